What follows belongs to an exercise in optimizing a design on an open flow for small area, a short achievable clock period and few clock cycles per item; a production flow would make more cautious choices.
At most, simulation tests tie the RTL to the original design; equivalence was not proved.
Order is by start time. A run may have started before the one above it ended, and the first run may already hold edits.
Not every run is shown, and edits may drop behaviour that the tests do not exercise.
Only the layout flow was run in runs 3 to 6 and 13; the RTL was not checked for function there.
Power figures rest on the tool's default switching activity, not on a simulated workload.

[design/flow/run.sh]
#!/bin/bash
# synth_recipe.tcl (not shown) runs the flow's synth.tcl, then flattens the netlist and writes it again
# the make line also repeats each setting of config.mk as NAME=value (left out here)
make -C /OpenROAD-flow-scripts/flow DESIGN_CONFIG=/design/flow/config.mk WORK_HOME=/design/flow/orfs CLKGATE_MAP_FILE= SYNTH_SCRIPT=/design/flow/synth_recipe.tcl finish
[design/flow/config.mk]
export PLATFORM = sky130hd
export DESIGN_NAME = sensor_window_average_history_core
export DESIGN_NICKNAME = sensor_window_average_history_core
export VERILOG_FILES = /design/flow/design.v
export SDC_FILE = /design/flow/constraint.sdc
export NUM_CORES = 4
export LEC_CHECK = 0
export CAP_MARGIN = 20
export CORE_MARGIN = 2
export CORE_UTILIZATION = 40
export PLACE_DENSITY = 0.6
export SLEW_MARGIN = 20
[design/flow/constraint.sdc]
create_clock -name core_clock -period 8.0 [get_ports {aclk}]
set_input_delay 1.6000 -clock core_clock [delete_from_list [all_inputs] [get_ports {aclk}]]
set_output_delay 1.6000 -clock core_clock [all_outputs]
set_load 0.01 [all_outputs]
[design/flow/design.v]
package swah_pkg;
    localparam int NCH = 3;
    localparam int FIELD_W  = 24;
    localparam int HOURS_W  = 7;
    localparam int CMD_W    = 2;
    localparam int S_DATA_W = 72;
    localparam int S_USER_W = 8;
    localparam int M_DATA_W = 80;
    localparam int WIN       = 12;
    localparam int HOURS_MAX = 8;
    localparam int DELTA_W = FIELD_W + 1;
    localparam logic [CMD_W-1:0] CMD_INIT = 2'd0;
    localparam logic [CMD_W-1:0] CMD_PUSH = 2'd1;
    localparam logic [CMD_W-1:0] CMD_TICK = 2'd2;
    localparam logic [CMD_W-1:0] CMD_DAY  = 2'd3;
endpackage
import swah_pkg::*;
module swah_ctrl
(
    input  logic                       aclk,
    input  logic                       aresetn,
    input  logic                       s_tvalid,
    input  logic [swah_pkg::CMD_W-1:0] s_cmd,
    input  logic                       m_tready,
    output logic                       s_tready,
    output logic                       m_tvalid,
    output logic                       go,
    output logic                       p_en,
    output logic                       p_push,
    output logic                       p_init,
    output logic                       full,
    output logic                       d_en,
    output logic                       d_init,
    output logic                       c_en,
    output logic                       c_init,
    output logic                       h_en,
    output logic                       h_sel_t,
    output logic                       t_en,
    output logic [3:0]                 hours
);
    logic                       in_v, p_v, d_v;
    logic [swah_pkg::CMD_W-1:0] in_cmd, p_cmd, d_cmd;
    logic [3:0]                 fill_cnt;
    logic                       pending;
    logic [1:0]                 cnt;
    logic                       mv;
    logic                       wr;
    logic                       pop;
    logic [1:0]                 cnt_next;
    assign go       = !pending || (cnt != 2'd2);
    assign s_tready = go;
    assign m_tvalid = mv;
    assign p_en   = go && in_v;
    assign p_push = (in_cmd == CMD_PUSH);
    assign p_init = (in_cmd == CMD_INIT);
    assign d_en   = go && p_v;
    assign d_init = (p_cmd == CMD_INIT);
    assign c_en   = go && d_v;
    assign c_init = (d_cmd == CMD_INIT);
    assign wr      = pending && (cnt != 2'd2);
    assign pop     = mv && m_tready;
    assign h_en    = (cnt == 2'd0) || m_tready;
    assign h_sel_t = (cnt == 2'd2);
    assign t_en    = (cnt != 2'd2);
    always_comb begin
        cnt_next = cnt;
        if (wr && !pop)      cnt_next = cnt + 2'd1;
        else if (!wr && pop) cnt_next = cnt - 2'd1;
    end
    always_ff @(posedge aclk) begin
        if (!aresetn) begin
            in_v     <= 1'b0;
            p_v      <= 1'b0;
            d_v      <= 1'b0;
            pending  <= 1'b0;
            cnt      <= 2'd0;
            mv       <= 1'b0;
            fill_cnt <= 4'd0;
            full     <= 1'b0;
            hours    <= 4'd0;
        end else begin
            if (go) begin
                in_v <= s_tvalid;
                p_v  <= in_v;
                d_v  <= p_v;
            end
            pending <= c_en || (pending && !wr);
            cnt     <= cnt_next;
            mv      <= (cnt_next != 2'd0);
            if (p_en && p_init) begin
                fill_cnt <= 4'd0;
                full     <= 1'b0;
            end else if (p_en && p_push && !full) begin
                fill_cnt <= fill_cnt + 4'd1;
                full     <= (fill_cnt == 4'(WIN - 1));
            end
            if (c_en && c_init) begin
                hours <= 4'd0;
            end else if (c_en && d_cmd == CMD_TICK && hours != 4'(HOURS_MAX)) begin
                hours <= hours + 4'd1;
            end
        end
    end
    always_ff @(posedge aclk) begin
        if (go) begin
            in_cmd <= s_cmd;
            p_cmd  <= in_cmd;
            d_cmd  <= p_cmd;
        end
    end
endmodule
import swah_pkg::*;
module swah_dp
(
    input  logic                        aclk,
    input  logic                        aresetn,
    input  logic [swah_pkg::FIELD_W-1:0] in_x,
    input  logic                        go,
    input  logic                        p_en,
    input  logic                        p_push,
    input  logic                        p_init,
    input  logic                        full,
    input  logic                        d_en,
    input  logic                        d_init,
    input  logic                        c_en,
    input  logic                        c_init,
    output logic [swah_pkg::FIELD_W-1:0] avg
);
    localparam int W = FIELD_W;
    logic [W-1:0]         win_reg [WIN];
    logic [W-1:0]         init_reg;
    logic [W-1:0]         oldest;
    logic [DELTA_W-1:0]   delta_reg;
    logic [W-1:0]         da_reg;
    logic [3:0]           db_reg;
    logic [W-1:0]         q_reg;
    logic [3:0]           r_reg;
    assign oldest = full ? win_reg[0] : init_reg;
    always_ff @(posedge aclk) begin
        if (p_en && p_push) begin
            for (int i = 0; i < WIN - 1; i++) begin
                win_reg[i] <= win_reg[i+1];
            end
            win_reg[WIN-1] <= in_x;
        end
    end
    always_ff @(posedge aclk) begin
        if (!aresetn) begin
            init_reg <= '0;
        end else if (p_en && p_init) begin
            init_reg <= in_x;
        end
    end
    always_ff @(posedge aclk) begin
        if (go) begin
            if (p_init) begin
                delta_reg <= {in_x[W-1], in_x};
            end else if (p_push) begin
                delta_reg <= {in_x[W-1], in_x} - {oldest[W-1], oldest};
            end else begin
                delta_reg <= '0;
            end
        end
    end
    function automatic logic [1:0] add3(input logic [1:0] a, input logic [1:0] b);
        logic [2:0] s;
        logic [2:0] t;
        s = {1'b0, a} + {1'b0, b};
        t = s - 3'd3;
        add3 = (s >= 3'd3) ? t[1:0] : s[1:0];
    endfunction
    logic [23:0] v;
    logic [1:0]  dig  [12];
    logic [1:0]  scan [5][12];
    logic [1:0]  rem  [13];
    logic [23:0] quo;
    logic [3:0]  db_next;
    logic [W-1:0] da_next;
    always_comb begin
        v = {1'b1, ~delta_reg[DELTA_W-1], delta_reg[DELTA_W-2:2]};
        for (int k = 0; k < 12; k++) begin
            dig[k]     = v[2*k +: 2];
            scan[0][k] = (dig[k] == 2'd3) ? 2'd0 : dig[k];
        end
        for (int l = 0; l < 4; l++) begin
            for (int k = 0; k < 12; k++) begin
                if (k + (1 << l) < 12) begin
                    scan[l+1][k] = add3(scan[l][k], scan[l][k + (1 << l)]);
                end else begin
                    scan[l+1][k] = scan[l][k];
                end
            end
        end
        for (int k = 0; k < 12; k++) begin
            rem[k] = scan[4][k];
        end
        rem[12] = 2'd0;
        for (int k = 0; k < 12; k++) begin
            case ({rem[k+1], dig[k]})
                4'b00_00, 4'b00_01, 4'b00_10: quo[2*k +: 2] = 2'd0;
                4'b00_11, 4'b01_00, 4'b01_01: quo[2*k +: 2] = 2'd1;
                4'b01_10, 4'b01_11, 4'b10_00: quo[2*k +: 2] = 2'd2;
                default:                      quo[2*k +: 2] = 2'd3;
            endcase
        end
        da_next = {{(W-22){quo[21]}}, quo[21:0]};
        db_next = {rem[0], delta_reg[1:0]};
    end
    always_ff @(posedge aclk) begin
        if (go) begin
            if (d_init) begin
                da_reg <= delta_reg[W-1:0];
                db_reg <= 4'd0;
            end else begin
                da_reg <= da_next;
                db_reg <= db_next;
            end
        end
    end
    logic [4:0] rsum;
    logic [4:0] rsum_wrap;
    logic       carry;
    assign rsum  = {1'b0, r_reg} + {1'b0, db_reg};
    assign rsum_wrap = rsum - 5'd12;
    assign carry = (rsum >= 5'd12);
    always_ff @(posedge aclk) begin
        if (!aresetn) begin
            q_reg <= '0;
            r_reg <= '0;
        end else if (c_en) begin
            if (c_init) begin
                q_reg <= da_reg;
                r_reg <= '0;
            end else begin
                q_reg <= q_reg + da_reg + W'(carry);
                r_reg <= carry ? rsum_wrap[3:0] : rsum[3:0];
            end
        end
    end
    assign avg = q_reg + W'(q_reg[W-1] && (r_reg != 4'd0));
endmodule
import swah_pkg::*;
module sensor_window_average_history_core
(
    input  logic                aclk,
    input  logic                aresetn,
    input  logic                s_tvalid,
    output logic                s_tready,
    input  logic [swah_pkg::S_DATA_W-1:0] s_tdata,
    input  logic [swah_pkg::S_USER_W-1:0] s_tuser,
    output logic                m_tvalid,
    input  logic                m_tready,
    output logic [swah_pkg::M_DATA_W-1:0] m_tdata
);
    localparam int RES_W = NCH * FIELD_W + 4;
    logic                  go;
    logic                  p_en, p_push, p_init, full;
    logic                  d_en, d_init;
    logic                  c_en, c_init;
    logic                  h_en, h_sel_t, t_en;
    logic [3:0]            hours;
    logic [S_DATA_W-1:0]   in_data;
    logic [FIELD_W-1:0]    avg [NCH];
    logic [RES_W-1:0]      res;
    logic [RES_W-1:0]      head_reg;
    logic [RES_W-1:0]      tail_reg;
    swah_ctrl u_ctrl (
        .aclk     (aclk),
        .aresetn  (aresetn),
        .s_tvalid (s_tvalid),
        .s_cmd    (s_tuser[CMD_W-1:0]),
        .m_tready (m_tready),
        .s_tready (s_tready),
        .m_tvalid (m_tvalid),
        .go       (go),
        .p_en     (p_en),
        .p_push   (p_push),
        .p_init   (p_init),
        .full     (full),
        .d_en     (d_en),
        .d_init   (d_init),
        .c_en     (c_en),
        .c_init   (c_init),
        .h_en     (h_en),
        .h_sel_t  (h_sel_t),
        .t_en     (t_en),
        .hours    (hours)
    );
    always_ff @(posedge aclk) begin
        if (go) begin
            in_data <= s_tdata;
        end
    end
    for (genvar c = 0; c < NCH; c++) begin : g_ch
        swah_dp u_dp (
            .aclk    (aclk),
            .aresetn (aresetn),
            .in_x    (in_data[c*FIELD_W +: FIELD_W]),
            .go      (go),
            .p_en    (p_en),
            .p_push  (p_push),
            .p_init  (p_init),
            .full    (full),
            .d_en    (d_en),
            .d_init  (d_init),
            .c_en    (c_en),
            .c_init  (c_init),
            .avg     (avg[c])
        );
    end
    assign res = {hours, avg[2], avg[1], avg[0]};
    always_ff @(posedge aclk) begin
        if (t_en) begin
            tail_reg <= res;
        end
        if (h_en) begin
            head_reg <= h_sel_t ? tail_reg : res;
        end
    end
    assign m_tdata = {1'b0, 3'b000, head_reg};
endmodule
==> results of run 1 <==
routing by layer:
layer	vias to the layer above	global-route usage (%)	share of wire [%]
met5	-	0	0
met4	0	3.82	1.8
met3	157	2.67	4.5
met2	731	21.1	41
met1	18100	23.5	53
li1	18700	-	-
through the flow:
step | instances | util, % | hold slack, ns | setup WS, ns | instance area [um^2]
after floorplan | 4903 | - | 0.400 | -7.15 | 65000
after global placement | 7116 | 42.9 | 0.400 | 1.05 | 69100
after detailed placement | 7116 | 42.9 | 0.405 | 0.815 | 69100
after CTS | 7397 | 46.1 | 0.377 | 0.710 | 74200
after global routing | 7398 | 46.1 | 0.395 | 0.197 | 74300
final | 7403 | 46.1 | 0.385 | 0.734 | 74300
critical path, delay by kind of cell, from the launching register on:
kind / cells / cell delay [ns]
buffers and inverters: 1 / 0.06
AND/OR/NAND/NOR: 6 / 1.53
XOR/XNOR: 1 / 0.12
adder cells (fa/ha/maj): 10 / 3.18
multiplexers: 1 / 0.30
flip-flops: 1 / 0.48
AO/OA/AOI/OAI: 6 / 1.28
layout make-up:
cell class	instances	area share, %
Clock inverter	79	1.35
Antenna cell	5	0.0168
Clock buffer	202	5.55
Multi-Input combinational cell	3139	30.6
Tap cell	2160	3.64
Inverter	206	1.05
Timing Repair Buffer	187	2.51
Sequential cell	1425	55.3
kinds of logic after synthesis:
| logic type | synth area share, % |
|---|---|
| XOR/XNOR | 2.74 |
| adder cells (fa/ha/maj) | 9.85 |
| AO/OA/AOI/OAI | 9.78 |
| other | 0.00577 |
| flip-flops | 63.2 |
| buffers and inverters | 1.98 |
| AND/OR/NAND/NOR | 9.06 |
| multiplexers | 3.39 |
how the worst max path moves through the flow:
stage                                          from                              endpoint  slack [ns]  cells past startpoint
3_5_place_dp   g_ch[0].u_dp.delta_reg[12]$_DFFE_PN_      g_ch[0].u_dp.da_reg[1]$_DFFE_PN_        0.81                     25
6_report       g_ch[0].u_dp.delta_reg[12]$_DFFE_PN_      g_ch[0].u_dp.da_reg[1]$_DFFE_PN_        0.73                     25
2_1_floorplan              u_ctrl.cnt[0]$_SDFF_PN0_  g_ch[0].u_dp.win_reg[0][0]$_DFFE_PP_       -7.15                      6
5_1_grt        g_ch[0].u_dp.delta_reg[12]$_DFFE_PN_      g_ch[0].u_dp.da_reg[1]$_DFFE_PN_        0.20                     25
3_3_place_gp    g_ch[0].u_dp.delta_reg[9]$_DFFE_PN_      g_ch[0].u_dp.da_reg[1]$_DFFE_PN_        1.05                     26
4_1_cts        g_ch[0].u_dp.delta_reg[12]$_DFFE_PN_      g_ch[0].u_dp.da_reg[1]$_DFFE_PN_        0.71                     25
cell usage after synthesis, types with 93 or more instances:
| master | count | area [um^2] |
|---|---|---|
| xnor2_1 | 137 | 1200 |
| nand3_1 | 93 | 465 |
| mux2_2 | 101 | 1140 |
| fa_1 | 99 | 1980 |
| nor2b_1 | 98 | 613 |
| inv_1 | 203 | 762 |
| clkbuf_1 | 110 | 413 |
| ha_1 | 353 | 4420 |
| nor2_1 | 305 | 1140 |
| a21oi_1 | 360 | 1800 |
| o21ai_0 | 191 | 956 |
| mux2i_1 | 105 | 1050 |
| edfxtp_1 | 1253 | 37600 |
| nand2_1 | 478 | 1790 |
| dfxtp_1 | 172 | 3440 |
placed cells by master, fill, tap and decap left out, types with 38 or more instances in the layout:
cell / netlist / final
clkbuf_1: 110 / 38
or3_1: 41 / 41
clkdlybuf4s50_1: 0 / 155
a21o_1: 64 / 64
a311oi_1: 38 / 38
clkbuf_16: 0 / 153
dfxtp_1: 172 / 170
o21ai_0: 191 / 191
xnor2_1: 137 / 137
a31oi_1: 43 / 43
nor2_1: 305 / 302
o21a_1: 42 / 42
a211oi_1: 42 / 42
nand3_1: 93 / 92
fa_1: 99 / 99
nand2_1: 478 / 475
nor3_1: 84 / 83
nor2b_1: 98 / 98
mux2_2: 101 / 101
inv_1: 203 / 202
a21oi_1: 360 / 360
mux2i_1: 105 / 105
edfxtp_1: 1253 / 1253
ha_1: 353 / 352
xor2_1: 66 / 66
==> impl_metrics.env, run 1 <==
export IMPL_postCtsSetupBuffers=0
export IMPL_cpMostUsedCell="ha_1"
export IMPL_cp_required_ns=8.47
export IMPL_htree_num_levels=4
export IMPL_syn_to_final_growth_pct=14.3
export IMPL_cts_hold_buf=0
export IMPL_ant_nets=0
export IMPL_place_gp_congestion=0.848
export IMPL_yosys_warnings=8
export IMPL_tritoncts="built"
export IMPL_antenna_found_initial=3
export IMPL_dieArea_mm2=0.166
export IMPL_io_pins=166
export IMPL_arrival_ns=7.74
export IMPL_synth_edff_count=1253
export IMPL_cts_root_buf="clkbuf_16"
export IMPL_crit_path_end_kind="register"
export IMPL_num_rows=147
export IMPL_drc_errors=0
export IMPL_fp_dieW_um=407
export IMPL_drt_pass1_iterations=5
export IMPL_num_fill_cells=14200
export IMPL_status="finished clean"
export IMPL_critPathSlowestCell="fa_1"
export IMPL_clk_pin_slew_worst_paths_ns=0.07
export IMPL_holdCritStartpoint="g_ch[0].u_dp.win_reg[2][12]$_DFFE_PP_"
export IMPL_wire_per_inst_um=16.8
export IMPL_grt_max_degree=166
export IMPL_path_max_fanout=7
export IMPL_syn_instance_count=4900
export IMPL_finalCriticalPeriod_ns=7.27
export IMPL_setup_violations=0
export IMPL_crit_type="register to register"
export IMPL_maxSlewViolCount=0
export IMPL_cpPeakStageDelay_ns=0.55
export IMPL_rsz0062_at_grt="false"
export IMPL_dp_final_hpwl_um=85000
export IMPL_die_height_um=407
export IMPL_yosysSeqAreaShare_pct=63.2
export IMPL_reg2reg_depth=25
export IMPL_grt_use_total_pct=15.0
export IMPL_synth_seq_cells=1425
export IMPL_worstSetupStartpointType="register"
export IMPL_synthArstFlopShare_pct=0
export IMPL_placement_io_buffers=155
export IMPL_fin_nets=5648
export IMPL_wirelength_um=124000
export IMPL_drt_iter0_markers=2776
export IMPL_hold_violations=0
export IMPL_synth_cell_area_mm2=0.0650
export IMPL_max_cap_viol_count=0
export IMPL_drive_gt1_share_pct=7.96
export IMPL_seqCellArea_mm2=0.0411
export IMPL_num_vias=37800
export IMPL_multi_input_area_mm2=0.0227
export IMPL_hold_path_endpoint="g_ch[0].u_dp.win_reg[1][12]$_DFFE_PP_"
export IMPL_clk_latency_ns=0.80
export IMPL_initial_utilization_pct=40.4
export IMPL_grt_pass1_wl_um=196000
export IMPL_clock_skew_ns=0.0548
export IMPL_largest_reg_flops=864
export IMPL_r2r_end="g_ch[0].u_dp.da_reg[1]$_DFFE_PN_"
export IMPL_period_share_pct=90.8
export IMPL_viasPerCell=5.10
export IMPL_whs_path_depth=0
export IMPL_tns_ns=0
export IMPL_ctsResizeCount=0
export IMPL_core_area_mm2=0.161
export IMPL_cts_made_buffers=153
export IMPL_cts_buffer_depth=3
export IMPL_slew_headroom_pct=32.3
export IMPL_clock_sinks=1425
export IMPL_avgSynthCellArea_um2=13.3
export IMPL_overflow=0
export IMPL_reg2reg_slack_ns=0.73
export IMPL_grt_pass1_vias=36100
export IMPL_synth_ff_type="edfxtp_1"
export IMPL_yosysUniqueCellTypes=91
export IMPL_r2r_start="g_ch[0].u_dp.delta_reg[12]$_DFFE_PN_"
export IMPL_max_freq_mhz=138
export IMPL_worst_slew_pin_slew_ns=1.02
export IMPL_hp_class="register to register"
Testbench counts, summed over its fixed seeds: cycles 12,040, items 12,000.
Power of run 1 is not shown: the default activity estimate is doubtful for this run.
==> run 2, diff against run 1 <==
--- a/design/flow/config.mk
+++ b/design/flow/config.mk
@@ -6,7 +6,9 @@
 export NUM_CORES = 4
 export LEC_CHECK = 0
+export ABC_CLOCK_PERIOD_IN_PS = 3000
 export CAP_MARGIN = 20
 export CORE_MARGIN = 2
 export CORE_UTILIZATION = 40
 export PLACE_DENSITY = 0.6
+export SETUP_SLACK_MARGIN = 4.0
 export SLEW_MARGIN = 20
==> run 2 against run 1 <==
Net effect: hold slack got worse by 0.00087 ns; area after synthesis unchanged; maximum frequency increased by 9.7%; non-clock buffer count increased by 434; die area unchanged; highest routed layer unchanged.
==> impl_metrics.env, run 2 <==
export IMPL_status="finished clean"
export IMPL_synth_cell_area_mm2=0.0650
export IMPL_drt_pass1_iterations=5
export IMPL_dp_final_hpwl_um=84700
export IMPL_synth_simple_gate_area_share_pct=9.06
export IMPL_rsz0062_at_grt="true"
export IMPL_arrival_ns=7.26
export IMPL_grt_pass1_wl_um=209000
export IMPL_hold_violations=0
export IMPL_yosys_area_top_type_share_pct=57.9
export IMPL_cpPeakStageDelay_ns=0.50
export IMPL_whs_path_depth=0
export IMPL_cts_made_buffers=153
export IMPL_hp_class="register to register"
export IMPL_io_pins=166
export IMPL_final_common_cell="edfxtp_1"
export IMPL_place_gp_congestion=0.838
export IMPL_layout_common_cells="edfxtp_1, nand2_1, buf_4"
export IMPL_placement_io_buffers=155
export IMPL_grt_pass1_vias=38200
export IMPL_synth_edff_count=1253
export IMPL_drive_gt1_share_pct=26.6
export IMPL_die_height_um=407
export IMPL_hold_path_endpoint="g_ch[2].u_dp.win_reg[3][7]$_DFFE_PP_"
export IMPL_crit_path_end_kind="register"
export IMPL_ant_nets=0
export IMPL_drc_errors=0
export IMPL_initial_utilization_pct=40.4
export IMPL_viasPerCell=5.15
export IMPL_critPathSlowestCell="edfxtp_1"
export IMPL_yosys_warnings=8
export IMPL_yosys_cell_count_top_type="edfxtp_1"
export IMPL_syn_to_final_growth_pct=26.0
export IMPL_finalCriticalPeriod_ns=6.62
export IMPL_syn_instance_count=4900
export IMPL_seqCellArea_mm2=0.0411
export IMPL_synth_fa_ha_area_share_pct=9.85
export IMPL_worst_slew_pin_slew_ns=1.01
export IMPL_yosysUniqueCellTypes=91
export IMPL_num_rows=147
export IMPL_tritoncts="built"
export IMPL_overflow=0
export IMPL_crit_type="register to register"
export IMPL_multi_input_area_mm2=0.0267
export IMPL_num_vias=40400
export IMPL_synth_comb_area_leader="adder cells"
export IMPL_grt_use_total_pct=15.9
export IMPL_setup_violations=0
export IMPL_fp_dieW_um=407
export IMPL_synth_compound_area_share_pct=9.78
export IMPL_synth_area_leaders="edfxtp_1, ha_1, dfxtp_1"
export IMPL_synth_ff_type="edfxtp_1"
export IMPL_path_max_fanout=3
export IMPL_fin_nets=6082
export IMPL_yosys_top_cells_count="edfxtp_1, nand2_1, a21oi_1, ha_1, nor2_1"
export IMPL_reg2reg_slack_ns=1.38
export IMPL_slew_headroom_pct=32.6
export IMPL_clock_skew_ns=0.0464
export IMPL_synthMuxAreaShare_pct=3.39
export IMPL_cts_root_buf="clkbuf_16"
export IMPL_num_fill_cells=13400
export IMPL_stdcell_area_mm2=0.0819
export IMPL_antenna_found_initial=5
export IMPL_synthArstFlopShare_pct=0
export IMPL_max_freq_mhz=151
export IMPL_htree_num_levels=4
export IMPL_grt_max_degree=192
export IMPL_largest_reg_flops=864
export IMPL_dieArea_mm2=0.166
export IMPL_dpl_cell_area_mm2=0.0693
export IMPL_synth_xor_xnor_area_share_pct=2.74
export IMPL_holdCritStartpoint="g_ch[2].u_dp.win_reg[4][7]$_DFFE_PP_"
export IMPL_cpMostUsedCell="ha_2"
export IMPL_cp_required_ns=8.64
export IMPL_core_area_mm2=0.161
export IMPL_crit_buf_inv=4
export IMPL_yosys_area_top_type="edfxtp_1"
export IMPL_reg2reg_depth=29
export IMPL_period_share_pct=82.8
export IMPL_cts_buffer_depth=3
export IMPL_max_cap_viol_count=0
export IMPL_clk_pin_slew_worst_paths_ns=0.06
export IMPL_maxSlewViolCount=0
export IMPL_drt_iter0_markers=2979
export IMPL_clock_sinks=1425
export IMPL_synth_seq_cells=1425
export IMPL_wirelength_um=137000
export IMPL_critPathTopFamily="adder cells"
export IMPL_yosysSeqAreaShare_pct=63.2
export IMPL_wire_per_inst_um=17.5
export IMPL_clk_latency_ns=0.79
export IMPL_avgSynthCellArea_um2=13.3
export IMPL_r2r_start="g_ch[2].u_dp.delta_reg[19]$_DFFE_PN_"
export IMPL_worstSetupStartpointType="register"
export IMPL_r2r_end="g_ch[2].u_dp.da_reg[2]$_DFFE_PN_"
[run 2: worst reg2reg max path: cells and delay by family (launching register included)]
| kind | cells | cell delay, ns |
|---|---|---|
| and+or+nand+nor | 7 | 1.32 |
| buffers and inverters | 4 | 0.31 |
| adders and majority gates | 11 | 3.35 |
| AOI/OAI and AO/OA | 7 | 0.98 |
| DFF | 1 | 0.50 |
[run 2: area by class of cell]
class                   instances  area share, %
flip-flops and latches       1425           50.2
multi-input cells            3139           32.7
repair buffers                621           6.72
clock buffers                 196           5.05
well taps                    2160           3.30
clock inverters                88           1.14
inverters                     206          0.975
diodes                          3        0.00917
[run 2: worst max path at each step]
stage                                               from                              endpoint  slack [ns]  cells after the start
CTS                 g_ch[2].u_dp.delta_reg[10]$_DFFE_PN_      g_ch[2].u_dp.da_reg[2]$_DFFE_PN_        1.60                     26
detailed placement   g_ch[0].u_dp.delta_reg[9]$_DFFE_PN_      g_ch[0].u_dp.da_reg[0]$_DFFE_PN_        0.80                     26
floorplan                       u_ctrl.cnt[0]$_SDFF_PN0_  g_ch[0].u_dp.win_reg[0][0]$_DFFE_PP_       -7.15                      6
finish              g_ch[2].u_dp.delta_reg[19]$_DFFE_PN_      g_ch[2].u_dp.da_reg[2]$_DFFE_PN_        1.38                     29
global route        g_ch[0].u_dp.delta_reg[17]$_DFFE_PN_      g_ch[0].u_dp.da_reg[1]$_DFFE_PN_        1.21                     27
global placement    g_ch[0].u_dp.delta_reg[11]$_DFFE_PN_      g_ch[0].u_dp.da_reg[0]$_DFFE_PN_        1.07                     26
[run 2: cell families (layout without fill, tap and decap cells)]
group,count (synthesis),after routing
adders and majority gates,452,452
muxes,207,207
DFF,1425,1425
buffers and inverters,339,1111
xor gates and xnor gates,203,203
and+or+nand+nor,1275,1275
AOI/OAI and AO/OA,998,998
other,1,7
[run 2: through the flow]
stage	worst slack (ns)	setup TNS [ns]	instances	hold WS [ns]	util, %
2_1_floorplan	-7.15	-6181.07	4903	0.400	-
3_3_place_gp	1.07	0	7116	0.400	43.0
3_5_place_dp	0.797	0	7116	0.405	43.0
4_1_cts	1.60	0	7691	0.376	49.1
5_1_grt	1.21	0	7836	0.383	50.9
6_report	1.38	0	7838	0.384	50.9
[run 2: per-layer routing]
layer | global-route usage [%] | vias to the layer above | routed length (um)
met5 | 0 | - | 0
met4 | 4.50 | 0 | 2970
met3 | 2.57 | 225 | 6750
met2 | 23.0 | 960 | 59500
met1 | 24.4 | 19600 | 68200
li1 | - | 19600 | -
[run 2: what timing repair did]
action                                  CTS  global route
endpoints found under the setup margin  118           113
hold buffers                              0             0
setup buffers                           291           143
resized for setup                       643           399
pin swaps                               234           252
Power of run 2 is not shown: default switching activity piles up to over one toggle a cycle in this logic, so the estimate is an artifact.
==> run 3, diff against run 2 <==
--- a/design/flow/design.v
+++ b/design/flow/design.v
@@ -26,9 +26,9 @@
     output logic                       m_tvalid,
     output logic                       go,
-    output logic                       p_en,
+    output logic                       p_shift,
+    output logic                       p_load,
     output logic                       p_push,
     output logic                       p_init,
     output logic                       full,
-    output logic                       d_en,
     output logic                       d_init,
     output logic                       c_en,
@@ -48,54 +48,77 @@
     logic                       pop;
     logic [1:0]                 cnt_next;
-    assign go       = !pending || (cnt != 2'd2);
-    assign s_tready = go;
+    logic                       pending_next;
+    logic                       go_next;
+    logic                       in_v_next, p_v_next, d_v_next;
+    logic [swah_pkg::CMD_W-1:0] in_cmd_next, p_cmd_next, d_cmd_next;
+    logic                       go_reg, shift_reg, load_reg, c_en_reg, t_en_reg, sel_t_reg;
+    assign go       = go_reg;
+    assign s_tready = go_reg;
     assign m_tvalid = mv;
-    assign p_en   = go && in_v;
-    assign p_push = (in_cmd == CMD_PUSH);
-    assign p_init = (in_cmd == CMD_INIT);
-    assign d_en   = go && p_v;
-    assign d_init = (p_cmd == CMD_INIT);
-    assign c_en   = go && d_v;
-    assign c_init = (d_cmd == CMD_INIT);
-    assign wr      = pending && (cnt != 2'd2);
+    assign p_shift = shift_reg;
+    assign p_load  = load_reg;
+    assign p_push  = (in_cmd == CMD_PUSH);
+    assign p_init  = (in_cmd == CMD_INIT);
+    assign d_init  = (p_cmd == CMD_INIT);
+    assign c_en    = c_en_reg;
+    assign c_init  = (d_cmd == CMD_INIT);
+    assign wr      = pending && t_en_reg;
     assign pop     = mv && m_tready;
-    assign h_en    = (cnt == 2'd0) || m_tready;
-    assign h_sel_t = (cnt == 2'd2);
-    assign t_en    = (cnt != 2'd2);
+    assign h_en    = !mv || m_tready;
+    assign h_sel_t = sel_t_reg;
+    assign t_en    = t_en_reg;
     always_comb begin
         cnt_next = cnt;
         if (wr && !pop)      cnt_next = cnt + 2'd1;
         else if (!wr && pop) cnt_next = cnt - 2'd1;
+        pending_next = c_en_reg || (pending && !wr);
+        go_next      = !pending_next || (cnt_next != 2'd2);
+        in_v_next    = go_reg ? s_tvalid : in_v;
+        in_cmd_next  = go_reg ? s_cmd    : in_cmd;
+        p_v_next     = go_reg ? in_v     : p_v;
+        p_cmd_next   = go_reg ? in_cmd   : p_cmd;
+        d_v_next     = go_reg ? p_v      : d_v;
+        d_cmd_next   = go_reg ? p_cmd    : d_cmd;
     end
     always_ff @(posedge aclk) begin
         if (!aresetn) begin
-            in_v     <= 1'b0;
-            p_v      <= 1'b0;
-            d_v      <= 1'b0;
-            pending  <= 1'b0;
-            cnt      <= 2'd0;
-            mv       <= 1'b0;
-            fill_cnt <= 4'd0;
-            full     <= 1'b0;
-            hours    <= 4'd0;
+            in_v      <= 1'b0;
+            p_v       <= 1'b0;
+            d_v       <= 1'b0;
+            pending   <= 1'b0;
+            cnt       <= 2'd0;
+            mv        <= 1'b0;
+            go_reg    <= 1'b1;
+            shift_reg <= 1'b0;
+            load_reg  <= 1'b0;
+            c_en_reg  <= 1'b0;
+            t_en_reg  <= 1'b1;
+            sel_t_reg <= 1'b0;
+            fill_cnt  <= 4'd0;
+            full      <= 1'b0;
+            hours     <= 4'd0;
         end else begin
-            if (go) begin
-                in_v <= s_tvalid;
-                p_v  <= in_v;
-                d_v  <= p_v;
-            end
-            pending <= c_en || (pending && !wr);
-            cnt     <= cnt_next;
-            mv      <= (cnt_next != 2'd0);
-            if (p_en && p_init) begin
+            in_v      <= in_v_next;
+            p_v       <= p_v_next;
+            d_v       <= d_v_next;
+            pending   <= pending_next;
+            cnt       <= cnt_next;
+            mv        <= (cnt_next != 2'd0);
+            go_reg    <= go_next;
+            shift_reg <= go_next && in_v_next && (in_cmd_next == CMD_PUSH);
+            load_reg  <= go_next && in_v_next && (in_cmd_next == CMD_INIT);
+            c_en_reg  <= go_next && d_v_next;
+            t_en_reg  <= (cnt_next != 2'd2);
+            sel_t_reg <= (cnt_next == 2'd2);
+            if (load_reg) begin
                 fill_cnt <= 4'd0;
                 full     <= 1'b0;
-            end else if (p_en && p_push && !full) begin
+            end else if (shift_reg && !full) begin
                 fill_cnt <= fill_cnt + 4'd1;
                 full     <= (fill_cnt == 4'(WIN - 1));
             end
-            if (c_en && c_init) begin
+            if (c_en_reg && c_init) begin
                 hours <= 4'd0;
-            end else if (c_en && d_cmd == CMD_TICK && hours != 4'(HOURS_MAX)) begin
+            end else if (c_en_reg && d_cmd == CMD_TICK && hours != 4'(HOURS_MAX)) begin
                 hours <= hours + 4'd1;
             end
@@ -103,9 +126,7 @@
     end
     always_ff @(posedge aclk) begin
-        if (go) begin
-            in_cmd <= s_cmd;
-            p_cmd  <= in_cmd;
-            d_cmd  <= p_cmd;
-        end
+        in_cmd <= in_cmd_next;
+        p_cmd  <= p_cmd_next;
+        d_cmd  <= d_cmd_next;
     end
 endmodule
@@ -117,9 +138,9 @@
     input  logic [swah_pkg::FIELD_W-1:0] in_x,
     input  logic                        go,
-    input  logic                        p_en,
+    input  logic                        p_shift,
+    input  logic                        p_load,
     input  logic                        p_push,
     input  logic                        p_init,
     input  logic                        full,
-    input  logic                        d_en,
     input  logic                        d_init,
     input  logic                        c_en,
@@ -138,5 +159,5 @@
     assign oldest = full ? win_reg[0] : init_reg;
     always_ff @(posedge aclk) begin
-        if (p_en && p_push) begin
+        if (p_shift) begin
             for (int i = 0; i < WIN - 1; i++) begin
                 win_reg[i] <= win_reg[i+1];
@@ -148,5 +169,5 @@
         if (!aresetn) begin
             init_reg <= '0;
-        end else if (p_en && p_init) begin
+        end else if (p_load) begin
             init_reg <= in_x;
         end
@@ -163,15 +184,13 @@
         end
     end
-    function automatic logic [1:0] add3(input logic [1:0] a, input logic [1:0] b);
-        logic [2:0] s;
-        logic [2:0] t;
-        s = {1'b0, a} + {1'b0, b};
-        t = s - 3'd3;
-        add3 = (s >= 3'd3) ? t[1:0] : s[1:0];
+    function automatic logic [2:0] add3(input logic [2:0] a, input logic [2:0] b);
+        add3[0] = (a[0] & b[0]) | (a[1] & b[2]) | (a[2] & b[1]);
+        add3[1] = (a[0] & b[1]) | (a[1] & b[0]) | (a[2] & b[2]);
+        add3[2] = (a[0] & b[2]) | (a[2] & b[0]) | (a[1] & b[1]);
     endfunction
     logic [23:0] v;
     logic [1:0]  dig  [12];
-    logic [1:0]  scan [5][12];
-    logic [1:0]  rem  [13];
+    logic [2:0]  scan [5][12];
+    logic [2:0]  rem  [13];
     logic [23:0] quo;
     logic [3:0]  db_next;
@@ -181,5 +200,5 @@
         for (int k = 0; k < 12; k++) begin
             dig[k]     = v[2*k +: 2];
-            scan[0][k] = (dig[k] == 2'd3) ? 2'd0 : dig[k];
+            scan[0][k] = {dig[k] == 2'd2, dig[k] == 2'd1, dig[k] == 2'd0 || dig[k] == 2'd3};
         end
         for (int l = 0; l < 4; l++) begin
@@ -195,15 +214,13 @@
             rem[k] = scan[4][k];
         end
-        rem[12] = 2'd0;
+        rem[12] = 3'b001;
         for (int k = 0; k < 12; k++) begin
-            case ({rem[k+1], dig[k]})
-                4'b00_00, 4'b00_01, 4'b00_10: quo[2*k +: 2] = 2'd0;
-                4'b00_11, 4'b01_00, 4'b01_01: quo[2*k +: 2] = 2'd1;
-                4'b01_10, 4'b01_11, 4'b10_00: quo[2*k +: 2] = 2'd2;
-                default:                      quo[2*k +: 2] = 2'd3;
-            endcase
+            quo[2*k+1] = (rem[k+1][1] & dig[k][1]) | rem[k+1][2];
+            quo[2*k]   = (rem[k+1][0] & (dig[k] == 2'd3)) |
+                         (rem[k+1][1] & !dig[k][1]) |
+                         (rem[k+1][2] & (dig[k] != 2'd0));
         end
         da_next = {{(W-22){quo[21]}}, quo[21:0]};
-        db_next = {rem[0], delta_reg[1:0]};
+        db_next = {rem[0][2], rem[0][1], delta_reg[1:0]};
     end
     always_ff @(posedge aclk) begin
@@ -221,4 +238,7 @@
     logic [4:0] rsum_wrap;
     logic       carry;
+    logic [W-1:0] q_plus0, q_plus1;
+    assign q_plus0 = q_reg + da_reg;
+    assign q_plus1 = q_reg + da_reg + W'(1);
     assign rsum  = {1'b0, r_reg} + {1'b0, db_reg};
     assign rsum_wrap = rsum - 5'd12;
@@ -233,5 +253,5 @@
                 r_reg <= '0;
             end else begin
-                q_reg <= q_reg + da_reg + W'(carry);
+                q_reg <= carry ? q_plus1 : q_plus0;
                 r_reg <= carry ? rsum_wrap[3:0] : rsum[3:0];
             end
@@ -255,6 +275,6 @@
     localparam int RES_W = NCH * FIELD_W + 4;
     logic                  go;
-    logic                  p_en, p_push, p_init, full;
-    logic                  d_en, d_init;
+    logic                  p_shift, p_load, p_push, p_init, full;
+    logic                  d_init;
     logic                  c_en, c_init;
     logic                  h_en, h_sel_t, t_en;
@@ -274,9 +294,9 @@
         .m_tvalid (m_tvalid),
         .go       (go),
-        .p_en     (p_en),
+        .p_shift  (p_shift),
+        .p_load   (p_load),
         .p_push   (p_push),
         .p_init   (p_init),
         .full     (full),
-        .d_en     (d_en),
         .d_init   (d_init),
         .c_en     (c_en),
@@ -298,9 +318,9 @@
             .in_x    (in_data[c*FIELD_W +: FIELD_W]),
             .go      (go),
-            .p_en    (p_en),
+            .p_shift (p_shift),
+            .p_load  (p_load),
             .p_push  (p_push),
             .p_init  (p_init),
             .full    (full),
-            .d_en    (d_en),
             .d_init  (d_init),
             .c_en    (c_en),
--- a/design/flow/config.mk
+++ b/design/flow/config.mk
@@ -6,9 +6,7 @@
 export NUM_CORES = 4
 export LEC_CHECK = 0
-export ABC_CLOCK_PERIOD_IN_PS = 3000
 export CAP_MARGIN = 20
 export CORE_MARGIN = 2
 export CORE_UTILIZATION = 40
 export PLACE_DENSITY = 0.6
-export SETUP_SLACK_MARGIN = 4.0
 export SLEW_MARGIN = 20
==> run 3 against run 2 <==
Net effect: still clean; final cell count decreased by 9.1%; critical path depth decreased by 15; global-route usage is 0.39 points lower; register-to-register slack improved by 2.0 ns; area after synthesis shrank 1.6%; sequential share of layout area grew 6.3 points; critical endpoint is now g_ch[2].u_dp.delta_reg[24]$_DFFE_PP_.
==> impl_metrics.env, run 3 <==
export IMPL_status="finished clean"
export IMPL_setup_violations=0
export IMPL_grt_use_total_pct=15.5
export IMPL_syn_instance_count=4697
export IMPL_finalPower_mw=19.8
export IMPL_antenna_found_initial=2
export IMPL_io_pins=166
export IMPL_worst_hold_slack_ns=0.405
export IMPL_clk_pin_slew_worst_paths_ns=0.06
export IMPL_cp_required_ns=8.62
export IMPL_synthMuxAreaShare_pct=4.97
export IMPL_worst_slew_pin_slew_ns=1.12
export IMPL_yosys_top_cells_count="edfxtp_1, nor2_1, ha_1, mux2i_1, dfxtp_1"
export IMPL_yosysSeqAreaShare_pct=64.4
export IMPL_hp_class="register to register"
export IMPL_synthArstFlopShare_pct=0
export IMPL_clk_latency_ns=0.78
export IMPL_yosys_cell_count_top_type="edfxtp_1"
export IMPL_dpl_cell_area_mm2=0.0679
export IMPL_synth_comb_area_leader="compound AO/OA/AOI/OAI gates"
export IMPL_grt_pass1_wl_um=200000
export IMPL_crit_path_end_kind="register"
export IMPL_stdcell_count=7122
export IMPL_period_share_pct=57.4
export IMPL_yosys_warnings=8
export IMPL_grt_pass1_vias=35800
export IMPL_synth_xor_xnor_area_share_pct=3.60
export IMPL_core_area_mm2=0.159
export IMPL_yosysUniqueCellTypes=97
export IMPL_drt_pass1_iterations=7
export IMPL_tritoncts="built"
export IMPL_worstSetupStartpointType="register"
export IMPL_max_freq_mhz=218
export IMPL_postCtsSetupBuffers=0
export IMPL_dp_cells=6834
export IMPL_syn_to_final_growth_pct=14.2
export IMPL_ir_worst_vdd_mv=0.199
export IMPL_synth_area_leaders="edfxtp_1, ha_1, dfxtp_1"
export IMPL_synth_seq_cells=1431
export IMPL_wirelength_um=129000
export IMPL_clock_sinks=1431
export IMPL_placement_io_buffers=155
export IMPL_cts_made_buffers=153
export IMPL_synth_ff_type="edfxtp_1"
export IMPL_die_height_um=404
export IMPL_num_vias=37600
export IMPL_dieArea_mm2=0.163
export IMPL_fin_nets=5311
export IMPL_synth_compound_area_share_pct=10.8
export IMPL_cts_buffer_depth=3
export IMPL_slew_headroom_pct=25.0
export IMPL_hold_violations=0
export IMPL_viasPerCell=5.28
export IMPL_drt_iter0_markers=3225
export IMPL_power_density_mw_per_mm2=271
export IMPL_crit_type="register to register"
export IMPL_maxSlewViolCount=0
export IMPL_cts_root_buf="clkbuf_16"
export IMPL_tns_ns=0
export IMPL_yosys_area_top_type="edfxtp_1"
export IMPL_place_gp_congestion=0.840
export IMPL_yosys_area_top_type_share_pct=58.8
export IMPL_avgSynthCellArea_um2=13.6
export IMPL_grt_max_degree=183
export IMPL_ant_nets=0
export IMPL_path_max_fanout=28
export IMPL_drc_errors=0
export IMPL_synth_edff_count=1251
export IMPL_final_common_cell="edfxtp_1"
export IMPL_largest_reg_flops=864
export IMPL_clock_skew_ns=0.0248
export IMPL_stdcell_area_mm2=0.0730
export IMPL_synth_simple_gate_area_share_pct=8.29
export IMPL_ctsResizeCount=0
export IMPL_htree_num_levels=4
export IMPL_dp_final_hpwl_um=87500
export IMPL_synth_cell_area_mm2=0.0639
export IMPL_power_leakage_nw=25.7
export IMPL_arrival_ns=5.21
export IMPL_fp_dieW_um=404
export IMPL_synth_fa_ha_area_share_pct=6.15
export IMPL_finalCriticalPeriod_ns=4.59
export IMPL_layout_common_cells="edfxtp_1, nor2_1, ha_1"
export IMPL_overflow=0
export IMPL_max_cap_viol_count=0
export IMPL_drive_gt1_share_pct=7.97
export IMPL_initial_utilization_pct=40.3
export IMPL_wire_per_inst_um=18.0
export IMPL_cts_hold_buf=0
export IMPL_num_rows=146
export IMPL_rsz0062_at_grt="false"
-- run 3: cell count changes after synthesis, sizes merged, moves of 53 or more --
cell | previous run | this run
a222oi | 4 | 151
ha | 353 | 300
nor2 | 305 | 503
nand2 | 478 | 168
mux2i | 105 | 212
nor2b | 98 | 164
fa | 99 | 9
o22ai | 20 | 148
a21oi | 363 | 167
-- run 3: path summary, 6_finish.rpt --
kind | startpoint | endpoint | slack [ns] | cells past startpoint
max | u_ctrl.full$_SDFFE_PP0P_ | g_ch[2].u_dp.delta_reg[24]$_DFFE_PP_ | 3.41 | 14
min | g_ch[0].u_dp.win_reg[3][17]$_DFFE_PP_ | g_ch[0].u_dp.win_reg[2][17]$_DFFE_PP_ | 0.41 | 0
max reg2reg | u_ctrl.full$_SDFFE_PP0P_ | g_ch[2].u_dp.delta_reg[24]$_DFFE_PP_ | 3.41 | 14
min reg2reg | g_ch[0].u_dp.win_reg[3][17]$_DFFE_PP_ | g_ch[0].u_dp.win_reg[2][17]$_DFFE_PP_ | 0.41 | 0
-- run 3: kinds of logic (layout without fill, tap and decap cells) --
kind of cell    count (synthesis)  in the layout
flops                        1431           1431
simple gates                 1111           1111
compound gates                980            980
fa+ha+maj                     309            309
mux                           306            306
buf+inv                       298            643
xor+xnor                      261            261
other cells                     1              9
-- run 3: layout make-up --
class,instances,area [um^2]
fill,14000,85600
sequential,1431,41200
multi-input combinational,2971,21600
clock buffer,190,4030
tap,2072,2590
timing repair buffer,188,1860
clock inverter,92,1030
inverter,173,649
antenna,5,12.5
-- run 3: through the flow --
stage	util (%)	worst slack, ns
5_1_grt	46.0	3.06
2_1_floorplan	-	0.897
4_1_cts	46.0	3.31
6_report	46.0	3.41
3_3_place_gp	42.8	3.36
3_5_place_dp	42.8	3.34
-- run 3: worst max-delay path, cell delays in order (launching register included) --
cell       delay [ns]
dfxtp_4          0.71
buf_4            0.48
mux2i_1          0.19
fa_1             0.43
a21o_1           0.20
a21o_1           0.21
a211oi_1         0.36
nor3_1           0.11
nor2_1           0.24
a211oi_1         0.14
o21ai_0          0.46
a221oi_1         0.23
a2111oi_0        0.45
a311oi_1         0.08
nor2_1           0.12
-- run 3: where the power goes --
group          switching, mW  internal (mW)  total [mW]
Clock                   2.92           4.07        6.99
Sequential             0.415           8.76        9.17
Combinational           2.18           1.45        3.62
-- run 3: per-layer routing --
| layer | share of wire, % | up-vias | global-route usage (%) |
|---|---|---|---|
| li1 | - | 18500 | - |
| met1 | 52 | 18100 | 24.3 |
| met2 | 41 | 867 | 21.7 |
| met3 | 5.1 | 189 | 2.66 |
| met4 | 2.2 | 0 | 4.60 |
| met5 | 0 | - | 0 |
==> run 4, diff against run 3 <==
--- a/design/flow/config.mk
+++ b/design/flow/config.mk
@@ -10,3 +10,4 @@
 export CORE_UTILIZATION = 40
 export PLACE_DENSITY = 0.6
+export SETUP_SLACK_MARGIN = 4.0
 export SLEW_MARGIN = 20
==> run 4 against run 3 <==
Net effect: still clean on timing, DRC and antenna; design area rose by 1.1%; sequential power about the same; via count is 0.48% higher; sequential cell count did not move; die area unchanged; routed wire length is 0.71% higher; area after synthesis stayed put; global-route usage hardly changed; setup slack gained 0.71 ns; critical path depth is 1 lower; critical endpoint is now g_ch[1].u_dp.q_reg[20]$_SDFFE_PN0P_.
==> impl_metrics.env, run 4 <==
export IMPL_p_sw_share_pct=27.9
export IMPL_clock_skew_ns=0.0310
export IMPL_dp_slack_ns=3.45
export IMPL_clock_sinks=1431
export IMPL_reg2reg_slack_ns=4.12
export IMPL_clk_latency_ns=0.79
export IMPL_fp_dieW_um=404
export IMPL_cpPeakStageDelay_ns=0.44
export IMPL_arrival_ns=4.55
export IMPL_cp_startpoint="g_ch[1].u_dp.da_reg[0]$_DFFE_PP_"
export IMPL_fin_nets=5371
export IMPL_max_freq_mhz=258
export IMPL_initial_utilization_pct=40.3
export IMPL_stdcell_count=7178
export IMPL_yosysSeqAreaShare_pct=64.4
export IMPL_multi_input_area_mm2=0.0219
export IMPL_grt_max_degree=181
export IMPL_avgSynthCellArea_um2=13.6
export IMPL_num_vias=37800
export IMPL_clk_pin_slew_worst_paths_ns=0.06
export IMPL_finalPower_mw=20.0
export IMPL_yosys_area_top_type_share_pct=58.8
export IMPL_switchingPower_mw=5.58
export IMPL_crit_buf_inv=0
export IMPL_slew_headroom_pct=27.6
export IMPL_dieArea_mm2=0.163
export IMPL_viasPerCell=5.27
export IMPL_synth_ff_type="edfxtp_1"
export IMPL_die_height_um=404
export IMPL_worstSetupStartpointType="register"
export IMPL_pwr_share_seq_pct=46.0
export IMPL_reg2reg_depth=13
export IMPL_dp_final_hpwl_um=87300
export IMPL_fin_ws_ns=4.12
export IMPL_wire_per_inst_um=18.0
export IMPL_crit_path_end_kind="register"
export IMPL_dp_cells=6830
export IMPL_io_pins=166
export IMPL_endpoint="g_ch[1].u_dp.q_reg[20]$_SDFFE_PN0P_"
export IMPL_maxSlewViolCount=0
export IMPL_synth_area_leaders="edfxtp_1, ha_1, dfxtp_1"
export IMPL_yosys_cell_count_top_type="edfxtp_1"
export IMPL_place_gp_congestion=0.862
export IMPL_syn_instance_count=4697
export IMPL_antenna_found_initial=6
export IMPL_power_leakage_nw=26.1
export IMPL_wirelength_um=129000
export IMPL_rsz0062_at_grt="true"
export IMPL_cts_buffer_depth=3
export IMPL_critPathSlowestCell="or3b_4"
export IMPL_p_comb_share_pct=18.9
export IMPL_overflow=0
export IMPL_drt_iter0_markers=3710
export IMPL_drc_errors=0
export IMPL_layout_common_cells="edfxtp_1, nor2_1, ha_1"
export IMPL_period_share_pct=48.5
export IMPL_drt_pass1_iterations=12
export IMPL_cp_required_ns=8.66
export IMPL_grt_pass1_vias=35800
export IMPL_synth_edff_count=1251
export IMPL_power_internal_mw=14.4
export IMPL_cts_hold_buf=0
export IMPL_hold_violations=0
export IMPL_final_common_cell="edfxtp_1"
export IMPL_yosysUniqueCellTypes=97
export IMPL_num_rows=146
export IMPL_crit_type="register to register"
export IMPL_worst_slew_pin_slew_ns=1.09
export IMPL_placement_io_buffers=155
export IMPL_tritoncts="built"
export IMPL_cp_num_cells=13
export IMPL_max_cap_viol_count=0
export IMPL_num_fill_cells=13900
export IMPL_setup_violations=0
export IMPL_grt_pass1_wl_um=201000
export IMPL_path_max_fanout=6
export IMPL_cts_made_buffers=151
export IMPL_status="finished clean"
export IMPL_synth_cell_area_mm2=0.0639
export IMPL_tns_ns=0
export IMPL_syn_to_final_growth_pct=15.4
export IMPL_synth_seq_cells=1431
export IMPL_synthArstFlopShare_pct=0
export IMPL_critPathTopFamily="simple AND/OR/NAND/NOR gates"
export IMPL_grt_use_total_pct=15.5
export IMPL_power_density_mw_per_mm2=271
export IMPL_r2r_start="g_ch[1].u_dp.da_reg[0]$_DFFE_PP_"
export IMPL_yosys_warnings=8
export IMPL_hp_class="register to register"
export IMPL_yosys_top_cells_count="edfxtp_1, nor2_1, ha_1, mux2i_1, dfxtp_1"
export IMPL_ir_worst_vdd_mv=0.204
export IMPL_seqCellArea_mm2=0.0412
export IMPL_crit_chain="ha_2 -> fa_2 -> a21o_1 -> a221oi_4 -> xnor2_2 -> nand3_2 -> or3b_4 -> or4_4 -> or3_4 -> nor3_2 -> xnor2_1 -> a222oi_1 -> nor2b_1"
export IMPL_htree_num_levels=4
export IMPL_clkPwrFrac_pct=35.1
export IMPL_r2r_end="g_ch[1].u_dp.q_reg[20]$_SDFFE_PN0P_"
export IMPL_yosys_area_top_type="edfxtp_1"
export IMPL_ant_nets=0
export IMPL_drive_gt1_share_pct=9.89
export IMPL_core_area_mm2=0.159
export IMPL_finalCriticalPeriod_ns=3.88
export IMPL_cts_root_buf="clkbuf_16"
export IMPL_largest_reg_flops=864
==> run 4: cell counts after synthesis <==
No cell type changed its count.
==> run 4: power groups by stage <==
stage                     registers, mW  clock network, mW  logic [mW]
after floorplan                    9.26                  0        2.50
after global placement             9.33                  0        3.50
after detailed placement           9.34                  0        3.57
after CTS                          9.18               7.26        3.60
after global routing               9.25               7.55        4.18
final                              9.18               7.01        3.78
==> run 4: kinds of logic after synthesis <==
kind of cell	synth area share [%]
XOR/XNOR	3.60
AND/OR/NAND/NOR	8.29
flip-flops	64.4
AO/OA/AOI/OAI	10.8
multiplexers	4.97
other	0.00586
buffers and inverters	1.84
adder cells (fa/ha/maj)	6.15
==> run 4: routing by layer <==
metal	vias to the layer above	wire length (um)	global-route usage (%)
li1	18600	-	-
met1	18200	67700	24.4
met2	851	53200	22.0
met3	190	5830	2.48
met4	0	2690	4.38
met5	-	0	0
==> run 4: per-stage QoR <==
| stage | instance area, um^2 | hold WS, ns | utilization, % |
|---|---|---|---|
| CTS | 73100 | 0.392 | 46.1 |
| global route | 73800 | 0.395 | 46.5 |
| finish | 73800 | 0.399 | 46.6 |
| detailed placement | 67900 | 0.405 | 42.8 |
| global placement | 67900 | 0.400 | 42.8 |
| floorplan | 64000 | 0.400 | - |
==> run 4: final cells by class <==
class / instances / area share, %
sequential: 1431 / 55.8
clock inverter: 78 / 1.26
tap: 2072 / 3.51
clock buffer: 202 / 5.62
antenna: 1 / 0.00339
inverter: 173 / 0.880
multi-input combinational: 2971 / 29.7
timing repair buffer: 250 / 3.22
==> run 4: worst register-to-register path, cell delays in order, from the launching register on <==
cell      delay, ns
edfxtp_1       0.40
ha_2           0.22
fa_2           0.43
a21o_1         0.23
a221oi_4       0.35
xnor2_2        0.17
nand3_2        0.12
or3b_4         0.44
or4_4          0.44
or3_4          0.38
nor3_2         0.19
xnor2_1        0.09
a222oi_1       0.24
nor2b_1        0.08
==> run 4: how the worst min path moves through the flow <==
stage	start	endpoint	slack, ns	cells past startpoint
after floorplan	g_ch[0].u_dp.win_reg[1][0]$_DFFE_PP_	g_ch[0].u_dp.win_reg[0][0]$_DFFE_PP_	0.40	0
after global placement	g_ch[2].u_dp.win_reg[8][23]$_DFFE_PP_	g_ch[2].u_dp.win_reg[7][23]$_DFFE_PP_	0.40	0
after detailed placement	g_ch[0].u_dp.win_reg[1][15]$_DFFE_PP_	g_ch[0].u_dp.win_reg[0][15]$_DFFE_PP_	0.40	0
after CTS	g_ch[0].u_dp.win_reg[1][20]$_DFFE_PP_	g_ch[0].u_dp.win_reg[0][20]$_DFFE_PP_	0.39	0
after global routing	g_ch[0].u_dp.win_reg[4][9]$_DFFE_PP_	g_ch[0].u_dp.win_reg[3][9]$_DFFE_PP_	0.39	0
final	g_ch[0].u_dp.win_reg[1][20]$_DFFE_PP_	g_ch[0].u_dp.win_reg[0][20]$_DFFE_PP_	0.40	0
==> run 4: timing repair <==
action,in CTS,in global routing
setup buffers,7,60
resized for setup,14,49
pin swaps,2,48
endpoints found under the setup margin,32,51
endpoints found under the hold margin,0,0
==> run 5, diff against run 4 <==
--- a/design/flow/design.v
+++ b/design/flow/design.v
@@ -31,6 +31,8 @@
     output logic                       p_init,
     output logic                       full,
+    output logic                       full_next,
+    output logic                       p_next_init,
     output logic                       d_init,
-    output logic                       c_en,
+    output logic                       c_upd,
     output logic                       c_init,
     output logic                       h_en,
@@ -53,6 +55,7 @@
     logic [swah_pkg::CMD_W-1:0] in_cmd_next, p_cmd_next, d_cmd_next;
     logic                       go_reg, shift_reg, load_reg, c_en_reg, t_en_reg, sel_t_reg;
+    logic                       ready_reg, c_upd_reg;
     assign go       = go_reg;
-    assign s_tready = go_reg;
+    assign s_tready = ready_reg;
     assign m_tvalid = mv;
     assign p_shift = shift_reg;
@@ -61,5 +64,5 @@
     assign p_init  = (in_cmd == CMD_INIT);
     assign d_init  = (p_cmd == CMD_INIT);
-    assign c_en    = c_en_reg;
+    assign c_upd   = c_upd_reg;
     assign c_init  = (d_cmd == CMD_INIT);
     assign wr      = pending && t_en_reg;
@@ -74,5 +77,5 @@
         pending_next = c_en_reg || (pending && !wr);
         go_next      = !pending_next || (cnt_next != 2'd2);
-        in_v_next    = go_reg ? s_tvalid : in_v;
+        in_v_next    = go_reg ? (s_tvalid && ready_reg) : in_v;
         in_cmd_next  = go_reg ? s_cmd    : in_cmd;
         p_v_next     = go_reg ? in_v     : p_v;
@@ -80,4 +83,12 @@
         d_v_next     = go_reg ? p_v      : d_v;
         d_cmd_next   = go_reg ? p_cmd    : d_cmd;
+        if (!aresetn || load_reg) begin
+            full_next = 1'b0;
+        end else if (shift_reg && !full) begin
+            full_next = (fill_cnt == 4'(WIN - 1));
+        end else begin
+            full_next = full;
+        end
+        p_next_init = (in_cmd_next == CMD_INIT);
     end
     always_ff @(posedge aclk) begin
@@ -90,4 +101,6 @@
             mv        <= 1'b0;
             go_reg    <= 1'b1;
+            ready_reg <= 1'b0;
+            c_upd_reg <= 1'b0;
             shift_reg <= 1'b0;
             load_reg  <= 1'b0;
@@ -96,5 +109,4 @@
             sel_t_reg <= 1'b0;
             fill_cnt  <= 4'd0;
-            full      <= 1'b0;
             hours     <= 4'd0;
         end else begin
@@ -106,4 +118,7 @@
             mv        <= (cnt_next != 2'd0);
             go_reg    <= go_next;
+            ready_reg <= go_next;
+            c_upd_reg <= go_next && d_v_next &&
+                         (d_cmd_next == CMD_PUSH || d_cmd_next == CMD_INIT);
             shift_reg <= go_next && in_v_next && (in_cmd_next == CMD_PUSH);
             load_reg  <= go_next && in_v_next && (in_cmd_next == CMD_INIT);
@@ -113,8 +128,6 @@
             if (load_reg) begin
                 fill_cnt <= 4'd0;
-                full     <= 1'b0;
             end else if (shift_reg && !full) begin
                 fill_cnt <= fill_cnt + 4'd1;
-                full     <= (fill_cnt == 4'(WIN - 1));
             end
             if (c_en_reg && c_init) begin
@@ -126,4 +139,5 @@
     end
     always_ff @(posedge aclk) begin
+        full   <= full_next;
         in_cmd <= in_cmd_next;
         p_cmd  <= p_cmd_next;
@@ -142,7 +156,8 @@
     input  logic                        p_push,
     input  logic                        p_init,
-    input  logic                        full,
+    input  logic                        full_next,
+    input  logic                        p_next_init,
     input  logic                        d_init,
-    input  logic                        c_en,
+    input  logic                        c_upd,
     input  logic                        c_init,
     output logic [swah_pkg::FIELD_W-1:0] avg
@@ -151,5 +166,8 @@
     logic [W-1:0]         win_reg [WIN];
     logic [W-1:0]         init_reg;
-    logic [W-1:0]         oldest;
+    logic [W-1:0]         old_reg;
+    logic [W-1:0]         init_next;
+    logic [W-1:0]         head_next;
+    logic                 cy_reg;
     logic [DELTA_W-1:0]   delta_reg;
     logic [W-1:0]         da_reg;
@@ -157,5 +175,4 @@
     logic [W-1:0]         q_reg;
     logic [3:0]           r_reg;
-    assign oldest = full ? win_reg[0] : init_reg;
     always_ff @(posedge aclk) begin
         if (p_shift) begin
@@ -166,20 +183,29 @@
         end
     end
-    always_ff @(posedge aclk) begin
+    always_comb begin
         if (!aresetn) begin
-            init_reg <= '0;
+            init_next = '0;
         end else if (p_load) begin
-            init_reg <= in_x;
+            init_next = in_x;
+        end else begin
+            init_next = init_reg;
+        end
+        head_next = p_shift ? win_reg[1] : win_reg[0];
+    end
+    always_ff @(posedge aclk) begin
+        init_reg <= init_next;
+    end
+    always_ff @(posedge aclk) begin
+        if (p_next_init) begin
+            old_reg <= '0;
+        end else if (full_next) begin
+            old_reg <= head_next;
+        end else begin
+            old_reg <= init_next;
         end
     end
     always_ff @(posedge aclk) begin
         if (go) begin
-            if (p_init) begin
-                delta_reg <= {in_x[W-1], in_x};
-            end else if (p_push) begin
-                delta_reg <= {in_x[W-1], in_x} - {oldest[W-1], oldest};
-            end else begin
-                delta_reg <= '0;
-            end
+            delta_reg <= {in_x[W-1], in_x} - {old_reg[W-1], old_reg};
         end
     end
@@ -237,22 +263,40 @@
     logic [4:0] rsum;
     logic [4:0] rsum_wrap;
-    logic       carry;
-    logic [W-1:0] q_plus0, q_plus1;
-    assign q_plus0 = q_reg + da_reg;
-    assign q_plus1 = q_reg + da_reg + W'(1);
-    assign rsum  = {1'b0, r_reg} + {1'b0, db_reg};
+    logic [3:0] r_next;
+    logic [3:0] db_in_next;
+    logic [4:0] cy_sum;
+    logic [W:0] q_sum;
+    assign rsum      = {1'b0, r_reg} + {1'b0, db_reg};
     assign rsum_wrap = rsum - 5'd12;
-    assign carry = (rsum >= 5'd12);
+    assign q_sum     = {q_reg, cy_reg} + {da_reg, cy_reg};
+    always_comb begin
+        if (!aresetn) begin
+            r_next = '0;
+        end else if (c_upd) begin
+            if (c_init) begin
+                r_next = '0;
+            end else begin
+                r_next = cy_reg ? rsum_wrap[3:0] : rsum[3:0];
+            end
+        end else begin
+            r_next = r_reg;
+        end
+        if (go) begin
+            db_in_next = d_init ? 4'd0 : db_next;
+        end else begin
+            db_in_next = db_reg;
+        end
+        cy_sum = {1'b0, r_next} + {1'b0, db_in_next};
+    end
     always_ff @(posedge aclk) begin
+        r_reg  <= r_next;
+        cy_reg <= (cy_sum >= 5'd12);
         if (!aresetn) begin
             q_reg <= '0;
-            r_reg <= '0;
-        end else if (c_en) begin
+        end else if (c_upd) begin
             if (c_init) begin
                 q_reg <= da_reg;
-                r_reg <= '0;
             end else begin
-                q_reg <= carry ? q_plus1 : q_plus0;
-                r_reg <= carry ? rsum_wrap[3:0] : rsum[3:0];
+                q_reg <= q_sum[W:1];
             end
         end
@@ -275,7 +319,7 @@
     localparam int RES_W = NCH * FIELD_W + 4;
     logic                  go;
-    logic                  p_shift, p_load, p_push, p_init, full;
+    logic                  p_shift, p_load, p_push, p_init, full, full_next, p_next_init;
     logic                  d_init;
-    logic                  c_en, c_init;
+    logic                  c_upd, c_init;
     logic                  h_en, h_sel_t, t_en;
     logic [3:0]            hours;
@@ -299,6 +343,8 @@
         .p_init   (p_init),
         .full     (full),
+        .full_next   (full_next),
+        .p_next_init (p_next_init),
         .d_init   (d_init),
-        .c_en     (c_en),
+        .c_upd    (c_upd),
         .c_init   (c_init),
         .h_en     (h_en),
@@ -322,7 +368,8 @@
             .p_push  (p_push),
             .p_init  (p_init),
-            .full    (full),
+            .full_next   (full_next),
+            .p_next_init (p_next_init),
             .d_init  (d_init),
-            .c_en    (c_en),
+            .c_upd   (c_upd),
             .c_init  (c_init),
             .avg     (avg[c])
--- a/design/flow/config.mk
+++ b/design/flow/config.mk
@@ -10,4 +10,3 @@
 export CORE_UTILIZATION = 40
 export PLACE_DENSITY = 0.6
-export SETUP_SLACK_MARGIN = 4.0
 export SLEW_MARGIN = 20
==> run 5 against run 4 <==
Net effect: die area up 0.29%; sequential cell count is 77 higher; final cell count rose by 1.4%; clock skew is 0.019 ns higher; area after synthesis up 0.29%; clock-buffer cell count fell by 7; first-iteration DRC count fell by 9.9%; routed wire length shrank 4.7%; design area fell by 0.50%; largest cell class unchanged; largest power group unchanged.
==> impl_metrics.env, run 5 <==
export IMPL_status="finished clean"
export IMPL_io_pins=166
export IMPL_htree_num_levels=4
export IMPL_cts_hold_buf=0
export IMPL_viasPerCell=5.19
export IMPL_cp_required_ns=8.66
export IMPL_layout_common_cells="edfxtp_1, nor2_1, dfxtp_1"
export IMPL_postCtsSetupBuffers=0
export IMPL_dp_cells=6976
export IMPL_drive_gt1_share_pct=8.69
export IMPL_clk_latency_ns=0.79
export IMPL_fin_nets=5480
export IMPL_maxSlewViolCount=0
export IMPL_synth_seq_cells=1508
export IMPL_yosysSeqAreaShare_pct=65.3
export IMPL_worstSetupStartpointType="register"
export IMPL_period_share_pct=51.3
export IMPL_hold_violations=0
export IMPL_finalCriticalPeriod_ns=4.10
export IMPL_core_area_mm2=0.159
export IMPL_synth_area_leaders="edfxtp_1, dfxtp_1, ha_1"
export IMPL_crit_type="register to register"
export IMPL_yosys_area_top_type="edfxtp_1"
export IMPL_cts_root_buf="clkbuf_16"
export IMPL_antenna_found_initial=1
export IMPL_yosysUniqueCellTypes=68
export IMPL_cts_made_buffers=160
export IMPL_syn_to_final_growth_pct=14.5
export IMPL_final_common_cell="edfxtp_1"
export IMPL_initial_utilization_pct=40.4
export IMPL_tritoncts="built"
export IMPL_hp_class="register to register"
export IMPL_wirelength_um=123000
export IMPL_cpPeakStageDelay_ns=0.82
export IMPL_ant_nets=0
export IMPL_tns_ns=0
export IMPL_overflow=0
export IMPL_synth_ff_type="edfxtp_1"
export IMPL_grt_pass1_vias=35200
export IMPL_fp_dieW_um=404
export IMPL_clock_sinks=1508
export IMPL_max_freq_mhz=244
export IMPL_placement_io_buffers=155
export IMPL_setup_violations=0
export IMPL_place_gp_congestion=0.871
export IMPL_grt_max_degree=196
export IMPL_arrival_ns=4.76
export IMPL_critPathSlowestCell="a222oi_1"
export IMPL_dieArea_mm2=0.164
export IMPL_num_vias=37700
export IMPL_power_density_mw_per_mm2=279
export IMPL_grt_pass1_wl_um=194000
export IMPL_yosys_cell_count_top_type="edfxtp_1"
export IMPL_synth_cell_area_mm2=0.0641
export IMPL_crit_chain="inv_1 -> ha_1 -> inv_1 -> a222oi_1 -> o22ai_1 -> nor2_1 -> o22a_1 -> o21ai_0 -> a222oi_1 -> o22ai_1 -> ha_1 -> nor2_1 -> o21ai_0 -> nand2_1 -> nand2_1 -> nand3_1"
export IMPL_worst_slew_pin_slew_ns=1.11
export IMPL_drc_errors=0
export IMPL_largest_reg_flops=864
export IMPL_clock_skew_ns=0.0503
export IMPL_cts_buffer_depth=3
export IMPL_syn_instance_count=4848
export IMPL_wire_per_inst_um=16.9
export IMPL_slew_headroom_pct=26.0
export IMPL_dp_final_hpwl_um=81500
export IMPL_path_max_fanout=7
export IMPL_die_height_um=404
export IMPL_drt_iter0_markers=3341
export IMPL_yosys_warnings=8
export IMPL_ctsResizeCount=0
export IMPL_power_leakage_nw=26.7
export IMPL_num_rows=146
export IMPL_finalPower_mw=20.5
export IMPL_crit_path_end_kind="register"
export IMPL_rsz0062_at_grt="false"
export IMPL_yosys_area_top_type_share_pct=54.6
export IMPL_drt_pass1_iterations=10
export IMPL_postLayoutCoreUtil_pct=46.3
export IMPL_stdcell_count=7276
export IMPL_worst_hold_slack_ns=0.389
export IMPL_ir_worst_vdd_mv=0.227
export IMPL_clk_pin_slew_worst_paths_ns=0.06
export IMPL_synth_edff_count=1166
export IMPL_grt_use_total_pct=14.8
export IMPL_max_cap_viol_count=0
export IMPL_synthArstFlopShare_pct=0
export IMPL_yosys_top_cells_count="edfxtp_1, nor2_1, dfxtp_1, ha_1, inv_1"
export IMPL_avgSynthCellArea_um2=13.2
==> run 5: final timing paths <==
path	startpoint	endpoint	slack [ns]	cells after the start
min reg2reg	g_ch[0].u_dp.win_reg[7][2]$_DFFE_PP_	g_ch[0].u_dp.win_reg[6][2]$_DFFE_PP_	0.39	0
min	g_ch[0].u_dp.win_reg[7][2]$_DFFE_PP_	g_ch[0].u_dp.win_reg[6][2]$_DFFE_PP_	0.39	0
max reg2reg	g_ch[0].u_dp.delta_reg[15]$_DFFE_PP_	g_ch[0].u_dp.cy_reg$_DFF_P_	3.90	16
max	g_ch[0].u_dp.delta_reg[15]$_DFFE_PP_	g_ch[0].u_dp.cy_reg$_DFF_P_	3.90	16
==> run 5: per-stage QoR <==
step | cell area [um^2] | setup slack [ns]
floorplan | 64100 | 0.517
global placement | 68100 | 3.46
detailed placement | 68100 | 3.51
CTS | 73400 | 3.92
global route | 73400 | 3.52
finish | 73400 | 3.90
==> run 5: logic make-up after synthesis <==
logic type	share of synthesized area (%)
simple gates	7.22
buf+inv	2.40
other cells	0.00585
xor+xnor	2.66
flops	65.3
mux	5.48
fa+ha+maj	6.58
compound gates	10.4
==> run 5: routing by layer <==
metal / share of wire (%) / up-vias / track usage, %
li1: - / 18500 / -
met1: 53 / 18200 / 23.5
met2: 40 / 864 / 20.4
met3: 5.0 / 172 / 2.50
met4: 2.1 / 0 / 4.50
met5: 0 / - / 0
==> run 5: where the power goes <==
| group | leakage [nW] | switching, mW | internal, mW | total, mW |
|---|---|---|---|---|
| registers | 14.2 | 0.454 | 9.08 | 9.54 |
| clock network | 2.58 | 3.08 | 4.27 | 7.36 |
| logic | 10.0 | 2.15 | 1.46 | 3.61 |
| total | 26.7 | 5.69 | 14.8 | 20.5 |
==> run 5: final cells by class <==
| class | instances | area [um^2] |
|---|---|---|
| clock buffers | 195 | 4230 |
| inverters | 279 | 1050 |
| fillers | 14000 | 85300 |
| multi-input cells | 2937 | 20800 |
| flip-flops and latches | 1508 | 41900 |
| well taps | 2072 | 2590 |
| diodes | 3 | 7.51 |
| repair buffers | 180 | 1790 |
| clock inverters | 102 | 1120 |
==> run 5: worst max-delay path: cells and delay by family (launching register included) <==
| kind | cells | cell delay [ns] |
|---|---|---|
| DFF | 1 | 0.48 |
| and+or+nand+nor | 5 | 0.62 |
| buffers and inverters | 2 | 0.22 |
| adders and majority gates | 2 | 0.69 |
| AOI/OAI and AO/OA | 7 | 1.96 |
==> run 6, diff against run 5 <==
--- a/design/flow/config.mk
+++ b/design/flow/config.mk
@@ -10,3 +10,4 @@
 export CORE_UTILIZATION = 40
 export PLACE_DENSITY = 0.6
+export SETUP_SLACK_MARGIN = 5.0
 export SLEW_MARGIN = 20
==> run 6 against run 5 <==
Net effect: synthesized cell count unchanged; sequential power down 0.7%; non-clock buffer count up 399; clock power down 3.8%; area after synthesis unchanged; die area unchanged; critical path depth down 4; power up 6.5%; routed wire length up 7.8%; design area up 7.6%; critical path type unchanged; highest routed layer unchanged.
==> impl_metrics.env, run 6 <==
export IMPL_whs_path_depth=0
export IMPL_r2r_start="g_ch[2].u_dp.delta_reg[13]$_DFFE_PP_"
export IMPL_status="finished clean"
export IMPL_synth_cell_area_mm2=0.0641
export IMPL_layout_common_cells="edfxtp_1, nor2_1, buf_4"
export IMPL_finalCriticalPeriod_ns=3.41
export IMPL_antenna_found_initial=6
export IMPL_ir_worst_vdd_mv=0.268
export IMPL_io_pins=166
export IMPL_drc_errors=0
export IMPL_placement_io_buffers=155
export IMPL_grt_max_degree=217
export IMPL_wire_per_inst_um=17.3
export IMPL_synthArstFlopShare_pct=0
export IMPL_maxSlewViolCount=0
export IMPL_tritoncts="built"
export IMPL_synth_edff_count=1166
export IMPL_yosys_warnings=8
export IMPL_cp_required_ns=8.48
export IMPL_clk_latency_ns=0.81
export IMPL_arrival_ns=3.90
export IMPL_fin_nets=5875
export IMPL_crit_type="register to register"
export IMPL_syn_instance_count=4848
export IMPL_dp_final_hpwl_um=82700
export IMPL_max_cap_viol_count=0
export IMPL_power_density_mw_per_mm2=276
export IMPL_num_vias=39700
export IMPL_yosys_area_top_type="edfxtp_1"
export IMPL_clkPwrFrac_pct=32.4
export IMPL_yosys_top_cells_count="edfxtp_1, nor2_1, dfxtp_1, ha_1, inv_1"
export IMPL_power_internal_mw=15.5
export IMPL_drive_gt1_share_pct=24.9
export IMPL_finalPower_mw=21.8
export IMPL_worstSetupStartpointType="register"
export IMPL_period_share_pct=42.7
export IMPL_path_max_fanout=4
export IMPL_synth_area_leaders="edfxtp_1, dfxtp_1, ha_1"
export IMPL_dieArea_mm2=0.164
export IMPL_fp_dieW_um=404
export IMPL_power_leakage_nw=29.2
export IMPL_grt_pass1_vias=37400
export IMPL_yosysSeqAreaShare_pct=65.3
export IMPL_crit_path_end_kind="register"
export IMPL_clk_pin_slew_worst_paths_ns=0.06
export IMPL_drt_pass1_iterations=12
export IMPL_worst_slew_pin_slew_ns=0.892
export IMPL_core_area_mm2=0.159
export IMPL_clock_sinks=1508
export IMPL_cts_buffer_depth=3
export IMPL_pwr_share_seq_pct=43.4
export IMPL_synth_seq_cells=1508
export IMPL_tns_ns=0
export IMPL_cts_hold_buf=0
export IMPL_max_freq_mhz=293
export IMPL_syn_to_final_growth_pct=23.2
export IMPL_hp_class="register to register"
export IMPL_p_comb_share_pct=24.2
export IMPL_clock_skew_ns=0.0604
export IMPL_final_common_cell="edfxtp_1"
export IMPL_die_height_um=404
export IMPL_switchingPower_mw=6.32
export IMPL_hold_violations=0
export IMPL_wirelength_um=133000
export IMPL_place_gp_congestion=0.869
export IMPL_viasPerCell=5.17
export IMPL_setup_violations=0
export IMPL_yosys_area_top_type_share_pct=54.6
export IMPL_htree_num_levels=4
export IMPL_holdCritStartpoint="g_ch[0].u_dp.win_reg[2][18]$_DFFE_PP_"
export IMPL_yosysUniqueCellTypes=68
export IMPL_grt_pass1_wl_um=203000
export IMPL_largest_reg_flops=864
export IMPL_slew_headroom_pct=40.6
export IMPL_p_sw_share_pct=28.9
export IMPL_cts_made_buffers=156
export IMPL_ant_nets=0
export IMPL_synth_ff_type="edfxtp_1"
export IMPL_num_rows=146
export IMPL_initial_utilization_pct=40.4
export IMPL_drt_iter0_markers=3523
export IMPL_cp_startpoint="g_ch[2].u_dp.delta_reg[13]$_DFFE_PP_"
export IMPL_grt_use_total_pct=15.5
export IMPL_avgSynthCellArea_um2=13.2
export IMPL_cts_root_buf="clkbuf_16"
export IMPL_overflow=0
export IMPL_yosys_cell_count_top_type="edfxtp_1"
export IMPL_reg2reg_depth=12
export IMPL_rsz0062_at_grt="true"
## run 6: logic make-up (layout without fill, tap and decap cells)
family,Yosys count,in the layout,share of synthesized area (%)
buffers and inverters,406,1148,2.40
and+or+nand+nor,1077,1077,7.22
other,1,8,0.00585
adders and majority gates,330,330,6.58
AOI/OAI and AO/OA,1000,1000,10.4
muxes,331,331,5.48
xor gates and xnor gates,195,195,2.66
DFF,1508,1508,65.3
## run 6: layout make-up
class | count | area (um^2)
clock buffers | 208 | 4240
clock inverters | 82 | 871
repair buffers | 579 | 4650
fillers | 13600 | 79700
well taps | 2072 | 2590
flip-flops and latches | 1508 | 41900
diodes | 4 | 10.0
inverters | 279 | 1080
multi-input cells | 2937 | 23700
## run 6: path summary, 6_finish.rpt
kind         slack (ns)                                     to
min                0.39  g_ch[0].u_dp.win_reg[1][18]$_DFFE_PP_
max                4.59       g_ch[2].u_dp.da_reg[2]$_DFFE_PP_
min reg2reg        0.39  g_ch[0].u_dp.win_reg[1][18]$_DFFE_PP_
max reg2reg        4.59       g_ch[2].u_dp.da_reg[2]$_DFFE_PP_
## run 6: layer usage
layer	wire, um	track usage, %	vias to the layer above
met1	68000	24.2	19200
met5	0	0	-
li1	-	-	19300
met4	2530	4.25	0
met2	55500	21.9	953
met3	6910	2.96	207
## run 6: critical path, stage by stage, from the launching register on
cell and delay, ns:
edfxtp_1 0.46, inv_2 0.11, ha_4 0.30, nor2b_1 0.04, a221o_1 0.33, buf_4 0.16, a222oi_1 0.32, buf_4 0.18
o22a_1 0.17, o21ai_2 0.09, a221o_1 0.40, a222oi_1 0.41, a21oi_2 0.12
## run 6: power groups by stage
stage	registers, mW	clock network [mW]	logic (mW)
4_1_cts	9.46	7.34	4.41
3_3_place_gp	9.64	0	3.57
5_1_grt	9.54	7.63	5.73
2_1_floorplan	9.55	0	2.60
6_report	9.47	7.08	5.29
3_5_place_dp	9.65	0	3.66
## run 6: timing repair
action	CTS	global route
pin swaps	209	252
cloned	0	0
setup buffers	270	124
gates resized for setup	636	365
setup endpoints to repair	606	282
## run 6: stage by stage
step / std cells / worst slack [ns] / util [%] / hold WS (ns) / area, um^2
CTS: 7540 / 4.66 / 48.1 / 0.383 / 76300
global route: 7665 / 4.42 / 49.8 / 0.390 / 79000
finish: 7669 / 4.59 / 49.8 / 0.386 / 79000
floorplan: 4851 / 0.748 / - / 0.400 / 64600
detailed placement: 6980 / 3.91 / 43.1 / 0.405 / 68400
global placement: 6980 / 3.96 / 43.1 / 0.400 / 68400
==> run 7, diff against run 6 <==
--- a/design/flow/design.v
+++ b/design/flow/design.v
@@ -30,7 +30,7 @@
     output logic                       p_push,
     output logic                       p_init,
+    output logic                       p_zero,
     output logic                       full,
     output logic                       full_next,
-    output logic                       p_next_init,
     output logic                       d_init,
     output logic                       c_upd,
@@ -55,5 +55,5 @@
     logic [swah_pkg::CMD_W-1:0] in_cmd_next, p_cmd_next, d_cmd_next;
     logic                       go_reg, shift_reg, load_reg, c_en_reg, t_en_reg, sel_t_reg;
-    logic                       ready_reg, c_upd_reg;
+    logic                       ready_reg, c_upd_reg, zero_reg;
     assign go       = go_reg;
     assign s_tready = ready_reg;
@@ -63,4 +63,5 @@
     assign p_push  = (in_cmd == CMD_PUSH);
     assign p_init  = (in_cmd == CMD_INIT);
+    assign p_zero  = zero_reg;
     assign d_init  = (p_cmd == CMD_INIT);
     assign c_upd   = c_upd_reg;
@@ -90,5 +91,4 @@
             full_next = full;
         end
-        p_next_init = (in_cmd_next == CMD_INIT);
     end
     always_ff @(posedge aclk) begin
@@ -139,5 +139,6 @@
     end
     always_ff @(posedge aclk) begin
-        full   <= full_next;
+        full     <= full_next;
+        zero_reg <= (in_cmd_next == CMD_INIT);
         in_cmd <= in_cmd_next;
         p_cmd  <= p_cmd_next;
@@ -156,6 +157,6 @@
     input  logic                        p_push,
     input  logic                        p_init,
+    input  logic                        p_zero,
     input  logic                        full_next,
-    input  logic                        p_next_init,
     input  logic                        d_init,
     input  logic                        c_upd,
@@ -165,5 +166,4 @@
     localparam int W = FIELD_W;
     logic [W-1:0]         win_reg [WIN];
-    logic [W-1:0]         init_reg;
     logic [W-1:0]         old_reg;
     logic [W-1:0]         init_next;
@@ -189,23 +189,16 @@
             init_next = in_x;
         end else begin
-            init_next = init_reg;
+            init_next = old_reg;
         end
         head_next = p_shift ? win_reg[1] : win_reg[0];
     end
     always_ff @(posedge aclk) begin
-        init_reg <= init_next;
-    end
-    always_ff @(posedge aclk) begin
-        if (p_next_init) begin
-            old_reg <= '0;
-        end else if (full_next) begin
-            old_reg <= head_next;
-        end else begin
-            old_reg <= init_next;
-        end
+        old_reg <= full_next ? head_next : init_next;
     end
+    logic [W-1:0] sub;
+    assign sub = p_zero ? '0 : old_reg;
     always_ff @(posedge aclk) begin
         if (go) begin
-            delta_reg <= {in_x[W-1], in_x} - {old_reg[W-1], old_reg};
+            delta_reg <= {in_x[W-1], in_x} - {sub[W-1], sub};
         end
     end
@@ -264,6 +257,8 @@
     logic [4:0] rsum_wrap;
     logic [3:0] r_next;
-    logic [3:0] db_in_next;
     logic [4:0] cy_sum;
+    logic [2:0] cy_cand;
+    logic       cy_go;
+    logic       cy_next;
     logic [W:0] q_sum;
     assign rsum      = {1'b0, r_reg} + {1'b0, db_reg};
@@ -282,14 +277,16 @@
             r_next = r_reg;
         end
-        if (go) begin
-            db_in_next = d_init ? 4'd0 : db_next;
-        end else begin
-            db_in_next = db_reg;
-        end
-        cy_sum = {1'b0, r_next} + {1'b0, db_in_next};
+        cy_cand[0] = ({1'b0, r_next} + {3'b0, delta_reg[1:0]}) >= 5'd12;
+        cy_cand[1] = ({1'b0, r_next} + {3'b0, delta_reg[1:0]}) >= 5'd8;
+        cy_cand[2] = ({1'b0, r_next} + {3'b0, delta_reg[1:0]}) >= 5'd4;
+        cy_go   = !d_init && ((rem[0][0] && cy_cand[0]) ||
+                              (rem[0][1] && cy_cand[1]) ||
+                              (rem[0][2] && cy_cand[2]));
+        cy_sum  = {1'b0, r_next} + {1'b0, db_reg};
+        cy_next = go ? cy_go : (cy_sum >= 5'd12);
     end
     always_ff @(posedge aclk) begin
         r_reg  <= r_next;
-        cy_reg <= (cy_sum >= 5'd12);
+        cy_reg <= cy_next;
         if (!aresetn) begin
             q_reg <= '0;
@@ -319,5 +316,5 @@
     localparam int RES_W = NCH * FIELD_W + 4;
     logic                  go;
-    logic                  p_shift, p_load, p_push, p_init, full, full_next, p_next_init;
+    logic                  p_shift, p_load, p_push, p_init, p_zero, full, full_next;
     logic                  d_init;
     logic                  c_upd, c_init;
@@ -342,7 +339,7 @@
         .p_push   (p_push),
         .p_init   (p_init),
+        .p_zero   (p_zero),
         .full     (full),
         .full_next   (full_next),
-        .p_next_init (p_next_init),
         .d_init   (d_init),
         .c_upd    (c_upd),
@@ -368,6 +365,6 @@
             .p_push  (p_push),
             .p_init  (p_init),
+            .p_zero  (p_zero),
             .full_next   (full_next),
-            .p_next_init (p_next_init),
             .d_init  (d_init),
             .c_upd   (c_upd),
--- a/design/flow/config.mk
+++ b/design/flow/config.mk
@@ -12,2 +12,3 @@
 export SETUP_SLACK_MARGIN = 5.0
 export SLEW_MARGIN = 20
+export TNS_END_PERCENT = 10
==> run 7 against run 6 <==
Net effect: still clean; area after synthesis decreased by 1.6%; clock-buffer cell count decreased by 17; first-iteration DRC count decreased by 13%; sequential power decreased by 0.8%; critical path type unchanged; critical endpoint is now g_ch[0].u_dp.da_reg[2]$_DFFE_PP_.
==> impl_metrics.env, run 7 <==
export IMPL_status="finished clean"
export IMPL_arrival_ns=3.81
export IMPL_crit_type="register to register"
export IMPL_ir_worst_vdd_mv=0.205
export IMPL_io_pins=166
export IMPL_worstSetupStartpointType="register"
export IMPL_synth_comb_area_leader="compound AO/OA/AOI/OAI gates"
export IMPL_crit_path_end_kind="register"
export IMPL_yosysSeqAreaShare_pct=65.4
export IMPL_worst_hold_slack_ns=0.399
export IMPL_synth_ff_type="edfxtp_1"
export IMPL_syn_instance_count=4634
export IMPL_drt_pass1_iterations=8
export IMPL_period_share_pct=42.0
export IMPL_cpPeakStageDelay_ns=0.53
export IMPL_hold_violations=0
export IMPL_synth_area_leaders="edfxtp_1, ha_1, dfxtp_1"
export IMPL_max_cap_viol_count=0
export IMPL_clk_latency_ns=0.80
export IMPL_cts_buffer_depth=3
export IMPL_viasPerCell=5.24
export IMPL_drc_errors=0
export IMPL_synth_simple_gate_area_share_pct=7.99
export IMPL_ant_nets=0
export IMPL_hp_class="register to register"
export IMPL_core_area_mm2=0.156
export IMPL_fp_dieW_um=401
export IMPL_place_gp_congestion=0.861
export IMPL_grt_pass1_wl_um=204000
export IMPL_initial_utilization_pct=40.4
export IMPL_dp_final_hpwl_um=82800
export IMPL_grt_max_degree=192
export IMPL_htree_num_levels=4
export IMPL_yosys_warnings=8
export IMPL_cp_required_ns=8.45
export IMPL_grt_pass1_vias=36400
export IMPL_synth_fa_ha_area_share_pct=6.60
export IMPL_drt_iter0_markers=3073
export IMPL_setup_violations=0
export IMPL_cts_root_buf="clkbuf_16"
export IMPL_avgSynthCellArea_um2=13.6
export IMPL_synthMuxAreaShare_pct=3.21
export IMPL_layout_common_cells="edfxtp_1, nor2_1, nand2_1"
export IMPL_yosys_area_top_type_share_pct=59.5
export IMPL_placement_io_buffers=155
export IMPL_yosys_top_cells_count="edfxtp_1, nor2_1, ha_1, nand2_1, o21ai_0"
export IMPL_cts_made_buffers=151
export IMPL_synth_compound_area_share_pct=12.2
export IMPL_syn_to_final_growth_pct=20.0
export IMPL_clk_pin_slew_worst_paths_ns=0.06
export IMPL_fin_nets=5506
export IMPL_crit_buf_inv=3
export IMPL_tns_ns=0
export IMPL_overflow=0
export IMPL_dieArea_mm2=0.161
export IMPL_grt_use_total_pct=15.9
export IMPL_tritoncts="built"
export IMPL_wire_per_inst_um=18.0
export IMPL_antenna_found_initial=8
export IMPL_critPathTopFamily="compound AO/OA/AOI/OAI gates"
export IMPL_finalPower_mw=23.5
export IMPL_power_leakage_nw=28.7
export IMPL_crit_chain="inv_2 -> ha_4 -> inv_2 -> a221o_1 -> a222oi_1 -> buf_4 -> o22a_1 -> o21ai_2 -> a222oi_1 -> nor2b_1 -> nor3_2 -> a21oi_2"
export IMPL_worst_slew_pin_slew_ns=1.05
export IMPL_largest_reg_flops=864
export IMPL_synth_cell_area_mm2=0.0631
export IMPL_slew_headroom_pct=30.1
export IMPL_maxSlewViolCount=0
export IMPL_final_common_cell="edfxtp_1"
export IMPL_wirelength_um=131000
export IMPL_drive_gt1_share_pct=18.0
export IMPL_clock_skew_ns=0.0585
export IMPL_critPathSlowestCell="a222oi_1"
export IMPL_rsz0062_at_grt="true"
export IMPL_num_vias=38200
export IMPL_synth_seq_cells=1437
export IMPL_synth_xor_xnor_area_share_pct=2.52
export IMPL_yosysUniqueCellTypes=78
export IMPL_clock_sinks=1437
export IMPL_finalCriticalPeriod_ns=3.36
export IMPL_num_rows=145
export IMPL_synth_edff_count=1250
export IMPL_path_max_fanout=4
export IMPL_synthArstFlopShare_pct=0
export IMPL_yosys_cell_count_top_type="edfxtp_1"
export IMPL_max_freq_mhz=298
export IMPL_power_density_mw_per_mm2=310
export IMPL_die_height_um=401
export IMPL_yosys_area_top_type="edfxtp_1"
## run 7: cell types whose count changed after synthesis, moves of 25 or more
| cell | change |
|---|---|
| nor2_1 | -244 |
| dfxtp_1 | -155 |
| mux2i_1 | -141 |
| edfxtp_1 | +84 |
| and3_1 | +76 |
| a21o_1 | +68 |
| nand2b_1 | +68 |
| inv_1 | -63 |
| o22ai_1 | -55 |
| a221o_1 | +26 |
| o21ai_0 | +25 |
## run 7: worst paths after layout
check | startpoint | to | slack [ns] | cells after the start
hold / removal | g_ch[0].u_dp.win_reg[3][6]$_DFFE_PP_ | g_ch[0].u_dp.win_reg[2][6]$_DFFE_PP_ | 0.40 | 0
setup / recovery | g_ch[0].u_dp.delta_reg[8]$_DFFE_PP_ | g_ch[0].u_dp.da_reg[2]$_DFFE_PP_ | 4.64 | 12
setup reg to reg | g_ch[0].u_dp.delta_reg[8]$_DFFE_PP_ | g_ch[0].u_dp.da_reg[2]$_DFFE_PP_ | 4.64 | 12
hold reg to reg | g_ch[0].u_dp.win_reg[3][6]$_DFFE_PP_ | g_ch[0].u_dp.win_reg[2][6]$_DFFE_PP_ | 0.40 | 0
## run 7: cell type report
cell class / instances / area [um^2]
inverter: 220 / 841
clock buffer: 191 / 4000
sequential: 1437 / 41300
clock inverter: 88 / 1090
timing repair buffer: 430 / 3960
tap: 2058 / 2570
multi-input combinational: 2858 / 21900
fill: 13700 / 80700
antenna: 11 / 27.5
## run 7: cells by family (layout without fill, tap and decap cells)
family / Yosys count / count (layout)
AO/OA/AOI/OAI: 1115 / 1115
XOR/XNOR: 177 / 177
adder cells (fa/ha/maj): 324 / 324
buffers and inverters: 344 / 929
flip-flops: 1437 / 1437
multiplexers: 183 / 183
other: 1 / 15
AND/OR/NAND/NOR: 1053 / 1055
## run 7: layer usage
layer	part of all wire, %	GRT usage, %	up-vias	routed length (um)
met5	0.0076	0	-	10
met4	2.2	4.66	2	2900
li1	-	-	18700	-
met1	51	24.1	18400	66400
met2	42	23.0	889	55200
met3	5.1	2.84	203	6730
## run 7: through the flow
step | area [um^2] | utilization, % | std cells | worst slack (ns)
global route | 75700 | 48.4 | 7282 | 4.56
detailed placement | 67100 | 42.9 | 6755 | 3.38
global placement | 67100 | 42.9 | 6754 | 3.44
finish | 75700 | 48.4 | 7293 | 4.64
floorplan | 63100 | - | 4637 | 0.246
CTS | 74700 | 47.8 | 7220 | 4.67
## run 7: report_power, final
| part | leakage, nW | switching [mW] | internal, mW | total (mW) |
|---|---|---|---|---|
| clock network | 2.47 | 2.96 | 4.09 | 7.05 |
| registers | 13.8 | 0.453 | 8.94 | 9.39 |
| logic | 12.4 | 3.90 | 3.15 | 7.05 |
## run 7: timing repair
item | CTS | global route
pin swaps | 143 | 69
hold buffers | 0 | 0
setup buffers | 179 | 60
setup endpoints to repair | 517 | 354
cloned | 7 | 0
resized for setup | 259 | 137
Testbench counts for the RTL of run 7, summed over its fixed seeds: cycles 12,048, items 12,000.
==> run 8, diff against run 7 <==
==> design/flow/flow/run.sh (new file) <==
#!/bin/bash
# Layout flow: the standard ORFS flow (standard.sh) with two changes that
# leave the design, constraints and measurement alone:
#  - the port buffers that buffer_ports inserts are plain buf cells rather than
#    whatever buffer it picks by default (it picks delay cells on sky130hd);
#  - the resizer may swap a cell for one with another footprint.
# Each tool's output goes to a log file in this folder.
set -euo pipefail
sed 's| "\${@:-finish}"| MATCH_CELL_FOOTPRINT=0 BUFFER_PORTS_ARGS="-buffer_cell sky130_fd_sc_hd__buf_2" "${@:-finish}"|' \
    standard.sh > flow_standard.sh
grep -q 'MATCH_CELL_FOOTPRINT=0' flow_standard.sh
bash flow_standard.sh > orfs_make.log 2>&1
test -s out/final.def
==> design/flow/standard.sh (new file) <==
#!/bin/bash
# synth_recipe.tcl (not shown) runs the flow's synth.tcl, then flattens the netlist and writes it again
# the make line also repeats each setting of config.mk as NAME=value (left out here)
make -C /OpenROAD-flow-scripts/flow DESIGN_CONFIG=/design/flow/config.mk WORK_HOME=/design/flow/orfs CLKGATE_MAP_FILE= SYNTH_SCRIPT=/design/flow/synth_recipe.tcl "${@:-finish}"
--- a/design/flow/config.mk
+++ b/design/flow/config.mk
@@ -9,4 +9,5 @@
 export CORE_MARGIN = 2
 export CORE_UTILIZATION = 40
+export CTS_BUF_LIST = sky130_fd_sc_hd__clkbuf_4 sky130_fd_sc_hd__clkbuf_8
 export PLACE_DENSITY = 0.6
 export SETUP_SLACK_MARGIN = 5.0
removed: design/flow/run.sh
==> run 8 against run 7 <==
Net effect: now fails the layout checks on antenna violations; combinational power grew 3.1%; die area unchanged; routed wire length is 0.19% lower; non-clock buffer count up 23; utilization decreased by 0.54 points; hold slack got worse by 0.025 ns; sequential share of layout area increased by 0.60 points; synthesized cell count unchanged; register-to-register slack improved by 0.11 ns; global-route usage down 0.24 points; area after synthesis unchanged; critical path type unchanged; largest power group unchanged; highest routed layer is now met4.
==> impl_metrics.env, run 8 <==
export IMPL_status="complete, but fails checks"
export IMPL_violations="antenna violations"
export IMPL_grt_busiest_layer="met1"
export IMPL_rsz0062_at_grt="true"
export IMPL_placement_io_buffers=155
export IMPL_worstSetupStartpointType="register"
export IMPL_path_max_fanout=5
export IMPL_finalPower_mw=23.2
export IMPL_antenna_found_initial=9
export IMPL_yosys_warnings=8
export IMPL_synth_ff_type="edfxtp_1"
export IMPL_layout_common_cells="edfxtp_1, nor2_1, buf_4"
export IMPL_synthArstFlopShare_pct=0
export IMPL_core_area_mm2=0.156
export IMPL_max_cap_viol_count=0
export IMPL_power_density_mw_per_mm2=310
export IMPL_place_gp_congestion=0.861
export IMPL_die_height_um=401
export IMPL_largest_reg_flops=864
export IMPL_synth_simple_gate_area_share_pct=7.99
export IMPL_synthMuxAreaShare_pct=3.21
export IMPL_wirelength_um=131000
export IMPL_yosys_area_top_type="edfxtp_1"
export IMPL_cts_buffer_depth=3
export IMPL_initial_utilization_pct=40.4
export IMPL_synth_area_leaders="edfxtp_1, ha_1, dfxtp_1"
export IMPL_tns_ns=0
export IMPL_drt_pass1_iterations=9
export IMPL_tritoncts="built"
export IMPL_crit_type="register to register"
export IMPL_avgSynthCellArea_um2=13.6
export IMPL_fin_ws_ns=4.76
export IMPL_cts_made_buffers=230
export IMPL_clk_pin_slew_worst_paths_ns=0.06
export IMPL_grt_pass1_wl_um=201000
export IMPL_yosys_cell_count_top_type="edfxtp_1"
export IMPL_overflow=0
export IMPL_hold_violations=0
export IMPL_yosysUniqueCellTypes=78
export IMPL_htree_num_levels=4
export IMPL_grt_util_met3_pct=3.02
export IMPL_num_fill_cells=13800
export IMPL_dieArea_mm2=0.161
export IMPL_hp_class="register to register"
export IMPL_num_vias=38800
export IMPL_dp_final_hpwl_um=82800
export IMPL_worst_hold_slack_ns=0.374
export IMPL_worst_slew_pin_slew_ns=1.04
export IMPL_maxSlewViolCount=0
export IMPL_grt_use_met2_pct=21.8
export IMPL_crit_path_end_kind="register"
export IMPL_max_freq_mhz=308
export IMPL_yosys_area_top_type_share_pct=59.5
export IMPL_grt_pass1_vias=36000
export IMPL_period_share_pct=40.6
export IMPL_syn_to_final_growth_pct=18.6
export IMPL_clock_sinks=1437
export IMPL_cts_root_buf="clkbuf_8"
export IMPL_slew_headroom_pct=30.6
export IMPL_drive_gt1_share_pct=24.1
export IMPL_num_rows=145
export IMPL_grt_use_total_pct=15.6
export IMPL_io_pins=166
export IMPL_ant_nets=1
export IMPL_fp_dieW_um=401
export IMPL_drc_errors=0
export IMPL_final_common_cell="edfxtp_1"
export IMPL_grt_max_degree=183
export IMPL_drt_iter0_markers=3145
export IMPL_viasPerCell=5.19
export IMPL_finalCriticalPeriod_ns=3.24
export IMPL_dp_slack_ns=3.34
export IMPL_ir_worst_vdd_mv=0.171
export IMPL_setup_violations=0
export IMPL_grt_util_met1_pct=24.2
export IMPL_power_leakage_nw=28.8
export IMPL_synth_edff_count=1250
export IMPL_clk_latency_ns=0.96
export IMPL_yosys_top_cells_count="edfxtp_1, nor2_1, ha_1, nand2_1, o21ai_0"
export IMPL_cts_hold_buf=0
export IMPL_syn_instance_count=4634
export IMPL_wire_per_inst_um=17.5
export IMPL_yosysSeqAreaShare_pct=65.4
export IMPL_synth_fa_ha_area_share_pct=6.60
export IMPL_cp_required_ns=8.78
export IMPL_clock_skew_ns=0.0727
export IMPL_arrival_ns=4.02
export IMPL_synth_seq_cells=1437
export IMPL_synth_cell_area_mm2=0.0631
export IMPL_synth_comb_area_leader="compound AO/OA/AOI/OAI gates"
export IMPL_synth_compound_area_share_pct=12.2
export IMPL_fin_nets=5606
export IMPL_synth_xor_xnor_area_share_pct=2.52
run 8: cell count changes in the layout (fill, tap and decap cells not counted), sizes merged, moves of 3 or more:
cell / previous run / this run
diode: 11 / 20
clkbuf: 194 / 317
clkdlybuf4s50: 120 / 0
buf: 274 / 447
dlygate4sd2: 29 / 0
bufbuf: 3 / 0
clkinv: 62 / 92
run 8: logic make-up (layout without fill, tap and decap cells):
logic type,Yosys count,count (layout)
flip-flops,1437,1437
AO/OA/AOI/OAI,1115,1115
AND/OR/NAND/NOR,1053,1053
buffers and inverters,344,1104
adder cells (fa/ha/maj),324,324
multiplexers,183,183
XOR/XNOR,177,177
other,1,24
run 8: area by class of cell:
cell class / instances / area, um^2 / area share, %
antenna: 20 / 50.0 / 0.0668
clock buffer: 311 / 3800 / 5.07
clock inverter: 120 / 1080 / 1.44
inverter: 220 / 853 / 1.14
multi-input combinational: 2856 / 21900 / 29.3
sequential: 1437 / 41300 / 55.2
tap: 2058 / 2570 / 3.44
timing repair buffer: 453 / 3290 / 4.39
run 8: routing by layer:
| metal | part of all wire [%] | vias to the layer above | wire length, um |
|---|---|---|---|
| met5 | 0 | - | 0 |
| met4 | 2.0 | 0 | 2600 |
| met3 | 4.8 | 186 | 6260 |
| met2 | 42 | 922 | 54800 |
| met1 | 51 | 18700 | 67300 |
| li1 | - | 19000 | - |
run 8: final timing paths:
check | start | to | slack [ns] | depth (start not counted)
setup / recovery | u_ctrl.zero_reg$_DFF_P_ | g_ch[2].u_dp.delta_reg[24]$_DFFE_PP_ | 4.76 | 13
hold / removal | g_ch[2].u_dp.win_reg[10][17]$_DFFE_PP_ | g_ch[2].u_dp.win_reg[9][17]$_DFFE_PP_ | 0.37 | 0
setup reg to reg | u_ctrl.zero_reg$_DFF_P_ | g_ch[2].u_dp.delta_reg[24]$_DFFE_PP_ | 4.76 | 13
hold reg to reg | g_ch[2].u_dp.win_reg[10][17]$_DFFE_PP_ | g_ch[2].u_dp.win_reg[9][17]$_DFFE_PP_ | 0.37 | 0
run 8: timing repair:
action	in CTS	in global routing
resized for setup	98	305
gates cloned	4	1
hold endpoints to repair	0	0
endpoints found under the setup margin	411	376
setup buffers	138	120
pin swaps	72	139
run 8: worst max-delay path, cell delays in order (launching register included):
cell       delay (ns)
dfxtp_4          0.40
buf_12           0.17
nor2b_2          0.11
ha_2             0.20
fa_2             0.23
nor2b_2          0.06
o31a_1           0.27
o311a_1          0.39
o211ai_1         0.30
a31oi_2          0.19
o2111ai_2        0.28
nand3_2          0.13
a311oi_2         0.26
a21o_1           0.12
run 8: report_power, final:
group / switching (mW) / internal, mW / leakage, nW
registers: 0.446 / 8.94 / 13.8
logic: 4.04 / 3.22 / 12.5
clock network: 2.94 / 3.59 / 2.58
total: 7.43 / 15.7 / 28.8
run 8: metrics by stage:
stage                     instance area, um^2  std cells  util [%]
after global placement                  66300       6760      42.4
final                                   74900       7475      47.9
after global routing                    74800       7456      47.9
after detailed placement                66300       6761      42.4
after floorplan                         63100       4637         -
after CTS                               72800       7334      46.5
==> run 9, diff against run 8 <==
--- a/design/flow/design.v
+++ b/design/flow/design.v
@@ -165,8 +165,6 @@
 );
     localparam int W = FIELD_W;
-    logic [W-1:0]         win_reg [WIN];
+    logic [W-1:0]         win_reg [1:WIN-1];
     logic [W-1:0]         old_reg;
-    logic [W-1:0]         init_next;
-    logic [W-1:0]         head_next;
     logic                 cy_reg;
     logic [DELTA_W-1:0]   delta_reg;
@@ -177,5 +175,5 @@
     always_ff @(posedge aclk) begin
         if (p_shift) begin
-            for (int i = 0; i < WIN - 1; i++) begin
+            for (int i = 1; i < WIN - 1; i++) begin
                 win_reg[i] <= win_reg[i+1];
             end
@@ -183,16 +181,12 @@
         end
     end
-    always_comb begin
+    always_ff @(posedge aclk) begin
         if (!aresetn) begin
-            init_next = '0;
+            old_reg <= '0;
         end else if (p_load) begin
-            init_next = in_x;
-        end else begin
-            init_next = old_reg;
+            old_reg <= in_x;
+        end else if (full_next && p_shift) begin
+            old_reg <= win_reg[1];
         end
-        head_next = p_shift ? win_reg[1] : win_reg[0];
-    end
-    always_ff @(posedge aclk) begin
-        old_reg <= full_next ? head_next : init_next;
     end
     logic [W-1:0] sub;
==> design/flow/run.sh (new file) <==
#!/bin/bash
# synth_recipe.tcl (not shown) runs the flow's synth.tcl, then flattens the netlist and writes it again
# the make line also repeats each setting of config.mk as NAME=value (left out here)
make -C /OpenROAD-flow-scripts/flow DESIGN_CONFIG=/design/flow/config.mk WORK_HOME=/design/flow/orfs CLKGATE_MAP_FILE= SYNTH_SCRIPT=/design/flow/synth_recipe.tcl finish
--- a/design/flow/config.mk
+++ b/design/flow/config.mk
@@ -9,5 +9,4 @@
 export CORE_MARGIN = 2
 export CORE_UTILIZATION = 40
-export CTS_BUF_LIST = sky130_fd_sc_hd__clkbuf_4 sky130_fd_sc_hd__clkbuf_8
 export PLACE_DENSITY = 0.6
 export SETUP_SLACK_MARGIN = 5.0
removed: design/flow/flow/run.sh
removed: design/flow/standard.sh
==> run 9 against run 8 <==
Net effect: the run now finishes clean; clock power barely moved; final cell count shrank 4.0%; design area fell by 2.6%; routed wire length fell by 3.4%; sequential share of layout area fell by 1.5 points; sequential cell count down 72; sequential power fell by 7.2%; critical path depth down 1; setup slack got worse by 0.19 ns; combinational power down 33%; critical endpoint is now g_ch[2].u_dp.da_reg[0]$_DFFE_PP_; largest power group unchanged.
==> impl_metrics.env, run 9 <==
export IMPL_avgSynthCellArea_um2=13.3
export IMPL_setup_violations=0
export IMPL_period_share_pct=42.9
export IMPL_die_height_um=392
export IMPL_holdCritStartpoint="g_ch[1].u_dp.win_reg[6][23]$_DFFE_PP_"
export IMPL_drive_gt1_share_pct=18.7
export IMPL_crit_buf_inv=2
export IMPL_synth_area_leaders="edfxtp_1, ha_1, dfxtp_1"
export IMPL_yosys_area_top_type="edfxtp_1"
export IMPL_critPathSlowestCell="a222oi_1"
export IMPL_fin_nets=5444
export IMPL_yosysSeqAreaShare_pct=64.8
export IMPL_cpMostUsedCell="a222oi_1"
export IMPL_placement_io_buffers=155
export IMPL_power_leakage_nw=26.4
export IMPL_drt_pass1_iterations=12
export IMPL_synth_ff_type="edfxtp_1"
export IMPL_crit_type="register to register"
export IMPL_drt_iter0_markers=2932
export IMPL_yosys_top_cells_count="edfxtp_1, nor2_1, ha_1, nand2_1, a21oi_1"
export IMPL_final_common_cell="edfxtp_1"
export IMPL_io_pins=166
export IMPL_cts_buffer_depth=3
export IMPL_slew_headroom_pct=26.4
export IMPL_yosysUniqueCellTypes=79
export IMPL_fp_dieW_um=392
export IMPL_layout_common_cells="edfxtp_1, nor2_1, buf_4"
export IMPL_cp_required_ns=8.47
export IMPL_worst_slew_pin_slew_ns=1.10
export IMPL_clk_pin_slew_worst_paths_ns=0.06
export IMPL_grt_use_total_pct=15.6
export IMPL_core_area_mm2=0.150
export IMPL_syn_to_final_growth_pct=20.8
export IMPL_grt_pass1_vias=33900
export IMPL_place_gp_congestion=0.850
export IMPL_grt_pass1_wl_um=189000
export IMPL_crit_path_end_kind="register"
export IMPL_ir_worst_vdd_mv=0.150
export IMPL_clock_skew_ns=0.0310
export IMPL_cts_root_buf="clkbuf_16"
export IMPL_worst_hold_slack_ns=0.410
export IMPL_hold_violations=0
export IMPL_tritoncts="built"
export IMPL_hp_class="register to register"
export IMPL_dieArea_mm2=0.154
export IMPL_rsz0062_at_grt="true"
export IMPL_cp_startpoint="g_ch[2].u_dp.delta_reg[11]$_DFFE_PP_"
export IMPL_synth_cell_area_mm2=0.0604
export IMPL_yosys_area_top_type_share_pct=58.6
export IMPL_synth_edff_count=1178
export IMPL_overflow=0
export IMPL_viasPerCell=5.19
export IMPL_tns_ns=0
export IMPL_antenna_found_initial=2
export IMPL_clock_sinks=1365
export IMPL_maxSlewViolCount=0
export IMPL_cts_hold_buf=0
export IMPL_wirelength_um=126000
export IMPL_yosys_warnings=8
export IMPL_max_freq_mhz=291
export IMPL_clk_latency_ns=0.78
export IMPL_status="finished clean"
export IMPL_yosys_cell_count_top_type="edfxtp_1"
export IMPL_cpPeakStageDelay_ns=0.56
export IMPL_critPathTopFamily="compound AO/OA/AOI/OAI gates"
export IMPL_power_density_mw_per_mm2=276
export IMPL_syn_instance_count=4528
export IMPL_dp_final_hpwl_um=80800
export IMPL_num_vias=37200
export IMPL_r2r_start="g_ch[2].u_dp.delta_reg[11]$_DFFE_PP_"
export IMPL_drc_errors=0
export IMPL_wire_per_inst_um=17.6
export IMPL_largest_reg_flops=792
export IMPL_num_rows=142
export IMPL_max_cap_viol_count=0
export IMPL_htree_num_levels=4
export IMPL_worstSetupStartpointType="register"
export IMPL_path_max_fanout=6
export IMPL_finalCriticalPeriod_ns=3.43
export IMPL_initial_utilization_pct=40.3
export IMPL_synth_seq_cells=1365
export IMPL_synthArstFlopShare_pct=0
export IMPL_crit_chain="buf_6 -> ha_4 -> nor2b_1 -> a221o_1 -> a222oi_1 -> buf_4 -> o22a_1 -> o21ai_2 -> nor2b_2 -> or2_1 -> a222oi_1 -> a21oi_1"
export IMPL_cts_made_buffers=145
export IMPL_arrival_ns=3.90
export IMPL_ant_nets=0
export IMPL_grt_max_degree=194
## run 9: changes by cell type after synthesis, sizes merged, moves of 15 or more
| cell | delta |
|---|---|
| and3 | -83 |
| o21a | -21 |
| edfxtp | -72 |
| nor2 | +102 |
| nor3 | -19 |
| o21ai | -16 |
| a21o | -72 |
| o221ai | -15 |
| a31oi | -15 |
| xnor2 | +22 |
| a21oi | +40 |
| mux2i | +67 |
| mux2 | -63 |
| a211oi | +64 |
## run 9: layer usage
layer | global-route usage, % | wire, um | part of all wire, % | up-vias
li1 | - | - | - | 18300
met3 | 2.80 | 5880 | 4.6 | 190
met1 | 24.1 | 64600 | 51 | 17900
met4 | 4.48 | 2610 | 2.1 | 0
met5 | 0 | 0 | 0 | -
met2 | 22.1 | 53400 | 42 | 821
## run 9: report_power, final
part | total [mW] | internal [mW] | switching, mW
Combinational | 4.85 | 2.21 | 2.64
Clock | 6.54 | 3.74 | 2.80
Sequential | 8.70 | 8.31 | 0.396
## run 9: final timing paths
kind                                            to  slack (ns)  cells past startpoint
min reg2reg  g_ch[1].u_dp.win_reg[5][23]$_DFFE_PP_        0.41                      0
max               g_ch[2].u_dp.da_reg[0]$_DFFE_PP_        4.57                     12
max reg2reg       g_ch[2].u_dp.da_reg[0]$_DFFE_PP_        4.57                     12
min          g_ch[1].u_dp.win_reg[5][23]$_DFFE_PP_        0.41                      0
## run 9: cell type report
type | instances | area (um^2)
Inverter | 220 | 842
Clock inverter | 77 | 857
Sequential cell | 1365 | 39200
Timing Repair Buffer | 476 | 4150
Antenna cell | 2 | 5.00
Clock buffer | 189 | 3840
Fill cell | 13000 | 76900
Multi-Input combinational cell | 2828 | 21500
Tap cell | 2016 | 2520
## run 9: kinds of logic (layout without fill, tap and decap cells)
group / count (synthesis) / in the layout / share of synthesized area [%]
buffers and inverters: 343 / 962 / 2.16
other: 1 / 6 / 0.00621
XOR/XNOR: 192 / 192 / 2.79
AO/OA/AOI/OAI: 1090 / 1092 / 12.3
adder cells (fa/ha/maj): 324 / 324 / 6.90
flip-flops: 1365 / 1365 / 64.8
AND/OR/NAND/NOR: 1026 / 1029 / 7.71
multiplexers: 187 / 187 / 3.29
## run 9: what timing repair did
| action | CTS | global route |
|---|---|---|
| gates resized for setup | 51 | 385 |
| cloned | 2 | 6 |
| endpoints found under the setup margin | 512 | 530 |
| setup buffers | 105 | 190 |
| pin swaps | 61 | 179 |
## run 9: through the flow
| stage | cells | total power, mW | instance area, um^2 | utilization (%) | setup WS, ns |
|---|---|---|---|---|---|
| after global placement | 6602 | 12.4 | 64200 | 42.9 | 3.66 |
| after CTS | 6975 | 19.4 | 69900 | 46.7 | 4.52 |
| after detailed placement | 6602 | 12.5 | 64200 | 42.9 | 3.55 |
| after global routing | 7171 | 21.1 | 72900 | 48.7 | 4.44 |
| after floorplan | 4531 | 11.3 | 60500 | - | 0.870 |
| final | 7173 | 20.1 | 72900 | 48.7 | 4.57 |
Testbench counts for the RTL of run 9, summed over its fixed seeds: cycles 12,048, items 12,000.
==> run 10, diff against run 9 <==
==> design/flow/flow/run.sh (new file) <==
#!/bin/bash
# Layout flow: the standard ORFS flow (standard.sh) with two changes that
# leave the design, constraints and measurement alone:
#  - the port buffers that buffer_ports inserts are plain buf cells rather than
#    whatever buffer it picks by default (it picks delay cells on sky130hd);
#  - the resizer may swap a cell for one with another footprint.
# Each tool's output goes to a log file in this folder.
set -euo pipefail
sed 's| "\${@:-finish}"| MATCH_CELL_FOOTPRINT=0 MAX_REPAIR_ANTENNAS_ITER_DRT=10 MAX_REPAIR_ANTENNAS_ITER_GRT=10 BUFFER_PORTS_ARGS="-buffer_cell sky130_fd_sc_hd__buf_2" "${@:-finish}"|' \
    standard.sh > flow_standard.sh
grep -q 'MATCH_CELL_FOOTPRINT=0' flow_standard.sh
bash flow_standard.sh > orfs_make.log 2>&1
test -s out/final.def
==> design/flow/standard.sh (new file) <==
#!/bin/bash
# synth_recipe.tcl (not shown) runs the flow's synth.tcl, then flattens the netlist and writes it again
# the make line also repeats each setting of config.mk as NAME=value (left out here)
make -C /OpenROAD-flow-scripts/flow DESIGN_CONFIG=/design/flow/config.mk WORK_HOME=/design/flow/orfs CLKGATE_MAP_FILE= SYNTH_SCRIPT=/design/flow/synth_recipe.tcl "${@:-finish}"
--- a/design/flow/config.mk
+++ b/design/flow/config.mk
@@ -9,4 +9,5 @@
 export CORE_MARGIN = 2
 export CORE_UTILIZATION = 40
+export CTS_BUF_LIST = sky130_fd_sc_hd__clkbuf_4 sky130_fd_sc_hd__clkbuf_8
 export PLACE_DENSITY = 0.6
 export SETUP_SLACK_MARGIN = 5.0
removed: design/flow/run.sh
==> run 10 against run 9 <==
Net effect: die area is the same; hold slack lost 0.049 ns; critical endpoint is now g_ch[1].u_dp.delta_reg[22]$_DFFE_PP_; clock power shrank 7.5%; via count grew 1.5%; final cell count grew 2.2%; synthesized cell count is the same.
==> impl_metrics.env, run 10 <==
export IMPL_synth_compound_area_share_pct=12.3
export IMPL_dp_final_hpwl_um=80300
export IMPL_slew_headroom_pct=20.9
export IMPL_cts_hold_buf=0
export IMPL_grt_use_total_pct=15.9
export IMPL_tritoncts="built"
export IMPL_yosys_warnings=8
export IMPL_worst_slew_pin_slew_ns=1.19
export IMPL_yosys_area_top_type="edfxtp_1"
export IMPL_worst_hold_slack_ns=0.361
export IMPL_syn_to_final_growth_pct=19.2
export IMPL_cts_made_buffers=219
export IMPL_synth_edff_count=1178
export IMPL_ir_worst_vdd_mv=0.146
export IMPL_maxSlewViolCount=0
export IMPL_dp_cells=6605
export IMPL_period_share_pct=41.7
export IMPL_power_leakage_nw=26.7
export IMPL_initial_utilization_pct=40.3
export IMPL_die_height_um=392
export IMPL_cpMostUsedCell="buf_6"
export IMPL_yosysUniqueCellTypes=79
export IMPL_num_vias=37800
export IMPL_synth_fa_ha_area_share_pct=6.90
export IMPL_clock_skew_ns=0.0765
export IMPL_yosys_cell_count_top_type="edfxtp_1"
export IMPL_io_pins=166
export IMPL_yosys_top_cells_count="edfxtp_1, nor2_1, ha_1, nand2_1, a21oi_1"
export IMPL_drt_iter0_markers=3061
export IMPL_finalCriticalPeriod_ns=3.33
export IMPL_cts_buffer_depth=3
export IMPL_arrival_ns=4.13
export IMPL_num_rows=142
export IMPL_yosysSeqAreaShare_pct=64.8
export IMPL_wirelength_um=127000
export IMPL_drc_errors=0
export IMPL_viasPerCell=5.15
export IMPL_setup_violations=0
export IMPL_synth_cell_area_mm2=0.0604
export IMPL_synthArstFlopShare_pct=0
export IMPL_largest_reg_flops=792
export IMPL_stdcell_count=7333
export IMPL_status="finished clean"
export IMPL_layout_common_cells="edfxtp_1, nor2_1, buf_4"
export IMPL_cpPeakStageDelay_ns=0.52
export IMPL_clk_pin_slew_worst_paths_ns=0.06
export IMPL_synth_area_leaders="edfxtp_1, ha_1, dfxtp_1"
export IMPL_cp_required_ns=8.80
export IMPL_crit_type="register to register"
export IMPL_max_cap_viol_count=0
export IMPL_yosys_area_top_type_share_pct=58.6
export IMPL_hp_class="register to register"
export IMPL_rsz0062_at_grt="true"
export IMPL_fp_dieW_um=392
export IMPL_drive_gt1_share_pct=23.9
export IMPL_crit_path_end_kind="register"
export IMPL_clock_sinks=1365
export IMPL_synth_simple_gate_area_share_pct=7.71
export IMPL_wire_per_inst_um=17.3
export IMPL_synth_ff_type="edfxtp_1"
export IMPL_synthMuxAreaShare_pct=3.29
export IMPL_path_max_fanout=4
export IMPL_worstSetupStartpointType="register"
export IMPL_grt_pass1_vias=35500
export IMPL_place_gp_congestion=0.852
export IMPL_grt_pass1_wl_um=194000
export IMPL_overflow=0
export IMPL_max_freq_mhz=300
export IMPL_synth_comb_area_leader="compound AO/OA/AOI/OAI gates"
export IMPL_dieArea_mm2=0.154
export IMPL_final_common_cell="edfxtp_1"
export IMPL_antenna_found_initial=2
export IMPL_core_area_mm2=0.150
export IMPL_tns_ns=0
export IMPL_power_density_mw_per_mm2=272
export IMPL_clk_latency_ns=0.96
export IMPL_htree_num_levels=4
export IMPL_num_fill_cells=13200
export IMPL_crit_chain="inv_2 -> ha_4 -> fa_2 -> nor2b_4 -> o2111ai_4 -> a32oi_2 -> nand2_2 -> a311oi_2 -> o21a_1 -> o21ai_2 -> a2111oi_4 -> buf_4 -> buf_6 -> buf_6 -> o31a_1"
export IMPL_grt_max_degree=207
export IMPL_drt_pass1_iterations=11
export IMPL_placement_io_buffers=155
export IMPL_synth_seq_cells=1365
export IMPL_finalPower_mw=19.5
export IMPL_ant_nets=0
export IMPL_cts_root_buf="clkbuf_8"
export IMPL_syn_instance_count=4528
export IMPL_hold_violations=0
export IMPL_avgSynthCellArea_um2=13.3
export IMPL_fin_nets=5524
export IMPL_critPathSlowestCell="edfxtp_1"
export IMPL_synth_xor_xnor_area_share_pct=2.79
## run 10: cell counts after synthesis
No cell type changed its count.
## run 10: cells by family (layout without fill, tap and decap cells)
logic type                 count (synthesis)  in the layout
muxes                                    187            187
adders and majority gates                324            324
and+or+nand+nor                         1026           1028
other                                      1             13
buffers and inverters                    343           1117
xor gates and xnor gates                 192            192
DFF                                     1365           1365
AOI/OAI and AO/OA                       1090           1091
## run 10: area by class of cell
class | instances | area [um^2] | share of cell area (%)
clock inverters | 95 | 694 | 0.965
flip-flops and latches | 1365 | 39100 | 54.4
clock buffers | 318 | 3860 | 5.37
repair buffers | 484 | 3440 | 4.79
well taps | 2016 | 2520 | 3.51
diodes | 9 | 22.5 | 0.0313
multi-input cells | 2826 | 21400 | 29.8
inverters | 220 | 845 | 1.17
## run 10: repair_timing
action                                  CTS  global route
gates resized for setup                 175           244
hold endpoints to repair                  0             0
pin swaps                               108           156
endpoints found under the setup margin  216           501
setup buffers                           173           127
gates cloned                              3             3
## run 10: metrics by stage
step           cell area (um^2)  setup slack [ns]  utilization (%)
3_5_place_dp              63500              3.69             42.4
5_1_grt                   71900              4.50             48.0
3_3_place_gp              63500              3.73             42.4
4_1_cts                   70100              4.52             46.8
2_1_floorplan             60500             0.928                -
6_report                  72000              4.67             48.0
## run 10: layer usage
metal / up-vias / part of all wire (%) / routed length (um) / GRT usage, %
li1: 18500 / - / - / -
met5: - / 0 / 0 / 0
met2: 934 / 42 / 53400 / 22.5
met3: 222 / 5.4 / 6910 / 3.21
met4: 0 / 2.3 / 2860 / 5.17
met1: 18100 / 50 / 63900 / 24.1
## run 10: critical path, delay by kind of cell (launching register included)
family	cells	cell delay, ns
buffers and inverters	4	0.41
DFF	1	0.52
and+or+nand+nor	2	0.27
AOI/OAI and AO/OA	7	1.39
adders and majority gates	2	0.56
## run 10: power breakdown
group          total (mW)  internal, mW  switching, mW
Sequential           8.71          8.31          0.397
Combinational        4.79          2.14           2.65
Clock                6.05          3.25           2.80
Total                19.5          13.7           5.85
## run 10: final timing paths
| kind | start | end | slack, ns | cells after the start |
|---|---|---|---|---|
| max | in_data[24]$_DFFE_PP_ | g_ch[1].u_dp.delta_reg[22]$_DFFE_PP_ | 4.67 | 15 |
| max reg2reg | in_data[24]$_DFFE_PP_ | g_ch[1].u_dp.delta_reg[22]$_DFFE_PP_ | 4.67 | 15 |
| min | g_ch[2].u_dp.win_reg[11][8]$_DFFE_PP_ | g_ch[2].u_dp.win_reg[10][8]$_DFFE_PP_ | 0.36 | 0 |
| min reg2reg | g_ch[2].u_dp.win_reg[11][8]$_DFFE_PP_ | g_ch[2].u_dp.win_reg[10][8]$_DFFE_PP_ | 0.36 | 0 |
==> run 11, diff against run 10 <==
--- a/design/flow/config.mk
+++ b/design/flow/config.mk
@@ -8,7 +8,8 @@
 export CAP_MARGIN = 20
 export CORE_MARGIN = 2
-export CORE_UTILIZATION = 40
-export CTS_BUF_LIST = sky130_fd_sc_hd__clkbuf_4 sky130_fd_sc_hd__clkbuf_8
-export PLACE_DENSITY = 0.6
+export CORE_UTILIZATION = 60
+export CTS_CLUSTER_DIAMETER = 100
+export CTS_CLUSTER_SIZE = 20
+export PLACE_DENSITY = 0.75
 export SETUP_SLACK_MARGIN = 5.0
 export SLEW_MARGIN = 20
==> run 11 against run 10 <==
Net effect: synthesized cell count unchanged; critical endpoint is now g_ch[2].u_dp.da_reg[0]$_DFFE_PP_; power fell by 9.1%; sequential share of layout area is 1.9 points higher; area after synthesis unchanged; utilization up 22 points; sequential cell count unchanged; first-iteration DRC count rose by 18%; maximum frequency up 0.54%; largest cell class unchanged; final cell count shrank 13%; die area is 33% lower; clock power down about 30%; register-to-register slack better by 0.02 ns; still clean on timing, DRC and antenna.
==> impl_metrics.env, run 11 <==
export IMPL_clk_pin_slew_worst_paths_ns=0.08
export IMPL_power_density_mw_per_mm2=256
export IMPL_cp_startpoint="g_ch[2].u_dp.delta_reg[9]$_DFFE_PP_"
export IMPL_ir_worst_vdd_mv=0.266
export IMPL_crit_type="register to register"
export IMPL_pwr_share_seq_pct=49.0
export IMPL_syn_instance_count=4528
export IMPL_switchingPower_mw=5.28
export IMPL_power_internal_mw=12.5
export IMPL_yosys_warnings=8
export IMPL_place_gp_congestion=0.891
export IMPL_reg2reg_depth=12
export IMPL_synth_simple_gate_area_share_pct=7.71
export IMPL_num_vias=37500
export IMPL_cts_hold_buf=0
export IMPL_yosys_area_top_type_share_pct=58.6
export IMPL_placement_io_buffers=155
export IMPL_synthMuxAreaShare_pct=3.29
export IMPL_ant_nets=0
export IMPL_yosysUniqueCellTypes=79
export IMPL_layout_common_cells="edfxtp_1, nor2_1, buf_4"
export IMPL_drc_errors=0
export IMPL_io_pins=166
export IMPL_p_sw_share_pct=29.7
export IMPL_cts_root_buf="clkbuf_16"
export IMPL_synth_comb_area_leader="compound AO/OA/AOI/OAI gates"
export IMPL_htree_num_levels=3
export IMPL_finalCriticalPeriod_ns=3.32
export IMPL_r2r_start="g_ch[2].u_dp.delta_reg[9]$_DFFE_PP_"
export IMPL_period_share_pct=41.4
export IMPL_clk_latency_ns=0.69
export IMPL_hold_violations=0
export IMPL_die_height_um=321
export IMPL_num_rows=116
export IMPL_synth_seq_cells=1365
export IMPL_max_freq_mhz=302
export IMPL_synth_compound_area_share_pct=12.3
export IMPL_r2r_end="g_ch[2].u_dp.da_reg[0]$_DFFE_PP_"
export IMPL_fp_dieW_um=321
export IMPL_reg2reg_slack_ns=4.68
export IMPL_crit_chain="inv_1 -> ha_4 -> nor2b_1 -> a221o_1 -> a222oi_1 -> buf_4 -> o22a_1 -> o21ai_2 -> nor2b_1 -> or2_1 -> a222oi_1 -> a21oi_1"
export IMPL_drt_iter0_markers=3603
export IMPL_yosys_top_cells_count="edfxtp_1, nor2_1, ha_1, nand2_1, a21oi_1"
export IMPL_p_comb_share_pct=27.2
export IMPL_dp_final_hpwl_um=74800
export IMPL_cts_made_buffers=79
export IMPL_clock_skew_ns=0.0362
export IMPL_arrival_ns=3.70
export IMPL_synth_xor_xnor_area_share_pct=2.79
export IMPL_critPathTopFamily="compound AO/OA/AOI/OAI gates"
export IMPL_wire_per_inst_um=19.0
export IMPL_initial_utilization_pct=60.4
export IMPL_dieArea_mm2=0.103
export IMPL_finalPower_mw=17.8
export IMPL_core_area_mm2=0.0999
export IMPL_grt_use_total_pct=22.1
export IMPL_grt_pass1_wl_um=181000
export IMPL_endpoint="g_ch[2].u_dp.da_reg[0]$_DFFE_PP_"
export IMPL_critPathSlowestCell="a222oi_1"
export IMPL_clock_sinks=1365
export IMPL_largest_reg_flops=792
export IMPL_cp_required_ns=8.39
export IMPL_viasPerCell=5.91
export IMPL_cp_num_cells=12
export IMPL_synth_cell_area_mm2=0.0604
export IMPL_maxSlewViolCount=0
export IMPL_hp_class="register to register"
export IMPL_synth_area_leaders="edfxtp_1, ha_1, dfxtp_1"
export IMPL_fin_nets=5398
export IMPL_rsz0062_at_grt="true"
export IMPL_synth_ff_type="edfxtp_1"
export IMPL_power_leakage_nw=25.6
export IMPL_antenna_found_initial=2
export IMPL_tns_ns=0
export IMPL_setup_violations=0
export IMPL_path_max_fanout=4
export IMPL_synth_fa_ha_area_share_pct=6.90
export IMPL_postLayoutCoreUtil_pct=69.6
export IMPL_avgSynthCellArea_um2=13.3
export IMPL_yosysSeqAreaShare_pct=64.8
export IMPL_synth_edff_count=1178
export IMPL_num_fill_cells=6781
export IMPL_worstSetupStartpointType="register"
export IMPL_yosys_area_top_type="edfxtp_1"
export IMPL_tritoncts="built"
export IMPL_grt_max_degree=227
export IMPL_syn_to_final_growth_pct=15.1
export IMPL_crit_buf_inv=2
export IMPL_cpPeakStageDelay_ns=0.46
export IMPL_antenna_cells=0
export IMPL_wirelength_um=121000
export IMPL_cts_buffer_depth=3
export IMPL_status="finished clean"
export IMPL_worst_slew_pin_slew_ns=1.06
export IMPL_final_common_cell="edfxtp_1"
export IMPL_clkPwrFrac_pct=23.8
export IMPL_overflow=0
export IMPL_drt_pass1_iterations=10
export IMPL_slew_headroom_pct=29.1
export IMPL_grt_pass1_vias=33600
export IMPL_drive_gt1_share_pct=20.8
export IMPL_synthArstFlopShare_pct=0
export IMPL_max_cap_viol_count=0
export IMPL_crit_path_end_kind="register"
export IMPL_yosys_cell_count_top_type="edfxtp_1"
## run 11: cell counts after synthesis
Identical to the previous run, type by type.
## run 11: through the flow
stage | worst slack [ns] | instances | hold WS [ns] | area, um^2
after floorplan | 0.928 | 4531 | 0.400 | 60500
after global placement | 3.51 | 5883 | 0.400 | 62500
after detailed placement | 3.38 | 5883 | 0.405 | 62500
after CTS | 4.52 | 6119 | 0.390 | 66100
after global routing | 4.58 | 6354 | 0.396 | 69500
final | 4.68 | 6354 | 0.393 | 69500
## run 11: power by group through the flow
stage | clock [mW] | sequential, mW | combinational (mW)
6_report | 4.23 | 8.70 | 4.84
5_1_grt | 4.59 | 8.76 | 5.22
2_1_floorplan | 0 | 8.75 | 2.55
3_5_place_dp | 0 | 8.88 | 3.38
3_3_place_gp | 0 | 8.85 | 3.30
4_1_cts | 4.35 | 8.71 | 3.65
## run 11: layout make-up
type | count | area [um^2] | area share [%]
clock buffers | 138 | 2280 | 3.28
clock inverters | 9 | 148 | 0.212
inverters | 220 | 842 | 1.21
multi-input cells | 2826 | 21800 | 31.3
flip-flops and latches | 1365 | 39100 | 56.3
well taps | 1298 | 1620 | 2.34
repair buffers | 498 | 3690 | 5.31
## run 11: logic make-up after synthesis
logic type      after synthesis
flops                      1365
compound gates             1090
simple gates               1026
buf+inv                     343
fa+ha+maj                   324
xor+xnor                    192
mux                         187
other cells                   1
## run 11: how the worst min path moves through the flow
stage	from	end	slack, ns	cells past startpoint
CTS	g_ch[0].u_dp.win_reg[4][0]$_DFFE_PP_	g_ch[0].u_dp.win_reg[3][0]$_DFFE_PP_	0.39	0
floorplan	g_ch[0].u_dp.win_reg[11][0]$_DFFE_PP_	g_ch[0].u_dp.win_reg[10][0]$_DFFE_PP_	0.40	0
global placement	g_ch[1].u_dp.win_reg[2][19]$_DFFE_PP_	g_ch[1].u_dp.win_reg[1][19]$_DFFE_PP_	0.40	0
global route	g_ch[0].u_dp.win_reg[4][2]$_DFFE_PP_	g_ch[0].u_dp.win_reg[3][2]$_DFFE_PP_	0.40	0
detailed placement	g_ch[0].u_dp.win_reg[11][12]$_DFFE_PP_	g_ch[0].u_dp.win_reg[10][12]$_DFFE_PP_	0.40	0
finish	g_ch[0].u_dp.win_reg[4][0]$_DFFE_PP_	g_ch[0].u_dp.win_reg[3][0]$_DFFE_PP_	0.39	0
## run 11: repair_timing
action                                  CTS  global route
endpoints found under the setup margin  528           466
pin swaps                                76           208
cloned                                    5             3
setup buffers                            84           231
resized for setup                        98           395
## run 11: routing by layer
layer / share of wire (%) / track usage [%] / vias up
li1: - / - / 18100
met1: 49 / 34.9 / 18100
met2: 44 / 32.6 / 1132
met3: 5.4 / 2.49 / 157
met4: 2.0 / 5.87 / 0
met5: 0 / 0 / -
==> run 12, diff against run 11 <==
--- a/design/flow/config.mk
+++ b/design/flow/config.mk
@@ -8,8 +8,8 @@
 export CAP_MARGIN = 20
 export CORE_MARGIN = 2
-export CORE_UTILIZATION = 60
+export CORE_UTILIZATION = 40
 export CTS_CLUSTER_DIAMETER = 100
 export CTS_CLUSTER_SIZE = 20
-export PLACE_DENSITY = 0.75
+export PLACE_DENSITY = 0.6
 export SETUP_SLACK_MARGIN = 5.0
 export SLEW_MARGIN = 20
==> run 12 against run 11 <==
Net effect: via count down 1.5%; setup slack improved by 0.027 ns; first-iteration DRC count is 11% lower; synthesized cell count did not move; largest cell class unchanged.
==> impl_metrics.env, run 12 <==
export IMPL_status="finished clean"
export IMPL_finalCriticalPeriod_ns=3.29
export IMPL_syn_to_final_growth_pct=15.2
export IMPL_crit_type="register to register"
export IMPL_grt_pass1_wl_um=189000
export IMPL_worst_hold_slack_ns=0.392
export IMPL_synth_ff_type="edfxtp_1"
export IMPL_num_vias=37000
export IMPL_p_comb_share_pct=26.2
export IMPL_clk_pin_slew_worst_paths_ns=0.08
export IMPL_drt_iter0_markers=3206
export IMPL_maxSlewViolCount=0
export IMPL_period_share_pct=41.1
export IMPL_layout_common_cells="edfxtp_1, nor2_1, buf_4"
export IMPL_synthArstFlopShare_pct=0
export IMPL_io_pins=166
export IMPL_fin_nets=5365
export IMPL_max_cap_viol_count=0
export IMPL_power_density_mw_per_mm2=255
export IMPL_synth_cell_area_mm2=0.0604
export IMPL_rsz0062_at_grt="true"
export IMPL_avgSynthCellArea_um2=13.3
export IMPL_dp_final_hpwl_um=80300
export IMPL_clkPwrFrac_pct=24.7
export IMPL_antenna_found_initial=3
export IMPL_dieArea_mm2=0.154
export IMPL_synth_area_leaders="edfxtp_1, ha_1, dfxtp_1"
export IMPL_postLayoutCoreUtil_pct=46.4
export IMPL_grt_max_degree=207
export IMPL_viasPerCell=5.24
export IMPL_die_height_um=392
export IMPL_yosys_area_top_type="edfxtp_1"
export IMPL_path_max_fanout=9
export IMPL_hp_class="register to register"
export IMPL_slew_headroom_pct=28.5
export IMPL_overflow=0
export IMPL_fp_dieW_um=392
export IMPL_yosys_warnings=8
export IMPL_clock_skew_ns=0.0505
export IMPL_cts_made_buffers=82
export IMPL_p_sw_share_pct=30.0
export IMPL_cts_buffer_depth=3
export IMPL_dpl_cell_area_mm2=0.0635
export IMPL_htree_num_levels=3
export IMPL_wire_per_inst_um=17.7
export IMPL_placement_io_buffers=155
export IMPL_grt_pass1_vias=34100
export IMPL_worstSetupStartpointType="register"
export IMPL_crit_path_end_kind="register"
export IMPL_synth_edff_count=1178
export IMPL_clk_latency_ns=0.71
export IMPL_reg2reg_depth=15
export IMPL_pwr_share_seq_pct=49.0
export IMPL_yosys_top_cells_count="edfxtp_1, nor2_1, ha_1, nand2_1, a21oi_1"
export IMPL_drive_gt1_share_pct=18.6
export IMPL_ant_nets=0
export IMPL_yosysSeqAreaShare_pct=64.8
export IMPL_r2r_end="g_ch[1].u_dp.delta_reg[22]$_DFFE_PP_"
export IMPL_dp_slack_ns=3.69
export IMPL_yosysUniqueCellTypes=79
export IMPL_stdcell_area_mm2=0.0696
export IMPL_setup_violations=0
export IMPL_num_rows=142
export IMPL_core_area_mm2=0.150
export IMPL_drt_pass1_iterations=8
export IMPL_max_freq_mhz=304
export IMPL_final_common_cell="edfxtp_1"
export IMPL_syn_instance_count=4528
export IMPL_place_gp_congestion=0.852
export IMPL_largest_reg_flops=792
export IMPL_worst_slew_pin_slew_ns=1.07
export IMPL_grt_use_total_pct=15.4
export IMPL_cts_hold_buf=0
export IMPL_hold_violations=0
export IMPL_cts_root_buf="clkbuf_16"
export IMPL_power_internal_mw=12.4
export IMPL_fin_ws_ns=4.71
export IMPL_drc_errors=0
export IMPL_ir_worst_vdd_mv=0.158
export IMPL_cp_required_ns=8.43
export IMPL_reg2reg_slack_ns=4.71
export IMPL_yosys_area_top_type_share_pct=58.6
export IMPL_arrival_ns=3.72
export IMPL_wirelength_um=124000
export IMPL_cp_startpoint="u_ctrl.zero_reg$_DFF_P_"
export IMPL_endpoint="g_ch[1].u_dp.delta_reg[22]$_DFFE_PP_"
export IMPL_yosys_cell_count_top_type="edfxtp_1"
export IMPL_tritoncts="built"
export IMPL_power_leakage_nw=25.4
export IMPL_clock_sinks=1365
export IMPL_synth_seq_cells=1365
export IMPL_switchingPower_mw=5.32
export IMPL_tns_ns=0
export IMPL_initial_utilization_pct=40.3
export IMPL_r2r_start="u_ctrl.zero_reg$_DFF_P_"
run 12: cell counts after synthesis:
Identical to the previous run, type by type.
run 12: worst min-delay path by stage:
stage	startpoint	endpoint	cells past startpoint
final	g_ch[2].u_dp.win_reg[3][3]$_DFFE_PP_	g_ch[2].u_dp.win_reg[2][3]$_DFFE_PP_	0
after CTS	g_ch[2].u_dp.win_reg[3][3]$_DFFE_PP_	g_ch[2].u_dp.win_reg[2][3]$_DFFE_PP_	0
after global placement	g_ch[2].u_dp.win_reg[6][5]$_DFFE_PP_	g_ch[2].u_dp.win_reg[5][5]$_DFFE_PP_	0
after floorplan	g_ch[0].u_dp.win_reg[11][0]$_DFFE_PP_	g_ch[0].u_dp.win_reg[10][0]$_DFFE_PP_	0
after global routing	g_ch[2].u_dp.win_reg[5][8]$_DFFE_PP_	g_ch[2].u_dp.win_reg[4][8]$_DFFE_PP_	0
after detailed placement	g_ch[0].u_dp.win_reg[11][20]$_DFFE_PP_	g_ch[0].u_dp.win_reg[10][20]$_DFFE_PP_	0
run 12: kinds of logic (layout without fill, tap and decap cells):
kind of cell             count (synthesis)  in the layout  share of synthesized area, %
AO/OA/AOI/OAI                         1090           1092                          12.3
XOR/XNOR                               192            192                          2.79
flip-flops                            1365           1365                          64.8
multiplexers                           187            187                          3.29
other                                    1             10                       0.00621
AND/OR/NAND/NOR                       1026           1028                          7.71
adder cells (fa/ha/maj)                324            324                          6.90
buffers and inverters                  343            835                          2.16
run 12: worst max-delay path, cell delays in order, from the launching register on:
cell and delay, ns:
dfxtp_4 0.40, clkbuf_16 0.19, nand2b_1 0.15, ha_1 0.37, a21o_1 0.22, a21oi_2 0.17
a32oi_2 0.15, nand2_2 0.12, a311oi_2 0.10, o21a_1 0.21, o21ai_2 0.19, a2111oi_4 0.11
buf_4 0.15, buf_6 0.10, buf_6 0.10, o31a_1 0.27
run 12: power by group through the flow:
| stage | combinational, mW | clock (mW) | sequential (mW) |
|---|---|---|---|
| after floorplan | 2.55 | 0 | 8.75 |
| after global placement | 3.39 | 0 | 8.86 |
| after detailed placement | 3.48 | 0 | 8.87 |
| after CTS | 4.05 | 4.59 | 8.70 |
| after global routing | 5.07 | 4.84 | 8.76 |
| final | 4.65 | 4.38 | 8.69 |
run 12: timing repair:
item / in CTS / in global routing
setup endpoints to repair: 224 / 432
cloned: 4 / 4
gates resized for setup: 165 / 192
hold endpoints to repair: 0 / 0
pin swaps: 95 / 115
setup buffers: 162 / 114
run 12: cell type report:
| class | count | area (um^2) |
|---|---|---|
| Multi-Input combinational cell | 2827 | 21200 |
| Sequential cell | 1365 | 39100 |
| Antenna cell | 6 | 15.0 |
| Fill cell | 13300 | 80200 |
| Timing Repair Buffer | 461 | 3300 |
| Clock buffer | 139 | 2330 |
| Tap cell | 2016 | 2520 |
| Clock inverter | 15 | 224 |
| Inverter | 220 | 842 |
run 12: through the flow:
| stage | instances | power [mW] |
|---|---|---|
| CTS | 6925 | 17.3 |
| finish | 7049 | 17.7 |
| detailed placement | 6605 | 12.4 |
| global route | 7043 | 18.7 |
| global placement | 6605 | 12.2 |
| floorplan | 4531 | 11.3 |
run 12: layer usage:
layer	vias up	wire length, um	share of wire, %	global-route usage [%]
met5	-	0	0	0
met4	0	2050	1.6	3.78
met3	122	6430	5.2	2.08
met2	837	52300	42	22.3
met1	17900	63600	51	24.1
li1	18100	-	-	-
==> run 13, diff against run 12 <==
--- a/design/flow/design.v
+++ b/design/flow/design.v
@@ -217,6 +217,6 @@
         for (int l = 0; l < 4; l++) begin
             for (int k = 0; k < 12; k++) begin
-                if (k + (1 << l) < 12) begin
-                    scan[l+1][k] = add3(scan[l][k], scan[l][k + (1 << l)]);
+                if (((11 - k) >> l) % 2 == 1) begin
+                    scan[l+1][k] = add3(scan[l][k], scan[l][11 - (((11 - k) >> l) << l) + 1]);
                 end else begin
                     scan[l+1][k] = scan[l][k];
==> run 13 against run 12 <==
Net effect: global-route usage shrank 0.56 points; final cell count shrank 5.5%; clock skew down 0.011 ns; clock power hardly changed; routed wire length fell by 7.1%; synthesized cell count shrank 3.8%; register-to-register slack worse by 0.19 ns; still clean; critical path depth fell by 3; largest cell class unchanged; combinational power is 23% lower; utilization is 0.88 points lower; critical path type unchanged; via count shrank 6.3%; highest routed layer unchanged.
==> impl_metrics.env, run 13 <==
export IMPL_largest_reg_flops=792
export IMPL_switchingPower_mw=4.77
export IMPL_finalCriticalPeriod_ns=3.48
export IMPL_clkPwrFrac_pct=26.2
export IMPL_die_height_um=389
export IMPL_clk_latency_ns=0.72
export IMPL_synthArstFlopShare_pct=0
export IMPL_status="finished clean"
export IMPL_synth_area_leaders="edfxtp_1, ha_1, dfxtp_1"
export IMPL_maxSlewViolCount=0
export IMPL_seqCellArea_mm2=0.0392
export IMPL_worstSetupStartpointType="register"
export IMPL_p_comb_share_pct=21.4
export IMPL_grt_pass1_vias=32500
export IMPL_cp_startpoint="g_ch[0].u_dp.delta_reg[15]$_DFFE_PP_"
export IMPL_clock_skew_ns=0.0393
export IMPL_fp_dieW_um=389
export IMPL_grt_max_degree=210
export IMPL_core_area_mm2=0.147
export IMPL_cts_buffer_depth=3
export IMPL_dieArea_mm2=0.151
export IMPL_stdcell_area_mm2=0.0672
export IMPL_place_gp_congestion=0.857
export IMPL_tns_ns=0
export IMPL_avgSynthCellArea_um2=13.6
export IMPL_grt_pass1_wl_um=180000
export IMPL_multi_input_area_mm2=0.0198
export IMPL_drive_gt1_share_pct=15.1
export IMPL_syn_instance_count=4357
export IMPL_max_freq_mhz=288
export IMPL_cpMostUsedCell="a222oi_1"
export IMPL_period_share_pct=43.5
export IMPL_wire_per_inst_um=17.4
export IMPL_rsz0062_at_grt="true"
export IMPL_synth_cell_area_mm2=0.0593
export IMPL_hold_violations=0
export IMPL_overflow=0
export IMPL_cts_hold_buf=0
export IMPL_synth_ff_type="edfxtp_1"
export IMPL_critPathTopFamily="compound AO/OA/AOI/OAI gates"
export IMPL_final_common_cell="edfxtp_1"
export IMPL_power_internal_mw=11.9
export IMPL_ant_nets=0
export IMPL_whs_path_depth=0
export IMPL_path_max_fanout=5
export IMPL_yosys_cell_count_top_type="edfxtp_1"
export IMPL_postLayoutCoreUtil_pct=45.6
export IMPL_layout_common_cells="edfxtp_1, nor2_1, ha_1"
export IMPL_htree_num_levels=3
export IMPL_pwr_share_seq_pct=52.5
export IMPL_yosys_area_top_type_share_pct=59.6
export IMPL_endpoint="g_ch[0].u_dp.da_reg[4]$_DFFE_PP_"
export IMPL_cpPeakStageDelay_ns=0.44
export IMPL_syn_to_final_growth_pct=13.3
export IMPL_drt_iter0_markers=3161
export IMPL_num_fill_cells=13100
export IMPL_worst_slew_pin_slew_ns=1.07
export IMPL_drt_pass1_iterations=8
export IMPL_yosysSeqAreaShare_pct=65.9
export IMPL_worst_hold_slack_ns=0.388
export IMPL_dp_final_hpwl_um=73300
export IMPL_p_sw_share_pct=28.6
export IMPL_initial_utilization_pct=40.2
export IMPL_critPathSlowestCell="edfxtp_1"
export IMPL_grt_use_total_pct=14.8
export IMPL_fin_nets=5063
export IMPL_crit_chain="inv_2 -> ha_4 -> inv_4 -> a221o_1 -> a222oi_1 -> buf_4 -> nor2_4 -> or3_4 -> a222oi_1 -> o22ai_1 -> a211oi_1 -> a21oi_1"
export IMPL_yosys_warnings=8
export IMPL_arrival_ns=3.89
export IMPL_reg2reg_depth=12
export IMPL_wirelength_um=116000
export IMPL_tritoncts="built"
export IMPL_clock_sinks=1365
export IMPL_power_leakage_nw=24.5
export IMPL_cts_made_buffers=82
export IMPL_r2r_start="g_ch[0].u_dp.delta_reg[15]$_DFFE_PP_"
export IMPL_ir_worst_vdd_mv=0.178
export IMPL_crit_buf_inv=3
export IMPL_yosys_area_top_type="edfxtp_1"
export IMPL_setup_violations=0
export IMPL_num_rows=141
export IMPL_num_vias=34600
export IMPL_drc_errors=0
export IMPL_max_cap_viol_count=0
export IMPL_synth_seq_cells=1365
export IMPL_cp_num_cells=12
export IMPL_cp_required_ns=8.41
export IMPL_hp_class="register to register"
export IMPL_placement_io_buffers=155
export IMPL_io_pins=166
export IMPL_synth_edff_count=1178
export IMPL_power_density_mw_per_mm2=248
export IMPL_cts_root_buf="clkbuf_16"
export IMPL_clk_pin_slew_worst_paths_ns=0.09
export IMPL_antenna_found_initial=5
export IMPL_crit_type="register to register"
export IMPL_slew_headroom_pct=28.5
export IMPL_dpl_cell_area_mm2=0.0623
export IMPL_viasPerCell=5.20
export IMPL_yosysUniqueCellTypes=83
export IMPL_r2r_end="g_ch[0].u_dp.da_reg[4]$_DFFE_PP_"
export IMPL_crit_path_end_kind="register"
export IMPL_yosys_top_cells_count="edfxtp_1, nor2_1, ha_1, a21oi_1, nand2_1"
export IMPL_reg2reg_slack_ns=4.52
[run 13: changes by cell type in the layout (fill, tap and decap cells not counted), sizes merged, moves of 21 or more]
| cell | previous run | this run |
|---|---|---|
| o22ai | 84 | 35 |
| nor2 | 434 | 341 |
| buf | 457 | 344 |
| o21ai | 226 | 180 |
| a21oi | 221 | 255 |
| a31oi | 36 | 14 |
| a222oi | 93 | 72 |
[run 13: layout make-up]
cell class	count	share of cell area (%)
Antenna cell	4	0.0149
Clock buffer	137	3.42
Clock inverter	17	0.348
Inverter	220	1.25
Multi-Input combinational cell	2639	29.4
Sequential cell	1365	58.3
Tap cell	1930	3.59
Timing Repair Buffer	347	3.70
[run 13: metal layers]
metal | up-vias | track usage (%) | routed length (um)
met5 | - | 0 | 0
met3 | 126 | 2.05 | 5090
li1 | 17100 | - | -
met4 | 0 | 4.13 | 2280
met1 | 16600 | 23.6 | 60800
met2 | 783 | 20.9 | 47400
[run 13: stage by stage]
| stage | setup WS, ns | total power [mW] | cells |
|---|---|---|---|
| global placement | 3.85 | 11.7 | 6333 |
| detailed placement | 3.78 | 11.8 | 6333 |
| CTS | 4.71 | 16.7 | 6629 |
| global route | 4.38 | 17.6 | 6655 |
| finish | 4.52 | 16.7 | 6659 |
| floorplan | 0.928 | 11.0 | 4360 |
[run 13: logic make-up after synthesis]
family	count (synthesis)	synth area share, %
other	1	0.00632
flip-flops	1365	65.9
buffers and inverters	362	2.36
AND/OR/NAND/NOR	966	7.55
adder cells (fa/ha/maj)	324	7.02
multiplexers	163	2.93
AO/OA/AOI/OAI	994	11.4
XOR/XNOR	182	2.76
[run 13: worst min-delay path by stage]
stage,slack [ns],to,startpoint
after floorplan,0.40,g_ch[0].u_dp.win_reg[10][0]$_DFFE_PP_,g_ch[0].u_dp.win_reg[11][0]$_DFFE_PP_
after global placement,0.40,g_ch[1].u_dp.win_reg[1][7]$_DFFE_PP_,g_ch[1].u_dp.win_reg[2][7]$_DFFE_PP_
after detailed placement,0.40,g_ch[0].u_dp.win_reg[10][15]$_DFFE_PP_,g_ch[0].u_dp.win_reg[11][15]$_DFFE_PP_
after CTS,0.40,g_ch[0].u_dp.win_reg[1][15]$_DFFE_PP_,g_ch[0].u_dp.win_reg[2][15]$_DFFE_PP_
after global routing,0.40,g_ch[0].u_dp.win_reg[2][2]$_DFFE_PP_,g_ch[0].u_dp.win_reg[3][2]$_DFFE_PP_
final,0.39,g_ch[0].u_dp.win_reg[1][15]$_DFFE_PP_,g_ch[0].u_dp.win_reg[2][15]$_DFFE_PP_
[run 13: power by group through the flow]
stage	registers [mW]	clock network, mW	logic [mW]
final	8.75	4.37	3.56
after global routing	8.82	4.81	3.92
after CTS	8.76	4.58	3.39
after detailed placement	8.92	0	2.90
after global placement	8.91	0	2.83
after floorplan	8.75	0	2.21
[run 13: what timing repair did]
action,in CTS,in global routing
setup endpoints to repair,506,470
setup buffers,135,23
pin swaps,118,26
gates resized for setup,204,37
cloned,7,2
==> run 14, diff against run 13 <==
--- a/design/flow/design.v
+++ b/design/flow/design.v
@@ -217,6 +217,6 @@
         for (int l = 0; l < 4; l++) begin
             for (int k = 0; k < 12; k++) begin
-                if (((11 - k) >> l) % 2 == 1) begin
-                    scan[l+1][k] = add3(scan[l][k], scan[l][11 - (((11 - k) >> l) << l) + 1]);
+                if (k + (1 << l) < 12) begin
+                    scan[l+1][k] = add3(scan[l][k], scan[l][k + (1 << l)]);
                 end else begin
                     scan[l+1][k] = scan[l][k];
--- a/design/flow/config.mk
+++ b/design/flow/config.mk
@@ -9,6 +9,6 @@
 export CORE_MARGIN = 2
 export CORE_UTILIZATION = 40
-export CTS_CLUSTER_DIAMETER = 100
-export CTS_CLUSTER_SIZE = 20
+export CTS_CLUSTER_DIAMETER = 150
+export CTS_CLUSTER_SIZE = 30
 export PLACE_DENSITY = 0.6
 export SETUP_SLACK_MARGIN = 5.0
==> run 14 against run 13 <==
Net effect: largest power group unchanged; first-iteration DRC count is 0.28% lower; still clean; utilization is 0.73 points higher; critical endpoint is now g_ch[1].u_dp.delta_reg[22]$_DFFE_PP_; clock-buffer cell count is 48 lower; via count is 6.5% higher; setup slack better by 0.19 ns; combinational power is 37% higher; sequential share of layout area is 1.8 points lower.
==> impl_metrics.env, run 14 <==
export IMPL_yosys_area_top_type_share_pct=58.6
export IMPL_yosysSeqAreaShare_pct=64.8
export IMPL_power_internal_mw=11.8
export IMPL_rsz0062_at_grt="true"
export IMPL_maxSlewViolCount=0
export IMPL_r2r_end="g_ch[1].u_dp.delta_reg[22]$_DFFE_PP_"
export IMPL_ir_worst_vdd_mv=0.200
export IMPL_arrival_ns=3.87
export IMPL_whs_path_depth=0
export IMPL_grt_util_met3_pct=1.71
export IMPL_largest_reg_flops=792
export IMPL_dp_final_hpwl_um=80300
export IMPL_antenna_found_initial=2
export IMPL_num_vias=36900
export IMPL_wirelength_um=124000
export IMPL_setup_violations=0
export IMPL_clkPwrFrac_pct=20.2
export IMPL_holdCritStartpoint="g_ch[0].u_dp.win_reg[2][15]$_DFFE_PP_"
export IMPL_fin_nets=5369
export IMPL_max_cap_viol_count=0
export IMPL_reg2reg_slack_ns=4.71
export IMPL_place_gp_congestion=0.852
export IMPL_htree_num_levels=2
export IMPL_viasPerCell=5.25
export IMPL_hp_class="register to register"
export IMPL_synth_seq_cells=1365
export IMPL_switchingPower_mw=5.20
export IMPL_syn_to_final_growth_pct=14.9
export IMPL_yosys_cell_count_top_type="edfxtp_1"
export IMPL_cp_startpoint="in_data[24]$_DFFE_PP_"
export IMPL_tns_ns=0
export IMPL_grt_busiest_layer="met1"
export IMPL_synthMuxAreaShare_pct=3.29
export IMPL_synth_compound_area_share_pct=12.3
export IMPL_tritoncts="built"
export IMPL_io_pins=166
export IMPL_max_freq_mhz=304
export IMPL_syn_instance_count=4528
export IMPL_synth_xor_xnor_area_share_pct=2.79
export IMPL_die_height_um=392
export IMPL_period_share_pct=41.1
export IMPL_power_density_mw_per_mm2=245
export IMPL_clock_sinks=1365
export IMPL_placement_io_buffers=155
export IMPL_grt_use_met2_pct=22.4
export IMPL_drc_errors=0
export IMPL_synth_area_leaders="edfxtp_1, ha_1, dfxtp_1"
export IMPL_reg2reg_depth=15
export IMPL_synth_cell_area_mm2=0.0604
export IMPL_synth_comb_area_leader="compound AO/OA/AOI/OAI gates"
export IMPL_slew_headroom_pct=22.1
export IMPL_synth_simple_gate_area_share_pct=7.71
export IMPL_avgSynthCellArea_um2=13.3
export IMPL_yosysUniqueCellTypes=79
export IMPL_cts_root_buf="clkbuf_16"
export IMPL_wire_per_inst_um=17.7
export IMPL_r2r_start="in_data[24]$_DFFE_PP_"
export IMPL_worst_slew_pin_slew_ns=1.17
export IMPL_clk_latency_ns=0.71
export IMPL_p_comb_share_pct=28.6
export IMPL_postLayoutCoreUtil_pct=46.3
export IMPL_core_area_mm2=0.150
export IMPL_yosys_area_top_type="edfxtp_1"
export IMPL_cts_buffer_depth=3
export IMPL_grt_max_degree=207
export IMPL_yosys_top_cells_count="edfxtp_1, nor2_1, ha_1, nand2_1, a21oi_1"
export IMPL_power_leakage_nw=25.1
export IMPL_synth_ff_type="edfxtp_1"
export IMPL_overflow=0
export IMPL_ant_nets=0
export IMPL_endpoint="g_ch[1].u_dp.delta_reg[22]$_DFFE_PP_"
export IMPL_cp_required_ns=8.58
export IMPL_synth_fa_ha_area_share_pct=6.90
export IMPL_dieArea_mm2=0.154
export IMPL_initial_utilization_pct=40.3
export IMPL_grt_util_met1_pct=24.2
export IMPL_synth_edff_count=1178
export IMPL_status="finished clean"
export IMPL_final_common_cell="edfxtp_1"
export IMPL_drive_gt1_share_pct=20.1
export IMPL_drt_pass1_iterations=10
export IMPL_worstSetupStartpointType="register"
export IMPL_synthArstFlopShare_pct=0
export IMPL_p_sw_share_pct=30.6
export IMPL_drt_iter0_markers=3152
export IMPL_grt_pass1_vias=34000
export IMPL_grt_pass1_wl_um=188000
export IMPL_clk_pin_slew_worst_paths_ns=0.12
export IMPL_grt_use_total_pct=15.3
export IMPL_finalCriticalPeriod_ns=3.29
export IMPL_path_max_fanout=4
export IMPL_layout_common_cells="edfxtp_1, nor2_1, buf_4"
export IMPL_fp_dieW_um=392
export IMPL_yosys_warnings=8
export IMPL_cts_made_buffers=53
export IMPL_clock_skew_ns=0.0350
export IMPL_pwr_share_seq_pct=51.1
export IMPL_num_rows=142
export IMPL_crit_type="register to register"
export IMPL_crit_path_end_kind="register"
export IMPL_hold_violations=0
-- run 14: cell types whose count changed after synthesis, sizes merged, moves of 21 or more --
cell	before	now
o22ai	35	84
o21ai	180	226
a31oi	14	36
nor2	340	433
a21oi	255	221
a222oi	72	93
-- run 14: critical path, cell delays in order (launching register included) --
cell and delay [ns]:
edfxtp_1 0.54, inv_2 0.09, ha_4 0.18, fa_2 0.39
nor2b_4 0.16, o2111ai_4 0.13, a32oi_2 0.24, nand2_2 0.12
a311oi_2 0.25, o21a_1 0.19, o21ai_2 0.09, a2111oi_4 0.35
buf_4 0.17, buf_6 0.08, buf_6 0.07, o31a_1 0.13
-- run 14: cells by family after synthesis --
kind of cell	count (synthesis)
DFF	1365
AOI/OAI and AO/OA	1090
and+or+nand+nor	1026
buffers and inverters	343
adders and majority gates	324
xor gates and xnor gates	192
muxes	187
other	1
-- run 14: timing repair --
item | 4_1_cts | 5_1_grt
endpoints found under the setup margin | 224 | 418
gates cloned | 2 | 3
pin swaps | 128 | 172
setup buffers | 194 | 118
hold buffers | 0 | 0
resized for setup | 227 | 246
-- run 14: final cells by class --
type | count | area (um^2)
Antenna cell | 4 | 10.0
Clock buffer | 89 | 1480
Clock inverter | 9 | 125
Fill cell | 13300 | 80400
Inverter | 220 | 850
Multi-Input combinational cell | 2826 | 21700
Sequential cell | 1365 | 39100
Tap cell | 2016 | 2520
Timing Repair Buffer | 495 | 3530
-- run 14: how the worst min path moves through the flow --
| stage | endpoint | slack (ns) |
|---|---|---|
| floorplan | g_ch[0].u_dp.win_reg[10][0]$_DFFE_PP_ | 0.40 |
| global placement | g_ch[2].u_dp.win_reg[5][5]$_DFFE_PP_ | 0.40 |
| detailed placement | g_ch[0].u_dp.win_reg[10][20]$_DFFE_PP_ | 0.40 |
| CTS | g_ch[0].u_dp.win_reg[5][3]$_DFFE_PP_ | 0.41 |
| global route | g_ch[0].u_dp.win_reg[1][15]$_DFFE_PP_ | 0.42 |
| finish | g_ch[0].u_dp.win_reg[1][15]$_DFFE_PP_ | 0.40 |
-- run 14: power groups by stage --
stage	Sequential (mW)	Combinational (mW)	Clock, mW
6_report	8.69	4.87	3.44
5_1_grt	8.75	5.29	3.85
4_1_cts	8.69	4.21	3.62
3_5_place_dp	8.87	3.48	0
3_3_place_gp	8.86	3.39	0
2_1_floorplan	8.75	2.55	0
-- run 14: metrics by stage --
step           hold WS [ns]  worst slack [ns]  area (um^2)  cells  total power [mW]
2_1_floorplan         0.400             0.928        60500   4531              11.3
5_1_grt               0.417              4.52        69300   7020              17.9
3_5_place_dp          0.405              3.69        63500   6605              12.4
3_3_place_gp          0.400              3.73        63500   6605              12.2
4_1_cts               0.414              4.57        67500   6899              16.5
6_report              0.401              4.71        69300   7024              17.0
-- run 14: metal layers --
| layer | share of wire [%] | wire, um |
|---|---|---|
| met2 | 42 | 52500 |
| met5 | 0 | 0 |
| met3 | 4.4 | 5440 |
| met1 | 52 | 64200 |
| met4 | 1.6 | 1950 |
Testbench counts for the RTL of run 14, summed over its fixed seeds: cycles 12,048, items 12,000.
==> run 15, diff against run 14 <==
--- a/design/flow/config.mk
+++ b/design/flow/config.mk
@@ -9,8 +9,8 @@
 export CORE_MARGIN = 2
 export CORE_UTILIZATION = 40
-export CTS_CLUSTER_DIAMETER = 150
-export CTS_CLUSTER_SIZE = 30
+export CTS_CLUSTER_DIAMETER = 100
+export CTS_CLUSTER_SIZE = 20
 export PLACE_DENSITY = 0.6
 export SETUP_SLACK_MARGIN = 5.0
 export SLEW_MARGIN = 20
-export TNS_END_PERCENT = 10
+export TNS_END_PERCENT = 0
==> run 15 against run 14 <==
Net effect: maximum frequency decreased by 4.1%; final cell count fell by 1.6%; first-iteration DRC count increased by 1.5%; clock power increased by 29%; synthesized cell count stayed put; hold slack better by 0.0096 ns; setup slack got worse by 0.14 ns; still clean on timing, DRC and antenna; sequential power is essentially flat; combinational power fell by 18%; sequential share of layout area grew 1.4 points; routed wire length decreased by 2.0%; non-clock buffer count decreased by 165.
==> impl_metrics.env, run 15 <==
export IMPL_final_common_cell="edfxtp_1"
export IMPL_dieArea_mm2=0.154
export IMPL_num_fill_cells=13400
export IMPL_clk_latency_ns=0.71
export IMPL_max_cap_viol_count=0
export IMPL_hp_class="register to register"
export IMPL_crit_type="register to register"
export IMPL_wirelength_um=122000
export IMPL_multi_input_area_mm2=0.0202
export IMPL_drt_iter0_markers=3198
export IMPL_seqCellArea_mm2=0.0391
export IMPL_largest_reg_flops=792
export IMPL_grt_use_total_pct=15.0
export IMPL_die_height_um=392
export IMPL_fp_dieW_um=392
export IMPL_fin_ws_ns=4.57
export IMPL_maxSlewViolCount=0
export IMPL_power_leakage_nw=24.7
export IMPL_path_max_fanout=6
export IMPL_power_density_mw_per_mm2=254
export IMPL_ir_worst_vdd_mv=0.148
export IMPL_viasPerCell=5.22
export IMPL_antenna_found_initial=5
export IMPL_initial_utilization_pct=40.3
export IMPL_synth_edff_count=1178
export IMPL_max_freq_mhz=292
export IMPL_clk_pin_slew_worst_paths_ns=0.08
export IMPL_clock_sinks=1365
export IMPL_yosys_warnings=8
export IMPL_stdcell_count=6913
export IMPL_yosys_area_top_type_share_pct=58.6
export IMPL_yosys_area_top_type="edfxtp_1"
export IMPL_worst_slew_pin_slew_ns=1.06
export IMPL_synth_area_leaders="edfxtp_1, ha_1, dfxtp_1"
export IMPL_crit_path_end_kind="register"
export IMPL_cts_root_buf="clkbuf_16"
export IMPL_fin_nets=5231
export IMPL_stdcell_area_mm2=0.0676
export IMPL_dp_final_hpwl_um=79900
export IMPL_wire_per_inst_um=17.6
export IMPL_rsz0062_at_grt="true"
export IMPL_arrival_ns=3.83
export IMPL_dpl_cell_area_mm2=0.0634
export IMPL_cts_buffer_depth=3
export IMPL_drc_errors=0
export IMPL_num_rows=142
export IMPL_synthArstFlopShare_pct=0
export IMPL_overflow=0
export IMPL_grt_max_degree=201
export IMPL_core_area_mm2=0.150
export IMPL_postLayoutCoreUtil_pct=45.2
export IMPL_cpPeakStageDelay_ns=0.50
export IMPL_period_share_pct=42.9
export IMPL_status="finished clean"
export IMPL_avgSynthCellArea_um2=13.3
export IMPL_crit_chain="inv_1 -> ha_1 -> inv_1 -> a221o_1 -> a222oi_1 -> buf_4 -> buf_4 -> o22ai_1 -> nor2_1 -> o21ai_0 -> a222oi_1 -> a21oi_1"
export IMPL_clock_skew_ns=0.0369
export IMPL_hold_violations=0
export IMPL_yosysUniqueCellTypes=79
export IMPL_grt_pass1_wl_um=184000
export IMPL_drive_gt1_share_pct=12.4
export IMPL_io_pins=166
export IMPL_yosysSeqAreaShare_pct=64.8
export IMPL_cp_required_ns=8.40
export IMPL_htree_num_levels=3
export IMPL_grt_pass1_vias=32900
export IMPL_dp_slack_ns=3.58
export IMPL_place_gp_congestion=0.853
export IMPL_worstSetupStartpointType="register"
export IMPL_synth_ff_type="edfxtp_1"
export IMPL_setup_violations=0
export IMPL_slew_headroom_pct=29.3
export IMPL_syn_instance_count=4528
export IMPL_critPathSlowestCell="a222oi_1"
export IMPL_ant_nets=0
export IMPL_tritoncts="built"
export IMPL_finalCriticalPeriod_ns=3.43
export IMPL_drt_pass1_iterations=10
export IMPL_placement_io_buffers=155
export IMPL_synth_cell_area_mm2=0.0604
export IMPL_synth_seq_cells=1365
export IMPL_yosys_top_cells_count="edfxtp_1, nor2_1, ha_1, nand2_1, a21oi_1"
export IMPL_layout_common_cells="edfxtp_1, nor2_1, ha_1"
export IMPL_cts_made_buffers=82
export IMPL_syn_to_final_growth_pct=12.1
export IMPL_dp_cells=6601
export IMPL_num_vias=36100
export IMPL_tns_ns=0
export IMPL_yosys_cell_count_top_type="edfxtp_1"
==> run 15: cell counts after synthesis <==
Identical to the previous run, type by type.
==> run 15: worst paths after layout <==
kind / from / endpoint / slack [ns] / cells past startpoint
max: g_ch[0].u_dp.delta_reg[16]$_DFFE_PP_ / g_ch[0].u_dp.da_reg[2]$_DFFE_PP_ / 4.57 / 12
min: g_ch[2].u_dp.win_reg[11][7]$_DFFE_PP_ / g_ch[2].u_dp.win_reg[10][7]$_DFFE_PP_ / 0.41 / 0
max reg2reg: g_ch[0].u_dp.delta_reg[16]$_DFFE_PP_ / g_ch[0].u_dp.da_reg[2]$_DFFE_PP_ / 4.57 / 12
min reg2reg: g_ch[2].u_dp.win_reg[11][7]$_DFFE_PP_ / g_ch[2].u_dp.win_reg[10][7]$_DFFE_PP_ / 0.41 / 0
==> run 15: repair_timing <==
item,in CTS,in global routing
pin swaps,38,71
endpoints found under the hold margin,0,0
setup endpoints to repair,546,544
hold buffers,0,0
gates resized for setup,28,70
cloned,2,5
setup buffers,66,81
==> run 15: cell type report <==
cell class | instances | area share (%)
diodes | 5 | 0.0185
clock buffers | 138 | 3.44
clock inverters | 15 | 0.407
inverters | 220 | 1.23
multi-input cells | 2824 | 29.9
flip-flops and latches | 1365 | 57.9
well taps | 2016 | 3.73
repair buffers | 330 | 3.37
==> run 15: logic make-up after synthesis <==
kind of cell               Yosys count  share of synthesized area [%]
DFF                               1365                           64.8
AOI/OAI and AO/OA                 1090                           12.3
and+or+nand+nor                   1026                           7.71
buffers and inverters              343                           2.16
adders and majority gates          324                           6.90
xor gates and xnor gates           192                           2.79
muxes                              187                           3.29
other                                1                        0.00621
==> run 15: metal layers <==
metal | vias up | track usage (%) | share of wire, %
met5 | - | 0 | 0
met4 | 0 | 3.50 | 1.5
met3 | 117 | 2.21 | 4.9
met2 | 788 | 21.3 | 41
met1 | 17400 | 23.9 | 52
li1 | 17800 | - | -
==> run 15: stage by stage <==
stage	hold WS (ns)	power, mW
after floorplan	0.400	11.3
after global placement	0.400	12.2
after detailed placement	0.405	12.3
after CTS	0.412	17.0
after global routing	0.414	18.1
final	0.411	17.2
==> run 15: critical path, delay by kind of cell (launching register included) <==
family                   cells  cell delay (ns)
buffers and inverters        4             0.51
adder cells (fa/ha/maj)      1             0.31
AO/OA/AOI/OAI                6             1.65
AND/OR/NAND/NOR              1             0.21
flip-flops                   1             0.46
==> run 15: where the power goes <==
group / switching (mW) / internal [mW] / total, mW
registers: 0.431 / 8.29 / 8.72
clock network: 2.34 / 2.11 / 4.44
logic: 2.30 / 1.68 / 3.99
total: 5.07 / 12.1 / 17.2
==> run 16, diff against run 15 <==
--- a/design/flow/flow/run.sh
+++ b/design/flow/flow/run.sh
@@ -7,5 +7,5 @@
 # Each tool's output goes to a log file in this folder.
 set -euo pipefail
-sed 's| "\${@:-finish}"| MATCH_CELL_FOOTPRINT=0 MAX_REPAIR_ANTENNAS_ITER_DRT=10 MAX_REPAIR_ANTENNAS_ITER_GRT=10 BUFFER_PORTS_ARGS="-buffer_cell sky130_fd_sc_hd__buf_2" "${@:-finish}"|' \
+sed 's| "\${@:-finish}"| MATCH_CELL_FOOTPRINT=0 SETUP_SLACK_MARGIN=5.4 MAX_REPAIR_ANTENNAS_ITER_DRT=10 MAX_REPAIR_ANTENNAS_ITER_GRT=10 BUFFER_PORTS_ARGS="-buffer_cell sky130_fd_sc_hd__buf_2" "${@:-finish}"|' \
     standard.sh > flow_standard.sh
 grep -q 'MATCH_CELL_FOOTPRINT=0' flow_standard.sh
--- a/design/flow/config.mk
+++ b/design/flow/config.mk
@@ -14,3 +14,3 @@
 export SETUP_SLACK_MARGIN = 5.0
 export SLEW_MARGIN = 20
-export TNS_END_PERCENT = 0
+export TNS_END_PERCENT = 10
==> run 16 against run 15 <==
Net effect: still clean on timing, DRC and antenna; die area stayed put; clock-buffer cell count is 1 higher; combinational power is 28% higher; setup slack better by 0.13 ns.
==> impl_metrics.env, run 16 <==
export IMPL_num_rows=142
export IMPL_period_share_pct=41.2
export IMPL_power_density_mw_per_mm2=255
export IMPL_hold_violations=0
export IMPL_yosysSeqAreaShare_pct=64.8
export IMPL_maxSlewViolCount=0
export IMPL_tritoncts="built"
export IMPL_path_max_fanout=9
export IMPL_critPathTopFamily="compound AO/OA/AOI/OAI gates"
export IMPL_seqCellArea_mm2=0.0392
export IMPL_wire_per_inst_um=17.9
export IMPL_num_vias=37500
export IMPL_yosys_area_top_type_share_pct=58.6
export IMPL_critPathSlowestCell="dfxtp_4"
export IMPL_yosys_warnings=8
export IMPL_syn_to_final_growth_pct=18.0
export IMPL_die_height_um=392
export IMPL_clk_latency_ns=0.71
export IMPL_overflow=0
export IMPL_worstSetupStartpointType="register"
export IMPL_yosysUniqueCellTypes=79
export IMPL_htree_num_levels=3
export IMPL_ant_nets=0
export IMPL_placement_io_buffers=155
export IMPL_finalPower_mw=18.2
export IMPL_synth_seq_cells=1365
export IMPL_dieArea_mm2=0.154
export IMPL_yosys_top_cells_count="edfxtp_1, nor2_1, ha_1, nand2_1, a21oi_1"
export IMPL_wirelength_um=128000
export IMPL_clock_sinks=1365
export IMPL_drt_iter0_markers=3289
export IMPL_tns_ns=0
export IMPL_max_freq_mhz=304
export IMPL_hp_class="register to register"
export IMPL_grt_pass1_wl_um=196000
export IMPL_rsz0062_at_grt="true"
export IMPL_largest_reg_flops=792
export IMPL_multi_input_area_mm2=0.0220
export IMPL_worst_slew_pin_slew_ns=1.09
export IMPL_cts_made_buffers=82
export IMPL_yosys_cell_count_top_type="edfxtp_1"
export IMPL_synthArstFlopShare_pct=0
export IMPL_power_leakage_nw=26.0
export IMPL_fin_nets=5451
export IMPL_finalCriticalPeriod_ns=3.29
export IMPL_clk_pin_slew_worst_paths_ns=0.08
export IMPL_initial_utilization_pct=40.3
export IMPL_synth_area_leaders="edfxtp_1, ha_1, dfxtp_1"
export IMPL_max_cap_viol_count=0
export IMPL_fp_dieW_um=392
export IMPL_status="finished clean"
export IMPL_layout_common_cells="edfxtp_1, nor2_1, buf_4"
export IMPL_final_common_cell="edfxtp_1"
export IMPL_postLayoutCoreUtil_pct=47.6
export IMPL_io_pins=166
export IMPL_grt_max_degree=207
export IMPL_viasPerCell=5.25
export IMPL_cpMostUsedCell="buf_6"
export IMPL_crit_buf_inv=4
export IMPL_synth_edff_count=1178
export IMPL_yosys_area_top_type="edfxtp_1"
export IMPL_grt_pass1_vias=35500
export IMPL_ir_worst_vdd_mv=0.157
export IMPL_arrival_ns=3.72
export IMPL_place_gp_congestion=0.852
export IMPL_avgSynthCellArea_um2=13.3
export IMPL_synth_cell_area_mm2=0.0604
export IMPL_clock_skew_ns=0.0511
export IMPL_grt_use_total_pct=16.0
export IMPL_syn_instance_count=4528
export IMPL_slew_headroom_pct=27.3
export IMPL_drt_pass1_iterations=8
export IMPL_dp_final_hpwl_um=80300
export IMPL_cp_required_ns=8.43
export IMPL_drc_errors=0
export IMPL_cts_buffer_depth=3
export IMPL_crit_type="register to register"
export IMPL_crit_chain="clkbuf_16 -> nand2b_1 -> ha_1 -> a21o_1 -> a21oi_2 -> a32oi_2 -> nand2_2 -> a311oi_2 -> o21a_1 -> o21ai_2 -> a2111oi_4 -> buf_4 -> buf_6 -> buf_6 -> o31a_1"
export IMPL_cpPeakStageDelay_ns=0.40
export IMPL_cts_hold_buf=0
export IMPL_setup_violations=0
export IMPL_cts_root_buf="clkbuf_16"
export IMPL_drive_gt1_share_pct=22.2
export IMPL_antenna_found_initial=1
export IMPL_synth_ff_type="edfxtp_1"
export IMPL_core_area_mm2=0.150
export IMPL_num_fill_cells=13100
export IMPL_crit_path_end_kind="register"
## run 16: cell counts after synthesis
Identical to the previous run, type by type.
## run 16: final timing paths
check                                                          start                                   end  slack (ns)  depth (start not counted)
worst min-delay path            g_ch[2].u_dp.win_reg[3][3]$_DFFE_PP_  g_ch[2].u_dp.win_reg[2][3]$_DFFE_PP_        0.39                          0
worst max register to register               u_ctrl.zero_reg$_DFF_P_  g_ch[1].u_dp.delta_reg[22]$_DFFE_PP_        4.71                         15
worst min register to register  g_ch[2].u_dp.win_reg[3][3]$_DFFE_PP_  g_ch[2].u_dp.win_reg[2][3]$_DFFE_PP_        0.39                          0
worst max-delay path                         u_ctrl.zero_reg$_DFF_P_  g_ch[1].u_dp.delta_reg[22]$_DFFE_PP_        4.71                         15
## run 16: worst reg2reg max path, cell delays in order, from the launching register on
cell and delay, ns:
dfxtp_4 0.40, clkbuf_16 0.19, nand2b_1 0.15, ha_1 0.37, a21o_1 0.22, a21oi_2 0.17
a32oi_2 0.15, nand2_2 0.12, a311oi_2 0.10, o21a_1 0.21, o21ai_2 0.19, a2111oi_4 0.11
buf_4 0.16, buf_6 0.10, buf_6 0.10, o31a_1 0.27
## run 16: area by class of cell
cell class / count / share of cell area (%)
Tap cell: 2016 / 3.54
Clock buffer: 139 / 3.27
Timing Repair Buffer: 547 / 5.81
Sequential cell: 1365 / 55.0
Antenna cell: 7 / 0.0246
Multi-Input combinational cell: 2827 / 30.9
Inverter: 220 / 1.19
Clock inverter: 15 / 0.314
## run 16: routing by layer
| layer | track usage [%] | part of all wire (%) |
|---|---|---|
| met1 | 24.6 | 51 |
| met3 | 2.15 | 4.7 |
| met2 | 23.3 | 42 |
| met5 | 0 | 0 |
| met4 | 4.61 | 2.2 |
## run 16: logic make-up (layout without fill, tap and decap cells)
family	after synthesis	after routing	synth area share [%]
AOI/OAI and AO/OA	1090	1092	12.3
and+or+nand+nor	1026	1028	7.71
adders and majority gates	324	324	6.90
buffers and inverters	343	921	2.16
xor gates and xnor gates	192	192	2.79
muxes	187	187	3.29
DFF	1365	1365	64.8
other	1	11	0.00621
## run 16: report_power, final
part / switching, mW / total, mW / internal, mW / leakage (nW)
combinational: 2.77 / 5.09 / 2.32 / 11.8
sequential: 0.403 / 8.69 / 8.29 / 13.0
clock: 2.34 / 4.39 / 2.05 / 1.21
## run 16: stage by stage
| stage | cells | area [um^2] | hold WS (ns) | setup slack (ns) |
|---|---|---|---|---|
| final | 7136 | 71200 | 0.393 | 4.71 |
| after global routing | 7129 | 71200 | 0.413 | 4.53 |
| after CTS | 7049 | 69800 | 0.392 | 4.55 |
| after detailed placement | 6605 | 63500 | 0.405 | 3.69 |
| after global placement | 6605 | 63500 | 0.400 | 3.73 |
| after floorplan | 4531 | 60500 | 0.400 | 0.928 |
## run 16: repair_timing
| action | in CTS | in global routing |
|---|---|---|
| endpoints found under the setup margin | 685 | 655 |
| cloned | 8 | 3 |
| gates resized for setup | 381 | 177 |
| hold endpoints to repair | 0 | 0 |
| setup buffers | 282 | 77 |
| pin swaps | 215 | 152 |

## re-timing with driven ports
The flow's constraints put no driver on any port. The routed layouts listed below were extracted and timed again, unchanged, in two steps.
Step 1, drivers: a clkbuf_16 drives aclk and a buf_2 each remaining input, both assumed.
Step 2 moves the port delays by t, midway between the first and last clock arrival at a register: inputs arrive t later, outputs are due t later. That takes back most of the time a late clock gives input paths.
Three values: ideal, step 1, step 2; two values: the first two.
| run | t, ns | slack for setup (ns) | worst hold slack (ns) | worst setup path at the end | worst data-port slew with drivers (ns) |
|---|---|---|---|---|---|
| run 1 | 0.851 | 0.734 / 0.734 / 0.734 | 0.385 / 0.385 / 0.385 | register to register | 0.06 |
| run 2 | 0.839 | 1.378 / 1.378 / 1.378 | 0.384 / 0.384 / 0.384 | register to register | 0.06 |
| run 3 | 0.841 | 3.410 / 3.410 / 3.410 | 0.405 / 0.405 / 0.405 | register to register | 0.07 |
| run 4 | 0.846 | 4.117 / 4.117 / 4.117 | 0.399 / 0.399 / 0.399 | register to register | 0.06 |
| run 5 | 0.846 | 3.896 / 3.896 / 3.543 | 0.389 / 0.389 / 0.389 | input to register | 0.04 |
| run 6 | 0.869 | 4.585 / 4.585 / 4.178 | 0.386 / 0.386 / 0.386 | input to register | 0.10 |
| run 7 | 0.839 | 4.642 / 4.642 / 4.071 | 0.399 / 0.399 / 0.399 | input to register | 0.09 |
| run 8 | 0.995 | 4.756 / 4.756 / 3.877 | 0.374 / 0.374 / 0.374 | input to register | 0.09 |
| run 9 | 0.843 | 4.567 / 4.567 / 3.989 | 0.410 / 0.410 / 0.410 | input to register | 0.04 |
| run 10 | 0.996 | 4.667 / 4.667 / 3.991 | 0.361 / 0.361 / 0.361 | input to register | 0.06 |
| run 11 | 0.744 | 4.685 / 4.685 / 4.234 | 0.393 / 0.393 / 0.393 | input to register | 0.04 |
| run 12 | 0.758 | 4.712 / 4.712 / 4.240 | 0.392 / 0.392 / 0.392 | input to register | 0.06 |
| run 13 | 0.770 | 4.522 / 4.522 / 4.021 | 0.388 / 0.388 / 0.388 | input to register | 0.05 |
| run 14 | 0.767 | 4.711 / 4.711 / 4.121 | 0.401 / 0.401 / 0.401 | input to register | 0.06 |
| run 15 | 0.770 | 4.572 / 4.572 / 3.906 | 0.411 / 0.411 / 0.411 | input to register | 0.05 |
| run 16 | 0.760 | 4.707 / 4.707 / 4.223 | 0.393 / 0.393 / 0.393 | input to register | 0.06 |
For run 8, which loses most, drivers alone change the setup slack by 0.000 ns; drivers and shift together by -0.879 ns.
